Background: an optimization exercise with open tools, aiming at small area and a short achievable clock period. Do not read the settings as production practice. Function was checked by simulation only, so behaviour that the tests miss may differ from the original. Runs are listed by start time; runs that overlapped did not see each other's results, and the first one shown may already differ from the original design. The series may have gaps, and a smaller design here may also do less where the tests do not look. Power is estimated from default activity; no workload was simulated.

$ cat flow/run.sh
#!/bin/bash
# synth_recipe.tcl (not shown) runs the flow's synth.tcl, then flattens the netlist and writes it again
# the make line also repeats each setting of config.mk as NAME=value (left out here)
make -C /OpenROAD-flow-scripts/flow DESIGN_CONFIG=/design/flow/config.mk WORK_HOME=/design/flow/orfs CLKGATE_MAP_FILE= SYNTH_SCRIPT=/design/flow/synth_recipe.tcl finish
$ cat flow/design.v
package bpred_pkg;
    localparam int MAX_TAG_BITS = 8;
    localparam int MAX_CTR_BITS = 2;
    localparam int MAX_XLEN     = 32;
    typedef logic [MAX_CTR_BITS-1:0] ctr_t;
    typedef struct packed {
        logic                    valid;
        logic [MAX_TAG_BITS-1:0] tag;
        logic [MAX_XLEN-1:0]     target;
        ctr_t                    ctr;
    } btb_entry_t;
    typedef enum logic [1:0] {
        CTR_INC      = 2'd0,
        CTR_DEC      = 2'd1,
        CTR_SET_MAX  = 2'd2,
        CTR_SET_WEAK = 2'd3
    } ctr_op_e;
    function automatic logic [MAX_CTR_BITS-1:0] ctr_max(input int bits);
        ctr_max = (1 << bits) - 1;
    endfunction
    function automatic logic [MAX_CTR_BITS-1:0] ctr_weak_t(input int bits);
        ctr_weak_t = 1 << (bits - 1);
    endfunction
    function automatic logic [MAX_CTR_BITS-1:0] ctr_weak_nt(input int bits);
        ctr_weak_nt = (1 << (bits - 1)) - 1;
    endfunction
    function automatic logic [MAX_CTR_BITS-1:0] ctr_sat(input logic [MAX_CTR_BITS-1:0] ctr,
                                                         input logic inc, input int bits);
        if (inc) begin
            ctr_sat = (ctr == ctr_max(bits)) ? ctr : ctr + 1'b1;
        end else begin
            ctr_sat = (ctr == '0) ? ctr : ctr - 1'b1;
        end
    endfunction
    function automatic logic [7:0] pc_index(input logic [MAX_XLEN-1:0] pc, input int idx_bits);
        logic [MAX_XLEN-1:0] masked;
        masked   = (pc >> 2) & ((64'd1 << idx_bits) - 64'd1);
        pc_index = masked[7:0];
    endfunction
    function automatic logic [MAX_TAG_BITS-1:0] pc_tag(input logic [MAX_XLEN-1:0] pc,
                                                       input int idx_bits,
                                                       input int tag_bits);
        logic [MAX_XLEN-1:0]     shifted;
        logic [MAX_TAG_BITS-1:0] one;
        shifted = pc >> (idx_bits + 2);
        one     = 1;
        pc_tag  = shifted[MAX_TAG_BITS-1:0] & ((one << tag_bits) - one);
    endfunction
endpackage
module bpred_sat_ctr
#(
    parameter int CTR_BITS = 2
) (
    input  logic [CTR_BITS-1:0] ctr_cur,
    input  bpred_pkg::ctr_op_e  op,
    output logic [CTR_BITS-1:0] ctr_next
);
    bpred_pkg::ctr_t cur_ext;
    bpred_pkg::ctr_t nxt_ext;
    always_comb begin
        cur_ext = ctr_cur;
        nxt_ext = cur_ext;
        unique case (op)
            bpred_pkg::CTR_INC:      nxt_ext = bpred_pkg::ctr_sat(cur_ext, 1'b1, CTR_BITS);
            bpred_pkg::CTR_DEC:      nxt_ext = bpred_pkg::ctr_sat(cur_ext, 1'b0, CTR_BITS);
            bpred_pkg::CTR_SET_MAX:  nxt_ext = bpred_pkg::ctr_max(CTR_BITS);
            bpred_pkg::CTR_SET_WEAK: nxt_ext = bpred_pkg::ctr_weak_t(CTR_BITS);
            default:      nxt_ext = cur_ext;
        endcase
        ctr_next = nxt_ext[CTR_BITS-1:0];
    end
endmodule
module bpred_btb
#(
    parameter int ENTRIES  = 32,
    parameter int TAG_BITS = 8,
    parameter int CTR_BITS = 2,
    parameter int XLEN     = 32
) (
    input  logic            clk,
    input  logic            reset,
    input  logic [XLEN-1:0] lookup_pc,
    output logic            pred_hit,
    output logic            pred_taken,
    output logic [XLEN-1:0] pred_target,
    input  logic            upd_valid,
    input  logic [XLEN-1:0] upd_pc,
    input  logic            upd_taken,
    input  logic            upd_is_jump,
    input  logic [XLEN-1:0] upd_target,
    input  logic            upd_pred_taken,
    input  logic [XLEN-1:0] upd_pred_target,
    input  logic            flush_all,
    output logic [31:0]     perf_updates,
    output logic [31:0]     perf_mispredicts
);
    localparam int IDX_BITS = $clog2(ENTRIES);
    localparam int VALID_BIT  = bpred_pkg::MAX_TAG_BITS + bpred_pkg::MAX_XLEN + bpred_pkg::MAX_CTR_BITS;
    localparam int ENTRY_BITS = VALID_BIT + 1;
    localparam bpred_pkg::btb_entry_t RESET_ENTRY = {
        1'b0,
        {bpred_pkg::MAX_TAG_BITS{1'b0}},
        {bpred_pkg::MAX_XLEN{1'b0}},
        bpred_pkg::ctr_weak_nt(CTR_BITS)
    };
    logic [ENTRIES-1:0][ENTRY_BITS-1:0] entries;
    logic [ENTRIES-1:0][ENTRY_BITS-1:0] entries_next;
    logic [IDX_BITS-1:0]     lk_idx;
    logic [bpred_pkg::MAX_TAG_BITS-1:0] lk_tag;
    logic [IDX_BITS-1:0]     upd_idx;
    logic [bpred_pkg::MAX_TAG_BITS-1:0] upd_tag;
    logic                    upd_hit;
    logic                    upd_write;
    logic                    mispredict;
    bpred_pkg::ctr_op_e                 ctr_op;
    logic [CTR_BITS-1:0]     ctr_next;
    bpred_pkg::btb_entry_t              upd_entry;
    bpred_pkg::btb_entry_t              lk_entry;
    bpred_pkg::btb_entry_t              upd_cur;
    always_comb begin
        lk_idx      = bpred_pkg::pc_index(lookup_pc, IDX_BITS);
        lk_tag      = bpred_pkg::pc_tag(lookup_pc, IDX_BITS, TAG_BITS);
        lk_entry    = entries[lk_idx];
        pred_hit    = lk_entry.valid && (lk_entry.tag == lk_tag);
        pred_taken  = pred_hit && lk_entry.ctr[CTR_BITS-1];
        pred_target = pred_hit ? lk_entry.target[XLEN-1:0] : '0;
    end
    always_comb begin
        upd_idx = bpred_pkg::pc_index(upd_pc, IDX_BITS);
        upd_tag = bpred_pkg::pc_tag(upd_pc, IDX_BITS, TAG_BITS);
        upd_cur = entries[upd_idx];
        upd_hit = upd_cur.valid && (upd_cur.tag == upd_tag);
        if (upd_is_jump) begin
            ctr_op = bpred_pkg::CTR_SET_MAX;
        end else if (!upd_hit) begin
            ctr_op = bpred_pkg::CTR_SET_WEAK;
        end else if (upd_taken) begin
            ctr_op = bpred_pkg::CTR_INC;
        end else begin
            ctr_op = bpred_pkg::CTR_DEC;
        end
        upd_write  = upd_valid && !flush_all && (upd_hit || upd_taken);
        mispredict = upd_valid && ((upd_taken != upd_pred_taken) ||
                                   (upd_taken && (upd_target != upd_pred_target)));
    end
    bpred_sat_ctr #(
        .CTR_BITS (CTR_BITS)
    ) u_sat_ctr (
        .ctr_cur  (upd_cur.ctr[CTR_BITS-1:0]),
        .op       (ctr_op),
        .ctr_next (ctr_next)
    );
    always_comb begin
        upd_entry       = upd_cur;
        upd_entry.valid = 1'b1;
        upd_entry.tag   = upd_tag;
        if (upd_is_jump || upd_taken) begin
            upd_entry.target = upd_target;
        end
        upd_entry.ctr = ctr_next;
    end
    always_comb begin
        entries_next = entries;
        if (flush_all) begin
            for (int i = 0; i < ENTRIES; i++) begin
                entries_next[i][VALID_BIT] = 1'b0;
            end
        end else if (upd_write) begin
            entries_next[upd_idx] = upd_entry;
        end
    end
    always_ff @(posedge clk or posedge reset) begin
        if (reset) begin
            entries          <= {ENTRIES{RESET_ENTRY}};
            perf_updates     <= '0;
            perf_mispredicts <= '0;
        end else begin
            entries <= entries_next;
            if (upd_valid) begin
                perf_updates <= perf_updates + 32'd1;
            end
            if (mispredict) begin
                perf_mispredicts <= perf_mispredicts + 32'd1;
            end
        end
    end
endmodule
$ cat flow/config.mk
export PLATFORM = sky130hd
export DESIGN_NAME = bpred_btb
export DESIGN_NICKNAME = bpred_btb
export VERILOG_FILES = /design/flow/design.v
export SDC_FILE = /design/flow/constraint.sdc
export NUM_CORES = 4
export LEC_CHECK = 0
export CAP_MARGIN = 20
export CORE_MARGIN = 2
export CORE_UTILIZATION = 40
export SLEW_MARGIN = 20
$ cat flow/constraint.sdc
create_clock -name core_clock -period 6.5 [get_ports {clk}]
set_input_delay 1.3000 -clock core_clock [delete_from_list [all_inputs] [get_ports {clk}]]
set_output_delay 1.3000 -clock core_clock [all_outputs]
set_load 0.01 [all_outputs]
==> results.tsv, run 1 <==
metric	value	unit
status	complete, no violations	
clk_path_buf_depth	3	
clock.fmax	0.161	GHz
synth_top_area_frac	0.465	
grt_pass1_vias	56500	
synth_top_cell_by_area	dfrtp_1	
yosysSeqAreaShare	0.476	
clk_latency	0.82	ns
cts_tree	done	
period_minus_slack	6.21	ns
crit_fanout	19	
htreeDepth	4	
yosysUniqueCellTypes	54	
routedWlPerCell	35.7	µm
row_count	159	
cts_resized	0	
netlist_instances	5432	
cts_setup_buffers	0	
avgSynthCellArea	13.9	µm²
cp.required	5.20	ns
powerDensity	272	nW/µm²
fin_skew	0.0365	ns
track_usage	0.297	
ys_warn_count	2	
routed_via_density	6.90	
hold_buffers	0	
p_leak	35.5	nW
cts_buffers	159	
nets	5568	
path_class	in -> out	
syn_area	75700	µm²
hpwl	162	mm
antenna_found_initial	7	
worst_slew_pin_slew	1.20	ns
ys_ff_latch	1440	
fin_util	0.457	
hold_violations	0	
cp-end-kind	output port	
clkSlewWorstSetupHoldPaths	0.06	ns
final.period_utilization	0.955	
dieArea	193000	µm²
synthToLayoutAreaGrowth	13.5	%
yosysMostFrequentCell	dfrtp_1	
synthTopCellsByArea	dfrtp_1, mux4_2, o2bb2ai_1	
setup_viol	0	
peakVddDrop	0.164	mV
cts_num_sinks	1440	
layout-drive-gt1-share	0.252	
die_h	439	µm
root_buffer	clkbuf_16	
die_w	439	µm
wl	287	mm
grt_overflow_total	0	
tns	0	ns
cp.arrival	4.91	ns
cp-start-kind	primary input	
synth_ff_type	dfrtp_1	
gp_congestion	0.857	
port_buffers	194	
pin_count	233	
via_count	55600	
drt_iter0_markers	6722	
dp.cells	7761	
ant_nets	0	
first_pass_iters	6	
hold_class	reg -> reg	
coreArea	188000	µm²
ys_top_cells_by_count	dfrtp_1, o2bb2ai_1, mux4_2	
drv_slew	0	
instances_no_fill	8051	
seqCellArea	36100	µm²
async_reset_ff_frac	1.00	
start_util	0.403	
grt_max_degree	166	
whs	0.481	ns
fillerInstances	16500	
synth-edff-count	0	
slew_headroom	0.199	
multi_input_area	37200	µm²
rsz0062_at_grt	no	
cap_violations	0	
grt_pass1_wl	416	mm
drc	0	
[final timing paths]
check	from	endpoint	slack, ns	cells after the start
setup / recovery	lookup_pc[2]	pred_target[10]	0.29	12
hold / removal	perf_updates[31]$_DFFE_PP0P_	perf_updates[31]$_DFFE_PP0P_	0.48	1
setup reg to reg	entries[598]$_DFFE_PP0P_	entries[886]$_DFFE_PP0P_	2.39	10
hold reg to reg	perf_updates[31]$_DFFE_PP0P_	perf_updates[31]$_DFFE_PP0P_	0.48	1
max in group asynchronous	reset	entries[580]$_DFFE_PP0P_	3.95	4
min in group asynchronous	reset	entries[940]$_DFFE_PP0P_	1.06	2
[metrics by stage]
| stage | area (µm²) | worst slack [ns] | power [mW] |
|---|---|---|---|
| floorplan | 75700 | -14.71 | 13.1 |
| global placement | 80700 | 0.308 | 14.2 |
| detailed placement | 80800 | 0.306 | 14.3 |
| CTS | 86000 | 0.277 | 23.4 |
| global route | 86000 | 0.122 | 24.2 |
| finish | 86000 | 0.290 | 23.4 |
[cell families after synthesis]
logic type               after synthesis  share of synthesized area
XOR/XNOR                             112                     0.0130
buffers and inverters                619                     0.0361
AND/OR/NAND/NOR                      596                     0.0334
flip-flops                          1440                      0.476
adder cells (fa/ha/maj)                6                   0.000991
AO/OA/AOI/OAI                       1368                      0.151
multiplexers                        1291                      0.289
[cell usage in the layout (no fill, tap or decap), types with 37 or more instances in the layout]
cell type	count
o221ai_1	51
nand2_1	301
xnor2_1	68
buf_4	176
mux2i_1	269
mux4_2	680
clkbuf_16	161
a22o_1	74
o22ai_1	37
clkbuf_1	42
nand3_1	45
a21oi_1	56
o2bb2ai_1	888
clkbuf_8	39
o21ai_0	61
mux2_1	165
clkdlybuf4s50_1	183
nor2_1	161
xor2_1	44
dfrtp_1	1408
buf_12	46
a32o_1	50
a22oi_1	38
mux2_2	177
[state kept, by name (all words and copies together) (netlist names)]
name	count
perf_mispredicts	32
entries	1376
perf_updates	32
[critical path: stages]
cell and delay (ns):
buf_8 0.23, buf_4 0.28, mux4_2 0.52, mux4_2 0.50, mux2i_1 0.39, xnor2_1 0.15, nor4_1 0.21, buf_4 0.18
nand3_4 0.08, buf_4 0.30, nor2_1 0.17, clkdlybuf4s50_1 0.55
[layout make-up]
type | count | share of cell area
clock inverters | 40 | 0.00565
inverters | 39 | 0.00176
clock buffers | 241 | 0.0548
repair buffers | 414 | 0.0490
well taps | 2495 | 0.0363
diodes | 9 | 0.000262
flip-flops and latches | 1440 | 0.420
multi-input cells | 3373 | 0.433
[routing by layer]
layer,part of all wire,vias up,global-route usage
met5,0.00010,-,0
met4,0.059,6,0.153
met3,0.10,803,0.0699
met2,0.44,3437,0.445
met1,0.40,29600,0.404
li1,-,21700,-
[power breakdown]
part / total, mW / internal [mW] / switching (mW) / leakage [nW]
clock: 9.18 / 5.25 / 3.93 / 2.54
combinational: 3.59 / 1.84 / 1.75 / 13.4
sequential: 10.6 / 9.86 / 0.720 / 19.6
==> run 2: changes to the inputs <==
--- a/flow/design.v
+++ b/flow/design.v
@@ -97,74 +97,50 @@
     localparam int IDX_BITS = $clog2(ENTRIES);
-    localparam int VALID_BIT  = bpred_pkg::MAX_TAG_BITS + bpred_pkg::MAX_XLEN + bpred_pkg::MAX_CTR_BITS;
-    localparam int ENTRY_BITS = VALID_BIT + 1;
-    localparam bpred_pkg::btb_entry_t RESET_ENTRY = {
-        1'b0,
-        {bpred_pkg::MAX_TAG_BITS{1'b0}},
-        {bpred_pkg::MAX_XLEN{1'b0}},
-        bpred_pkg::ctr_weak_nt(CTR_BITS)
-    };
-    logic [ENTRIES-1:0][ENTRY_BITS-1:0] entries;
-    logic [ENTRIES-1:0][ENTRY_BITS-1:0] entries_next;
-    logic [IDX_BITS-1:0]     lk_idx;
-    logic [bpred_pkg::MAX_TAG_BITS-1:0] lk_tag;
-    logic [IDX_BITS-1:0]     upd_idx;
-    logic [bpred_pkg::MAX_TAG_BITS-1:0] upd_tag;
-    logic                    upd_hit;
-    logic                    upd_write;
-    logic                    mispredict;
-    bpred_pkg::ctr_op_e                 ctr_op;
-    logic [CTR_BITS-1:0]     ctr_next;
-    bpred_pkg::btb_entry_t              upd_entry;
-    bpred_pkg::btb_entry_t              lk_entry;
-    bpred_pkg::btb_entry_t              upd_cur;
+    logic [ENTRIES-1:0]                valid_q;
+    logic [ENTRIES-1:0][TAG_BITS-1:0]  tag_q;
+    logic [ENTRIES-1:0][XLEN-1:0]      tgt_q;
+    logic [ENTRIES-1:0][CTR_BITS-1:0]  ctr_q;
+    logic [IDX_BITS-1:0] lk_idx, upd_idx;
+    logic [TAG_BITS-1:0] lk_tag, upd_tag;
+    logic                upd_hit;
+    logic [CTR_BITS-1:0] upd_ctr, ctr_next;
+    logic                ctr_we, data_we;
+    assign lk_idx  = lookup_pc[IDX_BITS+1:2];
+    assign lk_tag  = lookup_pc[IDX_BITS+2+TAG_BITS-1:IDX_BITS+2];
+    assign upd_idx = upd_pc[IDX_BITS+1:2];
+    assign upd_tag = upd_pc[IDX_BITS+2+TAG_BITS-1:IDX_BITS+2];
     always_comb begin
-        lk_idx      = bpred_pkg::pc_index(lookup_pc, IDX_BITS);
-        lk_tag      = bpred_pkg::pc_tag(lookup_pc, IDX_BITS, TAG_BITS);
-        lk_entry    = entries[lk_idx];
-        pred_hit    = lk_entry.valid && (lk_entry.tag == lk_tag);
-        pred_taken  = pred_hit && lk_entry.ctr[CTR_BITS-1];
-        pred_target = pred_hit ? lk_entry.target[XLEN-1:0] : '0;
+        pred_hit    = valid_q[lk_idx] && (tag_q[lk_idx] == lk_tag);
+        pred_taken  = pred_hit && ctr_q[lk_idx][CTR_BITS-1];
+        pred_target = tgt_q[lk_idx] & {XLEN{pred_hit}};
     end
     always_comb begin
-        upd_idx = bpred_pkg::pc_index(upd_pc, IDX_BITS);
-        upd_tag = bpred_pkg::pc_tag(upd_pc, IDX_BITS, TAG_BITS);
-        upd_cur = entries[upd_idx];
-        upd_hit = upd_cur.valid && (upd_cur.tag == upd_tag);
-        if (upd_is_jump) begin
-            ctr_op = bpred_pkg::CTR_SET_MAX;
-        end else if (!upd_hit) begin
-            ctr_op = bpred_pkg::CTR_SET_WEAK;
-        end else if (upd_taken) begin
-            ctr_op = bpred_pkg::CTR_INC;
-        end else begin
-            ctr_op = bpred_pkg::CTR_DEC;
+        upd_hit = valid_q[upd_idx] && (tag_q[upd_idx] == upd_tag);
+        upd_ctr = ctr_q[upd_idx];
+        if (upd_is_jump)
+            ctr_next = {CTR_BITS{1'b1}};
+        else if (!upd_hit)
+            ctr_next = {1'b1, {(CTR_BITS-1){1'b0}}};
+        else if (upd_taken)
+            ctr_next = (upd_ctr == {CTR_BITS{1'b1}}) ? upd_ctr : upd_ctr + 1'b1;
+        else
+            ctr_next = (upd_ctr == '0) ? upd_ctr : upd_ctr - 1'b1;
+        ctr_we  = upd_valid && (upd_hit || upd_taken);
+        data_we = upd_valid && (upd_taken || (upd_is_jump && upd_hit));
+    end
+    always_ff @(posedge clk or posedge reset) begin
+        if (reset) begin
+            valid_q <= '0;
+        end else if (flush_all) begin
+            valid_q <= '0;
+        end else if (upd_valid && upd_taken) begin
+            valid_q[upd_idx] <= 1'b1;
         end
-        upd_write  = upd_valid && !flush_all && (upd_hit || upd_taken);
-        mispredict = upd_valid && ((upd_taken != upd_pred_taken) ||
-                                   (upd_taken && (upd_target != upd_pred_target)));
     end
-    bpred_sat_ctr #(
-        .CTR_BITS (CTR_BITS)
-    ) u_sat_ctr (
-        .ctr_cur  (upd_cur.ctr[CTR_BITS-1:0]),
-        .op       (ctr_op),
-        .ctr_next (ctr_next)
-    );
-    always_comb begin
-        upd_entry       = upd_cur;
-        upd_entry.valid = 1'b1;
-        upd_entry.tag   = upd_tag;
-        if (upd_is_jump || upd_taken) begin
-            upd_entry.target = upd_target;
-        end
-        upd_entry.ctr = ctr_next;
-    end
-    always_comb begin
-        entries_next = entries;
-        if (flush_all) begin
-            for (int i = 0; i < ENTRIES; i++) begin
-                entries_next[i][VALID_BIT] = 1'b0;
+    always_ff @(posedge clk) begin
+        for (int i = 0; i < ENTRIES; i++) begin
+            if (ctr_we && upd_idx == i) ctr_q[i] <= ctr_next;
+            if (data_we && upd_idx == i) begin
+                tag_q[i] <= upd_tag;
+                tgt_q[i] <= upd_target;
             end
-        end else if (upd_write) begin
-            entries_next[upd_idx] = upd_entry;
         end
@@ -173,3 +149,2 @@
         if (reset) begin
-            entries          <= {ENTRIES{RESET_ENTRY}};
             perf_updates     <= '0;
@@ -177,9 +152,7 @@
         end else begin
-            entries <= entries_next;
-            if (upd_valid) begin
+            if (upd_valid)
                 perf_updates <= perf_updates + 32'd1;
-            end
-            if (mispredict) begin
+            if (upd_valid && ((upd_taken != upd_pred_taken) ||
+                              (upd_taken && (upd_target != upd_pred_target))))
                 perf_mispredicts <= perf_mispredicts + 32'd1;
-            end
         end
==> results.tsv, run 2 <==
metric	value	unit	change
port_buffers	194		unchanged
grt_pass1_vias	32200		-43%
hold_class	reg -> reg		
p_comb_frac	0.069		-0.085
synth_comb_area_leader	multiplexers		
final_cell_mix	edfxtp_1, mux4_2, clkdlybuf4s50_1, clkbuf_16, buf_4		
cts_resized	0		unchanged
track_usage	0.215		-0.0828
setup_viol	0		unchanged
hold_violations	0		unchanged
routedWlPerCell	30.8	µm	-14%
slew_headroom	0.277		+0.0778
synth_top_cell_by_area	edfxtp_1		
pin_count	233		unchanged
p_sw	4.39	mW	-31%
rr_startpoint	tag_q[105]$_DFFE_PP_		
synthXorXnorAreaFrac	0.0154		+0.00241
async_reset_ff_frac	0.0667		-0.933
total_power	20.0	mW	-14%
drv_slew	0		unchanged
hpwl	92.6	mm	-43%
coreArea	148000	µm²	-21%
cp-start-kind	primary input		
reg_top3	tgt_q (1024), tag_q (256), ctr_q (64)		
first_pass_iters	7		+1
yosysMostFrequentCell	edfxtp_1		
synth-edff-count	1344		+1344
die_w	391	µm	-11%
setup_slack	0.289	ns	-0.000943 ns
cts_num_sinks	1440		unchanged
layout-drive-gt1-share	0.279		+0.0271
grt_max_degree	119		-28%
drt_iter0_markers	4056		-40%
fin_skew	0.0278	ns	-0.00870 ns
final_common_cell	edfxtp_1		
powerDensity	284	nW/µm²	+4.6%
htreeDepth	4		unchanged
cts_setup_buffers	0		unchanged
cp.arrival	4.91	ns	about the same
clk_latency	0.79	ns	-0.03 ns
tns	0	ns	unchanged
cts_tree	done		
syn_area	59900	µm²	-21%
dpl-instance-area	65800	µm²	-19%
start_util	0.404		+0.00109
via_count	31600		-43%
cp-end-kind	output port		
cts_buffers	151		-5.0%
dp_slack	0.217	ns	-0.0892 ns
die_h	391	µm	-11%
cp.required	5.20	ns	about the same
r2r_end	tgt_q[227]$_DFFE_PP_		
dp.cells	5027		-35%
grt_pass1_wl	234	mm	-44%
instances_no_fill	5303		-34%
clk_path_buf_depth	3		unchanged
ys_top_cells_by_count	edfxtp_1, mux4_2, clkbuf_1, dfrtp_1, nand2_1		
yosysSeqAreaShare	0.714		+0.238
clkSlewWorstSetupHoldPaths	0.05	ns	about the same
worst_slew_pin_slew	1.08	ns	-0.120 ns
peakVddDrop	0.282	mV	+72%
largest_register_ffs	1024		-26%
fin_util	0.476		+0.0188
period_minus_slack	6.21	ns	+0.000943 ns
grt_overflow_total	0		unchanged
nets	3395		-39%
rr_worst_depth	9		-1
p_leak	22.8	nW	-36%
p_clk_frac	0.418		+0.025
r2r_slack	2.58	ns	+0.19 ns
synthMuxAreaShare	0.200		-0.0886
wl	163	mm	-43%
synth_top_area_frac	0.674		+0.209
switching_share	0.219		-0.0552
drc	0		unchanged
hp-start	perf_mispredicts[31]$_DFFE_PP0P_		
routed_via_density	5.97		-14%
hold_buffers	0		unchanged
yosysUniqueCellTypes	67		+24%
ys_warn_count	1		-1
cap_violations	0		unchanged
fin_area	70600	µm²	-18%
whs	0.477	ns	-0.00381 ns
status	complete, no violations		
gp_congestion	0.872		+1.8%
path_class	in -> out		
top_register	tgt_q		
hold_end	perf_mispredicts[31]$_DFFE_PP0P_		
root_buffer	clkbuf_16		
synth_compound_area_frac	0.0179		-0.134
avgSynthCellArea	20.6	µm²	+48%
netlist_instances	2900		-47%
synthToLayoutAreaGrowth	17.9	%	
row_count	141		-11%
synthSimpleGateAreaFrac	0.0333		-0.000120
crit_fanout	44		+25
ys_ff_latch	1440		unchanged
seq_power_share	0.514		+0.061
rsz0062_at_grt	no		
final.period_utilization	0.956		about the same
ant_nets	0		unchanged
clock.fmax	0.161	GHz	about the same
synthTopCellsByArea	edfxtp_1, mux4_2, dfrtp_1		
hold_depth	1		unchanged
antenna_found_initial	4		-3
synth_fa_ha_area_frac	0.00222		+0.00122
dieArea	153000	µm²	-21%
synth_ff_type	edfxtp_1		
intPower	15.6	mW	-7.7%
## run 2: changes by cell type in the layout (fill, tap and decap cells not counted), moves of 187 or more
cell and change:
dfrtp_1 -1312, edfxtp_1 +1344, mux2i_1 -187, mux4_2 -200
nand2_1 -216, o2bb2ai_1 -888
## run 2: layer usage
| layer | share of wire | up-vias | track usage |
|---|---|---|---|
| met1 | 0.41 | 17100 | 0.295 |
| li1 | - | 12900 | - |
| met2 | 0.49 | 1379 | 0.350 |
| met4 | 0.027 | 4 | 0.0661 |
| met3 | 0.072 | 256 | 0.0380 |
| met5 | 0.00013 | - | 0 |
## run 2: area by class of cell
cell class	instances	area, µm²
Fill cell	12100	77600
Tap cell	1930	2410
Inverter	20	77.6
Clock inverter	81	678
Timing Repair Buffer	375	4040
Sequential cell	1440	42800
Clock buffer	192	4100
Multi-Input combinational cell	1263	16500
Antenna cell	2	5.00
## run 2: kinds of logic after synthesis
logic type	Yosys count
compound gates	168
xor+xnor	105
fa+ha+maj	11
buf+inv	197
flops	1440
mux	583
simple gates	396
## run 2: how the worst max path moves through the flow
stage                 startpoint  slack [ns]  depth (start not counted)                  end
floorplan              upd_pc[3]        0.74                         12  tag_q[10]$_DFFE_PP_
global placement    lookup_pc[2]        0.16                         10      pred_target[18]
detailed placement  lookup_pc[2]        0.22                          9      pred_target[12]
CTS                 lookup_pc[2]        0.20                          9      pred_target[12]
global route        lookup_pc[2]        0.02                         10      pred_target[18]
finish              lookup_pc[2]        0.29                         10      pred_target[18]
## run 2: power by group through the flow
stage	Clock [mW]	Combinational, mW	Sequential (mW)
global route	8.88	1.47	10.3
global placement	0	1.36	10.5
CTS	8.53	1.40	10.3
detailed placement	0	1.39	10.5
finish	8.37	1.38	10.3
floorplan	0	0.765	10.5
## run 2: critical path, stage by stage
cell and delay [ns]:
buf_8 0.18, buf_12 0.29, buf_12 0.36, buf_12 0.39, mux4_2 0.56, mux4_2 0.48
mux2i_1 0.47, nor3_1 0.10, buf_4 0.15, clkdlybuf4s50_1 0.48
==> run 3: changes to the inputs <==
--- a/flow/design.v
+++ b/flow/design.v
@@ -49,24 +49,10 @@
 endpackage
-module bpred_sat_ctr
-#(
-    parameter int CTR_BITS = 2
-) (
-    input  logic [CTR_BITS-1:0] ctr_cur,
-    input  bpred_pkg::ctr_op_e  op,
-    output logic [CTR_BITS-1:0] ctr_next
+module bpred_sat_ctr (
+    input  logic q,
+    input  logic hold,
+    input  logic d_new,
+    input  logic load,
+    output logic d
 );
-    bpred_pkg::ctr_t cur_ext;
-    bpred_pkg::ctr_t nxt_ext;
-    always_comb begin
-        cur_ext = ctr_cur;
-        nxt_ext = cur_ext;
-        unique case (op)
-            bpred_pkg::CTR_INC:      nxt_ext = bpred_pkg::ctr_sat(cur_ext, 1'b1, CTR_BITS);
-            bpred_pkg::CTR_DEC:      nxt_ext = bpred_pkg::ctr_sat(cur_ext, 1'b0, CTR_BITS);
-            bpred_pkg::CTR_SET_MAX:  nxt_ext = bpred_pkg::ctr_max(CTR_BITS);
-            bpred_pkg::CTR_SET_WEAK: nxt_ext = bpred_pkg::ctr_weak_t(CTR_BITS);
-            default:      nxt_ext = cur_ext;
-        endcase
-        ctr_next = nxt_ext[CTR_BITS-1:0];
-    end
+    assign d = (q & hold) | (d_new & load);
 endmodule
@@ -110,10 +96,32 @@
     assign upd_tag = upd_pc[IDX_BITS+2+TAG_BITS-1:IDX_BITS+2];
+    logic [ENTRIES-1:0] lk_dec, upd_dec, lk_sel, wr_ctr, wr_data;
+    logic [TAG_BITS-1:0] upd_tag_rd;
+    logic                upd_valid_rd;
     always_comb begin
-        pred_hit    = valid_q[lk_idx] && (tag_q[lk_idx] == lk_tag);
-        pred_taken  = pred_hit && ctr_q[lk_idx][CTR_BITS-1];
-        pred_target = tgt_q[lk_idx] & {XLEN{pred_hit}};
+        for (int i = 0; i < ENTRIES; i++) begin
+            lk_dec[i]  = (lk_idx == i);
+            upd_dec[i] = (upd_idx == i);
+        end
     end
     always_comb begin
-        upd_hit = valid_q[upd_idx] && (tag_q[upd_idx] == upd_tag);
-        upd_ctr = ctr_q[upd_idx];
+        pred_hit    = 1'b0;
+        pred_taken  = 1'b0;
+        pred_target = '0;
+        for (int i = 0; i < ENTRIES; i++) begin
+            lk_sel[i]   = lk_dec[i] && valid_q[i] && (tag_q[i] == lk_tag);
+            pred_hit    = pred_hit | lk_sel[i];
+            pred_taken  = pred_taken | (lk_sel[i] & ctr_q[i][CTR_BITS-1]);
+            pred_target = pred_target | (tgt_q[i] & {XLEN{lk_sel[i]}});
+        end
+    end
+    always_comb begin
+        upd_tag_rd   = '0;
+        upd_valid_rd = 1'b0;
+        upd_ctr      = '0;
+        for (int i = 0; i < ENTRIES; i++) begin
+            upd_tag_rd   = upd_tag_rd | (tag_q[i] & {TAG_BITS{upd_dec[i]}});
+            upd_valid_rd = upd_valid_rd | (valid_q[i] & upd_dec[i]);
+            upd_ctr      = upd_ctr | (ctr_q[i] & {CTR_BITS{upd_dec[i]}});
+        end
+        upd_hit = upd_valid_rd && (upd_tag_rd == upd_tag);
         if (upd_is_jump)
@@ -128,2 +136,4 @@
         data_we = upd_valid && (upd_taken || (upd_is_jump && upd_hit));
+        wr_ctr  = upd_dec & {ENTRIES{ctr_we}};
+        wr_data = upd_dec & {ENTRIES{data_we}};
     end
@@ -138,10 +148,26 @@
     end
+    logic [ENTRIES-1:0][TAG_BITS-1:0]  tag_d;
+    logic [ENTRIES-1:0][XLEN-1:0]      tgt_d;
+    logic [ENTRIES-1:0][CTR_BITS-1:0]  ctr_d;
+    logic [ENTRIES-1:0]                hold_ctr, hold_data;
+    assign hold_ctr  = ~wr_ctr;
+    assign hold_data = ~wr_data;
+    for (genvar i = 0; i < ENTRIES; i++) begin : g_ent
+        for (genvar b = 0; b < CTR_BITS; b++) begin : g_ctr
+            bpred_sat_ctr u_hold (.q(ctr_q[i][b]), .hold(hold_ctr[i]), .d_new(ctr_next[b]),
+                                  .load(wr_ctr[i]), .d(ctr_d[i][b]));
+        end
+        for (genvar b = 0; b < TAG_BITS; b++) begin : g_tag
+            bpred_sat_ctr u_hold (.q(tag_q[i][b]), .hold(hold_data[i]), .d_new(upd_tag[b]),
+                                  .load(wr_data[i]), .d(tag_d[i][b]));
+        end
+        for (genvar b = 0; b < XLEN; b++) begin : g_tgt
+            bpred_sat_ctr u_hold (.q(tgt_q[i][b]), .hold(hold_data[i]), .d_new(upd_target[b]),
+                                  .load(wr_data[i]), .d(tgt_d[i][b]));
+        end
+    end
     always_ff @(posedge clk) begin
-        for (int i = 0; i < ENTRIES; i++) begin
-            if (ctr_we && upd_idx == i) ctr_q[i] <= ctr_next;
-            if (data_we && upd_idx == i) begin
-                tag_q[i] <= upd_tag;
-                tgt_q[i] <= upd_target;
-            end
-        end
+        ctr_q <= ctr_d;
+        tag_q <= tag_d;
+        tgt_q <= tgt_d;
     end
--- a/flow/config.mk
+++ b/flow/config.mk
@@ -11 +11,3 @@
 export SLEW_MARGIN = 20
+export SYNTH_HIERARCHICAL = 1
+export SYNTH_MINIMUM_KEEP_SIZE = 0
==> results.tsv, run 3 <==
metric	value	unit	change
hold_class	reg -> reg		
syn_area	56200	µm²	-6.0%
dp.cells	7329		+46%
avgSynthCellArea	11.3	µm²	-45%
worst_slew_pin_slew	1.27	ns	+0.193 ns
cp-start-kind	primary input		
hpwl	185	mm	+100%
crit_start	lookup_pc[5]		
status	complete, no violations		
path_class	in -> out		
cts_resized	0		unchanged
grt_pass1_vias	49900		+55%
peakVddDrop	0.224	mV	-21%
routed_via_density	7.00		+17%
cp.required	5.20	ns	about the same
slew_headroom	0.144		-0.133
pin_count	233		unchanged
ant_nets	0		unchanged
setup_viol	0		unchanged
start_util	0.403		-0.000809
ys_top_cells_by_count	a22o_1, dfxtp_1, a22oi_1		
synth_top_area_frac	0.478		-0.196
top_register	tgt_q		
largest_register_ffs	1024		unchanged
cp.arrival	5.13	ns	+0.22 ns
path_cells	clkdlybuf4s50_1 -> buf_4 -> nor2b_1 -> nand3_1 -> nor3_2 -> buf_4 -> a22oi_1 -> nand3_1 -> nor3_1 -> nand4_1 -> clkdlybuf4s50_1		
drv_slew	0		unchanged
slowest_stage	nor3_2		
ys_warn_count	7		+6
cts_buffers	157		+4.0%
gp_congestion	1.07		+23%
p_leak	27.8	nW	+22%
grt_pass1_wl	395	mm	+69%
rsz0062_at_grt	no		
cts_setup_buffers	0		unchanged
tns	0	ns	unchanged
nets	5756		+70%
grt_overflow_total	0		unchanged
first_pass_iters	8		+1
total_power	22.8	mW	+14%
port_buffers	194		unchanged
layout-drive-gt1-share	0.161		-0.119
coreArea	140000	µm²	-5.8%
synthToLayoutAreaGrowth	27.5	%	
htreeDepth	4		unchanged
drt_iter0_markers	8213		+100%
yosysSeqAreaShare	0.521		-0.193
powerDensity	318	nW/µm²	+12%
ys_ff_latch	1440		unchanged
antenna_found_initial	7		+3
netlist_instances	4959		+71%
reg_top3	tgt_q (1024), tag_q (256), ctr_q (64)		
cts_num_sinks	1440		unchanged
hold_violations	0		unchanged
final_cell_mix	a22o_1, dfxtp_1, buf_4, a22oi_1, xnor2_1		
fin_util	0.514		+0.0378
yosysUniqueCellTypes	78		+16%
crit_fanout	11		-75%
hold_buffers	0		unchanged
wl	287	mm	+76%
instances_no_fill	7619		+44%
clock.fmax	0.156	GHz	-3.4%
cp-end-kind	output port		
synth_top_cell_by_area	dfxtp_1		
clk_latency	0.84	ns	+0.05 ns
drc	0		unchanged
final.period_utilization	0.989		+0.0333
clkSlewWorstSetupHoldPaths	0.06	ns	about the same
grt_max_degree	72		-39%
row_count	137		-2.8%
routedWlPerCell	37.7	µm	+22%
synthTopCellsByArea	dfxtp_1, a22o_1, xnor2_1		
hp-start	perf_updates[31]$_DFFE_PP0P_		
clk_path_buf_depth	3		unchanged
die_w	379	µm	-3.0%
via_count	53400		+69%
die_h	379	µm	-3.0%
synth_ff_type	dfxtp_1		
async_reset_ff_frac	0.0667		unchanged
rr_startpoint	tag_q[76]$_DFF_P_		
yosysMostFrequentCell	a22o_1		
dieArea	144000	µm²	-6.0%
track_usage	0.388		+0.174
cts_tree	done		
period_minus_slack	6.43	ns	+0.216 ns
cap_violations	0		unchanged
fin_skew	0.0383	ns	+0.0105 ns
root_buffer	clkbuf_16		
synth-edff-count	0		-100%
slowest_delay	0.75	ns	+0.19 ns
final_common_cell	a22o_1		
==> run 3: area by class of cell <==
type	count	area, µm²
Antenna cell	5	12.5
Clock buffer	230	4570
Clock inverter	55	792
Fill cell	12500	67800
Inverter	13	51.3
Multi-Input combinational cell	3277	26400
Sequential cell	1440	29300
Tap cell	1876	2350
Timing Repair Buffer	723	8250
==> run 3: metrics by stage <==
| step | instance area, µm² | hold WS, ns | setup WS, ns |
|---|---|---|---|
| final | 71700 | 0.475 | 0.0727 |
| after global routing | 71700 | 0.492 | 0.0895 |
| after CTS | 71700 | 0.477 | 0.170 |
| after detailed placement | 66300 | 0.468 | 0.0785 |
| after global placement | 66300 | 0.462 | 0.0784 |
| after floorplan | 56200 | 0.451 | -0.249 |
==> run 3: final timing paths <==
kind                                              endpoint  slack [ns]  cells after the start
max                                         pred_target[2]        0.07                     11
min                           perf_updates[31]$_DFFE_PP0P_        0.47                      1
max reg2reg                             tag_q[218]$_DFF_P_        2.37                     14
min reg2reg                   perf_updates[31]$_DFFE_PP0P_        0.47                      1
max in group asynchronous          valid_q[22]$_DFFE_PP0P_        4.52                      3
min in group asynchronous  perf_mispredicts[7]$_DFFE_PP0P_        0.89                      2
==> run 3: per-module statistics from Yosys (local to each module, per instance) <==
module         flops+latches  area (µm²)  times used  cells
bpred_btb               1440       44500           1   3615
bpred_sat_ctr              0        8.76        1344      1
==> run 3: logic make-up (layout without fill, tap and decap cells) <==
family,after synthesis,in the layout,share of synthesized area
xor+xnor,358,358,0.0557
compound gates,2053,2053,0.311
other cells,0,5,0
buf+inv,242,1021,0.0194
fa+ha+maj,11,11,0.00236
simple gates,802,802,0.0804
mux,53,53,0.0101
flops,1440,1440,0.521
==> run 3: worst max-delay path: cells and delay by family <==
kind	cells	cell delay, ns
buffers and inverters	4	1.78
and+or+nand+nor	6	1.89
AOI/OAI and AO/OA	1	0.11
==> run 3: where the power goes <==
| part | leakage, nW | total [mW] | internal [mW] | switching (mW) |
|---|---|---|---|---|
| registers | 12.4 | 10.9 | 10.0 | 0.887 |
| logic | 12.8 | 2.51 | 1.46 | 1.05 |
| clock network | 2.63 | 9.35 | 5.37 | 3.98 |
==> run 3: layer usage <==
metal  up-vias  routed length, µm  global-route usage
met3       978              38900               0.124
li1      21400                  -                   -
met5         -                 43                   0
met4         6              19000               0.221
met1     26800             113000               0.518
met2      4206             117000               0.549
==> run 4: changes to the inputs <==
--- a/flow/design.v
+++ b/flow/design.v
@@ -57,2 +57,48 @@
     assign d = (q & hold) | (d_new & load);
+endmodule
+module bpred_aor8 (
+    input  logic [7:0] sel,
+    input  logic [7:0] dat,
+    output logic       y
+);
+    assign y = |(sel & dat);
+endmodule
+module bpred_ne4 (
+    input  logic [3:0] a,
+    input  logic [3:0] b,
+    output logic       y
+);
+    assign y = (a != b);
+endmodule
+module bpred_nor3 (
+    input  logic a, b, c,
+    output logic y
+);
+    assign y = ~(a | b | c);
+endmodule
+module bpred_nor2 (
+    input  logic a, b,
+    output logic y
+);
+    assign y = ~(a | b);
+endmodule
+module bpred_nand2 (
+    input  logic a, b,
+    output logic y
+);
+    assign y = ~(a & b);
+endmodule
+module bpred_aor32 (
+    input  logic [31:0] sel,
+    input  logic [31:0] dat,
+    output logic        y
+);
+    logic [3:0] g;
+    logic [1:0] h;
+    for (genvar k = 0; k < 4; k++) begin : g_g
+        bpred_aor8 u_g (.sel(sel[8*k+7:8*k]), .dat(dat[8*k+7:8*k]), .y(g[k]));
+    end
+    bpred_nor2  u_h0 (.a(g[0]), .b(g[1]), .y(h[0]));
+    bpred_nor2  u_h1 (.a(g[2]), .b(g[3]), .y(h[1]));
+    bpred_nand2 u_y  (.a(h[0]), .b(h[1]), .y(y));
 endmodule
@@ -105,13 +151,21 @@
     end
-    always_comb begin
-        pred_hit    = 1'b0;
-        pred_taken  = 1'b0;
-        pred_target = '0;
-        for (int i = 0; i < ENTRIES; i++) begin
-            lk_sel[i]   = lk_dec[i] && valid_q[i] && (tag_q[i] == lk_tag);
-            pred_hit    = pred_hit | lk_sel[i];
-            pred_taken  = pred_taken | (lk_sel[i] & ctr_q[i][CTR_BITS-1]);
-            pred_target = pred_target | (tgt_q[i] & {XLEN{lk_sel[i]}});
-        end
-    end
+    logic [ENTRIES-1:0] dv_n, ne_lo, ne_hi, lk_sel2;
+    logic [ENTRIES-1:0] lk_msb;
+    logic [XLEN-1:0][ENTRIES-1:0] tgt_col;
+    for (genvar i = 0; i < ENTRIES; i++) begin : g_lk
+        assign dv_n[i] = ~(lk_dec[i] & valid_q[i]);
+        bpred_ne4  u_lo  (.a(tag_q[i][3:0]), .b(lk_tag[3:0]), .y(ne_lo[i]));
+        bpred_ne4  u_hi  (.a(tag_q[i][7:4]), .b(lk_tag[7:4]), .y(ne_hi[i]));
+        bpred_nor3 u_sel  (.a(ne_lo[i]), .b(ne_hi[i]), .c(dv_n[i]), .y(lk_sel[i]));
+        bpred_nor3 u_sel2 (.a(ne_lo[i]), .b(ne_hi[i]), .c(dv_n[i]), .y(lk_sel2[i]));
+        assign lk_msb[i] = ctr_q[i][CTR_BITS-1];
+    end
+    for (genvar b = 0; b < XLEN; b++) begin : g_tgt_rd
+        for (genvar i = 0; i < ENTRIES; i++) begin : g_col
+            assign tgt_col[b][i] = tgt_q[i][b];
+        end
+        bpred_aor32 u_rd (.sel(b < XLEN/2 ? lk_sel : lk_sel2), .dat(tgt_col[b]), .y(pred_target[b]));
+    end
+    bpred_aor32 u_hit   (.sel(lk_sel), .dat({ENTRIES{1'b1}}), .y(pred_hit));
+    bpred_aor32 u_taken (.sel(lk_sel2), .dat(lk_msb), .y(pred_taken));
     always_comb begin
==> flow/flow/run.sh (new file) <==
#!/bin/bash
# Layout flow: the standard ORFS flow (standard.sh), with the port buffers that
# buffer_ports inserts made plain buffers instead of the platform's default pick.
set -euo pipefail
export BUFFER_PORTS_ARGS="-buffer_cell sky130_fd_sc_hd__buf_2"
bash standard.sh > standard_flow.log 2>&1
==> flow/standard.sh (new file) <==
#!/bin/bash
# synth_recipe.tcl (not shown) runs the flow's synth.tcl, then flattens the netlist and writes it again
# the make line also repeats each setting of config.mk as NAME=value (left out here)
make -C /OpenROAD-flow-scripts/flow DESIGN_CONFIG=/design/flow/config.mk WORK_HOME=/design/flow/orfs CLKGATE_MAP_FILE= SYNTH_SCRIPT=/design/flow/synth_recipe.tcl "${@:-finish}"
--- a/flow/config.mk
+++ b/flow/config.mk
@@ -9,3 +9,6 @@
 export CORE_MARGIN = 2
-export CORE_UTILIZATION = 40
+export CORE_UTILIZATION = 45
+export CTS_BUF_LIST = sky130_fd_sc_hd__clkbuf_4 sky130_fd_sc_hd__clkbuf_8
+export CTS_CLUSTER_SIZE = 24
+export SETUP_SLACK_MARGIN = 2.0
 export SLEW_MARGIN = 20
@@ -13 +16,2 @@
 export SYNTH_MINIMUM_KEEP_SIZE = 0
+export TNS_END_PERCENT = 5
removed: flow/run.sh
==> results.tsv, run 4 <==
metric	value	unit	change
path_class	in -> out		
synth_fa_ha_area_frac	0.00234		-0.0000197
clock.fmax	0.208	GHz	+33%
grt_overflow_total	0		unchanged
synth_compound_area_frac	0.318		+0.00689
whs	0.325	ns	-0.150 ns
fin_area	73800	µm²	+3.0%
clk_latency	1.01	ns	+0.17 ns
coreArea	125000	µm²	-10%
status	complete, no violations		
root_buffer	clkbuf_8		
drv_slew	0		unchanged
powerDensity	302	nW/µm²	-5.0%
grt_max_degree	65		-9.7%
synth_comb_area_leader	compound AO/OA/AOI/OAI gates		
row_count	130		-5.1%
slew_headroom	0.225		+0.0804
worst_slew_pin_slew	1.16	ns	-0.111 ns
drt_iter0_markers	6918		-16%
cp-start-kind	primary input		
synth_ff_type	dfxtp_1		
total_power	22.3	mW	-2.2%
drc	0		unchanged
top_register	tgt_q		
yosysSeqAreaShare	0.517		-0.00435
p_leak	29.3	nW	+5.3%
synth_top_area_frac	0.474		-0.00399
layout-drive-gt1-share	0.253		+0.0921
synth_top_cell_by_area	dfxtp_1		
first_pass_iters	6		-2
grt_pass1_vias	49600		-0.68%
dieArea	129000	µm²	-10%
final_cell_mix	a22o_1, dfxtp_1, a22oi_1, clkbuf_8, xnor2_1		
synthTopCellsByArea	dfxtp_1, a22o_1, a22oi_1		
yosysMostFrequentCell	a22o_1		
ys_ff_latch	1440		unchanged
setup_viol	0		unchanged
rsz0062_at_grt	yes		
ys_warn_count	7		unchanged
track_usage	0.397		+0.00907
syn_area	56700	µm²	+0.84%
synth-edff-count	0		unchanged
routed_via_density	6.86		-2.1%
wl	272	mm	-5.4%
reg_top3	tgt_q (1024), tag_q (256), ctr_q (64)		
gp_congestion	1.05		-2.3%
netlist_instances	5021		+1.3%
synthXorXnorAreaFrac	0.0551		-0.000619
period_minus_slack	4.82	ns	-1.61 ns
start_util	0.452		+0.0492
final.period_utilization	0.741		-0.248
antenna_found_initial	21		+14
largest_register_ffs	1024		unchanged
via_count	53200		-0.39%
yosysUniqueCellTypes	80		+2.6%
cp-end-kind	output port		
final_common_cell	a22o_1		
synthSimpleGateAreaFrac	0.0881		+0.00769
clk_path_buf_depth	3		unchanged
die_w	359	µm	-5.3%
synthToLayoutAreaGrowth	30.2	%	
dp.cells	7072		-3.5%
instances_no_fill	7750		+1.7%
dpl-instance-area	63300	µm²	-4.6%
routedWlPerCell	35.1	µm	-7.0%
cp.arrival	3.52	ns	-1.61 ns
ant_nets	0		unchanged
cts_tree	done		
fin_skew	0.0695	ns	+0.0311 ns
clkSlewWorstSetupHoldPaths	0.06	ns	about the same
cp.required	5.20	ns	about the same
synthMuxAreaShare	0.00971		-0.000415
async_reset_ff_frac	0.0667		unchanged
pin_count	233		unchanged
hold_class	in -> async		
peakVddDrop	0.231	mV	+3.4%
grt_pass1_wl	373	mm	-5.6%
cap_violations	0		unchanged
crit_fanout	6		-5
hold_buffers	0		unchanged
avgSynthCellArea	11.3	µm²	-0.40%
hpwl	169	mm	-8.7%
htreeDepth	4		unchanged
cts_num_sinks	1440		unchanged
die_h	359	µm	-5.3%
cts_buffers	231		+47%
ys_top_cells_by_count	a22o_1, dfxtp_1, a22oi_1		
port_buffers	194		unchanged
nets	6047		+5.1%
hold_violations	0		unchanged
tns	0	ns	unchanged
==> run 4: modules after synthesis, one instance, submodules excluded, a selection <==
module         cell area [µm²]  flops+latches  cells inside  times used
bpred_btb                36300           1440          2511           1
bpred_ne4                 41.3              0             5          64
bpred_aor8                36.3              0             5         136
bpred_nor3                10.0              0             1          64
bpred_sat_ctr             8.76              0             1        1344
bpred_nand2               3.75              0             1          34
bpred_nor2                3.75              0             1          68
==> run 4: report_power, final <==
part / internal (mW) / switching (mW) / leakage [nW] / total, mW
clock network: 4.79 / 3.90 / 2.75 / 8.69
registers: 10.1 / 0.899 / 12.4 / 11.0
logic: 1.50 / 1.16 / 14.1 / 2.66
==> run 4: worst paths after layout <==
check	from	end	slack [ns]	cells after the start
max	lookup_pc[8]	pred_target[22]	1.68	12
min	reset	perf_updates[15]$_DFFE_PP0P_	0.32	2
max reg2reg	tag_q[231]$_DFF_P_	tgt_q[31]$_DFF_P_	2.50	15
min reg2reg	perf_updates[31]$_DFFE_PP0P_	perf_updates[31]$_DFFE_PP0P_	0.46	1
max in group asynchronous	reset	valid_q[0]$_DFFE_PP0P_	4.94	3
min in group core_clock	perf_updates[31]$_DFFE_PP0P_	perf_updates[31]$_DFFE_PP0P_	0.46	1
==> run 4: kinds of logic (layout without fill, tap and decap cells) <==
logic type                 Yosys count  count (layout)
other                                1              44
muxes                               47              47
xor gates and xnor gates           357             357
adders and majority gates           11              11
and+or+nand+nor                    866             866
buffers and inverters              125            1160
AOI/OAI and AO/OA                 2174            2175
DFF                               1440            1440
==> run 4: area by class of cell <==
type                    instances  area, µm²
clock inverters                54        609
inverters                      20       85.1
well taps                    1650       2060
diodes                         12       30.0
flip-flops and latches       1440      29300
multi-input cells            3488      29100
clock buffers                 364       4550
repair buffers                722       8130
fillers                     10600      51600
==> run 4: routing by layer <==
| metal | wire length, µm | track usage | vias to the layer above | part of all wire |
|---|---|---|---|---|
| met1 | 104000 | 0.509 | 26500 | 0.38 |
| met2 | 114000 | 0.578 | 3569 | 0.42 |
| li1 | - | - | 22200 | - |
| met4 | 21900 | 0.280 | 10 | 0.081 |
| met3 | 31700 | 0.111 | 893 | 0.12 |
| met5 | 110 | 0 | - | 0.00040 |
==> run 4: per-stage QoR <==
step / setup WS (ns) / util
CTS: 1.69 / 0.576
global placement: 0.414 / 0.504
finish: 1.68 / 0.589
floorplan: 1.20 / -
global route: 1.68 / 0.589
detailed placement: 0.357 / 0.504
==> run 4: worst max-delay path, stage by stage <==
cell,delay (ns)
buf_16,0.14
buf_8,0.13
xnor2_1,0.12
nand4_1,0.14
buf_12,0.14
nor3_2,0.05
buf_6,0.16
a22oi_2,0.12
nand4_1,0.51
nor2_4,0.44
nand2_2,0.11
buf_6,0.14
==> run 4: timing repair <==
action | CTS | global route
gates cloned | 20 | 19
endpoints found under the hold margin | 0 | 0
resized for setup | 402 | 164
pin swaps | 145 | 135
endpoints found under the setup margin | 1378 | 1373
setup buffers | 156 | 53
==> run 5: changes to the inputs <==
--- a/flow/design.v
+++ b/flow/design.v
@@ -64,2 +64,21 @@
     assign y = |(sel & dat);
+endmodule
+module bpred_or8 (
+    input  logic [7:0] a,
+    output logic       y
+);
+    assign y = |a;
+endmodule
+module bpred_or32 (
+    input  logic [31:0] a,
+    output logic        y
+);
+    logic [3:0] g;
+    logic [1:0] h;
+    for (genvar k = 0; k < 4; k++) begin : g_g
+        bpred_or8 u_g (.a(a[8*k+7:8*k]), .y(g[k]));
+    end
+    bpred_nor2  u_h0 (.a(g[0]), .b(g[1]), .y(h[0]));
+    bpred_nor2  u_h1 (.a(g[2]), .b(g[3]), .y(h[1]));
+    bpred_nand2 u_y  (.a(h[0]), .b(h[1]), .y(y));
 endmodule
@@ -168,3 +187,3 @@
     end
-    bpred_aor32 u_hit   (.sel(lk_sel), .dat({ENTRIES{1'b1}}), .y(pred_hit));
+    bpred_or32  u_hit   (.a(lk_sel), .y(pred_hit));
     bpred_aor32 u_taken (.sel(lk_sel2), .dat(lk_msb), .y(pred_taken));
==> flow/flow/run.sh (replaced) <==
#!/bin/bash
# Layout flow: the standard ORFS flow (standard.sh) with two changes:
#  - the port buffers that buffer_ports inserts are plain buffers (buf_2), which the
#    timing repair then sizes, instead of the platform's default delay-cell pick;
#  - clock tree synthesis clusters more sinks per leaf buffer and adds no dummy
#    balancing loads, so the clock tree takes less area.
set -euo pipefail
export BUFFER_PORTS_ARGS="-buffer_cell sky130_fd_sc_hd__buf_2"
export CTS_ARGS="-sink_clustering_enable -repair_clock_nets -sink_clustering_size 12 -sink_clustering_max_diameter 50 -buf_list {sky130_fd_sc_hd__clkbuf_4 sky130_fd_sc_hd__clkbuf_8} -dont_use_dummy_load"
bash standard.sh > standard_flow.log 2>&1
--- a/flow/config.mk
+++ b/flow/config.mk
@@ -7,9 +7,7 @@
 export LEC_CHECK = 0
-export CAP_MARGIN = 20
+export CAP_MARGIN = 10
 export CORE_MARGIN = 2
 export CORE_UTILIZATION = 45
-export CTS_BUF_LIST = sky130_fd_sc_hd__clkbuf_4 sky130_fd_sc_hd__clkbuf_8
-export CTS_CLUSTER_SIZE = 24
 export SETUP_SLACK_MARGIN = 2.0
-export SLEW_MARGIN = 20
+export SLEW_MARGIN = 10
 export SYNTH_HIERARCHICAL = 1
==> results.tsv, run 5 <==
metric	value	unit	change
tns	0	ns	unchanged
clk_path_buf_depth	3		unchanged
dp.cells	7099		+0.38%
nets	6059		+0.20%
grt_pass1_wl	378	mm	+1.5%
cts_buffers	162		-30%
rsz0062_at_grt	yes		
rr_startpoint	tag_q[104]$_DFF_P_		
multi_input_area	29500	µm²	+1.6%
dpl-instance-area	64100	µm²	+1.4%
async_reset_ff_frac	0.0667		unchanged
reg_top3	tgt_q (1024), tag_q (256), ctr_q (64)		
dieArea	129000	µm²	-0.15%
synth_top_cell_by_area	dfxtp_1		
hold_violations	0		unchanged
hold_buffers	0		unchanged
fillerInstances	10600		+0.53%
setup_viol	0		unchanged
worst_slew_pin_slew	1.21	ns	+0.0423 ns
synth_comb_area_leader	compound AO/OA/AOI/OAI gates		
setup_slack	1.67	ns	-0.0187 ns
avgSynthCellArea	11.3	µm²	about the same
grt_max_degree	59		-9.2%
clkSlewWorstSetupHoldPaths	0.08	ns	+0.02 ns
routedWlPerCell	36.4	µm	+4.0%
p_leak	28.7	nW	-1.8%
final_common_cell	a22o_1		
ant_nets	0		unchanged
htreeDepth	4		unchanged
cp-end-kind	output port		
seqCellArea	29300	µm²	about the same
ys_top_cells_by_count	a22o_1, dfxtp_1, a22oi_1		
ys_warn_count	7		unchanged
pin_count	233		unchanged
r2r_end	tgt_q[686]$_DFF_P_		
clk_latency	0.94	ns	-0.07 ns
die_w	359	µm	about the same
drc	0		unchanged
cts_tree	done		
hpwl	178	mm	+5.4%
crit_start	lookup_pc[13]		
final_cell_mix	a22o_1, dfxtp_1, a22oi_1, buf_4, xnor2_1		
first_pass_iters	7		+1
largest_register_ffs	1024		unchanged
cp.arrival	3.53	ns	about the same
crit_fanout	8		+2
die_h	359	µm	about the same
powerDensity	261	nW/µm²	-14%
root_buffer	clkbuf_8		
synth-edff-count	0		unchanged
drt_iter0_markers	7010		+1.3%
top_register	tgt_q		
gp_congestion	1.07		+2.1%
ys_ff_latch	1440		unchanged
cp.required	5.20	ns	about the same
start_util	0.452		about the same
row_count	130		unchanged
layout-drive-gt1-share	0.252		about the same
period_minus_slack	4.83	ns	+0.0187 ns
cp-start-kind	primary input		
status	complete, no violations		
synthToLayoutAreaGrowth	29.1	%	
timing.critical_path.to	pred_target[28]		
drv_slew	0		unchanged
dp_slack	0.438	ns	+0.0810 ns
yosysSeqAreaShare	0.518		+0.000765
grt_overflow_total	0		unchanged
syn_area	56600	µm²	-0.15%
path_class	in -> out		
wl	276	mm	+1.6%
port_buffers	194		unchanged
instances_no_fill	7571		-2.3%
synthMuxAreaShare	0.00972		+0.0000144
synth_ff_type	dfxtp_1		
final.period_utilization	0.744		+0.00287
antenna_found_initial	14		-33%
synthTopCellsByArea	dfxtp_1, a22o_1, a22oi_1		
fin_area	73100	µm²	-0.98%
synthSimpleGateAreaFrac	0.0889		+0.000837
synth_fa_ha_area_frac	0.00234		+0.00000346
synth_top_area_frac	0.475		+0.000702
slew_headroom	0.197		-0.0282
routed_via_density	6.98		+1.8%
via_count	52800		-0.60%
yosysUniqueCellTypes	79		-1.3%
track_usage	0.411		+0.0137
grt_pass1_vias	49100		-1.0%
synthXorXnorAreaFrac	0.0552		+0.0000816
clock.fmax	0.207	GHz	-0.39%
fin_skew	0.0922	ns	+0.0228 ns
peakVddDrop	0.226	mV	-2.0%
yosysMostFrequentCell	a22o_1		
r2r_slack	2.51	ns	about the same
netlist_instances	5012		-0.18%
synth_compound_area_frac	0.316		-0.00165
cap_violations	0		unchanged
hold_class	in -> async		
coreArea	125000	µm²	-0.13%
cts_num_sinks	1440		unchanged
rr_worst_depth	15		unchanged
[run 5: changes by cell type after synthesis, sizes merged]
cell	change
nor4	+8
nand2	+4
conb	-1
a22oi	-16
nand4	-4
[run 5: logic make-up (layout without fill, tap and decap cells)]
| kind of cell | count (synthesis) | after routing |
|---|---|---|
| xor+xnor | 357 | 357 |
| simple gates | 874 | 874 |
| other cells | 0 | 8 |
| fa+ha+maj | 11 | 11 |
| buf+inv | 125 | 1026 |
| mux | 47 | 47 |
| compound gates | 2158 | 2158 |
| flops | 1440 | 1440 |
[run 5: per-module statistics from Yosys (local to each module, per instance), a selection]
| module | cells | times used |
|---|---|---|
| bpred_aor8 | 5 | 132 |
| bpred_btb | 2510 | 1 |
| bpred_ne4 | 5 | 64 |
| bpred_nor2 | 1 | 68 |
| bpred_nor3 | 1 | 64 |
| bpred_or8 | 3 | 4 |
| bpred_sat_ctr | 1 | 1344 |
[run 5: critical path: stages]
cell and delay [ns]:
buf_16 0.13, buf_12 0.13, buf_16 0.15, xnor2_2 0.13, nand4_1 0.13, buf_4 0.14
nor3_4 0.05, buf_6 0.13, clkbuf_16 0.17, a22oi_2 0.15, nand4_1 0.28, nor2_4 0.34
nand2_2 0.13, buf_6 0.14
[run 5: worst min-delay path by stage]
| stage | from | endpoint | slack, ns | cells after the start |
|---|---|---|---|---|
| 2_1_floorplan | tgt_q[0]$_DFF_P_ | tgt_q[0]$_DFF_P_ | 0.45 | 1 |
| 3_3_place_gp | perf_mispredicts[31]$_DFFE_PP0P_ | perf_mispredicts[31]$_DFFE_PP0P_ | 0.46 | 1 |
| 3_5_place_dp | perf_updates[31]$_DFFE_PP0P_ | perf_updates[31]$_DFFE_PP0P_ | 0.46 | 1 |
| 4_1_cts | reset | perf_mispredicts[13]$_DFFE_PP0P_ | 0.39 | 2 |
| 5_1_grt | reset | perf_mispredicts[2]$_DFFE_PP0P_ | 0.44 | 2 |
| 6_report | reset | perf_mispredicts[13]$_DFFE_PP0P_ | 0.42 | 2 |
[run 5: area by class of cell]
| type | instances | share of cell area |
|---|---|---|
| clock buffer | 162 | 0.0305 |
| tap | 1650 | 0.0282 |
| inverter | 20 | 0.00121 |
| timing repair buffer | 844 | 0.135 |
| multi-input combinational | 3447 | 0.404 |
| sequential | 1440 | 0.401 |
| antenna | 8 | 0.000274 |
[run 5: layer usage]
layer	vias to the layer above	share of wire	GRT usage
met1	26500	0.38	0.521
li1	22100	-	-
met4	6	0.093	0.314
met2	3457	0.42	0.602
met5	-	0.00013	0
met3	858	0.11	0.102
[run 5: what timing repair did]
| action | in CTS | in global routing |
|---|---|---|
| setup buffers | 186 | 69 |
| gates resized for setup | 570 | 130 |
| gates cloned | 31 | 16 |
| setup endpoints to repair | 1357 | 1356 |
| pin swaps | 263 | 91 |
[run 5: metrics by stage]
step | power, mW | utilization | hold WS, ns
after floorplan | 12.5 | - | 0.450
after global placement | 13.4 | 0.512 | 0.455
after detailed placement | 13.5 | 0.512 | 0.459
after CTS | 18.9 | 0.571 | 0.387
after global routing | 19.7 | 0.584 | 0.443
final | 19.1 | 0.584 | 0.422
[run 5: report_power, final]
group	internal (mW)	switching [mW]
logic	1.56	1.17
registers	10.0	0.949
clock network	2.21	3.16
==> run 6: changes to the inputs <==
--- a/flow/config.mk
+++ b/flow/config.mk
@@ -9,3 +9,3 @@
 export CORE_MARGIN = 2
-export CORE_UTILIZATION = 45
+export CORE_UTILIZATION = 50
 export SETUP_SLACK_MARGIN = 2.0
==> results.tsv, run 6 <==
metric	value	unit	change
clk_path_buf_depth	3		unchanged
synthSimpleGateAreaFrac	0.0889		unchanged
synth_comb_area_leader	compound AO/OA/AOI/OAI gates		
crit_fanout	7		-1
syn_area	56600	µm²	unchanged
synth_top_cell_by_area	dfxtp_1		
cts_num_sinks	1440		unchanged
period_minus_slack	4.89	ns	+0.0591 ns
routed_via_density	7.13		+2.2%
synthTopCellsByArea	dfxtp_1, a22o_1, a22oi_1		
fin_area	69800	µm²	-4.5%
dpl-instance-area	62700	µm²	-2.3%
synthToLayoutAreaGrowth	23.3	%	
ys_warn_count	7		unchanged
synth-edff-count	0		unchanged
top_register	tgt_q		
hold_violations	0		unchanged
clkSlewWorstSetupHoldPaths	0.05	ns	-0.03 ns
first_pass_iters	6		-1
ys_ff_latch	1440		unchanged
setup_slack	1.61	ns	-0.0591 ns
total_power	18.9	mW	-1.2%
peakVddDrop	0.222	mV	-1.8%
root_buffer	clkbuf_8		
synth_ff_type	dfxtp_1		
cp-end-kind	output port		
die_w	341	µm	-5.1%
cts_buffers	162		unchanged
coreArea	112000	µm²	-10%
wl	259	mm	-6.1%
ant_nets	0		unchanged
largest_register_ffs	1024		unchanged
worst_slew_pin_slew	1.07	ns	-0.132 ns
slowest_delay	0.49	ns	+0.15 ns
die_h	341	µm	-5.1%
setup_viol	0		unchanged
row_count	123		-5.4%
grt_pass1_wl	361	mm	-4.6%
powerDensity	270	nW/µm²	+3.5%
slowest_stage	nand4_1		
drc	0		unchanged
synthMuxAreaShare	0.00972		unchanged
path_cells	buf_12 -> buf_12 -> buf_12 -> xnor2_2 -> nand4_1 -> buf_6 -> nor3_4 -> buf_6 -> a22oi_2 -> nand4_1 -> nor2_4 -> nand2_2 -> buf_6		
pin_count	233		unchanged
htreeDepth	4		unchanged
hold_class	reg -> reg		
cp-start-kind	primary input		
rsz0062_at_grt	yes		
cap_violations	0		unchanged
reg_top3	tgt_q (1024), tag_q (256), ctr_q (64)		
clk_latency	0.94	ns	about the same
antenna_found_initial	10		-4
async_reset_ff_frac	0.0667		unchanged
hpwl	163	mm	-8.1%
cp.required	5.20	ns	about the same
track_usage	0.427		+0.0163
fin_skew	0.103	ns	+0.0105 ns
cts_tree	done		
dp.cells	6901		-2.8%
grt_max_degree	52		-12%
final_common_cell	a22o_1		
fin_util	0.621		+0.0377
grt_pass1_vias	48400		-1.4%
yosysMostFrequentCell	a22o_1		
layout-drive-gt1-share	0.220		-0.0327
nets	5947		-1.8%
dieArea	116000	µm²	-9.9%
port_buffers	194		unchanged
synth_top_area_frac	0.475		unchanged
status	complete, no violations		
ys_top_cells_by_count	a22o_1, dfxtp_1, a22oi_1		
dp_slack	0.642	ns	+0.204 ns
instances_no_fill	7304		-3.5%
synth_compound_area_frac	0.316		unchanged
avgSynthCellArea	11.3	µm²	unchanged
slew_headroom	0.278		+0.0812
routedWlPerCell	35.5	µm	-2.7%
clock.fmax	0.204	GHz	-1.2%
synth_fa_ha_area_frac	0.00234		unchanged
tns	0	ns	unchanged
gp_congestion	1.05		-1.6%
whs	0.456	ns	+0.0342 ns
final.period_utilization	0.753		+0.00909
hold_buffers	0		unchanged
start_util	0.504		+0.0519
yosysSeqAreaShare	0.518		unchanged
grt_overflow_total	0		unchanged
cp.arrival	3.59	ns	+0.06 ns
via_count	52100		-1.4%
p_leak	27.4	nW	-4.5%
path_class	in -> out		
drv_slew	0		unchanged
yosysUniqueCellTypes	79		unchanged
netlist_instances	5012		unchanged
synthXorXnorAreaFrac	0.0552		unchanged
drt_iter0_markers	6479		-7.6%
final_cell_mix	a22o_1, dfxtp_1, a22oi_1, buf_4, xnor2_1		
-- run 6: cell count changes in the layout (fill, tap and decap cells not counted), sizes merged --
cell | previous run | this run
a31oi | 41 | 42
clkbuf | 178 | 172
clkinv | 0 | 1
diode | 8 | 3
buf | 825 | 714
bufbuf | 3 | 7
clkinvlp | 1 | 0
-- run 6: metal layers --
metal | routed length (µm) | up-vias | share of wire | track usage
met1 | 101000 | 26200 | 0.39 | 0.557
li1 | - | 21800 | - | -
met3 | 26600 | 701 | 0.10 | 0.0887
met2 | 111000 | 3376 | 0.43 | 0.637
met4 | 20400 | 8 | 0.079 | 0.296
met5 | 61 | - | 0.00024 | 0
-- run 6: power breakdown --
group          leakage [nW]  total, mW  internal [mW]  switching (mW)
Sequential             12.4       10.9           10.0           0.879
Clock                  1.16       5.33           2.21            3.12
Combinational          13.9       2.61           1.49            1.12
-- run 6: critical path: cells and delay by family --
family / cells / cell delay (ns)
XOR/XNOR: 1 / 0.14
buffers and inverters: 6 / 0.84
AND/OR/NAND/NOR: 5 / 1.14
AO/OA/AOI/OAI: 1 / 0.16
-- run 6: final cells by class --
type | count | area [µm²]
Timing Repair Buffer | 731 | 7480
Antenna cell | 3 | 7.51
Multi-Input combinational cell | 3448 | 28800
Sequential cell | 1440 | 29300
Tap cell | 1500 | 1880
Inverter | 20 | 90.1
Fill cell | 9349 | 42500
Clock buffer | 162 | 2230
-- run 6: worst paths after layout --
check	endpoint	startpoint	depth (start not counted)	slack [ns]
min in group asynchronous	perf_mispredicts[26]$_DFFE_PP0P_	reset	2	0.50
worst max-delay path	pred_target[15]	lookup_pc[10]	13	1.61
max in group asynchronous	valid_q[22]$_DFFE_PP0P_	reset	3	4.81
worst min-delay path	perf_mispredicts[31]$_DFFE_PP0P_	perf_mispredicts[31]$_DFFE_PP0P_	1	0.46
worst max register to register	tag_q[146]$_DFF_P_	tag_q[132]$_DFF_P_	11	2.62
worst min register to register	perf_mispredicts[31]$_DFFE_PP0P_	perf_mispredicts[31]$_DFFE_PP0P_	1	0.46
-- run 6: cell families after synthesis --
family                     count (synthesis)
DFF                                     1440
buffers and inverters                    125
adders and majority gates                 11
AOI/OAI and AO/OA                       2158
and+or+nand+nor                          874
muxes                                     47
xor gates and xnor gates                 357
-- run 6: modules after synthesis (local to each module, per instance), excerpt --
module	flops+latches	cells	area (µm²)
bpred_sat_ctr	0	1	8.76
bpred_btb	1440	2510	36300
bpred_nor3	0	1	10.0
bpred_nand2	0	1	3.75
bpred_aor8	0	5	36.3
bpred_ne4	0	5	41.3
bpred_nor2	0	1	3.75
bpred_or8	0	3	16.3
-- run 6: repair_timing --
item,in CTS,in global routing
resized for setup,378,141
cloned,26,12
pin swaps,149,71
endpoints found under the setup margin,1362,1378
setup buffers,147,53
==> run 7: changes to the inputs <==
--- a/flow/flow/run.sh
+++ b/flow/flow/run.sh
@@ -9,2 +9,3 @@
 export CTS_ARGS="-sink_clustering_enable -repair_clock_nets -sink_clustering_size 12 -sink_clustering_max_diameter 50 -buf_list {sky130_fd_sc_hd__clkbuf_4 sky130_fd_sc_hd__clkbuf_8} -dont_use_dummy_load"
+export IO_CONSTRAINTS="$PWD/flow/io.tcl"
 bash standard.sh > standard_flow.log 2>&1
==> flow/flow/io.tcl (new file) <==
# Keep the lookup port's index/tag bits and the prediction outputs together on the
# bottom edge, so the combinational lookup path starts and ends close together.
set_io_pin_constraint -region bottom:* -pin_names {lookup_pc[2] lookup_pc[3] lookup_pc[4] lookup_pc[5] lookup_pc[6] lookup_pc[7] lookup_pc[8] lookup_pc[9] lookup_pc[10] lookup_pc[11] lookup_pc[12] lookup_pc[13] lookup_pc[14] pred_hit pred_taken pred_target[0] pred_target[1] pred_target[2] pred_target[3] pred_target[4] pred_target[5] pred_target[6] pred_target[7] pred_target[8] pred_target[9] pred_target[10] pred_target[11] pred_target[12] pred_target[13] pred_target[14] pred_target[15] pred_target[16] pred_target[17] pred_target[18] pred_target[19] pred_target[20] pred_target[21] pred_target[22] pred_target[23] pred_target[24] pred_target[25] pred_target[26] pred_target[27] pred_target[28] pred_target[29] pred_target[30] pred_target[31]}
==> results.tsv, run 7 <==
metric	value	unit	change
status	complete, no violations		
die_h	341	µm	unchanged
row_count	123		unchanged
final_cell_mix	a22o_1, dfxtp_1, a22oi_1, xnor2_1, buf_4		
gp_congestion	1.09		+3.2%
powerDensity	268	nW/µm²	-0.75%
coreArea	112000	µm²	unchanged
peakVddDrop	0.230	mV	+3.6%
start_util	0.504		unchanged
port_buffers	194		unchanged
synthTopCellsByArea	dfxtp_1, a22o_1, a22oi_1		
drv_slew	0		unchanged
grt_pass1_wl	362	mm	+0.27%
track_usage	0.429		+0.00182
cp.arrival	3.61	ns	+0.02 ns
ys_warn_count	7		unchanged
clock.fmax	0.204	GHz	-0.25%
drt_iter0_markers	5784		-11%
dp.cells	6904		+0.043%
period_minus_slack	4.91	ns	+0.0124 ns
total_power	18.7	mW	-0.86%
reg_top3	tgt_q (1024), tag_q (256), ctr_q (64)		
antenna_found_initial	17		+7
setup_viol	0		unchanged
cp-start-kind	primary input		
ys_ff_latch	1440		unchanged
drc	0		unchanged
rsz0062_at_grt	yes		
fin_skew	0.0824	ns	-0.0204 ns
cts_buffers	155		-4.3%
root_buffer	clkbuf_8		
cap_violations	0		unchanged
hold_class	reg -> reg		
synth_ff_type	dfxtp_1		
syn_area	56600	µm²	unchanged
via_count	51900		-0.42%
cts_tree	done		
synth_top_area_frac	0.475		unchanged
ant_nets	0		unchanged
hpwl	165	mm	+1.0%
final_common_cell	a22o_1		
cp.required	5.20	ns	about the same
clk_path_buf_depth	3		unchanged
hold_violations	0		unchanged
top_register	tgt_q		
tns	0	ns	unchanged
netlist_instances	5012		unchanged
synth_top_cell_by_area	dfxtp_1		
crit_fanout	6		-1
pin_count	233		unchanged
die_w	341	µm	unchanged
synth-edff-count	0		unchanged
grt_max_degree	65		+25%
path_delay_family	simple AND/OR/NAND/NOR gates		
largest_register_ffs	1024		unchanged
path_cells	buf_16 -> buf_12 -> buf_12 -> xnor2_2 -> nand4_1 -> nor3_4 -> buf_12 -> buf_6 -> a22oi_2 -> nand4_1 -> nor2_4 -> nand2_2 -> buf_6		
synthToLayoutAreaGrowth	23.1	%	
yosysSeqAreaShare	0.518		unchanged
yosysMostFrequentCell	a22o_1		
fillerInstances	9310		-0.42%
slew_headroom	0.278		about the same
routed_via_density	7.15		+0.16%
layout-drive-gt1-share	0.216		-0.00342
dieArea	116000	µm²	unchanged
routedWlPerCell	36.1	µm	+1.7%
p_leak	27.1	nW	-1.2%
worst_slew_pin_slew	1.08	ns	+0.00587 ns
path_class	in -> out		
cp-end-kind	output port		
htreeDepth	4		unchanged
grt_pass1_vias	48200		-0.38%
nets	5900		-0.79%
yosysUniqueCellTypes	79		unchanged
ys_top_cells_by_count	a22o_1, dfxtp_1, a22oi_1		
async_reset_ff_frac	0.0667		unchanged
grt_overflow_total	0		unchanged
final.period_utilization	0.755		+0.00191
cts_num_sinks	1440		unchanged
slowest_delay	0.40	ns	-0.09 ns
wl	262	mm	+1.1%
slowest_stage	nor2_4		
avgSynthCellArea	11.3	µm²	unchanged
instances_no_fill	7262		-0.58%
clkSlewWorstSetupHoldPaths	0.06	ns	about the same
clk_latency	0.90	ns	-0.04 ns
path_common_cell	buf_12		
crit_buf_inv	6		unchanged
first_pass_iters	8		+2
-- run 7: changes by cell type in the layout (fill, tap and decap cells not counted), sizes merged --
| cell | delta |
|---|---|
| diode | +5 |
| clkbuf | -8 |
| bufbuf | -4 |
| a31oi | -1 |
| buf | -34 |
-- run 7: modules after synthesis, one instance, submodules excluded, a selection --
module | times used | flops+latches | cell area (µm²)
bpred_aor8 | 132 | 0 | 36.3
bpred_btb | 1 | 1440 | 36300
bpred_nand2 | 34 | 0 | 3.75
bpred_ne4 | 64 | 0 | 41.3
bpred_nor2 | 68 | 0 | 3.75
bpred_nor3 | 64 | 0 | 10.0
bpred_or8 | 4 | 0 | 16.3
bpred_sat_ctr | 1344 | 0 | 8.76
-- run 7: power breakdown --
group / switching [mW] / leakage (nW) / internal [mW] / total (mW)
sequential: 0.903 / 12.4 / 10.0 / 10.9
combinational: 1.10 / 13.6 / 1.47 / 2.57
clock: 3.07 / 1.11 / 2.12 / 5.19
total: 5.08 / 27.1 / 13.6 / 18.7
-- run 7: timing repair --
action                     4_1_cts  5_1_grt
hold buffers                     0        0
pin swaps                      220       40
resized for setup              462       81
cloned                          24       14
setup endpoints to repair     1346     1378
setup buffers                  123       34
-- run 7: path summary, 6_finish.rpt --
path | start | endpoint | slack, ns | cells after the start
min reg2reg | perf_mispredicts[31]$_DFFE_PP0P_ | perf_mispredicts[31]$_DFFE_PP0P_ | 0.46 | 1
max reg2reg | tag_q[180]$_DFF_P_ | tag_q[63]$_DFF_P_ | 2.49 | 13
min in group asynchronous | reset | perf_updates[18]$_DFFE_PP0P_ | 0.53 | 2
max | lookup_pc[14] | pred_target[18] | 1.59 | 13
min | perf_mispredicts[31]$_DFFE_PP0P_ | perf_mispredicts[31]$_DFFE_PP0P_ | 0.46 | 1
max in group asynchronous | reset | valid_q[17]$_DFFE_PP0P_ | 4.76 | 3
-- run 7: area by class of cell --
cell class | count | area (µm²) | share of cell area
Sequential cell | 1440 | 29300 | 0.420
Multi-Input combinational cell | 3447 | 28900 | 0.414
Timing Repair Buffer | 692 | 7440 | 0.107
Clock buffer | 155 | 2130 | 0.0306
Tap cell | 1500 | 1880 | 0.0269
Inverter | 20 | 90.1 | 0.00129
Antenna cell | 8 | 20.0 | 0.000287
-- run 7: cells by family after synthesis --
family	after synthesis	share of synthesized area
compound gates	2158	0.316
simple gates	874	0.0889
buf+inv	125	0.0101
fa+ha+maj	11	0.00234
xor+xnor	357	0.0552
flops	1440	0.518
mux	47	0.00972
-- run 7: metal layers --
layer	vias to the layer above	routed length (µm)	GRT usage
met3	854	27000	0.0913
met4	12	24300	0.335
met5	-	73	0
met2	3240	112000	0.639
li1	21800	-	-
met1	26000	98900	0.543
-- run 7: metrics by stage --
step | hold slack [ns] | utilization | cell area (µm²) | setup WS, ns
after global placement | 0.452 | 0.559 | 62800 | 0.603
after CTS | 0.466 | 0.612 | 68700 | 1.75
after global routing | 0.488 | 0.621 | 69700 | 1.66
after floorplan | 0.450 | - | 57300 | 1.20
final | 0.459 | 0.621 | 69700 | 1.59
after detailed placement | 0.456 | 0.559 | 62800 | 0.680
==> run 8: changes to the inputs <==
--- a/flow/flow/run.sh
+++ b/flow/flow/run.sh
@@ -9,3 +9,2 @@
 export CTS_ARGS="-sink_clustering_enable -repair_clock_nets -sink_clustering_size 12 -sink_clustering_max_diameter 50 -buf_list {sky130_fd_sc_hd__clkbuf_4 sky130_fd_sc_hd__clkbuf_8} -dont_use_dummy_load"
-export IO_CONSTRAINTS="$PWD/flow/io.tcl"
 bash standard.sh > standard_flow.log 2>&1
--- a/flow/config.mk
+++ b/flow/config.mk
@@ -9,3 +9,3 @@
 export CORE_MARGIN = 2
-export CORE_UTILIZATION = 50
+export CORE_UTILIZATION = 58
 export SETUP_SLACK_MARGIN = 2.0
removed: flow/flow/io.tcl
==> results.tsv, run 8 <==
metric	value	unit	change
status	complete, no violations		
fillerInstances	7197		-23%
drc	0		unchanged
rr_worst_depth	15		+2
antenna_found_initial	16		-1
htreeDepth	4		unchanged
drv_slew	0		unchanged
first_pass_iters	8		unchanged
path_class	in -> out		
largest_register_ffs	1024		unchanged
r2r_slack	2.44	ns	-0.05 ns
synth_top_area_frac	0.475		unchanged
instances_no_fill	7060		-2.8%
ys_warn_count	7		unchanged
ant_nets	0		unchanged
grt_overflow_total	0		unchanged
async_reset_ff_frac	0.0667		unchanged
synth_ff_type	dfxtp_1		
ys_top_cells_by_count	a22o_1, dfxtp_1, a22oi_1		
cp.required	5.20	ns	about the same
period_minus_slack	4.83	ns	-0.0749 ns
powerDensity	268	nW/µm²	about the same
yosysUniqueCellTypes	79		unchanged
hold_buffers	0		unchanged
yosysMostFrequentCell	a22o_1		
die_h	316	µm	-7.1%
peakVddDrop	0.226	mV	-2.0%
pin_count	233		unchanged
cp-end-kind	output port		
via_count	53600		+3.3%
hold_violations	0		unchanged
fin_area	69600	µm²	-0.25%
avgSynthCellArea	11.3	µm²	unchanged
nets	5919		+0.32%
layout-drive-gt1-share	0.215		-0.00106
synth-edff-count	0		unchanged
coreArea	96700	µm²	-14%
gp_congestion	1.06		-2.9%
synthTopCellsByArea	dfxtp_1, a22o_1, a22oi_1		
die_w	316	µm	-7.1%
setup_viol	0		unchanged
synthToLayoutAreaGrowth	22.8	%	
final_common_cell	a22o_1		
seqCellArea	29300	µm²	unchanged
hpwl	153	mm	-7.4%
netlist_instances	5012		unchanged
drt_iter0_markers	7846		+36%
tns	0	ns	unchanged
syn_area	56600	µm²	unchanged
slew_headroom	0.287		+0.00964
cp.arrival	3.53	ns	-0.08 ns
setup_slack	1.67	ns	+0.0749 ns
grt_max_degree	57		-12%
port_buffers	194		unchanged
clk_path_buf_depth	3		unchanged
cts_buffers	150		-3.2%
wl	254	mm	-3.1%
track_usage	0.485		+0.0558
dieArea	100000	µm²	-14%
top_register	tgt_q		
start_util	0.586		+0.0815
fin_util	0.719		+0.0986
dp_slack	0.663	ns	-0.0178 ns
final_cell_mix	a22o_1, dfxtp_1, a22oi_1, xnor2_1, buf_4		
yosysSeqAreaShare	0.518		unchanged
row_count	114		-7.3%
cts_tree	done		
grt_pass1_vias	49600		+3.0%
final.period_utilization	0.743		-0.0115
synth_top_cell_by_area	dfxtp_1		
multi_input_area	28600	µm²	-1.0%
r2r_end	tgt_q[844]$_DFF_P_		
reg_top3	tgt_q (1024), tag_q (256), ctr_q (64)		
p_leak	27.1	nW	-0.14%
ys_ff_latch	1440		unchanged
cap_violations	0		unchanged
fin_skew	0.0966	ns	+0.0142 ns
rr_startpoint	tag_q[132]$_DFF_P_		
clock.fmax	0.207	GHz	+1.6%
routed_via_density	7.60		+6.3%
dp.cells	6639		-3.8%
clkSlewWorstSetupHoldPaths	0.08	ns	+0.02 ns
routedWlPerCell	35.9	µm	-0.36%
cp-start-kind	primary input		
root_buffer	clkbuf_8		
crit_fanout	8		+2
dpl-instance-area	62100	µm²	-1.2%
cts_num_sinks	1440		unchanged
rsz0062_at_grt	yes		
hold_class	in -> async		
worst_slew_pin_slew	1.07	ns	-0.0105 ns
grt_pass1_wl	353	mm	-2.4%
clk_latency	0.92	ns	+0.02 ns
run 8: worst max path at each step:
| stage | start | endpoint | slack (ns) |
|---|---|---|---|
| finish | lookup_pc[14] | pred_target[23] | 1.67 |
| global route | lookup_pc[14] | pred_target[19] | 1.66 |
| CTS | lookup_pc[14] | pred_target[6] | 1.78 |
| detailed placement | upd_pc[4] | tgt_q[794]$_DFF_P_ | 0.66 |
| global placement | upd_pc[4] | tgt_q[791]$_DFF_P_ | 0.69 |
| floorplan | upd_pc[4] | tag_q[0]$_DFF_P_ | 1.20 |
run 8: stage by stage:
stage	power, mW	hold slack [ns]
floorplan	12.5	0.450
global placement	13.3	0.459
detailed placement	13.4	0.462
CTS	18.4	0.434
global route	19.2	0.498
finish	18.7	0.463
run 8: kinds of logic (layout without fill, tap and decap cells):
kind of cell               Yosys count  count (layout)  share of synthesized area
DFF                               1440            1440                      0.518
other                                0              11                          0
muxes                               47              47                    0.00972
xor gates and xnor gates           357             357                     0.0552
adders and majority gates           11              11                    0.00234
AOI/OAI and AO/OA                 2158            2159                      0.316
and+or+nand+nor                    874             874                     0.0889
buffers and inverters              125             885                     0.0101
run 8: where the power goes:
part           internal, mW  total (mW)  switching (mW)  leakage, nW
sequential             10.0        11.0           0.914         12.4
clock                  2.05        5.10            3.05         1.08
combinational          1.49        2.61            1.12         13.6
run 8: critical path: stages:
cell and delay (ns):
buf_12 0.11, buf_12 0.13, buf_12 0.12, buf_16 0.15, xnor2_4 0.13, nand4_1 0.16
nor3_2 0.07, buf_6 0.13, buf_12 0.14, buf_4 0.14, a22oi_1 0.15, nand4_1 0.23
nor2_4 0.30, nand2_2 0.10, buf_6 0.13
run 8: routing by layer:
layer	vias to the layer above	GRT usage	routed length, µm
li1	21800	-	-
met1	26500	0.617	92200
met2	4259	0.682	103000
met3	1030	0.167	36300
met4	12	0.355	21700
met5	-	0.00426	238
run 8: Yosys stat by module, one instance, submodules excluded, excerpt:
| module | cell area (µm²) | times used |
|---|---|---|
| bpred_or8 | 16.3 | 4 |
| bpred_btb | 36300 | 1 |
| bpred_nand2 | 3.75 | 34 |
| bpred_nor2 | 3.75 | 68 |
| bpred_ne4 | 41.3 | 64 |
| bpred_aor8 | 36.3 | 132 |
| bpred_sat_ctr | 8.76 | 1344 |
| bpred_nor3 | 10.0 | 64 |
run 8: cell type report:
| class | count | share of cell area |
|---|---|---|
| sequential | 1440 | 0.421 |
| multi-input combinational | 3448 | 0.411 |
| timing repair buffer | 715 | 0.113 |
| clock buffer | 150 | 0.0297 |
| tap | 1276 | 0.0230 |
| inverter | 20 | 0.00138 |
| antenna | 11 | 0.000396 |
run 8: repair_timing:
item                        CTS  global route
setup buffers               159            49
setup endpoints to repair  1371          1378
pin swaps                   173            62
hold endpoints to repair      0             0
gates resized for setup     428           104
gates cloned                 36            16
==> run 9: changes to the inputs <==
--- a/flow/config.mk
+++ b/flow/config.mk
@@ -9,3 +9,4 @@
 export CORE_MARGIN = 2
-export CORE_UTILIZATION = 58
+export CORE_UTILIZATION = 50
+export PLACE_DENSITY = 0.75
 export SETUP_SLACK_MARGIN = 2.0
==> results.tsv, run 9 <==
metric	value	unit	change
synth-edff-count	0		unchanged
worst_slew_pin_slew	1.27	ns	+0.198 ns
nets	5905		-0.24%
hold_class	in -> async		
first_pass_iters	6		-2
tns	0	ns	unchanged
yosysSeqAreaShare	0.518		unchanged
cp-start-kind	primary input		
met2_length	106	mm	+3.0%
rsz0062_at_grt	yes		
dieArea	116000	µm²	+16%
clk_latency	0.91	ns	about the same
via_count	53300		-0.70%
clkSlewWorstSetupHoldPaths	0.08	ns	about the same
peakVddDrop	0.205	mV	-9.3%
largest_register_ffs	1024		unchanged
drc	0		unchanged
root_buffer	clkbuf_8		
avgSynthCellArea	11.3	µm²	unchanged
cp.required	7.22	ns	+2.02 ns
coreArea	112000	µm²	+16%
hpwl	165	mm	+8.0%
clock.fmax	0.202	GHz	-2.2%
grt_pass1_vias	49800		+0.34%
gp_congestion	1.06		+0.40%
met1_length	93.7	mm	+1.6%
netlist_instances	5012		unchanged
hold_violations	0		unchanged
track_usage	0.426		-0.0587
status	complete, no violations		
setup_viol	0		unchanged
start_util	0.504		-0.0815
ant_nets	0		unchanged
hold_buffers	0		unchanged
htreeDepth	4		unchanged
cp-end-kind	register		
pin_count	233		unchanged
die_w	341	µm	+7.6%
grt_pass1_wl	362	mm	+2.7%
cts_buffers	157		+4.7%
routedWlPerCell	35.6	µm	-0.81%
final.period_utilization	0.760		+0.0165
fin_skew	0.0802	ns	-0.0163 ns
synthToLayoutAreaGrowth	22.8	%	about the same
async_reset_ff_frac	0.0667		unchanged
cap_violations	0		unchanged
syn_area	56600	µm²	unchanged
routed_via_density	7.32		-3.6%
cts_num_sinks	1440		unchanged
port_buffers	194		unchanged
ys_ff_latch	1440		unchanged
synthTopCellsByArea	dfxtp_1, a22o_1, a22oi_1		
setup_slack	1.56	ns	-0.108 ns
wl_met3	34.4	mm	-5.2%
drt_iter0_markers	7642		-2.6%
cts_tree	done		
crit_fanout	40		+32
powerDensity	269	nW/µm²	+0.44%
die_h	341	µm	+7.6%
final_common_cell	a22o_1		
synth_top_cell_by_area	dfxtp_1		
top_register	tgt_q		
grt_overflow_total	0		unchanged
clk_path_buf_depth	3		unchanged
yosysMostFrequentCell	a22o_1		
wl	259	mm	+2.2%
layout-drive-gt1-share	0.207		-0.00833
fin_util	0.619		-0.100
p_leak	27.2	nW	+0.44%
highest_layer	met5		
final_cell_mix	a22o_1, dfxtp_1, a22oi_1, xnor2_1, buf_4		
grt_max_degree	65		+14%
cp.arrival	5.66	ns	+2.13 ns
reg_top3	tgt_q (1024), tag_q (256), ctr_q (64)		
period_minus_slack	4.94	ns	+0.108 ns
drv_slew	0		unchanged
synth_top_area_frac	0.475		unchanged
antenna_found_initial	20		+4
yosysUniqueCellTypes	79		unchanged
ys_top_cells_by_count	a22o_1, dfxtp_1, a22oi_1		
ys_warn_count	7		unchanged
path_class	in -> reg		
row_count	123		+7.9%
dp_slack	0.559	ns	-0.104 ns
synth_ff_type	dfxtp_1		
slew_headroom	0.156		-0.132
-- run 9: worst paths after layout --
check / startpoint / slack, ns / to / cells past startpoint
setup reg to reg: tag_q[132]$_DFF_P_ / 2.36 / tgt_q[348]$_DFF_P_ / 14
min in group core_clock: perf_updates[31]$_DFFE_PP0P_ / 0.48 / perf_updates[31]$_DFFE_PP0P_ / 1
max in group asynchronous: reset / 4.92 / valid_q[11]$_DFFE_PP0P_ / 3
hold / removal: reset / 0.38 / perf_updates[26]$_DFFE_PP0P_ / 2
hold reg to reg: perf_updates[31]$_DFFE_PP0P_ / 0.48 / perf_updates[31]$_DFFE_PP0P_ / 1
setup / recovery: upd_pc[5] / 1.56 / tgt_q[348]$_DFF_P_ / 17
-- run 9: cells by family (layout without fill, tap and decap cells) --
kind of cell               count (synthesis)  count (layout)  share of synthesized area
AOI/OAI and AO/OA                       2158            2158                      0.316
DFF                                     1440            1440                      0.518
and+or+nand+nor                          874             874                     0.0889
xor gates and xnor gates                 357             357                     0.0552
buffers and inverters                    125             872                     0.0101
muxes                                     47              47                    0.00972
adders and majority gates                 11              11                    0.00234
other                                      0              15                          0
-- run 9: stage by stage --
step | power [mW] | cell area [µm²] | instances | hold slack, ns
2_1_floorplan | 12.5 | 57300 | 5012 | 0.450
3_3_place_gp | 13.4 | 62600 | 6899 | 0.453
3_5_place_dp | 13.5 | 62600 | 6899 | 0.464
4_1_cts | 18.6 | 68800 | 7223 | 0.363
5_1_grt | 19.3 | 69600 | 7268 | 0.397
6_report | 18.7 | 69600 | 7274 | 0.383
-- run 9: per-module statistics from Yosys (local to each module, per instance), excerpt --
module	cells inside	area (µm²)
bpred_nor2	1	3.75
bpred_aor8	5	36.3
bpred_ne4	5	41.3
bpred_btb	2510	36300
bpred_nand2	1	3.75
bpred_sat_ctr	1	8.76
-- run 9: final cells by class --
type	count	area, µm²
diodes	15	37.5
clock buffers	157	2160
fillers	8996	42800
inverters	20	90.1
multi-input cells	3447	28600
flip-flops and latches	1440	29300
well taps	1500	1880
repair buffers	695	7470
-- run 9: timing repair --
action | 4_1_cts | 5_1_grt
hold endpoints to repair | 0 | 0
gates cloned | 29 | 18
pin swaps | 154 | 13
gates resized for setup | 453 | 33
setup buffers | 138 | 18
endpoints found under the setup margin | 1378 | 1378
-- run 9: metal layers --
metal	vias to the layer above	GRT usage
met4	12	0.342
met3	1004	0.127
met2	4217	0.610
met5	-	0
met1	26300	0.534
li1	21700	-
-- run 9: worst max-delay path, cell delays in order --
cell	delay [ns]
buf_4	0.26
buf_4	0.40
mux2i_1	0.63
o22ai_1	0.22
a2111o_1	0.41
a2111o_1	0.47
o21a_1	0.25
nor3_2	0.17
buf_4	0.18
and3_4	0.21
buf_12	0.13
buf_12	0.11
buf_16	0.12
buf_4	0.12
a31oi_4	0.09
buf_12	0.21
a22o_1	0.26
-- run 9: where the power goes --
group / total, mW / switching [mW] / internal, mW
clock network: 5.18 / 3.03 / 2.14
registers: 11.0 / 0.917 / 10.0
logic: 2.61 / 1.15 / 1.46
total: 18.7 / 5.10 / 13.6
==> run 10: changes to the inputs <==
--- a/flow/design.v
+++ b/flow/design.v
@@ -161,3 +161,3 @@
     assign upd_tag = upd_pc[IDX_BITS+2+TAG_BITS-1:IDX_BITS+2];
-    logic [ENTRIES-1:0] lk_dec, upd_dec, lk_sel, wr_ctr, wr_data;
+    logic [ENTRIES-1:0] lk_dec, upd_dec, wr_ctr, wr_data;
     logic [TAG_BITS-1:0] upd_tag_rd;
@@ -170,3 +170,4 @@
     end
-    logic [ENTRIES-1:0] dv_n, ne_lo, ne_hi, lk_sel2;
+    logic [ENTRIES-1:0] dv_n, ne_lo, ne_hi;
+    logic [3:0][ENTRIES-1:0] lk_selq;
     logic [ENTRIES-1:0] lk_msb;
@@ -177,4 +178,5 @@
         bpred_ne4  u_hi  (.a(tag_q[i][7:4]), .b(lk_tag[7:4]), .y(ne_hi[i]));
-        bpred_nor3 u_sel  (.a(ne_lo[i]), .b(ne_hi[i]), .c(dv_n[i]), .y(lk_sel[i]));
-        bpred_nor3 u_sel2 (.a(ne_lo[i]), .b(ne_hi[i]), .c(dv_n[i]), .y(lk_sel2[i]));
+        for (genvar c = 0; c < 4; c++) begin : g_selq
+            bpred_nor3 u_sel (.a(ne_lo[i]), .b(ne_hi[i]), .c(dv_n[i]), .y(lk_selq[c][i]));
+        end
         assign lk_msb[i] = ctr_q[i][CTR_BITS-1];
@@ -185,6 +187,6 @@
         end
-        bpred_aor32 u_rd (.sel(b < XLEN/2 ? lk_sel : lk_sel2), .dat(tgt_col[b]), .y(pred_target[b]));
-    end
-    bpred_or32  u_hit   (.a(lk_sel), .y(pred_hit));
-    bpred_aor32 u_taken (.sel(lk_sel2), .dat(lk_msb), .y(pred_taken));
+        bpred_aor32 u_rd (.sel(lk_selq[b/8]), .dat(tgt_col[b]), .y(pred_target[b]));
+    end
+    bpred_or32  u_hit   (.a(lk_selq[0]), .y(pred_hit));
+    bpred_aor32 u_taken (.sel(lk_selq[3]), .dat(lk_msb), .y(pred_taken));
     always_comb begin
--- a/flow/config.mk
+++ b/flow/config.mk
@@ -10,3 +10,2 @@
 export CORE_UTILIZATION = 50
-export PLACE_DENSITY = 0.75
 export SETUP_SLACK_MARGIN = 2.0
==> results.tsv, run 10 <==
metric	value	unit	change
period_minus_slack	4.67	ns	-0.267 ns
grt_use_met1	0.557		+0.0231
hold_class	reg -> reg		
dieArea	117000	µm²	+1.1%
globalRouteMet2Util	0.603		-0.00643
antenna_found_initial	18		-10%
cts_num_sinks	1440		unchanged
status	complete, no violations		
fillerInstances	9484		+5.4%
nets	5991		+1.5%
port_buffers	194		unchanged
root_buffer	clkbuf_8		
cts_buffers	156		-0.64%
tns	0	ns	unchanged
fin_area	70000	µm²	+0.64%
setup_viol	0		unchanged
first_pass_iters	8		+2
htreeDepth	4		unchanged
routedWlPerCell	34.5	µm	-3.2%
track_usage	0.409		-0.0176
cp-start-kind	primary input		
cts_tree	done		
via_count	52600		-1.2%
start_util	0.502		-0.00185
slew_headroom	0.239		+0.0835
grt_overflow_total	0		unchanged
avgSynthCellArea	11.3	µm²	-0.14%
clkSlewWorstSetupHoldPaths	0.06	ns	-0.02 ns
netlist_instances	5076		+1.3%
grt_pass1_wl	350	mm	-3.5%
cp-end-kind	output port		
clk_path_buf_depth	3		unchanged
hpwl	159	mm	-3.6%
coreArea	114000	µm²	+1.5%
routed_via_density	7.14		-2.5%
ant_nets	0		unchanged
ys_warn_count	7		unchanged
setup_slack	1.83	ns	+0.267 ns
dp_slack	0.650	ns	+0.0913 ns
powerDensity	268	nW/µm²	-0.35%
crit_fanout	15		-63%
yosysSeqAreaShare	0.512		-0.00579
die_w	342	µm	+0.56%
pin_count	233		unchanged
rsz0062_at_grt	yes		
async_reset_ff_frac	0.0667		unchanged
p_leak	26.9	nW	-0.96%
largest_register_ffs	1024		unchanged
final.period_utilization	0.719		-0.0411
hold_violations	0		unchanged
ys_top_cells_by_count	a22o_1, dfxtp_1, a22oi_1		
path_class	in -> out		
peakVddDrop	0.205	mV	+0.30%
top_register	tgt_q		
synth-edff-count	0		unchanged
hold_buffers	0		unchanged
gp_congestion	0.992		-6.4%
cap_violations	0		unchanged
grt_pass1_vias	47900		-3.8%
cp.arrival	3.37	ns	-2.29 ns
wl	254	mm	-2.0%
yosysMostFrequentCell	a22o_1		
clock.fmax	0.214	GHz	+5.7%
final_common_cell	a22o_1		
syn_area	57300	µm²	+1.1%
layout-drive-gt1-share	0.225		+0.0183
fin_util	0.614		-0.00528
synthToLayoutAreaGrowth	22.2	%	
total_power	18.8	mW	+0.28%
die_h	342	µm	+0.56%
synth_top_cell_by_area	dfxtp_1		
met3_usage	0.102		-0.0248
dpl-instance-area	63000	µm²	+0.61%
worst_slew_pin_slew	1.14	ns	-0.125 ns
fin_skew	0.0832	ns	+0.00294 ns
cp.required	5.20	ns	-2.02 ns
row_count	124		+0.81%
drv_slew	0		unchanged
synthTopCellsByArea	dfxtp_1, a22o_1, a22oi_1		
grt-busiest-layer	met2		
final_cell_mix	a22o_1, dfxtp_1, a22oi_1, buf_4, xnor2_1		
synth_ff_type	dfxtp_1		
instances_no_fill	7367		+1.3%
drt_iter0_markers	6887		-9.9%
ys_ff_latch	1440		unchanged
dp.cells	6959		+0.87%
whs	0.468	ns	+0.0852 ns
grt_max_degree	56		-14%
drc	0		unchanged
clk_latency	0.89	ns	-0.02 ns
yosysUniqueCellTypes	79		unchanged
synth_top_area_frac	0.470		-0.00531
reg_top3	tgt_q (1024), tag_q (256), ctr_q (64)		
## run 10: changes by cell type after synthesis
| cell | previous run | this run |
|---|---|---|
| nor3_2 | 64 | 128 |
## run 10: logic make-up after synthesis
logic type                 count (synthesis)  synth area share
buffers and inverters                    125            0.0100
adders and majority gates                 11           0.00232
DFF                                     1440             0.512
xor gates and xnor gates                 357            0.0546
muxes                                     47           0.00961
AOI/OAI and AO/OA                       2158             0.313
and+or+nand+nor                          938            0.0991
## run 10: final cells by class
class                      instances  area (µm²)  share of cell area
multi-input combinational       3513       29300               0.418
antenna                           10        25.0            0.000357
timing repair buffer             716        7270               0.104
sequential                      1440       29300               0.419
tap                             1512        1890              0.0270
clock buffer                     156        2150              0.0307
inverter                          20        80.1             0.00114
## run 10: repair_timing
action | 4_1_cts | 5_1_grt
cloned | 22 | 24
setup buffers | 144 | 52
setup endpoints to repair | 1364 | 1348
pin swaps | 162 | 82
gates resized for setup | 369 | 117
## run 10: modules after synthesis, one instance, submodules excluded, a selection
module | times used | flops+latches | area [µm²] | cells inside
bpred_nor2 | 68 | 0 | 3.75 | 1
bpred_aor8 | 132 | 0 | 36.3 | 5
bpred_sat_ctr | 1344 | 0 | 8.76 | 1
bpred_nand2 | 34 | 0 | 3.75 | 1
bpred_btb | 1 | 1440 | 36300 | 2510
bpred_ne4 | 64 | 0 | 41.3 | 5
bpred_or8 | 4 | 0 | 16.3 | 3
bpred_nor3 | 128 | 0 | 10.0 | 1
## run 10: critical path, stage by stage
cell and delay (ns):
buf_16 0.15, xnor2_1 0.18, nand4_1 0.43, nor3_2 0.34, buf_6 0.22, a22oi_1 0.10
nand4_1 0.14, nor2_1 0.07, buf_4 0.19, nand2_1 0.08, buf_4 0.13
## run 10: final timing paths
| path | start | end | slack, ns | cells after the start |
|---|---|---|---|---|
| min in group asynchronous | reset | perf_updates[28]$_DFFE_PP0P_ | 0.49 | 2 |
| min | perf_mispredicts[31]$_DFFE_PP0P_ | perf_mispredicts[31]$_DFFE_PP0P_ | 0.47 | 1 |
| max reg2reg | tag_q[241]$_DFF_P_ | tgt_q[877]$_DFF_P_ | 2.71 | 12 |
| max in group asynchronous | reset | valid_q[8]$_DFFE_PP0P_ | 4.72 | 3 |
| max | lookup_pc[11] | pred_target[29] | 1.83 | 11 |
| min reg2reg | perf_mispredicts[31]$_DFFE_PP0P_ | perf_mispredicts[31]$_DFFE_PP0P_ | 0.47 | 1 |
## run 10: where the power goes
group | switching (mW) | internal [mW] | leakage (nW) | total [mW]
clock network | 3.05 | 2.13 | 1.12 | 5.18
registers | 0.908 | 10.0 | 12.4 | 10.9
logic | 1.14 | 1.52 | 13.4 | 2.67
## run 10: metal layers
metal | vias up | wire length (µm) | part of all wire
li1 | 22000 | - | -
met1 | 26600 | 102000 | 0.40
met2 | 3210 | 108000 | 0.42
met3 | 745 | 29200 | 0.11
met4 | 14 | 14700 | 0.058
met5 | - | 87 | 0.00034
==> run 11: changes to the inputs <==
--- a/flow/design.v
+++ b/flow/design.v
@@ -63,3 +63,9 @@
 );
-    assign y = |(sel & dat);
+    assign y = ~(|(sel & dat));
+endmodule
+module bpred_nand4 (
+    input  logic a, b, c, d,
+    output logic y
+);
+    assign y = ~(a & b & c & d);
 endmodule
@@ -69,3 +75,3 @@
 );
-    assign y = |a;
+    assign y = ~(|a);
 endmodule
@@ -76,3 +82,2 @@
     logic [3:0] g;
-    logic [1:0] h;
     for (genvar k = 0; k < 4; k++) begin : g_g
@@ -80,5 +85,3 @@
     end
-    bpred_nor2  u_h0 (.a(g[0]), .b(g[1]), .y(h[0]));
-    bpred_nor2  u_h1 (.a(g[2]), .b(g[3]), .y(h[1]));
-    bpred_nand2 u_y  (.a(h[0]), .b(h[1]), .y(y));
+    bpred_nand4 u_y (.a(g[0]), .b(g[1]), .c(g[2]), .d(g[3]), .y(y));
 endmodule
@@ -115,3 +118,2 @@
     logic [3:0] g;
-    logic [1:0] h;
     for (genvar k = 0; k < 4; k++) begin : g_g
@@ -119,5 +121,3 @@
     end
-    bpred_nor2  u_h0 (.a(g[0]), .b(g[1]), .y(h[0]));
-    bpred_nor2  u_h1 (.a(g[2]), .b(g[3]), .y(h[1]));
-    bpred_nand2 u_y  (.a(h[0]), .b(h[1]), .y(y));
+    bpred_nand4 u_y (.a(g[0]), .b(g[1]), .c(g[2]), .d(g[3]), .y(y));
 endmodule
==> results.tsv, run 11 <==
metric	value	unit	change
status	complete, no violations		
grt_pass1_wl	374	mm	+6.9%
gp_congestion	1.05		+5.4%
drv_slew	0		unchanged
synth_top_area_frac	0.468		-0.00139
synth_ff_type	dfxtp_1		
track_usage	0.444		+0.0349
ys_warn_count	7		unchanged
ys_top_cells_by_count	a22o_1, dfxtp_1, a22oi_1		
async_reset_ff_frac	0.0667		unchanged
clock.fmax	0.207	GHz	-3.4%
dieArea	118000	µm²	+0.29%
total_power	19.0	mW	+1.1%
drc	0		unchanged
largest_register_ffs	1024		unchanged
grt_pass1_vias	49800		+4.0%
synthTopCellsByArea	dfxtp_1, a22o_1, a22oi_1		
cp.required	5.20	ns	about the same
root_buffer	clkbuf_8		
cts_buffers	159		+1.9%
final_common_cell	a22o_1		
yosysUniqueCellTypes	79		unchanged
routedWlPerCell	37.1	µm	+7.5%
grt_overflow_total	0		unchanged
crit_fanout	8		-7
tns	0	ns	unchanged
worst_slew_pin_slew	1.30	ns	+0.159 ns
final.period_utilization	0.744		+0.0250
nets	6039		+0.80%
top_register	tgt_q		
rr_startpoint	tag_q[132]$_DFF_P_		
slew_headroom	0.133		-0.107
fin_skew	0.0904	ns	+0.00727 ns
avgSynthCellArea	11.5	µm²	+1.7%
fillerInstances	9364		-1.3%
yosysSeqAreaShare	0.510		-0.00152
peakVddDrop	0.239	mV	+16%
row_count	124		unchanged
ant_nets	0		unchanged
ys_ff_latch	1440		unchanged
synth_top_cell_by_area	dfxtp_1		
yosysMostFrequentCell	a22o_1		
clk_path_buf_depth	3		unchanged
grt_max_degree	65		+16%
die_h	343	µm	+0.15%
hold_violations	0		unchanged
cap_violations	0		unchanged
cp-end-kind	output port		
pin_count	233		unchanged
synth-edff-count	0		unchanged
powerDensity	263	nW/µm²	-2.0%
via_count	54400		+3.3%
period_minus_slack	4.83	ns	+0.163 ns
wl	275	mm	+8.1%
final_cell_mix	a22o_1, dfxtp_1, a22oi_1, buf_4, xnor2_1		
cp.arrival	3.53	ns	+0.16 ns
setup_viol	0		unchanged
netlist_instances	5008		-1.3%
path_class	in -> out		
routed_via_density	7.33		+2.7%
coreArea	114000	µm²	+0.14%
hold_class	in -> async		
htreeDepth	4		unchanged
layout-drive-gt1-share	0.238		+0.0124
rsz0062_at_grt	yes		
drt_iter0_markers	7692		+12%
clk_latency	0.95	ns	+0.06 ns
synthToLayoutAreaGrowth	25.7	%	
cts_tree	done		
p_leak	27.6	nW	+2.6%
syn_area	57400	µm²	+0.30%
cp-start-kind	primary input		
clkSlewWorstSetupHoldPaths	0.07	ns	about the same
hpwl	175	mm	+10%
antenna_found_initial	21		+3
crit_start	lookup_pc[13]		
cts_num_sinks	1440		unchanged
port_buffers	194		unchanged
start_util	0.503		+0.000808
first_pass_iters	8		unchanged
reg_top3	tgt_q (1024), tag_q (256), ctr_q (64)		
die_w	343	µm	+0.15%
[run 11: cell count changes after synthesis, sizes merged]
cell	delta
and4	+132
nand2	-38
nand4	-98
nor2	-64
nor4	-8
or4	+8
[run 11: metal layers]
metal  vias up  track usage  wire [µm]
li1      22100            -          -
met1     27300        0.587     105000
met2      3925        0.632     113000
met3      1007        0.150      37500
met4        18        0.249      18800
met5         -            0        165
[run 11: metrics by stage]
step           instances  hold WS (ns)  setup slack (ns)  area (µm²)  utilization
5_1_grt             7408         0.400              1.67       72200        0.632
3_5_place_dp        6965         0.461             0.672       64300        0.563
6_report            7414         0.372              1.67       72200        0.632
2_1_floorplan       5008         0.450              1.20       58100            -
4_1_cts             7325         0.336              1.81       70700        0.619
3_3_place_gp        6965         0.459             0.696       64300        0.563
[run 11: Yosys stat by module, one instance, submodules excluded, a selection]
module / cells inside / cell area [µm²]
bpred_nor3: 1 / 10.0
bpred_aor8: 5 / 38.8
bpred_nand4: 1 / 6.26
bpred_btb: 2510 / 36300
bpred_sat_ctr: 1 / 8.76
bpred_or8: 3 / 18.8
bpred_ne4: 5 / 41.3
[run 11: cells by family (layout without fill, tap and decap cells)]
group,count (synthesis),after routing,share of synthesized area
buffers and inverters,125,1010,0.00998
other,0,9,0
and+or+nand+nor,870,870,0.102
AOI/OAI and AO/OA,2158,2158,0.312
xor gates and xnor gates,357,357,0.0544
muxes,47,47,0.00958
DFF,1440,1440,0.510
adders and majority gates,11,11,0.00231
[run 11: worst paths after layout]
kind                                                     to  slack [ns]  cells past startpoint
max                                         pred_target[21]        1.67                     13
min                        perf_mispredicts[22]$_DFFE_PP0P_        0.37                      2
max reg2reg                              tgt_q[927]$_DFF_P_        2.29                     14
min reg2reg                    perf_updates[31]$_DFFE_PP0P_        0.47                      1
max in group asynchronous           valid_q[24]$_DFFE_PP0P_        4.90                      3
min in group core_clock        perf_updates[31]$_DFFE_PP0P_        0.47                      1
[run 11: area by class of cell]
cell class | instances | area (µm²) | share of cell area
clock buffer | 159 | 2190 | 0.0303
sequential | 1440 | 29300 | 0.406
multi-input combinational | 3443 | 29500 | 0.408
tap | 1512 | 1890 | 0.0262
timing repair buffer | 831 | 9240 | 0.128
antenna | 9 | 22.5 | 0.000312
inverter | 20 | 90.1 | 0.00125
[run 11: power by group]
part           internal (mW)  switching, mW  total, mW
combinational           1.58           1.22       2.81
clock                   2.17           3.13       5.30
sequential              10.0          0.860       10.9
[run 11: what timing repair did]
action,CTS,global route
resized for setup,399,119
cloned,29,20
pin swaps,131,61
endpoints found under the hold margin,0,0
setup endpoints to repair,1346,1378
setup buffers,172,60
hold buffers,0,0
[run 11: worst max-delay path, cell delays in order]
cell,delay [ns]
buf_8,0.13
buf_12,0.16
buf_4,0.14
xnor2_1,0.21
nand4_1,0.14
buf_6,0.17
buf_8,0.14
nor3_2,0.26
buf_6,0.23
a22oi_1,0.12
and4_4,0.18
nand4_1,0.16
buf_2,0.16
==> run 12: changes to the inputs <==
--- a/flow/design.v
+++ b/flow/design.v
@@ -63,9 +63,3 @@
 );
-    assign y = ~(|(sel & dat));
-endmodule
-module bpred_nand4 (
-    input  logic a, b, c, d,
-    output logic y
-);
-    assign y = ~(a & b & c & d);
+    assign y = |(sel & dat);
 endmodule
@@ -75,3 +69,3 @@
 );
-    assign y = ~(|a);
+    assign y = |a;
 endmodule
@@ -82,2 +76,3 @@
     logic [3:0] g;
+    logic [1:0] h;
     for (genvar k = 0; k < 4; k++) begin : g_g
@@ -85,3 +80,30 @@
     end
-    bpred_nand4 u_y (.a(g[0]), .b(g[1]), .c(g[2]), .d(g[3]), .y(y));
+    bpred_nor2  u_h0 (.a(g[0]), .b(g[1]), .y(h[0]));
+    bpred_nor2  u_h1 (.a(g[2]), .b(g[3]), .y(h[1]));
+    bpred_nand2 u_y  (.a(h[0]), .b(h[1]), .y(y));
+endmodule
+module bpred_xnor4 (
+    input  logic [3:0] a,
+    input  logic [3:0] b,
+    output logic [3:0] y
+);
+    assign y = ~(a ^ b);
+endmodule
+module bpred_nand4 (
+    input  logic a, b, c, d,
+    output logic y
+);
+    assign y = ~(a & b & c & d);
+endmodule
+module bpred_ao21 (
+    input  logic a, b, c,
+    output logic y
+);
+    assign y = (a & b) | c;
+endmodule
+module bpred_aoi21 (
+    input  logic a, b, c,
+    output logic y
+);
+    assign y = ~((a & b) | c);
 endmodule
@@ -118,2 +140,3 @@
     logic [3:0] g;
+    logic [1:0] h;
     for (genvar k = 0; k < 4; k++) begin : g_g
@@ -121,3 +144,5 @@
     end
-    bpred_nand4 u_y (.a(g[0]), .b(g[1]), .c(g[2]), .d(g[3]), .y(y));
+    bpred_nor2  u_h0 (.a(g[0]), .b(g[1]), .y(h[0]));
+    bpred_nor2  u_h1 (.a(g[2]), .b(g[3]), .y(h[1]));
+    bpred_nand2 u_y  (.a(h[0]), .b(h[1]), .y(y));
 endmodule
@@ -156,3 +181,2 @@
     logic [CTR_BITS-1:0] upd_ctr, ctr_next;
-    logic                ctr_we, data_we;
     assign lk_idx  = lookup_pc[IDX_BITS+1:2];
@@ -170,3 +194,5 @@
     end
-    logic [ENTRIES-1:0] dv_n, ne_lo, ne_hi;
+    logic [ENTRIES-1:0] dv_n;
+    logic [1:0][ENTRIES-1:0] ne_lo, ne_hi;
+    logic [ENTRIES-1:0][TAG_BITS-1:0] lk_eq;
     logic [3:0][ENTRIES-1:0] lk_selq;
@@ -176,6 +202,12 @@
         assign dv_n[i] = ~(lk_dec[i] & valid_q[i]);
-        bpred_ne4  u_lo  (.a(tag_q[i][3:0]), .b(lk_tag[3:0]), .y(ne_lo[i]));
-        bpred_ne4  u_hi  (.a(tag_q[i][7:4]), .b(lk_tag[7:4]), .y(ne_hi[i]));
+        bpred_xnor4 u_eq_lo (.a(tag_q[i][3:0]), .b(lk_tag[3:0]), .y(lk_eq[i][3:0]));
+        bpred_xnor4 u_eq_hi (.a(tag_q[i][7:4]), .b(lk_tag[7:4]), .y(lk_eq[i][7:4]));
+        for (genvar c = 0; c < 2; c++) begin : g_ne
+            bpred_nand4 u_lo (.a(lk_eq[i][0]), .b(lk_eq[i][1]), .c(lk_eq[i][2]), .d(lk_eq[i][3]),
+                              .y(ne_lo[c][i]));
+            bpred_nand4 u_hi (.a(lk_eq[i][4]), .b(lk_eq[i][5]), .c(lk_eq[i][6]), .d(lk_eq[i][7]),
+                              .y(ne_hi[c][i]));
+        end
         for (genvar c = 0; c < 4; c++) begin : g_selq
-            bpred_nor3 u_sel (.a(ne_lo[i]), .b(ne_hi[i]), .c(dv_n[i]), .y(lk_selq[c][i]));
+            bpred_nor3 u_sel (.a(ne_lo[c/2][i]), .b(ne_hi[c/2][i]), .c(dv_n[i]), .y(lk_selq[c][i]));
         end
@@ -191,12 +223,23 @@
     bpred_aor32 u_taken (.sel(lk_selq[3]), .dat(lk_msb), .y(pred_taken));
+    logic [TAG_BITS-1:0][ENTRIES-1:0] tag_col;
+    logic [CTR_BITS-1:0][ENTRIES-1:0] ctr_col;
+    logic                upd_ne_lo, upd_ne_hi;
+    logic [ENTRIES-1:0]  upd_dv, upd_dvt, upd_dvj;
+    for (genvar b = 0; b < TAG_BITS; b++) begin : g_utag_rd
+        for (genvar i = 0; i < ENTRIES; i++) begin : g_col
+            assign tag_col[b][i] = tag_q[i][b];
+        end
+        bpred_aor32 u_rd (.sel(upd_dec), .dat(tag_col[b]), .y(upd_tag_rd[b]));
+    end
+    for (genvar b = 0; b < CTR_BITS; b++) begin : g_uctr_rd
+        for (genvar i = 0; i < ENTRIES; i++) begin : g_col
+            assign ctr_col[b][i] = ctr_q[i][b];
+        end
+        bpred_aor32 u_rd (.sel(upd_dec), .dat(ctr_col[b]), .y(upd_ctr[b]));
+    end
+    bpred_aor32 u_uvalid_rd (.sel(upd_dec), .dat(valid_q), .y(upd_valid_rd));
+    bpred_ne4  u_upd_lo  (.a(upd_tag_rd[3:0]), .b(upd_tag[3:0]), .y(upd_ne_lo));
+    bpred_ne4  u_upd_hi  (.a(upd_tag_rd[7:4]), .b(upd_tag[7:4]), .y(upd_ne_hi));
+    bpred_nor3 u_upd_hit (.a(upd_ne_lo), .b(upd_ne_hi), .c(~upd_valid_rd), .y(upd_hit));
     always_comb begin
-        upd_tag_rd   = '0;
-        upd_valid_rd = 1'b0;
-        upd_ctr      = '0;
-        for (int i = 0; i < ENTRIES; i++) begin
-            upd_tag_rd   = upd_tag_rd | (tag_q[i] & {TAG_BITS{upd_dec[i]}});
-            upd_valid_rd = upd_valid_rd | (valid_q[i] & upd_dec[i]);
-            upd_ctr      = upd_ctr | (ctr_q[i] & {CTR_BITS{upd_dec[i]}});
-        end
-        upd_hit = upd_valid_rd && (upd_tag_rd == upd_tag);
         if (upd_is_jump)
@@ -209,6 +252,12 @@
             ctr_next = (upd_ctr == '0) ? upd_ctr : upd_ctr - 1'b1;
-        ctr_we  = upd_valid && (upd_hit || upd_taken);
-        data_we = upd_valid && (upd_taken || (upd_is_jump && upd_hit));
-        wr_ctr  = upd_dec & {ENTRIES{ctr_we}};
-        wr_data = upd_dec & {ENTRIES{data_we}};
+        upd_dv  = upd_dec & {ENTRIES{upd_valid}};
+        upd_dvt = upd_dv & {ENTRIES{upd_taken}};
+        upd_dvj = upd_dv & {ENTRIES{upd_is_jump}};
+    end
+    logic [ENTRIES-1:0] hold_ctr, hold_data;
+    for (genvar i = 0; i < ENTRIES; i++) begin : g_we
+        bpred_ao21  u_wc (.a(upd_dv[i]),  .b(upd_hit), .c(upd_dvt[i]), .y(wr_ctr[i]));
+        bpred_aoi21 u_hc (.a(upd_dv[i]),  .b(upd_hit), .c(upd_dvt[i]), .y(hold_ctr[i]));
+        bpred_ao21  u_wd (.a(upd_dvj[i]), .b(upd_hit), .c(upd_dvt[i]), .y(wr_data[i]));
+        bpred_aoi21 u_hd (.a(upd_dvj[i]), .b(upd_hit), .c(upd_dvt[i]), .y(hold_data[i]));
     end
@@ -226,5 +275,2 @@
     logic [ENTRIES-1:0][CTR_BITS-1:0]  ctr_d;
-    logic [ENTRIES-1:0]                hold_ctr, hold_data;
-    assign hold_ctr  = ~wr_ctr;
-    assign hold_data = ~wr_data;
     for (genvar i = 0; i < ENTRIES; i++) begin : g_ent
==> results.tsv, run 12 <==
metric	value	unit	change
grt_overflow_total	0		unchanged
clock.fmax	0.215	GHz	+4.1%
rr_worst_depth	12		-2
fin_skew	0.0766	ns	-0.0138 ns
powerDensity	272	nW/µm²	+3.4%
largest_register_ffs	1024		unchanged
async_reset_ff_frac	0.0667		unchanged
clk_path_buf_depth	3		unchanged
coreArea	113000	µm²	-1.3%
reg_top3	tgt_q (1024), tag_q (256), ctr_q (64)		
yosysMostFrequentCell	a22o_1		
path_common_cell	buf_12		
pin_count	233		unchanged
crit_start	lookup_pc[10]		
grt_pass1_wl	303	mm	-19%
cap_violations	0		unchanged
grt_pass1_vias	46500		-6.7%
instances_no_fill	7179		-3.2%
clkSlewWorstSetupHoldPaths	0.05	ns	-0.02 ns
synth_top_cell_by_area	dfxtp_1		
ys_warn_count	7		unchanged
setup_viol	0		unchanged
drv_slew	0		unchanged
tns	0	ns	unchanged
top_register	tgt_q		
cp-start-kind	primary input		
hold_depth	1		
gp_congestion	0.923		-12%
via_count	48600		-11%
cp.depth	12		-1
antenna_found_initial	4		-81%
setup_slack	1.86	ns	+0.191 ns
p_leak	26.7	nW	-3.4%
layout-drive-gt1-share	0.194		-0.0439
rr_startpoint	tag_q[209]$_DFF_P_		
drt_iter0_markers	5241		-32%
path_class	in -> out		
peakVddDrop	0.199	mV	-17%
ys_ff_latch	1440		unchanged
path_cells	buf_12 -> buf_12 -> xnor2_1 -> nand4_1 -> buf_4 -> nor3_4 -> buf_12 -> a22oi_1 -> nand4_1 -> nor2_1 -> nand2_1 -> buf_2		
synth_ff_type	dfxtp_1		
ant_nets	0		unchanged
dp.cells	6897		-0.98%
hpwl	137	mm	-22%
clk_latency	0.86	ns	-0.09 ns
slowest_stage	nand4_1		
cts_buffers	157		-1.3%
cp.arrival	3.34	ns	-0.19 ns
drc	0		unchanged
track_usage	0.340		-0.103
root_buffer	clkbuf_8		
cp-end-kind	output port		
grt_max_degree	59		-9.2%
worst_slew_pin_slew	1.21	ns	-0.0905 ns
status	complete, no violations		
final_cell_mix	a22o_1, dfxtp_1, a22oi_1, nand4_1, xnor2_1		
synth_top_area_frac	0.473		+0.00486
path_delay_family	simple AND/OR/NAND/NOR gates		
hold_buffers	0		unchanged
die_h	341	µm	-0.51%
crit_buf_inv	5		-2
dp_slack	0.882	ns	+0.211 ns
slew_headroom	0.193		+0.0608
netlist_instances	5057		+0.98%
cp.required	5.20	ns	about the same
row_count	123		-0.81%
crit_fanout	9		+1
slowest_delay	0.31	ns	+0.05 ns
wl	205	mm	-26%
ys_top_cells_by_count	a22o_1, dfxtp_1, a22oi_1		
nets	5820		-3.6%
synth-edff-count	0		unchanged
routedWlPerCell	28.5	µm	-23%
first_pass_iters	6		-2
synthTopCellsByArea	dfxtp_1, a22o_1, a22oi_1		
timing.critical_path.to	pred_target[26]		
cts_tree	done		
yosysSeqAreaShare	0.516		+0.00529
rsz0062_at_grt	yes		
dieArea	116000	µm²	-1.0%
final_common_cell	a22o_1		
period_minus_slack	4.64	ns	-0.191 ns
avgSynthCellArea	11.2	µm²	-2.0%
die_w	341	µm	-0.51%
final.period_utilization	0.714		-0.0294
start_util	0.505		+0.00163
htreeDepth	4		unchanged
r2r_end	tgt_q[232]$_DFF_P_		
syn_area	56900	µm²	-1.0%
hold_violations	0		unchanged
hold_class	reg -> reg		
r2r_slack	3.09	ns	+0.80 ns
routed_via_density	6.77		-7.6%
port_buffers	194		unchanged
cts_num_sinks	1440		unchanged
yosysUniqueCellTypes	41		-48%
synthToLayoutAreaGrowth	19.1	%	
-- run 12: worst register-to-register path: cells and delay by family, from the launching register on --
family                    cells  cell delay, ns
AOI/OAI and AO/OA             3            1.20
DFF                           1            0.34
xor gates and xnor gates      1            0.13
and+or+nand+nor               5            0.92
buffers and inverters         3            0.72
-- run 12: through the flow --
step	total power [mW]	cell area [µm²]	hold slack, ns	utilization
after CTS	18.4	67400	0.468	0.599
after global routing	19.2	67700	0.495	0.601
final	18.4	67700	0.467	0.601
after global placement	13.1	61700	0.460	0.548
after detailed placement	13.2	61700	0.459	0.548
after floorplan	12.5	57200	0.456	-
-- run 12: power breakdown --
group          switching, mW  internal [mW]  total, mW  leakage (nW)
clock                   3.03           2.14       5.17          1.13
combinational           1.05           1.37       2.42          13.2
sequential             0.794           10.0       10.8          12.4
-- run 12: how the worst min path moves through the flow --
stage | endpoint | startpoint | slack [ns]
5_1_grt | tgt_q[783]$_DFF_P_ | tgt_q[783]$_DFF_P_ | 0.50
2_1_floorplan | ctr_q[0]$_DFF_P_ | ctr_q[0]$_DFF_P_ | 0.46
3_3_place_gp | perf_mispredicts[31]$_DFFE_PP0P_ | perf_mispredicts[31]$_DFFE_PP0P_ | 0.46
4_1_cts | valid_q[25]$_DFFE_PP0P_ | reset | 0.47
3_5_place_dp | perf_mispredicts[31]$_DFFE_PP0P_ | perf_mispredicts[31]$_DFFE_PP0P_ | 0.46
6_report | perf_updates[31]$_DFFE_PP0P_ | perf_updates[31]$_DFFE_PP0P_ | 0.47
-- run 12: repair_timing --
action                     in CTS  in global routing
setup endpoints to repair     756               1273
gates resized for setup       375                 39
pin swaps                     214                  7
setup buffers                 102                  7
cloned                         10                  2
-- run 12: layout make-up --
class                   count  area (µm²)
diodes                      4        10.0
inverters                  44         200
well taps                1500        1880
clock buffers             157        2160
repair buffers            491        4890
flip-flops and latches   1440       29300
multi-input cells        3543       29200
fillers                  9557       45000
-- run 12: per-layer routing --
layer	track usage	up-vias	routed length, µm
met2	0.522	2131	90600
met3	0.0538	366	16600
li1	-	21800	-
met1	0.489	24400	90900
met5	0	-	13
met4	0.113	2	6620
-- run 12: logic make-up (layout without fill, tap and decap cells) --
logic type,count (synthesis),after routing,synth area share
buffers and inverters,76,692,0.00508
AO/OA/AOI/OAI,2214,2216,0.322
AND/OR/NAND/NOR,955,955,0.0995
multiplexers,2,2,0.000396
other,0,4,0
adder cells (fa/ha/maj),10,10,0.00211
XOR/XNOR,360,360,0.0555
flip-flops,1440,1440,0.516
-- run 12: modules after synthesis, one instance, submodules excluded, excerpt --
module | flops+latches | cells | cell area [µm²] | copies in the design
bpred_btb | 1440 | 2035 | 32700 | 1
bpred_nand2 | 0 | 1 | 3.75 | 45
bpred_nor2 | 0 | 1 | 3.75 | 90
bpred_nor3 | 0 | 1 | 10.0 | 129
bpred_or8 | 0 | 3 | 16.3 | 4
bpred_sat_ctr | 0 | 1 | 8.76 | 1344
==> run 13: changes to the inputs <==
--- a/flow/config.mk
+++ b/flow/config.mk
@@ -10,3 +10,3 @@
 export CORE_UTILIZATION = 50
-export SETUP_SLACK_MARGIN = 2.0
+export SETUP_SLACK_MARGIN = 2.4
 export SLEW_MARGIN = 10
==> results.tsv, run 13 <==
metric	value	unit	change
drv_slew	0		unchanged
die_h	341	µm	unchanged
async_reset_ff_frac	0.0667		unchanged
root_buffer	clkbuf_8		
grt_pass1_wl	307	mm	+1.3%
clkSlewWorstSetupHoldPaths	0.05	ns	about the same
synth-edff-count	0		unchanged
via_count	49700		+2.3%
synth_top_cell_by_area	dfxtp_1		
track_usage	0.345		+0.00464
ys_ff_latch	1440		unchanged
ys_top_cells_by_count	a22o_1, dfxtp_1, a22oi_1		
row_count	123		unchanged
peakVddDrop	0.199	mV	+0.23%
routedWlPerCell	29.6	µm	+3.6%
routed_via_density	6.85		+1.2%
dp_slack	0.882	ns	unchanged
yosysSeqAreaShare	0.516		unchanged
final.period_utilization	0.710		-0.00424
drc	0		unchanged
cp-start-kind	primary input		
yosysMostFrequentCell	a22o_1		
fin_skew	0.0783	ns	+0.00169 ns
nets	5898		+1.3%
dieArea	116000	µm²	unchanged
grt_max_degree	59		unchanged
worst_slew_pin_slew	1.33	ns	+0.125 ns
cts_num_sinks	1440		unchanged
slew_headroom	0.110		-0.0834
powerDensity	266	nW/µm²	-2.1%
synth_top_area_frac	0.473		unchanged
drt_iter0_markers	5467		+4.3%
port_buffers	194		unchanged
cts_tree	done		
clock.fmax	0.217	GHz	+0.60%
cts_buffers	157		unchanged
clk_path_buf_depth	3		unchanged
reg_top3	tgt_q (1024), tag_q (256), ctr_q (64)		
synthTopCellsByArea	dfxtp_1, a22o_1, a22oi_1		
ant_nets	0		unchanged
start_util	0.505		unchanged
rsz0062_at_grt	yes		
coreArea	113000	µm²	unchanged
largest_register_ffs	1024		unchanged
cp.required	5.20	ns	about the same
path_class	in -> out		
grt_pass1_vias	46900		+0.82%
final_cell_mix	a22o_1, dfxtp_1, a22oi_1, nand4_1, xnor2_1		
syn_area	56900	µm²	unchanged
synthToLayoutAreaGrowth	22.6	%	
cap_violations	0		unchanged
crit_fanout	8		-1
grt_overflow_total	0		unchanged
status	complete, no violations		
die_w	341	µm	unchanged
final_common_cell	a22o_1		
first_pass_iters	6		unchanged
hpwl	137	mm	unchanged
cp-end-kind	output port		
layout-drive-gt1-share	0.224		+0.0299
ys_warn_count	7		unchanged
total_power	18.6	mW	+0.80%
p_leak	27.5	nW	+3.2%
antenna_found_initial	4		unchanged
hold_violations	0		unchanged
netlist_instances	5057		unchanged
clk_latency	0.87	ns	about the same
cp.arrival	3.32	ns	-0.02 ns
avgSynthCellArea	11.2	µm²	unchanged
wl	214	mm	+4.8%
period_minus_slack	4.62	ns	-0.0276 ns
hold_buffers	0		unchanged
hold_class	reg -> reg		
htreeDepth	4		unchanged
pin_count	233		unchanged
setup_viol	0		unchanged
yosysUniqueCellTypes	41		unchanged
top_register	tgt_q		
gp_congestion	0.923		unchanged
setup_slack	1.88	ns	+0.0276 ns
synth_ff_type	dfxtp_1		
run 13: cell counts after synthesis:
Identical to the previous run, type by type.
run 13: where the power goes:
| group | internal, mW | leakage [nW] | total, mW | switching, mW |
|---|---|---|---|---|
| clock | 2.14 | 1.13 | 5.19 | 3.04 |
| sequential | 10.0 | 12.4 | 10.9 | 0.823 |
| combinational | 1.44 | 14.0 | 2.52 | 1.09 |
| total | 13.6 | 27.5 | 18.6 | 4.95 |
run 13: cell type report:
type | count | area [µm²]
Antenna cell | 3 | 7.51
Clock buffer | 157 | 2160
Fill cell | 9371 | 42900
Inverter | 44 | 239
Multi-Input combinational cell | 3551 | 30100
Sequential cell | 1440 | 29300
Tap cell | 1500 | 1880
Timing Repair Buffer | 561 | 6010
run 13: critical path: stages:
cell and delay [ns]:
buf_8 0.14, and3b_2 0.31, nand3_4 0.18, nor3_2 0.07, buf_6 0.16, buf_6 0.12, a22oi_2 0.18, nand4_1 0.25
nor2_4 0.30, nand2_2 0.13, buf_6 0.14
run 13: what timing repair did:
item	in CTS	in global routing
setup buffers	121	41
setup endpoints to repair	1378	1378
pin swaps	261	117
resized for setup	477	171
cloned	18	19
run 13: final timing paths:
check	slack [ns]	from	depth (start not counted)	to
max	1.88	lookup_pc[2]	11	pred_target[20]
min	0.47	perf_updates[31]$_DFFE_PP0P_	1	perf_updates[31]$_DFFE_PP0P_
max reg2reg	3.12	tag_q[47]$_DFF_P_	11	tgt_q[568]$_DFF_P_
min reg2reg	0.47	perf_updates[31]$_DFFE_PP0P_	1	perf_updates[31]$_DFFE_PP0P_
max in group asynchronous	4.74	reset	3	perf_updates[9]$_DFFE_PP0P_
min in group asynchronous	0.50	reset	2	valid_q[25]$_DFFE_PP0P_
run 13: kinds of logic (layout without fill, tap and decap cells):
kind of cell	after synthesis	count (layout)	share of synthesized area
AO/OA/AOI/OAI	2214	2224	0.322
XOR/XNOR	360	360	0.0555
adder cells (fa/ha/maj)	10	10	0.00211
buffers and inverters	76	762	0.00508
flip-flops	1440	1440	0.516
multiplexers	2	2	0.000396
other	0	3	0
AND/OR/NAND/NOR	955	955	0.0995
run 13: Yosys stat by module (local to each module, per instance), a selection:
module | area, µm² | cells inside | flops+latches | copies in the design
bpred_btb | 32700 | 2035 | 1440 | 1
bpred_ne4 | 41.3 | 5 | 0 | 2
bpred_aor8 | 36.3 | 5 | 0 | 176
bpred_xnor4 | 35.0 | 4 | 0 | 64
bpred_or8 | 16.3 | 3 | 0 | 4
bpred_nor3 | 10.0 | 1 | 0 | 129
bpred_aoi21 | 8.76 | 1 | 0 | 64
bpred_sat_ctr | 8.76 | 1 | 0 | 1344
bpred_ao21 | 7.51 | 1 | 0 | 64
bpred_nand4 | 6.26 | 1 | 0 | 128
bpred_nand2 | 3.75 | 1 | 0 | 45
bpred_nor2 | 3.75 | 1 | 0 | 90
run 13: metrics by stage:
step / utilization / instances / area [µm²] / hold slack [ns] / TNS, ns
after detailed placement: 0.548 / 6897 / 61700 / 0.459 / 0
final: 0.619 / 7256 / 69700 / 0.467 / 0
after floorplan: - / 5057 / 57200 / 0.456 / -1411.12
after global routing: 0.619 / 7255 / 69700 / 0.495 / 0
after global placement: 0.548 / 6897 / 61700 / 0.460 / 0
after CTS: 0.606 / 7193 / 68200 / 0.468 / 0
run 13: layer usage:
metal | vias to the layer above | global-route usage | part of all wire
met5 | - | 0 | 0.000061
met4 | 2 | 0.116 | 0.039
met3 | 443 | 0.0555 | 0.081
met2 | 2372 | 0.531 | 0.45
met1 | 25000 | 0.493 | 0.43
li1 | 22000 | - | -
==> run 14: changes to the inputs <==
--- a/flow/design.v
+++ b/flow/design.v
@@ -109,2 +109,27 @@
 endmodule
+module bpred_aor4 (
+    input  logic [3:0] sel,
+    input  logic [3:0] dat,
+    output logic       y
+);
+    logic [1:0] p;
+    bpred_aoi22 u_p0 (.a1(sel[0]), .a2(dat[0]), .b1(sel[1]), .b2(dat[1]), .y(p[0]));
+    bpred_aoi22 u_p1 (.a1(sel[2]), .a2(dat[2]), .b1(sel[3]), .b2(dat[3]), .y(p[1]));
+    bpred_nand2 u_y  (.a(p[0]), .b(p[1]), .y(y));
+endmodule
+module bpred_aoi22 (
+    input  logic a1, a2, b1, b2,
+    output logic y
+);
+    assign y = ~((a1 & a2) | (b1 & b2));
+endmodule
+module bpred_or4n (
+    input  logic [3:0] a,
+    output logic       y
+);
+    logic [1:0] p;
+    bpred_nor2  u_p0 (.a(a[0]), .b(a[1]), .y(p[0]));
+    bpred_nor2  u_p1 (.a(a[2]), .b(a[3]), .y(p[1]));
+    bpred_nand2 u_y  (.a(p[0]), .b(p[1]), .y(y));
+endmodule
 module bpred_ne4 (
@@ -194,31 +219,37 @@
     end
-    logic [ENTRIES-1:0] dv_n;
-    logic [1:0][ENTRIES-1:0] ne_lo, ne_hi;
-    logic [ENTRIES-1:0][TAG_BITS-1:0] lk_eq;
-    logic [3:0][ENTRIES-1:0] lk_selq;
-    logic [ENTRIES-1:0] lk_msb;
-    logic [XLEN-1:0][ENTRIES-1:0] tgt_col;
+    localparam int GROUPS = ENTRIES / 8;
+    logic [ENTRIES-1:0] dv_n, ne_lo, ne_hi, lk_sel, lk_msb;
+    logic [GROUPS-1:0]  grp_hit, grp_hit2;
+    logic [GROUPS-1:0][XLEN-1:0] grp_tgt;
+    logic [GROUPS-1:0]           grp_msb;
+    logic [GROUPS-1:0][XLEN-1:0][7:0] grp_col;
     for (genvar i = 0; i < ENTRIES; i++) begin : g_lk
         assign dv_n[i] = ~(lk_dec[i] & valid_q[i]);
-        bpred_xnor4 u_eq_lo (.a(tag_q[i][3:0]), .b(lk_tag[3:0]), .y(lk_eq[i][3:0]));
-        bpred_xnor4 u_eq_hi (.a(tag_q[i][7:4]), .b(lk_tag[7:4]), .y(lk_eq[i][7:4]));
-        for (genvar c = 0; c < 2; c++) begin : g_ne
-            bpred_nand4 u_lo (.a(lk_eq[i][0]), .b(lk_eq[i][1]), .c(lk_eq[i][2]), .d(lk_eq[i][3]),
-                              .y(ne_lo[c][i]));
-            bpred_nand4 u_hi (.a(lk_eq[i][4]), .b(lk_eq[i][5]), .c(lk_eq[i][6]), .d(lk_eq[i][7]),
-                              .y(ne_hi[c][i]));
-        end
-        for (genvar c = 0; c < 4; c++) begin : g_selq
-            bpred_nor3 u_sel (.a(ne_lo[c/2][i]), .b(ne_hi[c/2][i]), .c(dv_n[i]), .y(lk_selq[c][i]));
-        end
+        bpred_ne4  u_lo  (.a(tag_q[i][3:0]), .b(lk_tag[3:0]), .y(ne_lo[i]));
+        bpred_ne4  u_hi  (.a(tag_q[i][7:4]), .b(lk_tag[7:4]), .y(ne_hi[i]));
+        bpred_nor3 u_sel (.a(ne_lo[i]), .b(ne_hi[i]), .c(dv_n[i]), .y(lk_sel[i]));
         assign lk_msb[i] = ctr_q[i][CTR_BITS-1];
     end
-    for (genvar b = 0; b < XLEN; b++) begin : g_tgt_rd
-        for (genvar i = 0; i < ENTRIES; i++) begin : g_col
-            assign tgt_col[b][i] = tgt_q[i][b];
+    for (genvar g = 0; g < GROUPS; g++) begin : g_grp
+        bpred_or8 u_hit  (.a(lk_sel[8*g+7:8*g]), .y(grp_hit[g]));
+        bpred_or8 u_hit2 (.a(lk_sel[8*g+7:8*g]), .y(grp_hit2[g]));
+        for (genvar b = 0; b < XLEN; b++) begin : g_rd
+            for (genvar k = 0; k < 8; k++) begin : g_col
+                assign grp_col[g][b][k] = tgt_q[8*g+k][b];
+            end
+            bpred_aor8 u_rd (.sel(lk_dec[8*g+7:8*g]), .dat(grp_col[g][b]), .y(grp_tgt[g][b]));
+        end
+        bpred_aor8 u_msb (.sel(lk_dec[8*g+7:8*g]), .dat(lk_msb[8*g+7:8*g]), .y(grp_msb[g]));
+    end
+    for (genvar b = 0; b < XLEN; b++) begin : g_out
+        if (b < XLEN/2) begin : g_a
+            bpred_aor4 u_y (.sel(grp_hit), .dat({grp_tgt[3][b], grp_tgt[2][b], grp_tgt[1][b], grp_tgt[0][b]}),
+                            .y(pred_target[b]));
+        end else begin : g_b
+            bpred_aor4 u_y (.sel(grp_hit2), .dat({grp_tgt[3][b], grp_tgt[2][b], grp_tgt[1][b], grp_tgt[0][b]}),
+                            .y(pred_target[b]));
         end
-        bpred_aor32 u_rd (.sel(lk_selq[b/8]), .dat(tgt_col[b]), .y(pred_target[b]));
     end
-    bpred_or32  u_hit   (.a(lk_selq[0]), .y(pred_hit));
-    bpred_aor32 u_taken (.sel(lk_selq[3]), .dat(lk_msb), .y(pred_taken));
+    bpred_aor4 u_taken (.sel(grp_hit2), .dat(grp_msb), .y(pred_taken));
+    bpred_or4n u_hit   (.a(grp_hit), .y(pred_hit));
     logic [TAG_BITS-1:0][ENTRIES-1:0] tag_col;
--- a/flow/config.mk
+++ b/flow/config.mk
@@ -10,3 +10,3 @@
 export CORE_UTILIZATION = 50
-export SETUP_SLACK_MARGIN = 2.4
+export SETUP_SLACK_MARGIN = 2.0
 export SLEW_MARGIN = 10
==> results.tsv, run 14 <==
metric	value	unit	change
synthXorXnorAreaFrac	0.0559		+0.000468
synthToLayoutAreaGrowth	15.6	%	
path_common_cell	buf_12		
intPower	13.5	mW	-0.72%
synth_comb_area_leader	compound AO/OA/AOI/OAI gates		
slew_headroom	0.267		+0.157
wl	211	mm	-1.7%
gp_congestion	0.919		-0.43%
layout-drive-gt1-share	0.174		-0.0497
synth_fa_ha_area_frac	0.00214		+0.0000237
setup_viol	0		unchanged
fin_skew	0.0689	ns	-0.00944 ns
setup_slack	1.76	ns	-0.124 ns
synth_top_area_frac	0.479		+0.00532
drv_slew	0		unchanged
path_class	in -> out		
first_pass_iters	6		unchanged
cts_tree	done		
routed_via_density	6.92		+1.0%
row_count	123		unchanged
peakVddDrop	0.213	mV	+6.9%
p_comb_frac	0.129		-0.007
grt_overflow_total	0		unchanged
die_h	339	µm	-0.55%
start_util	0.502		-0.00287
clkSlewWorstSetupHoldPaths	0.08	ns	+0.03 ns
r2r_end	tgt_q[774]$_DFF_P_		
crit_buf_inv	4		unchanged
reg_top3	tgt_q (1024), tag_q (256), ctr_q (64)		
slowest_stage	a22oi_2		
dp_slack	0.657	ns	-0.226 ns
clock.fmax	0.211	GHz	-2.6%
p_sw	4.78	mW	-3.6%
async_reset_ff_frac	0.0667		unchanged
grt_pass1_vias	46100		-1.6%
switching_share	0.261		-0.00566
syn_area	56200	µm²	-1.1%
via_count	48400		-2.6%
ant_nets	0		unchanged
largest_register_ffs	1024		unchanged
worst_slew_pin_slew	1.10	ns	-0.240 ns
hold_buffers	0		unchanged
synth_compound_area_frac	0.341		+0.0186
status	complete, no violations		
clk_latency	0.87	ns	about the same
synth_top_cell_by_area	dfxtp_1		
nets	5638		-4.4%
drt_iter0_markers	5018		-8.2%
clk_path_buf_depth	3		unchanged
top_register	tgt_q		
drc	0		unchanged
antenna_found_initial	2		-2
final_cell_mix	a22o_1, dfxtp_1, a22oi_1, xnor2_1, nand4_1		
cp.required	5.20	ns	about the same
cp-start-kind	primary input		
yosysMostFrequentCell	a22o_1		
ys_ff_latch	1440		unchanged
rr_worst_depth	12		+1
cap_violations	0		unchanged
cts_buffers	155		-1.3%
hpwl	132	mm	-4.3%
hold_violations	0		unchanged
rr_startpoint	tag_q[151]$_DFF_P_		
die_w	339	µm	-0.55%
grt_max_degree	63		+6.8%
p_clk_frac	0.281		+0.002
yosysUniqueCellTypes	46		+12%
final.period_utilization	0.729		+0.0190
path_delay_family	simple AND/OR/NAND/NOR gates		
synthSimpleGateAreaFrac	0.0744		-0.0251
cp.arrival	3.44	ns	+0.12 ns
port_buffers	194		unchanged
track_usage	0.355		+0.0104
slowest_delay	0.44	ns	+0.13 ns
coreArea	112000	µm²	-0.55%
avgSynthCellArea	11.4	µm²	+1.2%
ys_warn_count	7		unchanged
final_common_cell	a22o_1		
netlist_instances	4941		-2.3%
cp-end-kind	output port		
period_minus_slack	4.74	ns	+0.124 ns
crit_fanout	33		+25
root_buffer	clkbuf_8		
grt_pass1_wl	312	mm	+1.5%
cts_num_sinks	1440		unchanged
fin_util	0.580		-0.0390
rsz0062_at_grt	yes		
htreeDepth	4		unchanged
whs	0.467	ns	-0.000140 ns
seq_power_share	0.591		+0.006
p_leak	25.0	nW	-9.1%
synthMuxAreaShare	0.000579		+0.000182
path_cells	buf_12 -> or3b_4 -> nor2_4 -> buf_4 -> buf_12 -> a22oi_1 -> nand4_1 -> a22oi_2 -> nand2_2 -> buf_2		
synth_ff_type	dfxtp_1		
powerDensity	282	nW/µm²	+5.7%
r2r_slack	2.99	ns	-0.13 ns
pin_count	233		unchanged
hold_class	in -> async		
synthTopCellsByArea	dfxtp_1, a22o_1, a22oi_1		
ys_top_cells_by_count	a22o_1, dfxtp_1, a22oi_1		
routedWlPerCell	30.1	µm	+2.0%
dieArea	115000	µm²	-1.1%
synth-edff-count	0		unchanged
yosysSeqAreaShare	0.521		+0.00579
run 14: changes by cell type after synthesis, moves of 4 or more:
cell / change
inv_1: -4
xor2_1: +5
nor3_2: -92
nor2_1: -34
xnor2_1: -6
a22oi_2: +66
nand4_1: -60
clkbuf_1: +6
nand3_1: -42
nor4_1: +7
nand2_1: +43
nor3b_1: -6
run 14: power groups by stage:
stage / combinational (mW) / clock, mW / sequential (mW)
2_1_floorplan: 1.64 / 0 / 10.8
3_3_place_gp: 2.23 / 0 / 10.9
3_5_place_dp: 2.28 / 0 / 11.0
4_1_cts: 2.33 / 5.21 / 10.8
5_1_grt: 2.53 / 5.55 / 11.0
6_report: 2.35 / 5.13 / 10.8
run 14: logic make-up (layout without fill, tap and decap cells):
family	Yosys count	in the layout
AND/OR/NAND/NOR	771	771
flip-flops	1440	1440
adder cells (fa/ha/maj)	10	10
buffers and inverters	76	628
XOR/XNOR	359	359
multiplexers	3	3
AO/OA/AOI/OAI	2282	2282
other	0	2
run 14: worst max path at each step:
stage             startpoint            endpoint  slack [ns]  depth (start not counted)
3_5_place_dp       upd_pc[5]  tgt_q[961]$_DFF_P_        0.66                         15
5_1_grt         lookup_pc[2]     pred_target[16]        1.78                         13
4_1_cts        lookup_pc[11]     pred_target[27]        1.86                         11
2_1_floorplan      upd_pc[6]    tag_q[0]$_DFF_P_       -1.15                         14
3_3_place_gp       upd_pc[5]   tgt_q[78]$_DFF_P_        0.70                         15
6_report        lookup_pc[6]     pred_target[31]        1.76                         10
run 14: per-stage QoR:
| stage | power (mW) | cells | setup TNS, ns | cell area, µm² |
|---|---|---|---|---|
| after floorplan | 12.4 | 4941 | -1435.14 | 56600 |
| after global placement | 13.2 | 6791 | 0 | 61300 |
| after detailed placement | 13.3 | 6791 | 0 | 61300 |
| after CTS | 18.3 | 6980 | 0 | 64800 |
| after global routing | 19.0 | 6995 | 0 | 65000 |
| final | 18.3 | 6995 | 0 | 65000 |
run 14: layer usage:
metal  global-route usage  up-vias  routed length [µm]
met5                    0        -                   0
li1                     -    21100                   -
met2                0.520     2410               89400
met4                0.142        0                8580
met1                0.516    24500               93600
met3               0.0657      420               19200
run 14: cell type report:
type                    count  area, µm²
diodes                      2       5.00
inverters                  40        199
multi-input cells        3425      27700
well taps                1500       1880
repair buffers            433       3750
fillers                  9827      47100
clock buffers             155       2130
flip-flops and latches   1440      29300
run 14: Yosys stat by module, one instance, submodules excluded, excerpt:
module,cell area [µm²],cells inside
bpred_ao21,7.51,1
bpred_aoi21,8.76,1
bpred_aor8,36.3,5
bpred_nand2,3.75,1
bpred_ne4,41.3,5
bpred_sat_ctr,8.76,1
run 14: repair_timing:
item,CTS,global route
gates cloned,2,0
resized for setup,221,24
setup endpoints to repair,1359,1003
setup buffers,32,13
pin swaps,66,7
==> run 15: changes to the inputs <==
--- a/flow/design.v
+++ b/flow/design.v
@@ -287,8 +287,10 @@
     end
-    logic [ENTRIES-1:0] hold_ctr, hold_data;
+    logic [ENTRIES-1:0] hold_ctr, hold_data, wr_data2, hold_data2;
     for (genvar i = 0; i < ENTRIES; i++) begin : g_we
-        bpred_ao21  u_wc (.a(upd_dv[i]),  .b(upd_hit), .c(upd_dvt[i]), .y(wr_ctr[i]));
-        bpred_aoi21 u_hc (.a(upd_dv[i]),  .b(upd_hit), .c(upd_dvt[i]), .y(hold_ctr[i]));
-        bpred_ao21  u_wd (.a(upd_dvj[i]), .b(upd_hit), .c(upd_dvt[i]), .y(wr_data[i]));
-        bpred_aoi21 u_hd (.a(upd_dvj[i]), .b(upd_hit), .c(upd_dvt[i]), .y(hold_data[i]));
+        bpred_ao21  u_wc  (.a(upd_dv[i]),  .b(upd_hit), .c(upd_dvt[i]), .y(wr_ctr[i]));
+        bpred_aoi21 u_hc  (.a(upd_dv[i]),  .b(upd_hit), .c(upd_dvt[i]), .y(hold_ctr[i]));
+        bpred_ao21  u_wd  (.a(upd_dvj[i]), .b(upd_hit), .c(upd_dvt[i]), .y(wr_data[i]));
+        bpred_aoi21 u_hd  (.a(upd_dvj[i]), .b(upd_hit), .c(upd_dvt[i]), .y(hold_data[i]));
+        bpred_ao21  u_wd2 (.a(upd_dvj[i]), .b(upd_hit), .c(upd_dvt[i]), .y(wr_data2[i]));
+        bpred_aoi21 u_hd2 (.a(upd_dvj[i]), .b(upd_hit), .c(upd_dvt[i]), .y(hold_data2[i]));
     end
@@ -316,4 +318,5 @@
         for (genvar b = 0; b < XLEN; b++) begin : g_tgt
-            bpred_sat_ctr u_hold (.q(tgt_q[i][b]), .hold(hold_data[i]), .d_new(upd_target[b]),
-                                  .load(wr_data[i]), .d(tgt_d[i][b]));
+            bpred_sat_ctr u_hold (.q(tgt_q[i][b]), .hold(b < 12 ? hold_data[i] : hold_data2[i]),
+                                  .d_new(upd_target[b]), .load(b < 12 ? wr_data[i] : wr_data2[i]),
+                                  .d(tgt_d[i][b]));
         end
==> results.tsv, run 15 <==
metric	value	unit	change
status	complete, no violations		
synth_top_area_frac	0.474		-0.00439
htreeDepth	4		unchanged
dp.cells	6847		+0.82%
row_count	123		unchanged
fin_util	0.583		+0.00280
yosysMostFrequentCell	a22o_1		
grt_overflow_total	0		unchanged
grt_pass1_vias	45800		-0.66%
dpl-instance-area	61400	µm²	about the same
nets	5709		+1.3%
hold_class	reg -> reg		
ys_top_cells_by_count	a22o_1, dfxtp_1, a22oi_1		
cp.arrival	3.44	ns	about the same
drc	0		unchanged
clk_path_buf_depth	3		unchanged
cap_violations	0		unchanged
yosysSeqAreaShare	0.517		-0.00478
cp-end-kind	output port		
netlist_instances	5005		+1.3%
rr_startpoint	tag_q[71]$_DFF_P_		
final.period_utilization	0.729		about the same
hold_violations	0		unchanged
powerDensity	278	nW/µm²	-1.1%
die_w	341	µm	+0.46%
p_leak	25.6	nW	+2.3%
r2r_end	tag_q[105]$_DFF_P_		
wl	204	mm	-3.4%
via_count	48000		-0.87%
period_minus_slack	4.74	ns	+0.000400 ns
ys_warn_count	7		unchanged
r2r_slack	3.33	ns	+0.34 ns
synth-edff-count	0		unchanged
final_cell_mix	a22o_1, dfxtp_1, a22oi_1, xnor2_1, nand4_1		
layout-drive-gt1-share	0.175		+0.00101
largest_register_ffs	1024		unchanged
synthTopCellsByArea	dfxtp_1, a22o_1, a22oi_1		
slew_headroom	0.152		-0.115
die_h	341	µm	+0.46%
fin_area	65600	µm²	+0.90%
gp_congestion	0.899		-2.3%
ant_nets	0		unchanged
crit_fanout	17		-48%
synthToLayoutAreaGrowth	15.5	%	about the same
setup_slack	1.76	ns	-0.000400 ns
clk_latency	0.87	ns	about the same
cts_tree	done		
antenna_found_initial	10		+8
cts_num_sinks	1440		unchanged
path_class	in -> out		
reg_top3	tgt_q (1024), tag_q (256), ctr_q (64)		
cts_buffers	154		-0.65%
setup_viol	0		unchanged
grt_pass1_wl	302	mm	-3.1%
coreArea	112000	µm²	+0.41%
start_util	0.504		+0.00257
routed_via_density	6.79		-1.9%
top_register	tgt_q		
rsz0062_at_grt	yes		
instances_no_fill	7066		+1.0%
syn_area	56700	µm²	+0.93%
ys_ff_latch	1440		unchanged
pin_count	233		unchanged
crit_start	lookup_pc[9]		
peakVddDrop	0.192	mV	-10%
total_power	18.3	mW	-0.25%
routedWlPerCell	28.8	µm	-4.4%
root_buffer	clkbuf_8		
met2_length	89.0	mm	-0.46%
dp_slack	0.790	ns	+0.133 ns
hold_depth	1		
grt_max_degree	53		-16%
timing.critical_path.to	pred_target[3]		
synth_ff_type	dfxtp_1		
final_common_cell	a22o_1		
drv_slew	0		unchanged
worst_slew_pin_slew	1.27	ns	+0.174 ns
port_buffers	194		unchanged
dieArea	116000	µm²	+0.92%
drt_iter0_markers	4460		-11%
synth_top_cell_by_area	dfxtp_1		
avgSynthCellArea	11.3	µm²	-0.36%
first_pass_iters	6		unchanged
yosysUniqueCellTypes	46		unchanged
hpwl	133	mm	+0.98%
rr_worst_depth	12		unchanged
cp.required	5.20	ns	about the same
clock.fmax	0.211	GHz	about the same
wl_met3	18.4	mm	-4.5%
async_reset_ff_frac	0.0667		unchanged
clkSlewWorstSetupHoldPaths	0.08	ns	about the same
met1_length	90.9	mm	-2.8%
cp-start-kind	primary input		
track_usage	0.340		-0.0154
fin_skew	0.0594	ns	-0.00946 ns
highest_layer	met5		
run 15: cell types whose count changed after synthesis, sizes merged:
cell | previous run | this run
a21o | 65 | 97
a21oi | 92 | 124
run 15: layout make-up:
cell class / instances / area, µm²
fill: 9749 / 46900
inverter: 40 / 203
multi-input combinational: 3491 / 28200
sequential: 1440 / 29300
tap: 1500 / 1880
clock buffer: 154 / 2120
antenna: 2 / 5.00
timing repair buffer: 439 / 3880
run 15: modules after synthesis, one instance, submodules excluded, a selection:
module / copies in the design / cells / flops+latches / area, µm²
bpred_nand2: 45 / 1 / 0 / 3.75
bpred_ne4: 66 / 5 / 0 / 41.3
bpred_sat_ctr: 1344 / 1 / 0 / 8.76
bpred_or8: 8 / 3 / 0 / 16.3
bpred_nor2: 24 / 1 / 0 / 3.75
bpred_aor8: 176 / 5 / 0 / 36.3
bpred_aoi21: 96 / 1 / 0 / 8.76
bpred_btb: 1 / 2067 / 1440 / 32800
bpred_ao21: 96 / 1 / 0 / 7.51
bpred_aoi22: 66 / 1 / 0 / 12.5
bpred_nor3: 33 / 1 / 0 / 10.0
run 15: worst min-delay path by stage:
stage,slack (ns),start,endpoint
after global placement,0.45,perf_mispredicts[31]$_DFFE_PP0P_,perf_mispredicts[31]$_DFFE_PP0P_
after floorplan,0.46,ctr_q[0]$_DFF_P_,ctr_q[0]$_DFF_P_
after CTS,0.47,perf_mispredicts[31]$_DFFE_PP0P_,perf_mispredicts[31]$_DFFE_PP0P_
after global routing,0.50,perf_updates[31]$_DFFE_PP0P_,perf_updates[31]$_DFFE_PP0P_
final,0.46,perf_mispredicts[31]$_DFFE_PP0P_,perf_mispredicts[31]$_DFFE_PP0P_
after detailed placement,0.45,perf_mispredicts[31]$_DFFE_PP0P_,perf_mispredicts[31]$_DFFE_PP0P_
run 15: kinds of logic after synthesis:
logic type / share of synthesized area
AO/OA/AOI/OAI: 0.347
XOR/XNOR: 0.0554
adder cells (fa/ha/maj): 0.00212
buffers and inverters: 0.00505
flip-flops: 0.517
multiplexers: 0.000573
AND/OR/NAND/NOR: 0.0737
run 15: report_power, final:
group          internal, mW  switching, mW  total, mW  leakage (nW)
Sequential             10.0          0.771       10.8          12.4
Combinational          1.37          0.986       2.36          12.1
Clock                  2.10           2.98       5.09          1.11
run 15: per-stage QoR:
stage	hold WS, ns	TNS (ns)
6_report	0.460	0
5_1_grt	0.497	0
4_1_cts	0.466	0
3_5_place_dp	0.451	0
3_3_place_gp	0.453	0
2_1_floorplan	0.456	-3204.12
run 15: timing repair:
action / 4_1_cts / 5_1_grt
gates resized for setup: 219 / 43
cloned: 14 / 0
setup endpoints to repair: 1332 / 1378
setup buffers: 44 / 5
pin swaps: 84 / 8
hold buffers: 0 / 0
run 15: per-layer routing:
metal	vias to the layer above	GRT usage
li1	21400	-
met1	24300	0.484
met2	2005	0.513
met3	330	0.0790
met4	8	0.100
met5	-	0
run 15: worst max-delay path: stages:
cell	delay, ns
buf_12	0.14
buf_12	0.17
buf_4	0.15
xnor2_1	0.13
nand4_1	0.11
nor3_2	0.06
nor4_1	0.27
nand2_1	0.14
buf_12	0.18
a22oi_2	0.39
nand2_2	0.17
buf_2	0.18
==> run 16: changes to the inputs <==
--- a/flow/design.v
+++ b/flow/design.v
@@ -134,2 +134,8 @@
 endmodule
+module bpred_and2 (
+    input  logic a, b,
+    output logic y
+);
+    assign y = a & b;
+endmodule
 module bpred_ne4 (
@@ -221,3 +227,4 @@
     logic [ENTRIES-1:0] dv_n, ne_lo, ne_hi, lk_sel, lk_msb;
-    logic [GROUPS-1:0]  grp_hit, grp_hit2;
+    logic [3:0][GROUPS-1:0] grp_hitq;
+    logic [1:0][ENTRIES-1:0] rd_dec;
     logic [GROUPS-1:0][XLEN-1:0] grp_tgt;
@@ -233,4 +240,5 @@
     for (genvar g = 0; g < GROUPS; g++) begin : g_grp
-        bpred_or8 u_hit  (.a(lk_sel[8*g+7:8*g]), .y(grp_hit[g]));
-        bpred_or8 u_hit2 (.a(lk_sel[8*g+7:8*g]), .y(grp_hit2[g]));
+        for (genvar c = 0; c < 4; c++) begin : g_hitq
+            bpred_or8 u_hit (.a(lk_sel[8*g+7:8*g]), .y(grp_hitq[c][g]));
+        end
         for (genvar b = 0; b < XLEN; b++) begin : g_rd
@@ -239,17 +247,23 @@
             end
-            bpred_aor8 u_rd (.sel(lk_dec[8*g+7:8*g]), .dat(grp_col[g][b]), .y(grp_tgt[g][b]));
+            bpred_aor8 u_rd (.sel(rd_dec[b/16][8*g+7:8*g]), .dat(grp_col[g][b]), .y(grp_tgt[g][b]));
         end
-        bpred_aor8 u_msb (.sel(lk_dec[8*g+7:8*g]), .dat(lk_msb[8*g+7:8*g]), .y(grp_msb[g]));
+        bpred_aor8 u_msb (.sel(rd_dec[1][8*g+7:8*g]), .dat(lk_msb[8*g+7:8*g]), .y(grp_msb[g]));
     end
     for (genvar b = 0; b < XLEN; b++) begin : g_out
-        if (b < XLEN/2) begin : g_a
-            bpred_aor4 u_y (.sel(grp_hit), .dat({grp_tgt[3][b], grp_tgt[2][b], grp_tgt[1][b], grp_tgt[0][b]}),
-                            .y(pred_target[b]));
-        end else begin : g_b
-            bpred_aor4 u_y (.sel(grp_hit2), .dat({grp_tgt[3][b], grp_tgt[2][b], grp_tgt[1][b], grp_tgt[0][b]}),
-                            .y(pred_target[b]));
+        bpred_aor4 u_y (.sel(grp_hitq[b/8]), .dat({grp_tgt[3][b], grp_tgt[2][b], grp_tgt[1][b], grp_tgt[0][b]}),
+                        .y(pred_target[b]));
+    end
+    bpred_aor4 u_taken (.sel(grp_hitq[3]), .dat(grp_msb), .y(pred_taken));
+    bpred_or4n u_hit   (.a(grp_hitq[0]), .y(pred_hit));
+    logic [3:0] lk_pre_lo;
+    logic [7:0] lk_pre_hi;
+    always_comb begin
+        for (int j = 0; j < 4; j++) lk_pre_lo[j] = (lk_idx[1:0] == j);
+        for (int j = 0; j < 8; j++) lk_pre_hi[j] = (lk_idx[4:2] == j);
+    end
+    for (genvar c = 0; c < 2; c++) begin : g_rdec
+        for (genvar i = 0; i < ENTRIES; i++) begin : g_i
+            bpred_and2 u_d (.a(lk_pre_lo[i%4]), .b(lk_pre_hi[i/4]), .y(rd_dec[c][i]));
         end
     end
-    bpred_aor4 u_taken (.sel(grp_hit2), .dat(grp_msb), .y(pred_taken));
-    bpred_or4n u_hit   (.a(grp_hit), .y(pred_hit));
     logic [TAG_BITS-1:0][ENTRIES-1:0] tag_col;
==> results.tsv, run 16 <==
metric	value	unit	change
gp_congestion	0.915		+1.8%
largest_register_ffs	1024		unchanged
ant_nets	0		unchanged
synthToLayoutAreaGrowth	14.0	%	
crit_buf_inv	5		unchanged
antenna_found_initial	12		+2
drc	0		unchanged
root_buffer	clkbuf_8		
grt_pass1_vias	46400		+1.3%
htreeDepth	4		unchanged
hold_class	reg -> reg		
crit_fanout	8		-9
synth-edff-count	0		unchanged
slowest_delay	0.37	ns	-0.02 ns
wl	202	mm	-0.64%
clk_path_buf_depth	3		unchanged
top_register	tgt_q		
p_clk_frac	0.283		+0.004
instances_no_fill	7088		+0.31%
die_h	343	µm	+0.51%
met1_length	87.7	mm	-3.5%
port_buffers	194		unchanged
fillerInstances	10000		+2.6%
clkSlewWorstSetupHoldPaths	0.08	ns	about the same
hold_depth	1		unchanged
hpwl	137	mm	+3.1%
routedWlPerCell	28.5	µm	-0.95%
coreArea	114000	µm²	+1.4%
first_pass_iters	6		unchanged
avgSynthCellArea	11.3	µm²	-0.19%
final_cell_mix	a22o_1, dfxtp_1, a22oi_1, xnor2_1, nand4_1		
dp.cells	6874		+0.39%
total_power	18.3	mW	+0.46%
peakVddDrop	0.237	mV	+24%
slowest_stage	nor4_2		
cp.depth	12		unchanged
hold_violations	0		unchanged
status	complete, no violations		
p_leak	25.6	nW	+0.21%
intPower	13.6	mW	+0.41%
path_delay_family	simple AND/OR/NAND/NOR gates		
nets	5713		+0.070%
ys_warn_count	7		unchanged
routed_via_density	6.79		about the same
path_cells	buf_12 -> buf_12 -> buf_12 -> xnor2_1 -> nand4_1 -> nor3_4 -> nor4_2 -> nand2_2 -> buf_6 -> a22oi_2 -> nand2_2 -> buf_6		
reg_top3	tgt_q (1024), tag_q (256), ctr_q (64)		
netlist_instances	5067		+1.2%
rr_worst_depth	11		-1
start_util	0.503		-0.00160
rsz0062_at_grt	yes		
cts_buffers	159		+3.2%
p_sw	4.77	mW	+0.61%
synthTopCellsByArea	dfxtp_1, a22o_1, a22oi_1		
met2_length	91.3	mm	+2.6%
clock.fmax	0.211	GHz	+0.23%
path_common_cell	buf_12		
grt_max_degree	72		+36%
whs	0.471	ns	+0.0105 ns
row_count	124		+0.81%
dp_slack	0.848	ns	+0.0584 ns
cts_tree	done		
pin_count	233		unchanged
synth_top_cell_by_area	dfxtp_1		
synth_ff_type	dfxtp_1		
cp.arrival	3.43	ns	about the same
dieArea	117000	µm²	+1.0%
yosysSeqAreaShare	0.511		-0.00533
grt_pass1_wl	302	mm	about the same
layout-drive-gt1-share	0.171		-0.00426
cp-end-kind	output port		
worst_slew_pin_slew	1.15	ns	-0.116 ns
drt_iter0_markers	4761		+6.7%
syn_area	57300	µm²	+1.0%
final.period_utilization	0.728		-0.00166
die_w	343	µm	+0.51%
grt_overflow_total	0		unchanged
cp.required	5.20	ns	about the same
yosysUniqueCellTypes	55		+20%
seq_power_share	0.590		-0.002
setup_slack	1.77	ns	+0.0108 ns
fin_skew	0.0787	ns	+0.0193 ns
setup_viol	0		unchanged
cp-start-kind	primary input		
ys_ff_latch	1440		unchanged
track_usage	0.336		-0.00388
powerDensity	281	nW/µm²	+0.80%
cap_violations	0		unchanged
via_count	48100		+0.26%
p_comb_frac	0.127		-0.002
period_minus_slack	4.73	ns	-0.0108 ns
wl_met3	14.3	mm	-22%
ys_top_cells_by_count	a22o_1, dfxtp_1, a22oi_1		
async_reset_ff_frac	0.0667		unchanged
hold_buffers	0		unchanged
path_class	in -> out		
tns	0	ns	unchanged
highest_layer	met5		
slew_headroom	0.225		+0.0737
drv_slew	0		unchanged
clk_latency	0.88	ns	about the same
synth_top_area_frac	0.469		-0.00489
cts_num_sinks	1440		unchanged
switching_share	0.260		+0.000386
==> run 16: worst paths after layout <==
kind	from	slack [ns]	endpoint
worst min-delay path	perf_mispredicts[31]$_DFFE_PP0P_	0.47	perf_mispredicts[31]$_DFFE_PP0P_
worst min register to register	perf_mispredicts[31]$_DFFE_PP0P_	0.47	perf_mispredicts[31]$_DFFE_PP0P_
max in group asynchronous	reset	4.81	perf_updates[24]$_DFFE_PP0P_
worst max register to register	tag_q[239]$_DFF_P_	3.15	tgt_q[741]$_DFF_P_
worst max-delay path	lookup_pc[12]	1.77	pred_target[31]
min in group asynchronous	reset	0.59	perf_mispredicts[8]$_DFFE_PP0P_
==> run 16: power groups by stage <==
stage / combinational, mW / clock, mW / sequential, mW
3_3_place_gp: 2.20 / 0 / 11.0
6_report: 2.33 / 5.18 / 10.8
3_5_place_dp: 2.26 / 0 / 11.0
2_1_floorplan: 1.64 / 0 / 10.8
4_1_cts: 2.32 / 5.29 / 10.8
5_1_grt: 2.52 / 5.61 / 11.0
==> run 16: modules after synthesis, one instance, submodules excluded, excerpt <==
module | flip-flops and latches | cells
bpred_nor3 | 0 | 1
bpred_and2 | 0 | 1
bpred_aoi22 | 0 | 1
bpred_sat_ctr | 0 | 1
bpred_ne4 | 0 | 5
bpred_ao21 | 0 | 1
bpred_nand2 | 0 | 1
bpred_btb | 1440 | 2041
bpred_nor2 | 0 | 1
bpred_aor8 | 0 | 5
==> run 16: kinds of logic after synthesis <==
kind of cell               count (synthesis)  share of synthesized area
adders and majority gates                 10                    0.00210
AOI/OAI and AO/OA                       2346                      0.343
and+or+nand+nor                          836                     0.0833
muxes                                      2                   0.000393
xor gates and xnor gates                 358                     0.0547
buffers and inverters                     75                    0.00528
DFF                                     1440                      0.511
==> run 16: repair_timing <==
item,in CTS,in global routing
pin swaps,105,3
cloned,5,0
resized for setup,286,35
setup endpoints to repair,878,1378
setup buffers,40,1
==> run 16: cell type report <==
class	instances	area, µm²	area share
Sequential cell	1440	29300	0.449
Multi-Input combinational cell	3553	28600	0.438
Timing Repair Buffer	384	3180	0.0487
Clock buffer	159	2190	0.0335
Tap cell	1512	1890	0.0290
Inverter	32	143	0.00218
Antenna cell	8	20.0	0.000306
==> run 16: metal layers <==
metal	up-vias	GRT usage
met5	-	0
met4	12	0.145
met3	371	0.0536
met2	1883	0.521
met1	24300	0.465
li1	21600	-
==> run 16: per-stage QoR <==
stage,cell area [µm²],util
after floorplan,57600,-
after global placement,61300,0.538
after detailed placement,61300,0.538
after CTS,65100,0.571
after global routing,65300,0.573
final,65300,0.573
==> run 17: changes to the inputs <==
==> flow/design.v: back to that of run 14 <==
--- a/flow/config.mk
+++ b/flow/config.mk
@@ -7,3 +7,3 @@
 export LEC_CHECK = 0
-export CAP_MARGIN = 10
+export CAP_MARGIN = 5
 export CORE_MARGIN = 2
@@ -11,3 +11,3 @@
 export SETUP_SLACK_MARGIN = 2.0
-export SLEW_MARGIN = 10
+export SLEW_MARGIN = 5
 export SYNTH_HIERARCHICAL = 1
==> results.tsv, run 17 <==
metric	value	unit	change
antenna_found_initial	2		-10
path_common_cell	buf_12		
yosysMostFrequentCell	a22o_1		
fin_area	65000	µm²	-0.56%
pin_count	233		unchanged
clk_path_buf_depth	3		unchanged
htreeDepth	4		unchanged
row_count	123		-0.81%
dp.cells	6791		-1.2%
instances_no_fill	6995		-1.3%
cts_tree	done		
cp.required	5.20	ns	about the same
clk_latency	0.87	ns	about the same
status	complete, no violations		
die_h	339	µm	-0.96%
dpl-instance-area	61300	µm²	about the same
netlist_instances	4941		-2.5%
cp-start-kind	primary input		
reg_top3	tgt_q (1024), tag_q (256), ctr_q (64)		
coreArea	112000	µm²	-1.8%
rsz0062_at_grt	yes		
path_class	in -> out		
gp_congestion	0.919		+0.51%
first_pass_iters	6		unchanged
crit_buf_inv	4		-1
final.period_utilization	0.729		+0.00160
synthTopCellsByArea	dfxtp_1, a22o_1, a22oi_1		
final_common_cell	a22o_1		
synth_top_cell_by_area	dfxtp_1		
die_w	339	µm	-0.96%
syn_area	56200	µm²	-1.9%
whs	0.467	ns	-0.00417 ns
p_leak	25.0	nW	-2.4%
slew_headroom	0.267		+0.0417
ant_nets	0		unchanged
track_usage	0.355		+0.0192
top_register	tgt_q		
final_cell_mix	a22o_1, dfxtp_1, a22oi_1, xnor2_1, nand4_1		
start_util	0.502		-0.000967
path_delay_family	simple AND/OR/NAND/NOR gates		
wl	211	mm	+4.2%
root_buffer	clkbuf_8		
peakVddDrop	0.213	mV	-10%
cts_buffers	155		-2.5%
nets	5638		-1.3%
largest_register_ffs	1024		unchanged
rr_startpoint	tag_q[151]$_DFF_P_		
path_cells	buf_12 -> or3b_4 -> nor2_4 -> buf_4 -> buf_12 -> a22oi_1 -> nand4_1 -> a22oi_2 -> nand2_2 -> buf_2		
clock.fmax	0.211	GHz	-0.22%
yosysUniqueCellTypes	46		-16%
avgSynthCellArea	11.4	µm²	+0.56%
routed_via_density	6.92		+2.0%
setup_viol	0		unchanged
synth-edff-count	0		unchanged
clkSlewWorstSetupHoldPaths	0.08	ns	about the same
grt_pass1_vias	46100		-0.63%
grt_overflow_total	0		unchanged
crit_start	lookup_pc[6]		
cp.arrival	3.44	ns	about the same
drv_slew	0		unchanged
via_count	48400		+0.61%
slowest_delay	0.44	ns	+0.07 ns
ys_top_cells_by_count	a22o_1, dfxtp_1, a22oi_1		
period_minus_slack	4.74	ns	+0.0104 ns
hpwl	132	mm	-4.0%
drc	0		unchanged
crit_fanout	33		+25
grt_pass1_wl	312	mm	+3.1%
routedWlPerCell	30.1	µm	+5.6%
slowest_stage	a22oi_2		
hold_violations	0		unchanged
cp-end-kind	output port		
grt_max_degree	63		-13%
hold_class	in -> async		
synthToLayoutAreaGrowth	15.6	%	
r2r_slack	2.99	ns	-0.16 ns
ys_warn_count	7		unchanged
drt_iter0_markers	5018		+5.4%
yosysSeqAreaShare	0.521		+0.0101
worst_slew_pin_slew	1.10	ns	-0.0577 ns
ys_ff_latch	1440		unchanged
dieArea	115000	µm²	-1.9%
layout-drive-gt1-share	0.174		+0.00324
synth_top_area_frac	0.479		+0.00928
cts_num_sinks	1440		unchanged
cap_violations	0		unchanged
powerDensity	282	nW/µm²	+0.35%
port_buffers	194		unchanged
async_reset_ff_frac	0.0667		unchanged
fin_util	0.580		+0.00695
fin_skew	0.0689	ns	-0.00980 ns
synth_ff_type	dfxtp_1		
## run 17: cell types whose count changed in the layout (fill, tap and decap cells not counted), moves of 20 or more
cell,before,now
a21o_1,83,33
nand3_1,63,20
and2_2,32,0
nor2_1,118,140
nor2_4,9,34
nand2_1,66,87
a21oi_2,84,32
and2_4,23,1
a21oi_4,12,32
buf_4,132,153
## run 17: worst paths after layout
kind | end | depth (start not counted)
setup / recovery | pred_target[31] | 10
hold / removal | perf_updates[22]$_DFFE_PP0P_ | 2
setup reg to reg | tgt_q[774]$_DFF_P_ | 12
hold reg to reg | perf_mispredicts[31]$_DFFE_PP0P_ | 1
max in group asynchronous | perf_mispredicts[19]$_DFFE_PP0P_ | 3
min in group core_clock | perf_mispredicts[31]$_DFFE_PP0P_ | 1
## run 17: cell families after synthesis
logic type / after synthesis / synth area share
AO/OA/AOI/OAI: 2282 / 0.341
flip-flops: 1440 / 0.521
AND/OR/NAND/NOR: 771 / 0.0744
XOR/XNOR: 359 / 0.0559
buffers and inverters: 76 / 0.00510
adder cells (fa/ha/maj): 10 / 0.00214
multiplexers: 3 / 0.000579
## run 17: layout make-up
type                    instances  area [µm²]
diodes                          2        5.00
clock buffers                 155        2130
fillers                      9827       47100
inverters                      40         199
multi-input cells            3425       27700
flip-flops and latches       1440       29300
well taps                    1500        1880
repair buffers                433        3750
## run 17: modules after synthesis (local to each module, per instance), excerpt
| module | cells | cell area [µm²] | flip-flops and latches |
|---|---|---|---|
| bpred_nor3 | 1 | 10.0 | 0 |
| bpred_aoi21 | 1 | 8.76 | 0 |
| bpred_sat_ctr | 1 | 8.76 | 0 |
| bpred_aor8 | 5 | 36.3 | 0 |
| bpred_or8 | 3 | 16.3 | 0 |
| bpred_ne4 | 5 | 41.3 | 0 |
| bpred_aoi22 | 1 | 12.5 | 0 |
| bpred_ao21 | 1 | 7.51 | 0 |
| bpred_btb | 2067 | 32800 | 1440 |
| bpred_nor2 | 1 | 3.75 | 0 |
| bpred_nand2 | 1 | 3.75 | 0 |
## run 17: per-stage QoR
stage	setup TNS, ns	power (mW)	setup slack [ns]
3_5_place_dp	0	13.3	0.657
5_1_grt	0	19.0	1.78
2_1_floorplan	-1435.14	12.4	-1.15
6_report	0	18.3	1.76
3_3_place_gp	0	13.2	0.703
4_1_cts	0	18.3	1.86
## run 17: metal layers
metal	share of wire	GRT usage
met3	0.091	0.0657
met5	0	0
met4	0.041	0.142
met1	0.44	0.516
met2	0.42	0.520
## run 17: report_power, final
group          leakage [nW]  switching (mW)  internal (mW)
registers              12.4           0.776           10.0
logic                  11.5           0.982           1.37
clock network          1.11            3.02           2.12
## run 17: timing repair
action / 4_1_cts / 5_1_grt
resized for setup: 221 / 24
hold buffers: 0 / 0
gates cloned: 2 / 0
pin swaps: 66 / 7
setup buffers: 32 / 13
setup endpoints to repair: 1359 / 1003
## run 17: worst reg2reg max path, stage by stage (launching register included)
cell     delay (ns)
dfxtp_1        0.34
a22oi_1        0.30
nand4_1        0.28
nor2_2         0.27
nand2_1        0.12
xnor2_1        0.14
nand4_1        0.21
nor3_4         0.08
buf_4          0.16
buf_4          0.14
a21oi_4        0.75
buf_4          0.49
a22o_1         0.20
==> run 18: changes to the inputs <==
==> flow/design.v: back to that of run 16 <==
--- a/flow/config.mk
+++ b/flow/config.mk
@@ -7,7 +7,7 @@
 export LEC_CHECK = 0
-export CAP_MARGIN = 5
+export CAP_MARGIN = 10
 export CORE_MARGIN = 2
-export CORE_UTILIZATION = 50
+export CORE_UTILIZATION = 56
 export SETUP_SLACK_MARGIN = 2.0
-export SLEW_MARGIN = 5
+export SLEW_MARGIN = 10
 export SYNTH_HIERARCHICAL = 1
==> results.tsv, run 18 <==
metric	value	unit	change
slew_headroom	0.216		-0.0513
fillerInstances	8381		-15%
reg_top3	tgt_q (1024), tag_q (256), ctr_q (64)		
cts_buffers	155		unchanged
netlist_instances	5067		+2.6%
drt_iter0_markers	5048		+0.60%
intPower	13.5	mW	+0.11%
hpwl	131	mm	about the same
largest_register_ffs	1024		unchanged
cts_tree	done		
synth-edff-count	0		unchanged
tns	0	ns	unchanged
grt_max_degree	99		+57%
worst_slew_pin_slew	1.17	ns	+0.0720 ns
grt_pass1_wl	295	mm	-5.4%
root_buffer	clkbuf_8		
synth_top_cell_by_area	dfxtp_1		
final_cell_mix	a22o_1, dfxtp_1, a22oi_1, xnor2_1, nand4_1		
cp.arrival	3.35	ns	-0.09 ns
track_usage	0.369		+0.0133
clkSlewWorstSetupHoldPaths	0.07	ns	about the same
fin_skew	0.0723	ns	+0.00348 ns
first_pass_iters	6		unchanged
synth_top_area_frac	0.469		-0.00928
port_buffers	194		unchanged
dp_slack	0.830	ns	+0.173 ns
slowest_delay	0.30	ns	-0.14 ns
via_count	48800		+0.79%
hold_class	in -> async		
final.period_utilization	0.715		-0.0143
crit_buf_inv	5		+1
status	complete, no violations		
hold_violations	0		unchanged
path_class	in -> out		
grt_overflow_total	0		unchanged
synth_ff_type	dfxtp_1		
nets	5702		+1.1%
ys_top_cells_by_count	a22o_1, dfxtp_1, a22oi_1		
dp.cells	6711		-1.2%
seq_power_share	0.592		about the same
cp-end-kind	output port		
p_sw	4.76	mW	-0.30%
powerDensity	281	nW/µm²	-0.27%
switching_share	0.260		-0.000802
die_w	324	µm	-4.5%
path_cells	buf_12 -> buf_16 -> buf_4 -> xnor2_1 -> nand4_1 -> nor3_4 -> nor4_2 -> nand2_2 -> buf_12 -> a22oi_2 -> nand2_2 -> buf_2		
pin_count	233		unchanged
clk_path_buf_depth	3		unchanged
avgSynthCellArea	11.3	µm²	-0.56%
p_leak	25.5	nW	+2.0%
dieArea	105000	µm²	-8.8%
grt_pass1_vias	45300		-1.7%
async_reset_ff_frac	0.0667		unchanged
r2r_slack	3.19	ns	+0.20 ns
period_minus_slack	4.65	ns	-0.0933 ns
routed_via_density	7.04		+1.7%
ant_nets	0		unchanged
p_clk_frac	0.279		-0.002
top_register	tgt_q		
setup_viol	0		unchanged
clock.fmax	0.215	GHz	+2.0%
wl	199	mm	-5.8%
antenna_found_initial	16		+14
ys_ff_latch	1440		unchanged
cp.required	5.20	ns	about the same
ys_warn_count	7		unchanged
synthToLayoutAreaGrowth	13.6	%	
instances_no_fill	6934		-0.87%
syn_area	57300	µm²	+2.0%
setup_slack	1.85	ns	+0.0933 ns
htreeDepth	4		unchanged
cp-start-kind	primary input		
yosysUniqueCellTypes	55		+20%
row_count	117		-4.9%
p_comb_frac	0.129		about the same
coreArea	102000	µm²	-9.3%
crit_fanout	8		-76%
synthTopCellsByArea	dfxtp_1, a22o_1, a22oi_1		
rsz0062_at_grt	yes		
path_delay_family	simple AND/OR/NAND/NOR gates		
hold_buffers	0		unchanged
cap_violations	0		unchanged
start_util	0.564		+0.0625
clk_latency	0.90	ns	+0.03 ns
peakVddDrop	0.275	mV	+29%
cts_num_sinks	1440		unchanged
drc	0		unchanged
gp_congestion	0.930		+1.1%
slowest_stage	a22oi_2		
routedWlPerCell	28.6	µm	-5.0%
die_h	324	µm	-4.5%
drv_slew	0		unchanged
layout-drive-gt1-share	0.174		about the same
total_power	18.3	mW	about the same
yosysSeqAreaShare	0.511		-0.0101
==> run 18: power groups by stage <==
stage | clock network (mW) | registers (mW) | logic [mW]
floorplan | 0 | 10.8 | 1.64
global placement | 0 | 10.9 | 2.19
detailed placement | 0 | 11.0 | 2.25
CTS | 5.18 | 10.8 | 2.34
global route | 5.51 | 11.0 | 2.54
finish | 5.11 | 10.8 | 2.36
==> run 18: per-module statistics from Yosys, one instance, submodules excluded, excerpt <==
module,cells,cell area (µm²)
bpred_aoi21,1,8.76
bpred_aoi22,1,12.5
bpred_ne4,5,41.3
bpred_nor3,1,10.0
bpred_or8,3,16.3
bpred_sat_ctr,1,8.76
==> run 18: stage by stage <==
step	hold slack (ns)	util	instance area, µm²
after floorplan	0.456	-	57600
after global placement	0.453	0.601	61000
after detailed placement	0.458	0.601	61000
after CTS	0.443	0.639	64900
after global routing	0.484	0.641	65100
final	0.463	0.641	65100
==> run 18: worst paths after layout <==
kind,startpoint,to,cells past startpoint
worst max register to register,tag_q[30]$_DFF_P_,tgt_q[510]$_DFF_P_,10
worst min register to register,perf_updates[31]$_DFFE_PP0P_,perf_updates[31]$_DFFE_PP0P_,1
max in group asynchronous,reset,perf_updates[26]$_DFFE_PP0P_,3
min in group core_clock,perf_updates[31]$_DFFE_PP0P_,perf_updates[31]$_DFFE_PP0P_,1
worst max-delay path,lookup_pc[14],pred_target[10],12
worst min-delay path,reset,perf_mispredicts[0]$_DFFE_PP0P_,2
==> run 18: cells by family after synthesis <==
| family | count (synthesis) | synth area share |
|---|---|---|
| AOI/OAI and AO/OA | 2346 | 0.343 |
| DFF | 1440 | 0.511 |
| and+or+nand+nor | 836 | 0.0833 |
| xor gates and xnor gates | 358 | 0.0547 |
| buffers and inverters | 75 | 0.00528 |
| adders and majority gates | 10 | 0.00210 |
| muxes | 2 | 0.000393 |
==> run 18: timing repair <==
item                       4_1_cts  5_1_grt
pin swaps                       80        9
setup endpoints to repair      705     1378
setup buffers                   39        1
resized for setup              275       55
gates cloned                    19        0
==> run 18: layer usage <==
metal | vias to the layer above | track usage | share of wire
li1 | 21600 | - | -
met1 | 24400 | 0.513 | 0.42
met2 | 2290 | 0.551 | 0.44
met3 | 489 | 0.0581 | 0.080
met4 | 14 | 0.197 | 0.056
met5 | - | 0 | 0.00038
==> run 18: worst reg2reg max path: stages, from the launching register on <==
cell and delay [ns]:
dfxtp_1 0.34, a22oi_1 0.25, nand4_1 0.27, nor2_1 0.26
nand2_1 0.10, xnor2_1 0.14, nand4_1 0.22, nor3_4 0.30
buf_12 0.47, a21oi_2 0.48, a22o_1 0.33
==> run 18: area by class of cell <==
| type | count | area [µm²] | area share |
|---|---|---|---|
| antenna | 9 | 22.5 | 0.000346 |
| clock buffer | 155 | 2130 | 0.0327 |
| inverter | 32 | 146 | 0.00225 |
| multi-input combinational | 3558 | 28700 | 0.440 |
| sequential | 1440 | 29300 | 0.450 |
| tap | 1368 | 1710 | 0.0263 |
| timing repair buffer | 372 | 3150 | 0.0484 |

==> re-timing with driven ports <==
The results above use ideal ports. As a check the final layouts listed here were re-extracted and re-timed, cells and wires unchanged. Step 1 assumes that a clkbuf_16 drives the clock port and a buf_2 every other input. Step 2 also shifts input and output timing later by t, the mid clock arrival at the registers, as if the neighbouring blocks saw the same clock. a / b / c = no drivers / after step 1 / after step 2; a / b = the first two.
run | t, ns | setup WS [ns] | worst setup path at the end
run 1 | 0.889 | 0.290 / 0.205 / 0.205 | input to output
run 2 | 0.856 | 0.289 / 0.237 / 0.237 | input to output
run 3 | 0.908 | 0.073 / 0.051 / -0.227 | input to register
run 4 | 1.062 | 1.684 / 1.405 / 0.623 | input to register
run 5 | 0.978 | 1.665 / 1.480 / 0.853 | input to register
run 6 | 0.964 | 1.606 / 1.520 / 0.846 | input to register
run 7 | 0.934 | 1.594 / 1.402 / 0.667 | input to register
run 8 | 0.951 | 1.669 / 1.564 / 0.778 | input to register
run 9 | 0.936 | 1.561 / 1.421 / 0.594 | input to register
run 10 | 0.925 | 1.828 / 1.662 / 0.892 | input to register
run 11 | 0.983 | 1.666 / 1.597 / 0.717 | input to register
run 12 | 0.895 | 1.857 / 1.775 / 1.069 | input to register
run 13 | 0.903 | 1.884 / 1.806 / 1.260 | input to register
run 14 | 0.915 | 1.761 / 1.713 / 0.927 | input to register
run 15 | 0.914 | 1.760 / 1.647 / 1.070 | input to register
run 16 | 0.919 | 1.771 / 1.679 / 0.842 | input to register
run 17 | 0.915 | 1.761 / 1.713 / 0.927 | input to register
run 18 | 0.933 | 1.854 / 1.682 / 0.941 | input to register
Met with ideal ports but missed after step 2: setup timing in run 3. For run 4, which loses most, drivers alone change the setup slack by -0.279 ns; drivers and shift together by -1.061 ns.
